This design comes from an exercise in tuning for small area on the open sky130 flow, not from production work.
Only simulation tests tie the RTL to the original design; equivalence was not proved.
Order is by start time. A run may have started before the one above it ended, and the first run may already hold edits.
Some runs may be left out. An edit can pass the tests and still lose a function that they never use.
No activity file was given, so power comes from the tool's default toggle rates.

--- config.mk ---
export PLATFORM = sky130hd
export DESIGN_NAME = prefetcher_top
export DESIGN_NICKNAME = prefetcher_top
export VERILOG_FILES = /design/flow/design.v
export SDC_FILE = /design/flow/constraint.sdc
export NUM_CORES = 4
export LEC_CHECK = 0
export CAP_MARGIN = 20
export CORE_MARGIN = 2
export CORE_UTILIZATION = 40
export SLEW_MARGIN = 20
--- constraint.sdc ---
create_clock -name core_clock -period 6.0 [get_ports {clk}]
set_input_delay 1.2000 -clock core_clock [delete_from_list [all_inputs] [get_ports {clk}]]
set_output_delay 1.2000 -clock core_clock [all_outputs]
set_load 0.01 [all_outputs]
--- design.v ---
`timescale 1ns/10ps
package prefetch_pkg;
	localparam int WORD_W = 32;
	localparam int NUM_REGS = 16;
	localparam int REG_IDX_W = 4;
	typedef logic [WORD_W-1:0] word_t;
	typedef logic [REG_IDX_W-1:0] reg_idx_t;
	localparam reg_idx_t SP_REG = 4'd13;
	localparam reg_idx_t FP_REG = 4'd11;
	localparam reg_idx_t SL_REG = 4'd10;
	localparam word_t OFS_ROW_CNT = 32'd4;
	localparam word_t OFS_ROW_PTR = 32'd8;
	localparam word_t OFS_ARG = 32'd16;
	localparam word_t OFS_REMAIN = 32'd20;
	localparam word_t OFS_COLIDX = 32'd4;
	localparam word_t OFS_ROWPTR = 32'd8;
	localparam word_t OFS_LIMIT = 32'd16;
	typedef enum logic [3:0] {
		ST_IDLE = 4'd0,
		ST_SETUP = 4'd1,
		ST_ROW_START = 4'd2,
		ST_INNER = 4'd3,
		ST_ROW_END = 4'd4,
		ST_NEXT_ROW = 4'd5,
		ST_COUNT_DOWN = 4'd6,
		ST_DONE = 4'd7
	} slice_state_e;
	typedef logic [2:0] step_t;
endpackage
`timescale 1ns/10ps
module cache_load_port (
	input  logic                clk,
	input  logic                reset,
	input  logic                issue_i,
	input  prefetch_pkg::word_t addr_i,
	input  logic                wait_i,
	input  logic                ready_i,
	input  prefetch_pkg::word_t mem_data_i,
	output logic                req_o,
	output prefetch_pkg::word_t addr_o,
	output prefetch_pkg::word_t data_o,
	output logic                busy_o
);
	logic  req_q;
	prefetch_pkg::word_t addr_q;
	prefetch_pkg::word_t data_q;
	always_ff @(posedge clk) begin
		if (reset) begin
			req_q <= 1'b0;
			addr_q <= '0;
			data_q <= '0;
		end else if (wait_i) begin
			req_q <= 1'b0;
			if (ready_i) begin
				data_q <= mem_data_i;
			end
		end else if (issue_i) begin
			req_q <= 1'b1;
			addr_q <= addr_i;
		end
	end
	assign req_o = req_q;
	assign addr_o = addr_q;
	assign data_o = data_q;
	assign busy_o = wait_i;
endmodule
`timescale 1ns/10ps
module stbuf_load_port (
	input  logic                clk,
	input  logic                reset,
	input  logic                issue_i,
	input  prefetch_pkg::word_t addr_i,
	input  logic                wait_i,
	input  logic                ready_i,
	input  prefetch_pkg::word_t mem_data_i,
	output logic                req_o,
	output prefetch_pkg::word_t addr_o,
	output prefetch_pkg::word_t data_o,
	output logic                busy_o
);
	logic  req_q;
	prefetch_pkg::word_t addr_q;
	prefetch_pkg::word_t data_q;
	always_ff @(posedge clk) begin
		if (reset) begin
			req_q <= 1'b0;
			addr_q <= '0;
			data_q <= '0;
		end else if (wait_i) begin
			req_q <= 1'b0;
			if (ready_i) begin
				data_q <= mem_data_i;
			end
		end else if (issue_i) begin
			req_q <= 1'b1;
			addr_q <= addr_i;
		end
	end
	assign req_o = req_q;
	assign addr_o = addr_q;
	assign data_o = data_q;
	assign busy_o = wait_i;
endmodule
`timescale 1ns/10ps
module slice_sequencer (
	input  logic                       clk,
	input  logic                       reset,
	input  logic                       trigger_i,
	input  logic                       stall_cache_i,
	input  logic                       stall_stbuf_i,
	input  prefetch_pkg::word_t        cache_word_i,
	input  prefetch_pkg::word_t        stbuf_word_i,
	output logic                       cache_issue_o,
	output prefetch_pkg::word_t        cache_addr_o,
	output logic                       stbuf_issue_o,
	output prefetch_pkg::word_t        stbuf_addr_o,
	output prefetch_pkg::word_t        wr_addr_o,
	output prefetch_pkg::word_t        wr_data_o,
	output prefetch_pkg::slice_state_e state_o
);
	prefetch_pkg::word_t        rf [prefetch_pkg::NUM_REGS];
	prefetch_pkg::slice_state_e state_q;
	prefetch_pkg::step_t        step_q;
	logic         stall;
	logic         cache_ld;
	logic         stbuf_ld;
	prefetch_pkg::word_t        sp;
	assign stall = stall_cache_i | stall_stbuf_i;
	assign sp = rf[prefetch_pkg::SP_REG];
	assign state_o = state_q;
	always_comb begin
		cache_ld = 1'b0;
		cache_addr_o = '0;
		stbuf_ld = 1'b0;
		stbuf_addr_o = '0;
		case (state_q)
			prefetch_pkg::ST_SETUP: begin
				case (step_q)
					3'd0: begin
						cache_ld = 1'b1;
						cache_addr_o = sp + prefetch_pkg::OFS_ARG;
					end
					3'd1, 3'd2: begin
						cache_ld = 1'b1;
						cache_addr_o = cache_word_i;
					end
					3'd3: begin
						cache_ld = 1'b1;
						cache_addr_o = rf[0] + prefetch_pkg::OFS_ROWPTR;
					end
					default: ;
				endcase
			end
			prefetch_pkg::ST_ROW_START: begin
				if (step_q == 3'd0) begin
					cache_ld = 1'b1;
					cache_addr_o = rf[prefetch_pkg::FP_REG] + (rf[3] << 2);
				end else if (step_q == 3'd1) begin
					cache_ld = 1'b1;
					cache_addr_o = rf[0] + prefetch_pkg::OFS_COLIDX;
				end
			end
			prefetch_pkg::ST_INNER: begin
				case (step_q)
					3'd1: begin
						cache_ld = 1'b1;
						cache_addr_o = rf[9] + rf[1];
					end
					3'd2: begin
						cache_ld = 1'b1;
						cache_addr_o = rf[2] + (cache_word_i << 2);
					end
					3'd3: begin
						cache_ld = 1'b1;
						cache_addr_o = rf[0] + prefetch_pkg::OFS_LIMIT;
					end
					3'd4: begin
						cache_ld = 1'b1;
						cache_addr_o = rf[prefetch_pkg::SL_REG];
					end
					default: ;
				endcase
			end
			prefetch_pkg::ST_ROW_END: begin
				if (step_q == 3'd0) begin
					cache_ld = 1'b1;
					cache_addr_o = sp + prefetch_pkg::OFS_ARG;
					stbuf_ld = 1'b1;
					stbuf_addr_o = sp + prefetch_pkg::OFS_ROW_CNT;
				end else if (step_q == 3'd1) begin
					cache_ld = 1'b1;
					cache_addr_o = cache_word_i + prefetch_pkg::OFS_ROWPTR;
				end
			end
			prefetch_pkg::ST_NEXT_ROW: begin
				if (step_q == 3'd0) begin
					stbuf_ld = 1'b1;
					stbuf_addr_o = sp + prefetch_pkg::OFS_ROW_PTR;
					cache_ld = 1'b1;
					cache_addr_o = rf[1] + prefetch_pkg::OFS_COLIDX;
				end
			end
			prefetch_pkg::ST_COUNT_DOWN: begin
				if (step_q == 3'd0) begin
					stbuf_ld = 1'b1;
					stbuf_addr_o = sp + prefetch_pkg::OFS_REMAIN;
				end
			end
			default: ;
		endcase
	end
	assign cache_issue_o = cache_ld & ~stall;
	assign stbuf_issue_o = stbuf_ld & ~stall;
	always_ff @(posedge clk) begin
		if (reset) begin
			state_q <= prefetch_pkg::ST_IDLE;
			step_q <= '0;
			wr_addr_o <= '0;
			wr_data_o <= '0;
			for (int i = 0; i < prefetch_pkg::NUM_REGS; i++) begin
				rf[i] <= '0;
			end
		end else if (!stall) begin
			case (state_q)
				prefetch_pkg::ST_IDLE: begin
					if (trigger_i) begin
						for (int i = 0; i < prefetch_pkg::NUM_REGS; i++) begin
							rf[i] <= prefetch_pkg::word_t'(i);
						end
						state_q <= prefetch_pkg::ST_SETUP;
						step_q <= '0;
					end
				end
				prefetch_pkg::ST_SETUP: begin
					case (step_q)
						3'd0: begin
							step_q <= 3'd1;
						end
						3'd1: begin
							rf[1] <= '0;
							step_q <= 3'd2;
						end
						3'd2: begin
							rf[6] <= cache_word_i;
							wr_addr_o <= sp + prefetch_pkg::OFS_ROW_CNT;
							wr_data_o <= rf[1];
							step_q <= 3'd3;
						end
						3'd3: begin
							rf[3] <= cache_word_i;
							wr_addr_o <= sp + prefetch_pkg::OFS_ROW_PTR;
							wr_data_o <= rf[6];
							step_q <= 3'd4;
						end
						3'd4: begin
							rf[prefetch_pkg::FP_REG] <= cache_word_i;
							state_q <= prefetch_pkg::ST_ROW_START;
							step_q <= '0;
						end
						default: begin
							state_q <= prefetch_pkg::ST_IDLE;
							step_q <= '0;
						end
					endcase
				end
				prefetch_pkg::ST_ROW_START: begin
					case (step_q)
						3'd0: begin
							rf[7] <= rf[3] + 32'd1;
							step_q <= 3'd1;
						end
						3'd1: begin
							rf[3] <= cache_word_i;
							rf[8] <= cache_word_i << 2;
							rf[prefetch_pkg::SL_REG] <= rf[prefetch_pkg::FP_REG] + (rf[7] << 2);
							step_q <= 3'd2;
						end
						3'd2: begin
							rf[9] <= cache_word_i + rf[8];
							rf[1] <= '0;
							state_q <= prefetch_pkg::ST_INNER;
							step_q <= 3'd1;
						end
						default: begin
							state_q <= prefetch_pkg::ST_IDLE;
							step_q <= '0;
						end
					endcase
				end
				prefetch_pkg::ST_INNER: begin
					case (step_q)
						3'd0: begin
							rf[1] <= rf[1] + 32'd4;
							step_q <= 3'd1;
						end
						3'd1: begin
							step_q <= 3'd2;
						end
						3'd2: begin
							rf[4] <= cache_word_i;
							step_q <= 3'd3;
						end
						3'd3: begin
							rf[5] <= cache_word_i;
							step_q <= 3'd4;
						end
						3'd4: begin
							rf[4] <= cache_word_i;
							rf[3] <= rf[3] + 32'd1;
							step_q <= 3'd5;
						end
						3'd5: begin
							rf[5] <= cache_word_i;
							state_q <= (rf[3] < cache_word_i) ? prefetch_pkg::ST_INNER : prefetch_pkg::ST_ROW_END;
							step_q <= '0;
						end
						default: begin
							state_q <= prefetch_pkg::ST_IDLE;
							step_q <= '0;
						end
					endcase
				end
				prefetch_pkg::ST_ROW_END: begin
					case (step_q)
						3'd0: begin
							step_q <= 3'd1;
						end
						3'd1: begin
							rf[3] <= cache_word_i;
							rf[1] <= stbuf_word_i + 32'd1;
							step_q <= 3'd2;
						end
						3'd2: begin
							rf[5] <= cache_word_i;
							wr_addr_o <= sp + prefetch_pkg::OFS_ROW_CNT;
							wr_data_o <= rf[1];
							state_q <= (rf[1] >= cache_word_i) ? prefetch_pkg::ST_COUNT_DOWN : prefetch_pkg::ST_NEXT_ROW;
							step_q <= '0;
						end
						default: begin
							state_q <= prefetch_pkg::ST_IDLE;
							step_q <= '0;
						end
					endcase
				end
				prefetch_pkg::ST_NEXT_ROW: begin
					case (step_q)
						3'd0: begin
							step_q <= 3'd1;
						end
						3'd1: begin
							rf[1] <= stbuf_word_i;
							rf[3] <= cache_word_i;
							wr_addr_o <= sp + prefetch_pkg::OFS_ROW_PTR;
							wr_data_o <= stbuf_word_i;
							state_q <= (cache_word_i <= rf[4]) ? prefetch_pkg::ST_ROW_START : prefetch_pkg::ST_COUNT_DOWN;
							step_q <= '0;
						end
						default: begin
							state_q <= prefetch_pkg::ST_IDLE;
							step_q <= '0;
						end
					endcase
				end
				prefetch_pkg::ST_COUNT_DOWN: begin
					case (step_q)
						3'd0: begin
							step_q <= 3'd1;
						end
						3'd1: begin
							rf[3] <= stbuf_word_i - 32'd1;
							wr_addr_o <= sp + prefetch_pkg::OFS_REMAIN;
							wr_data_o <= stbuf_word_i - 32'd1;
							state_q <= (rf[1] != rf[5]) ? prefetch_pkg::ST_SETUP : prefetch_pkg::ST_DONE;
							step_q <= '0;
						end
						default: begin
							state_q <= prefetch_pkg::ST_IDLE;
							step_q <= '0;
						end
					endcase
				end
				prefetch_pkg::ST_DONE: begin
					state_q <= prefetch_pkg::ST_DONE;
				end
				default: begin
					state_q <= prefetch_pkg::ST_IDLE;
					step_q <= '0;
				end
			endcase
		end
	end
endmodule
`timescale 1ns/10ps
module prefetcher_top (
	input  logic                       clk,
	input  logic                       reset,
	input  logic                       trigger_i,
	input  logic                       wait_cache_i,
	input  logic                       wait_stbuf_i,
	input  logic                       cache_ready_i,
	input  logic                       stbuf_ready_i,
	input  prefetch_pkg::word_t        cache_data_i,
	input  prefetch_pkg::word_t        stbuf_data_i,
	output logic                       cache_req_o,
	output prefetch_pkg::word_t        cache_addr_o,
	output logic                       stbuf_req_o,
	output prefetch_pkg::word_t        stbuf_addr_o,
	output prefetch_pkg::word_t        wr_addr_o,
	output prefetch_pkg::word_t        wr_data_o,
	output prefetch_pkg::slice_state_e state_o
);
	logic  cache_issue;
	logic  stbuf_issue;
	logic  cache_busy;
	logic  stbuf_busy;
	prefetch_pkg::word_t cache_issue_addr;
	prefetch_pkg::word_t stbuf_issue_addr;
	prefetch_pkg::word_t cache_word;
	prefetch_pkg::word_t stbuf_word;
	cache_load_port u_cache_port (
		.clk        (clk),
		.reset      (reset),
		.issue_i    (cache_issue),
		.addr_i     (cache_issue_addr),
		.wait_i     (wait_cache_i),
		.ready_i    (cache_ready_i),
		.mem_data_i (cache_data_i),
		.req_o      (cache_req_o),
		.addr_o     (cache_addr_o),
		.data_o     (cache_word),
		.busy_o     (cache_busy)
	);
	stbuf_load_port u_stbuf_port (
		.clk        (clk),
		.reset      (reset),
		.issue_i    (stbuf_issue),
		.addr_i     (stbuf_issue_addr),
		.wait_i     (wait_stbuf_i),
		.ready_i    (stbuf_ready_i),
		.mem_data_i (stbuf_data_i),
		.req_o      (stbuf_req_o),
		.addr_o     (stbuf_addr_o),
		.data_o     (stbuf_word),
		.busy_o     (stbuf_busy)
	);
	slice_sequencer u_seq (
		.clk           (clk),
		.reset         (reset),
		.trigger_i     (trigger_i),
		.stall_cache_i (cache_busy),
		.stall_stbuf_i (stbuf_busy),
		.cache_word_i  (cache_word),
		.stbuf_word_i  (stbuf_word),
		.cache_issue_o (cache_issue),
		.cache_addr_o  (cache_issue_addr),
		.stbuf_issue_o (stbuf_issue),
		.stbuf_addr_o  (stbuf_issue_addr),
		.wr_addr_o     (wr_addr_o),
		.wr_data_o     (wr_data_o),
		.state_o       (state_o)
	);
endmodule
--- run.sh ---
#!/bin/bash
# synth_recipe.tcl (not shown) runs the flow's synth.tcl, then flattens the netlist and writes it again
# the make line also repeats each setting of config.mk as NAME=value (left out here)
make -C /OpenROAD-flow-scripts/flow DESIGN_CONFIG=/design/flow/config.mk WORK_HOME=/design/flow/orfs CLKGATE_MAP_FILE= SYNTH_SCRIPT=/design/flow/synth_recipe.tcl finish
==> results of run 1 <==
power breakdown:
part           switching [W]  leakage (nW)  total (W)  internal, W
Combinational       0.000786          8.50    0.00113     0.000347
Sequential          0.000133          3.74    0.00326      0.00313
Clock                0.00154         0.968    0.00373      0.00219
worst max-delay path, delay by kind of cell (launching register included):
| kind | cells | cell delay [ns] |
|---|---|---|
| AND/OR/NAND/NOR | 4 | 1.60 |
| AO/OA/AOI/OAI | 2 | 1.03 |
| flip-flops | 1 | 0.93 |
| buffers and inverters | 1 | 0.36 |
path summary, 6_finish.rpt:
kind / startpoint / to / slack [ns] / depth (start not counted)
min: u_seq.rf[6][5]$_SDFFE_PP0P_ / u_seq.rf[6][5]$_SDFFE_PP0P_ / 0.46 / 2
min reg2reg: u_seq.rf[6][5]$_SDFFE_PP0P_ / u_seq.rf[6][5]$_SDFFE_PP0P_ / 0.46 / 2
max: u_seq.state_q[0]$_SDFFE_PP0P_ / u_seq.rf[11][28]$_SDFFE_PP0P_ / 1.90 / 7
max reg2reg: u_seq.state_q[0]$_SDFFE_PP0P_ / u_seq.rf[11][28]$_SDFFE_PP0P_ / 1.90 / 7
cells in the final DEF, fill, tap and decap left out, drive strengths merged, types with 18 or more instances in the layout:
cell type      Yosys  final
o21ai            182    182
o21bai            23     23
a221oi            49     49
clkdlybuf4s50      0    148
inv              104    106
nand2            524    524
o22ai             67     67
mux2i             28     28
a21oi            457    457
clkbuf           250     69
ha               219    219
o21a              24     24
buf              135    107
a311oi            26     26
nor3              84     84
dfxtp            463    463
a211oi            59     59
o211ai            24     24
clkinv             4     21
nand4             62     62
nand2b            23     23
a222oi            23     23
xor2              87     87
nor2b             27     27
a21o              75     75
nand3            242    242
nor2             395    395
o221ai            20     20
nor4              25     25
conb               1     55
and3              31     31
a22oi             93     93
xnor2            150    150
or3               18     18
cell type report:
cell class | count | share of cell area (%)
Timing Repair Buffer | 255 | 6.40
Inverter | 108 | 1.13
Clock inverter | 34 | 1.31
Clock buffer | 69 | 4.24
Antenna cell | 1 | 0.00699
Tap cell | 1050 | 3.67
Sequential cell | 463 | 25.9
Multi-Input combinational cell | 3299 | 57.3
cells by family (layout without fill, tap and decap cells):
| family | count (synthesis) | after routing |
|---|---|---|
| compound gates | 1249 | 1249 |
| xor+xnor | 237 | 237 |
| fa+ha+maj | 223 | 223 |
| buf+inv | 493 | 466 |
| flops | 463 | 463 |
| mux | 34 | 34 |
| other cells | 1 | 56 |
| simple gates | 1501 | 1501 |
metal layers:
layer,vias to the layer above,wire [um]
met5,-,103
li1,15037,-
met4,16,11200
met2,1905,58400
met3,451,14900
met1,15817,56100
registers in the layout, indices dropped and copies added, names as in the netlist:
signal	cells
u_seq.rf	317
u_cache_port.addr_q	32
u_cache_port.data_q	32
u_seq.wr_data_o	32
u_stbuf_port.data_q	32
u_seq.wr_addr_o	5
u_stbuf_port.addr_q	5
u_seq.state_q	3
u_seq.step_q	3
u_cache_port.req_q	1
u_stbuf_port.req_q	1
stage by stage:
step	total power (W)	setup WS [ns]
5_1_grt	0.00834	1.78
3_5_place_dp	0.00442	1.53
6_report	0.00813	1.90
4_1_cts	0.00810	2.01
2_1_floorplan	0.00398	2.99
3_3_place_gp	0.00441	1.62
==> implementation parameters, run 1 <==
Parameter                              Value

Synthesis
  Count of warnings emitted by yosys    4
  Predominant post-synthesis flop cell    sky130_fd_sc_hd__dfxtp_1
  Synthesized-area fraction occupied by and/or/nand/nor cells    between 20% and 30%
  Xor/xnor share of the synthesized area    6.57%
  Post-synthesis sequential element count    463
  Area of the mapped netlist    31600 sq um
  Cells after Synth    4201
  Most used standard cells in the synthesized netlist    sky130_fd_sc_hd__nand2_1, sky130_fd_sc_hd__dfxtp_1, sky130_fd_sc_hd__a21oi_1
  Share of synthesized registers carrying an async set or reset    0%
  Adder-Cell Fraction of Synth Area    under 10%
  Compound-gate portion of the synthesized area    between 20 and 30%
  Post-synthesis sequential area ratio    29.3%
  Average instance area after synthesis    approximately 7.5 sq um
  Multiplexer share of the synthesized area    roughly 1.1%
  Main area contributors after synthesis    sky130_fd_sc_hd__dfxtp_1, sky130_fd_sc_hd__ha_1, sky130_fd_sc_hd__a21oi_1
  Dominant combinational cell family by area after synthesis    compound AO/OA/AOI/OAI gates
  Cell with the most instances after synthesis    sky130_fd_sc_hd__nand2_1
  Area share of the largest cell type after synthesis    29.3%
  Yosys top cell by area    sky130_fd_sc_hd__dfxtp_1
  Synth cell types    98
  Count of flip-flops with a built-in enable after synthesis    0

Timing
  Worst relative slew slack    21.0%
  RSZ-0062 raised after global routing    false
  Number of pins exceeding their max-slew limit in the final report    0
  Final Setup Violations    0
  Final cycle utilization of the critical path    around 68%
  Final clock skew    about 0.050 ns
  Final number of hold-violating endpoints    0
  Post-Route Hold Slack    about 0.46 ns
  Slew at the pin with the worst max-slew slack    1.18 ns
  Highest attainable clock frequency    ~240 MHz
  Accumulated negative setup slack    0 ns
  Final worst path period need    a little over 4 ns

Clock tree
  Clock H-tree levels    2
  CTS sink count    roughly 460
  Inserted Clock Buffers    55
  Number of post-CTS setup repair buffers    0
  Clock-pin transition on the worst setup and hold timing paths    0.07 ns
  TritonCTS clock tree    done
  Number of buffers inserted for hold repair after clock tree synthesis    0
  Number of buffers on the longest clock path    3
  Clock root buffer    sky130_fd_sc_hd__clkbuf_16
  Clock latency on the worst-skew pair    approximately 0.67 ns
  Resized cells post-CTS    0

Min path
  Hold Path Class    reg2reg

Setup path
  Maximum net fanout on the critical path    36
  Data required, critical path    between 6 and 7 ns
  Worst path max stage delay    0.93 ns
  Most frequent cell on the critical path    sky130_fd_sc_hd__nor2_1
  Critical Path AT    approximately 4.6 ns
  Critical path class    reg2reg
  Critical-path cell with the highest stage delay    sky130_fd_sc_hd__dfxtp_2
  Category of the worst setup path launch point    flop
  Cell-by-cell trace of the critical path    inv_2 -> or3_1 -> nor2_1 -> nor2_1 -> a21oi_4 -> nand3_1 -> a21oi_1
  Category of the worst setup path capture point    flop

Placed design
  Port bufs    149
  Placed cell areas    roughly 34000 sq um
  Post-DP HPWL    just over 100000 um
  Final weighted congestion in routability-driven placement    just over 1
  Cells after DPL    approximately 5200

Routing
  Detailed-route wire length per cell    approximately 27 um
  First-pass iteration count of the detailed router    10
  Residual DRC count    0
  Total wirelength of the detailed-routed design    around 140000 um
  First-iteration detailed-routing DRC count    4348
  Overall via count from detail_route    33226
  Number of routed nets with antenna violations    0
  Via-to-Cell Ratio    between 6 and 7

Final layout
  Final Util    between 40% and 50%
  Count of fill cells added during filler insertion    roughly 8000
  Share of cells above drive strength 1    under 10%
  # nets final    4476
  Register cell area after layout    9270 sq um
  Area of the multi-input gates    roughly 20000 sq um
  Total non-filler cell area in the finished layout    35800 sq um
  Cell Count, Final, Fillers Out    approximately 5300
  Area delta synth->final    13.4%

Global routing
  Number of global-route vias before repair    30424
  Global-route usage over all layers    33.4%
  GRT met3 Usage    7.06%
  Most heavily used metal layer in global routing    met2
  Number of antenna violations at the first check in global routing    6
  Met1 track demand over resource in global routing    between 40 and 50%
  Largest net degree at the start of global routing    130
  Global-route wire length before repair    205000 um
  Total congestion overflow after global routing    0
  Met2 track utilization from global routing    49.7%

Flow run
  Number of violations of the max-capacitance limit    0

Floorplanning
  Die Span X    285 um
  Die Span Y    around 290 um
  Starting utilization of the core area    40.2%
  # rows    103
  Number of top-level pins    just over 200
  Placeable core region    around 80000 sq um
  Die Footprint    around 81000 sq um

Pwr
  Power density cells    between 200 and 250 nW/um^2
  IR drop worst, VDD    between 150 and 200 uV
  Leakage power    around 13 nW

Outcome
  Status    finished clean
==> run 2, diff against run 1 <==
==> design.v (replaced) <==
`timescale 1ns/10ps
package prefetch_pkg;
	localparam int WORD_W = 32;
	localparam int NUM_REGS = 16;
	localparam int REG_IDX_W = 4;
	typedef logic [WORD_W-1:0] word_t;
	typedef logic [REG_IDX_W-1:0] reg_idx_t;
	localparam reg_idx_t SP_REG = 4'd13;
	localparam reg_idx_t FP_REG = 4'd11;
	localparam reg_idx_t SL_REG = 4'd10;
	localparam word_t OFS_ROW_CNT = 32'd4;
	localparam word_t OFS_ROW_PTR = 32'd8;
	localparam word_t OFS_ARG = 32'd16;
	localparam word_t OFS_REMAIN = 32'd20;
	localparam word_t OFS_COLIDX = 32'd4;
	localparam word_t OFS_ROWPTR = 32'd8;
	localparam word_t OFS_LIMIT = 32'd16;
	typedef enum logic [3:0] {
		ST_IDLE = 4'd0,
		ST_SETUP = 4'd1,
		ST_ROW_START = 4'd2,
		ST_INNER = 4'd3,
		ST_ROW_END = 4'd4,
		ST_NEXT_ROW = 4'd5,
		ST_COUNT_DOWN = 4'd6,
		ST_DONE = 4'd7
	} slice_state_e;
	typedef logic [2:0] step_t;
endpackage
`timescale 1ns/10ps
`timescale 1ns/10ps
`timescale 1ns/10ps
`timescale 1ns/10ps
module prefetcher_top (
	input  logic                       clk,
	input  logic                       reset,
	input  logic                       trigger_i,
	input  logic                       wait_cache_i,
	input  logic                       wait_stbuf_i,
	input  logic                       cache_ready_i,
	input  logic                       stbuf_ready_i,
	input  prefetch_pkg::word_t        cache_data_i,
	input  prefetch_pkg::word_t        stbuf_data_i,
	output logic                       cache_req_o,
	output prefetch_pkg::word_t        cache_addr_o,
	output logic                       stbuf_req_o,
	output prefetch_pkg::word_t        stbuf_addr_o,
	output prefetch_pkg::word_t        wr_addr_o,
	output prefetch_pkg::word_t        wr_data_o,
	output prefetch_pkg::slice_state_e state_o
);
	logic [2:0]  state_q;
	logic [2:0]  step_q;
	logic [31:0] caddr_q, cdata_q, sdata_q, wdata_q;
	logic        creq_q, sreq_q;
	logic [1:0]  saddr_q, waddr_q;    
	logic [31:0] ra, rb, rc, rd;
	logic stall;
	assign stall = wait_cache_i | wait_stbuf_i;
	logic st_idle, su0, su1, su2, su3, su4, rs0, rs1, rs2;
	logic in0, in1, in2, in3, in4, in5, re0, re1, re2, nr0, nr1, cd0, cd1, st_done;
	always_comb begin
		st_idle = state_q == 3'd0;
		su0 = state_q == 3'd1 && step_q == 3'd0;
		su1 = state_q == 3'd1 && step_q == 3'd1;
		su2 = state_q == 3'd1 && step_q == 3'd2;
		su3 = state_q == 3'd1 && step_q == 3'd3;
		su4 = state_q == 3'd1 && step_q == 3'd4;
		rs0 = state_q == 3'd2 && step_q == 3'd0;
		rs1 = state_q == 3'd2 && step_q == 3'd1;
		rs2 = state_q == 3'd2 && step_q == 3'd2;
		in0 = state_q == 3'd3 && step_q == 3'd0;
		in1 = state_q == 3'd3 && step_q == 3'd1;
		in2 = state_q == 3'd3 && step_q == 3'd2;
		in3 = state_q == 3'd3 && step_q == 3'd3;
		in4 = state_q == 3'd3 && step_q == 3'd4;
		in5 = state_q == 3'd3 && step_q == 3'd5;
		re0 = state_q == 3'd4 && step_q == 3'd0;
		re1 = state_q == 3'd4 && step_q == 3'd1;
		re2 = state_q == 3'd4 && step_q == 3'd2;
		nr0 = state_q == 3'd5 && step_q == 3'd0;
		nr1 = state_q == 3'd5 && step_q == 3'd1;
		cd0 = state_q == 3'd6 && step_q == 3'd0;
		cd1 = state_q == 3'd6 && step_q == 3'd1;
		st_done = state_q == 3'd7;
	end
	logic [31:0] sum_a;      
	logic [31:0] cmp_a;
	logic        lt;
	assign sum_a = (rs0 ? rd : ra) + {rb[29:0], 2'b00};
	assign cmp_a = nr1 ? rc : rb;
	assign lt = cmp_a < cdata_q;
	logic        cld;
	logic [31:0] cla;
	always_comb begin
		cld = 1'b1;
		cla = '0;
		if (su0 | re0)     cla = 32'd29;
		else if (su1 | su2) cla = cdata_q;
		else if (su3)      cla = 32'd8;
		else if (rs0 | in1) cla = sum_a;
		else if (rs1)      cla = 32'd4;
		else if (in2)      cla = {cdata_q[29:0], 2'b10};
		else if (in3)      cla = 32'd16;
		else if (in4)      cla = rc;
		else if (re1)      cla = cdata_q + 32'd8;
		else if (nr0)      cla = wdata_q + 32'd4;
		else               cld = 1'b0;
	end
	logic       sld;
	logic [1:0] sla;
	always_comb begin
		sld = re0 | nr0 | cd0;
		sla = re0 ? 2'd1 : nr0 ? 2'd2 : 2'd3;
	end
	logic cissue, sissue;
	assign cissue = cld & ~stall;
	assign sissue = sld & ~stall;
	always_ff @(posedge clk) begin
		if (reset) begin
			creq_q <= 1'b0;
			caddr_q <= '0;
			cdata_q <= '0;
		end else if (wait_cache_i) begin
			creq_q <= 1'b0;
			if (cache_ready_i) cdata_q <= cache_data_i;
		end else if (cissue) begin
			creq_q <= 1'b1;
			caddr_q <= cla;
		end
	end
	always_ff @(posedge clk) begin
		if (reset) begin
			sreq_q <= 1'b0;
			saddr_q <= '0;
			sdata_q <= '0;
		end else if (wait_stbuf_i) begin
			sreq_q <= 1'b0;
			if (stbuf_ready_i) sdata_q <= stbuf_data_i;
		end else if (sissue) begin
			sreq_q <= 1'b1;
			saddr_q <= sla;
		end
	end
	always_ff @(posedge clk) begin
		if (reset) begin
			state_q <= 3'd0;
			step_q <= 3'd0;
			waddr_q <= 2'd0;
			wdata_q <= '0;
		end else if (!stall) begin
			step_q <= step_q + 3'd1;
			if (st_idle) begin
				step_q <= 3'd0;
				if (trigger_i) state_q <= 3'd1;
			end
			if (su2) begin
				waddr_q <= 2'd1;
				wdata_q <= '0;
			end
			if (su3) begin
				waddr_q <= 2'd2;
				wdata_q <= ra;
			end
			if (su4 | nr1 | re2 | in5 | cd1) step_q <= 3'd0;
			if (su4) state_q <= 3'd2;
			if (rs2) begin
				state_q <= 3'd3;
				step_q <= 3'd1;
			end
			if (in5 & ~lt) state_q <= 3'd4;
			if (re2) begin
				waddr_q <= 2'd1;
				wdata_q <= rb;
				state_q <= lt ? 3'd5 : 3'd6;
			end
			if (nr1) begin
				waddr_q <= 2'd2;
				wdata_q <= sdata_q;
				state_q <= lt ? 3'd6 : 3'd2;
			end
			if (cd1) begin
				waddr_q <= 2'd3;
				wdata_q <= sdata_q - 32'd1;
				state_q <= (wdata_q != ra) ? 3'd1 : 3'd7;
			end
			if (st_done) step_q <= step_q;
		end
	end
	always_ff @(posedge clk) begin
		if (!stall) begin
			if (su2 | rs2 | re2) ra <= cdata_q;
			if (su3 | rs1 | nr1) rb <= cdata_q;
			if (in4) rb <= rb + 32'd1;
			if (re1) rb <= sdata_q + 32'd1;
			if (rs1) rc <= caddr_q + 32'd4;
			if (in4) rc <= cdata_q;
			if (in5 & lt) rc <= caddr_q;
			if (su4) rd <= cdata_q;
		end
	end
	assign cache_req_o = creq_q;
	assign cache_addr_o = caddr_q;
	assign stbuf_req_o = sreq_q;
	assign stbuf_addr_o = {26'd0, saddr_q == 2'd3, saddr_q == 2'd1 || saddr_q == 2'd2, 1'b0, saddr_q == 2'd2, 1'b0, saddr_q != 2'd0};
	assign wr_addr_o = {26'd0, waddr_q == 2'd3, waddr_q == 2'd1 || waddr_q == 2'd2, 1'b0, waddr_q == 2'd2, 1'b0, waddr_q != 2'd0};
	assign wr_data_o = wdata_q;
	assign state_o = prefetch_pkg::slice_state_e'({1'b0, state_q});
endmodule
==> run 2 against run 1 <==
Still clean on timing, DRC and antenna. Die area decreased by 38%. Worst hold slack improved by 0.036 ns. Core utilization increased by 1.1 points. Clock skew decreased by 0.031 ns. Register-to-register slack got worse by 0.99 ns. First-iteration DRC count decreased by 46%. Routed wire length decreased by 45%. Non-clock buffer count decreased by 60. Combinational power decreased by 59%. Power decreased by 44%. Critical path depth increased by 8. Sequential share of layout area increased by 3.9 points. Largest cell class unchanged.
==> implementation parameters, run 2 <==
Parameter                              Value

Timing
  Final cycle utilization of the critical path    84.9% (+17 points)
  RSZ-0062 raised after global routing    false
  Slew at the pin with the worst max-slew slack    1.10 ns (-0.0734 ns)
  Final number of hold-violating endpoints    0 (unchanged)
  Final worst path period need    5.09 ns (+0.993 ns)
  Final Setup Violations    0 (unchanged)
  Number of pins exceeding their max-slew limit in the final report    0 (unchanged)
  Accumulated negative setup slack    0 ns (unchanged)
  Highest attainable clock frequency    196 MHz (-19%)
  Final clock skew    0.0192 ns (-0.0306 ns)
  Worst relative slew slack    26.4% (+5.4 points)

Setup path
  Critical path class    reg2reg
  Critical Path AT    5.29 ns (+0.65 ns)
  Category of the worst setup path launch point    flop
  Data required, critical path    6.19 ns (-0.35 ns)
  Number of cells traversed by the worst register-to-register path    15 (+8)
  Setup slack on the worst flop-to-flop path    0.91 ns (-0.99 ns)
  Maximum net fanout on the critical path    32 (-11%)
  Category of the worst setup path capture point    flop
  Startpoint of the worst-slack reg-to-reg timing path    step_q[1]$_SDFFE_PP0P_
  Worst r2r dst    rc[31]$_DFFE_PP_

Flow run
  Number of violations of the max-capacitance limit    0 (unchanged)

Synthesis
  Xor/xnor share of the synthesized area    8.56% (+2.0 points)
  Compound-gate portion of the synthesized area    21.2% (-4.4 points)
  Cells after Synth    2323 (-45%)
  Multiplexer share of the synthesized area    4.17% (+3.1 points)
  Area share of the largest cell type after synthesis    19.8% (-9.6 points)
  Synth cell types    92 (-6.1%)
  Most used standard cells in the synthesized netlist    sky130_fd_sc_hd__nand2_1, sky130_fd_sc_hd__a21oi_1, sky130_fd_sc_hd__nor2_1
  Post-synthesis sequential element count    268 (-42%)
  Share of synthesized registers carrying an async set or reset    0% (unchanged)
  Predominant post-synthesis flop cell    sky130_fd_sc_hd__dfxtp_1
  Post-synthesis sequential area ratio    34.2% (+4.9 points)
  Average instance area after synthesis    8.37 sq um (+11%)
  Count of warnings emitted by yosys    1 (-3)
  Main area contributors after synthesis    sky130_fd_sc_hd__edfxtp_1, sky130_fd_sc_hd__dfxtp_1, sky130_fd_sc_hd__nand2_1
  Count of flip-flops with a built-in enable after synthesis    128 (+128)
  Adder-Cell Fraction of Synth Area    5.06% (-3.9 points)
  Yosys top cell by area    sky130_fd_sc_hd__edfxtp_1
  Synthesized-area fraction occupied by and/or/nand/nor cells    19.6% (-2.1 points)
  Cell with the most instances after synthesis    sky130_fd_sc_hd__nand2_1
  Area of the mapped netlist    19400 sq um (-38%)
  Dominant combinational cell family by area after synthesis    compound AO/OA/AOI/OAI gates

Routing
  Detailed-route wire length per cell    25.6 um (-3.8%)
  Number of routed nets with antenna violations    0 (unchanged)
  First-pass iteration count of the detailed router    10 (unchanged)
  Residual DRC count    0 (unchanged)
  Total wirelength of the detailed-routed design    77300 um (-45%)
  First-iteration detailed-routing DRC count    2328 (-46%)
  Via-to-Cell Ratio    6.29 (about the same)
  Overall via count from detail_route    18970 (-43%)

Clock tree
  Number of buffers on the longest clock path    3 (unchanged)
  CTS sink count    268 (-42%)
  Resized cells post-CTS    0 (unchanged)
  Inserted Clock Buffers    34 (-38%)
  Clock-pin transition on the worst setup and hold timing paths    0.05 ns (-0.02 ns)
  Number of post-CTS setup repair buffers    0 (unchanged)
  Clock root buffer    sky130_fd_sc_hd__clkbuf_16
  TritonCTS clock tree    done
  Clock H-tree levels    2 (unchanged)
  Clock latency on the worst-skew pair    0.56 ns (-0.11 ns)
  Number of buffers inserted for hold repair after clock tree synthesis    0 (unchanged)

Global routing
  Global-route usage over all layers    30.1% (-3.3 points)
  Largest net degree at the start of global routing    83 (-36%)
  Number of antenna violations at the first check in global routing    2 (-4)
  Total congestion overflow after global routing    0 (unchanged)
  Number of global-route vias before repair    17911 (-41%)
  Global-route wire length before repair    115000 um (-44%)

Floorplanning
  Placeable core region    47800 sq um (-39%)
  Die Footprint    50400 sq um (-38%)
  Number of top-level pins    205 (unchanged)
  Starting utilization of the core area    40.6% (+0.43 points)
  # rows    80 (-22%)
  Die Span Y    224 um (-21%)
  Die Span X    224 um (-21%)

Final layout
  Count of fill cells added during filler insertion    4690 (-42%)
  Most used cells in the layout excluding fill and tap cells    sky130_fd_sc_hd__nand2_1, sky130_fd_sc_hd__a21oi_1, sky130_fd_sc_hd__nor2_1, sky130_fd_sc_hd__clkdlybuf4s50_1, sky130_fd_sc_hd__dfxtp_1
  Share of cells above drive strength 1    8.38% (+1.7 points)
  # nets final    2523 (-44%)
  Diode insertion count for antenna repair    0 (-1)
  Commonest non-fill, non-tap cell in the layout    sky130_fd_sc_hd__nand2_1
  Area delta synth->final    14.9%

Outcome
  Status    finished clean

Min path
  Worst hold path depth    2 (unchanged)
  End point of the worst hold path    creq_q$_SDFFE_PP0P_
  Hold Crit Start    creq_q$_SDFFE_PP0P_
  Hold Path Class    reg2reg

Placed design
  Final weighted congestion in routability-driven placement    0.952 (-8.3%)
  Post-DP HPWL    57800 um (-43%)
  Port bufs    147 (-1.3%)

Pwr
  Leakage power    7.60 nW (-42%)
  IR drop worst, VDD    139 uV (-28%)
  Sequential power share    44.2% (+4.1 points)
  Design internal power    0.00333 W (-41%)
  Post-layout power    0.00452 W (-44%)
  Power density cells    203 nW/um^2 (-11%)
  NetSw    0.00120 W (-51%)
  Part of the total power dissipated in the clock network    45.7% (-0.2 points)
  Switching Share    26.4% (-3.8 points)
  Comb power frac    10.1% (-3.8 points)
==> run 2: worst max-delay path, stage by stage (launching register included) <==
cell,delay [ns]
sky130_fd_sc_hd__dfxtp_1,0.34
sky130_fd_sc_hd__inv_1,0.09
sky130_fd_sc_hd__ha_1,0.44
sky130_fd_sc_hd__nand3b_1,0.34
sky130_fd_sc_hd__nor2_4,0.54
sky130_fd_sc_hd__buf_4,0.30
sky130_fd_sc_hd__mux2_2,0.36
sky130_fd_sc_hd__ha_1,0.18
sky130_fd_sc_hd__a21o_1,0.17
sky130_fd_sc_hd__a221oi_1,0.23
sky130_fd_sc_hd__o21ai_0,0.13
sky130_fd_sc_hd__a31oi_1,0.28
sky130_fd_sc_hd__o2111a_1,0.51
sky130_fd_sc_hd__nand2b_1,0.18
sky130_fd_sc_hd__a31oi_4,0.18
sky130_fd_sc_hd__buf_4,0.43
==> run 2: power groups by stage <==
stage | registers, W | clock network, W | logic (W)
finish | 0.00200 | 0.00207 | 0.000458
global route | 0.00200 | 0.00215 | 0.000498
CTS | 0.00200 | 0.00209 | 0.000452
detailed placement | 0.00204 | 0 | 0.000449
global placement | 0.00204 | 0 | 0.000446
floorplan | 0.00199 | 0 | 0.000334
==> run 2: worst max path at each step <==
stage,end,startpoint
floorplan,rc[0]$_DFFE_PP_,step_q[1]$_SDFFE_PP0P_
global placement,rc[28]$_DFFE_PP_,step_q[1]$_SDFFE_PP0P_
detailed placement,rc[27]$_DFFE_PP_,step_q[1]$_SDFFE_PP0P_
CTS,rc[27]$_DFFE_PP_,step_q[1]$_SDFFE_PP0P_
global route,rc[28]$_DFFE_PP_,state_q[2]$_SDFFE_PP0P_
finish,rc[31]$_DFFE_PP_,step_q[1]$_SDFFE_PP0P_
==> run 2: final cells by class <==
class | count | area (sq um) | area share [%]
clock buffer | 44 | 951 | 4.26
clock inverter | 18 | 155 | 0.695
inverter | 66 | 248 | 1.11
multi-input combinational | 1809 | 11700 | 52.4
sequential | 268 | 6650 | 29.8
tap | 615 | 769 | 3.45
timing repair buffer | 195 | 1850 | 8.30
==> run 2: routing by layer <==
| layer | vias to the layer above | part of all wire [%] | routed length, um | global-route usage (%) |
|---|---|---|---|---|
| li1 | 8566 | - | - | - |
| met1 | 9209 | 39 | 30300 | 37.4 |
| met2 | 978 | 48 | 37400 | 51.9 |
| met3 | 217 | 7.3 | 5630 | 3.89 |
| met4 | 0 | 5.1 | 3970 | 13.9 |
| met5 | - | 0 | 0 | 0 |
==> run 2: cell families (layout without fill, tap and decap cells) <==
group | after synthesis | in the layout
adder cells (fa/ha/maj) | 78 | 78
multiplexers | 73 | 73
AO/OA/AOI/OAI | 618 | 618
AND/OR/NAND/NOR | 793 | 793
XOR/XNOR | 190 | 190
other | 1 | 57
buffers and inverters | 302 | 323
flip-flops | 268 | 268
==> run 2: metrics by stage <==
step / instances / setup slack (ns) / util, % / area [sq um] / hold WS (ns)
6_report: 3015 / 0.906 / 46.7 / 22300 / 0.492
5_1_grt: 3015 / 0.667 / 46.7 / 22300 / 0.525
4_1_cts: 3014 / 0.980 / 46.6 / 22300 / 0.497
3_5_place_dp: 2952 / 1.02 / 44.3 / 21200 / 0.490
3_3_place_gp: 2952 / 1.19 / 44.3 / 21200 / 0.483
2_1_floorplan: 2379 / 0.245 / - / 19600 / 0.420
==> run 3, diff against run 2 <==
--- a/design.v
+++ b/design.v
@@ -85,10 +85,28 @@
 		st_done = state_q == 3'd7;
 	end
-	logic [31:0] sum_a;      
-	logic [31:0] cmp_a;
-	logic        lt;
-	assign sum_a = (rs0 ? rd : ra) + {rb[29:0], 2'b00};
-	assign cmp_a = nr1 ? rc : rb;
-	assign lt = cmp_a < cdata_q;
+	logic [31:0] x, y, sum;
+	logic        cin, cout;
+	logic        cmp;
+	always_comb begin
+		cmp = in5 | re2 | nr1;
+		x = '0;
+		if (rs0 | rs1) x = rd;
+		if (in1)       x = ra;
+		if (in3 | in5 | re2 | nr0) x = rb;
+		if (in4 | nr1) x = rc;
+		if (re1 | cd1) x = sdata_q;
+		y = (rs0 | rs1 | in1) ? {rb[29:0], 2'b00} : '0;
+		if (cmp)       y = ~cdata_q;
+		if (rs1)       y[1:0] = 2'b11;
+		if (nr0)       y[2] = 1'b1;
+		if (cd1)       y = '1;
+		cin = rs1 | in3 | re1 | cmp;
+	end
+	logic [33:0] sum33;
+	assign sum33 = {1'b0, x, 1'b1} + {1'b0, y, cin};
+	assign sum = sum33[32:1];
+	assign cout = sum33[33];
+	logic [31:0] cinc;
+	assign cinc = {cdata_q[31:3] + {28'd0, re1}, cdata_q[2:0]};
 	logic        cld;
 	logic [31:0] cla;
@@ -97,13 +115,10 @@
 		cla = '0;
 		if (su0 | re0)     cla = 32'd29;
-		else if (su1 | su2) cla = cdata_q;
 		else if (su3)      cla = 32'd8;
-		else if (rs0 | in1) cla = sum_a;
 		else if (rs1)      cla = 32'd4;
+		else if (in3)      cla = 32'd16;
 		else if (in2)      cla = {cdata_q[29:0], 2'b10};
-		else if (in3)      cla = 32'd16;
-		else if (in4)      cla = rc;
-		else if (re1)      cla = cdata_q + 32'd8;
-		else if (nr0)      cla = wdata_q + 32'd4;
+		else if (su1 | su2 | re1) cla = cinc;
+		else if (rs0 | in1 | in4 | nr0) cla = sum;
 		else               cld = 1'b0;
 	end
@@ -169,18 +184,18 @@
 				step_q <= 3'd1;
 			end
-			if (in5 & ~lt) state_q <= 3'd4;
+			if (in5 & cout) state_q <= 3'd4;
 			if (re2) begin
 				waddr_q <= 2'd1;
 				wdata_q <= rb;
-				state_q <= lt ? 3'd5 : 3'd6;
+				state_q <= cout ? 3'd6 : 3'd5;
 			end
 			if (nr1) begin
 				waddr_q <= 2'd2;
 				wdata_q <= sdata_q;
-				state_q <= lt ? 3'd6 : 3'd2;
+				state_q <= cout ? 3'd2 : 3'd6;
 			end
 			if (cd1) begin
 				waddr_q <= 2'd3;
-				wdata_q <= sdata_q - 32'd1;
+				wdata_q <= sum;
 				state_q <= (wdata_q != ra) ? 3'd1 : 3'd7;
 			end
@@ -192,9 +207,9 @@
 			if (su2 | rs2 | re2) ra <= cdata_q;
 			if (su3 | rs1 | nr1) rb <= cdata_q;
-			if (in4) rb <= rb + 32'd1;
-			if (re1) rb <= sdata_q + 32'd1;
-			if (rs1) rc <= caddr_q + 32'd4;
+			if (in3) rb <= sum;
+			if (re1) rb <= sum;
+			if (rs1) rc <= sum;
 			if (in4) rc <= cdata_q;
-			if (in5 & lt) rc <= caddr_q;
+			if (in5 & ~cout) rc <= caddr_q;
 			if (su4) rd <= cdata_q;
 		end
==> run 3 against run 2 <==
Still clean. Final cell count down 16%. Non-clock buffer count shrank 3. Sequential share of layout area increased by 5.3 points. Area after synthesis decreased by 17%. Critical path type unchanged. Largest cell class unchanged. Largest power group is now sequential cells.
==> implementation parameters, run 3 <==
Parameter                              Value

Routing
  Total wirelength of the detailed-routed design    60900 um (-21%)
  Detailed-route wire length per cell    23.9 um (-6.6%)
  Number of routed nets with antenna violations    0 (unchanged)
  Overall via count from detail_route    15343 (-19%)
  First-iteration detailed-routing DRC count    2008 (-14%)
  Residual DRC count    0 (unchanged)
  Via-to-Cell Ratio    6.03 (-4.1%)
  First-pass iteration count of the detailed router    8 (-2)

Setup path
  First element of the critical path    state_q[1]$_SDFFE_PP0P_
  Number of cells traversed by the worst register-to-register path    19 (+4)
  Category of the worst setup path capture point    flop
  Critical path class    reg2reg
  Worst Setup EP    rc[15]$_DFFE_PP_
  Category of the worst setup path launch point    flop
  Setup slack on the worst flop-to-flop path    0.34 ns (-0.57 ns)
  Startpoint of the worst-slack reg-to-reg timing path    state_q[1]$_SDFFE_PP0P_
  Maximum net fanout on the critical path    24 (-25%)
  Data required, critical path    6.27 ns (+0.08 ns)
  Worst r2r dst    rc[15]$_DFFE_PP_
  Critical Path AT    5.94 ns (+0.65 ns)

Final layout
  Area of the multi-input gates    8610 sq um (-26%)
  Area delta synth->final    17.8%
  Share of cells above drive strength 1    6.49% (-1.9 points)
  # nets final    2110 (-16%)
  Total non-filler cell area in the finished layout    18900 sq um (-15%)
  Most used cells in the layout excluding fill and tap cells    sky130_fd_sc_hd__nand2_1, sky130_fd_sc_hd__a21oi_1, sky130_fd_sc_hd__nor2_1, sky130_fd_sc_hd__clkdlybuf4s50_1, sky130_fd_sc_hd__dfxtp_1
  Count of fill cells added during filler insertion    3863 (-18%)
  Diode insertion count for antenna repair    0 (unchanged)
  Commonest non-fill, non-tap cell in the layout    sky130_fd_sc_hd__nand2_1
  Register cell area after layout    6650 sq um (unchanged)

Floorplanning
  # rows    73 (-8.8%)
  Die Span X    204 um (-8.9%)
  Starting utilization of the core area    40.5% (-0.16 points)
  Die Footprint    41800 sq um (-17%)
  Die Span Y    204 um (-8.9%)
  Placeable core region    39700 sq um (-17%)
  Number of top-level pins    205 (unchanged)

Timing
  Number of pins exceeding their max-slew limit in the final report    0 (unchanged)
  Final worst path period need    5.66 ns (+0.571 ns)
  Final Setup Violations    0 (unchanged)
  Final clock skew    0.0185 ns (-0.000680 ns)
  Slew at the pin with the worst max-slew slack    1.10 ns (-0.00309 ns)
  RSZ-0062 raised after global routing    false
  Worst relative slew slack    26.8% (+0.37 points)
  Accumulated negative setup slack    0 ns (unchanged)
  Final number of hold-violating endpoints    0 (unchanged)
  Final cycle utilization of the critical path    94.4% (+9.5 points)
  Highest attainable clock frequency    177 MHz (-10%)

Pwr
  Power density cells    224 nW/um^2 (+11%)
  Leakage power    6.87 nW (-9.7%)
  IR drop worst, VDD    253 uV (+82%)

Synthesis
  Area of the mapped netlist    16100 sq um (-17%)
  Cell with the most instances after synthesis    sky130_fd_sc_hd__nand2_1
  Main area contributors after synthesis    sky130_fd_sc_hd__edfxtp_1, sky130_fd_sc_hd__dfxtp_1, sky130_fd_sc_hd__nand2_1
  Share of synthesized registers carrying an async set or reset    0% (unchanged)
  Cells after Synth    1925 (-17%)
  Synth cell types    76 (-17%)
  Count of flip-flops with a built-in enable after synthesis    128 (unchanged)
  Predominant post-synthesis flop cell    sky130_fd_sc_hd__dfxtp_1
  Yosys top cell by area    sky130_fd_sc_hd__edfxtp_1
  Count of warnings emitted by yosys    1 (unchanged)
  Post-synthesis sequential element count    268 (unchanged)
  Post-synthesis sequential area ratio    41.4% (+7.1 points)
  Average instance area after synthesis    8.35 sq um (-0.19%)
  Area share of the largest cell type after synthesis    23.9% (+4.1 points)
  Most used standard cells in the synthesized netlist    sky130_fd_sc_hd__nand2_1, sky130_fd_sc_hd__a21oi_1, sky130_fd_sc_hd__nor2_1

Global routing
  Largest net degree at the start of global routing    65 (-22%)
  Total congestion overflow after global routing    0 (unchanged)
  Global-route usage over all layers    28.3% (-1.7 points)
  Global-route wire length before repair    89300 um (-22%)
  Number of antenna violations at the first check in global routing    2 (unchanged)
  Number of global-route vias before repair    14322 (-20%)

Clock tree
  Number of buffers inserted for hold repair after clock tree synthesis    0 (unchanged)
  Number of post-CTS setup repair buffers    0 (unchanged)
  TritonCTS clock tree    done
  Clock H-tree levels    1 (-1)
  Clock latency on the worst-skew pair    0.59 ns (+0.03 ns)
  Inserted Clock Buffers    31 (-8.8%)
  Number of buffers on the longest clock path    3 (unchanged)
  Clock-pin transition on the worst setup and hold timing paths    0.06 ns (about the same)
  Clock root buffer    sky130_fd_sc_hd__clkbuf_16
  CTS sink count    268 (unchanged)

Min path
  Hold Path Class    reg2reg

Placed design
  Placed cell areas    17900 sq um (-16%)
  Port bufs    147 (unchanged)
  Post-DP HPWL    41100 um (-29%)
  Final weighted congestion in routability-driven placement    0.978 (+2.7%)

Flow run
  Number of violations of the max-capacitance limit    0 (unchanged)

Outcome
  Status    finished clean
-- run 3: changes by cell type in the layout (fill, tap and decap cells not counted), sizes merged, moves of 36 or more --
cell,before,now
nor3,45,9
mux2,64,3
nand3,94,30
xnor2,114,47
nand2,314,363
inv,67,20
-- run 3: per-stage QoR --
| stage | instances | setup WS, ns | utilization, % | hold WS (ns) | total power, W |
|---|---|---|---|---|---|
| final | 2543 | 0.335 | 47.7 | 0.488 | 0.00425 |
| after global placement | 2484 | 0.487 | 44.9 | 0.475 | 0.00229 |
| after detailed placement | 2484 | 0.458 | 44.9 | 0.480 | 0.00229 |
| after CTS | 2542 | 0.427 | 47.6 | 0.491 | 0.00426 |
| after global routing | 2543 | 0.000144 | 47.7 | 0.506 | 0.00436 |
| after floorplan | 1981 | 0.180 | - | 0.420 | 0.00219 |
-- run 3: worst min-delay path by stage --
stage,from,to,slack (ns),cells after the start
floorplan,cdata_q[27]$_SDFFE_PP0P_,ra[27]$_DFFE_PP_,0.42,0
global placement,caddr_q[21]$_SDFFE_PP0P_,caddr_q[21]$_SDFFE_PP0P_,0.47,2
detailed placement,caddr_q[21]$_SDFFE_PP0P_,caddr_q[21]$_SDFFE_PP0P_,0.48,2
CTS,sdata_q[5]$_SDFFE_PP0P_,sdata_q[5]$_SDFFE_PP0P_,0.49,2
global route,sdata_q[5]$_SDFFE_PP0P_,sdata_q[5]$_SDFFE_PP0P_,0.51,2
finish,sdata_q[5]$_SDFFE_PP0P_,sdata_q[5]$_SDFFE_PP0P_,0.49,2
-- run 3: timing repair --
item,4_1_cts,5_1_grt
gates resized for setup,0,1
hold endpoints to repair,0,0
setup endpoints to repair,0,1
-- run 3: power breakdown --
group	internal (W)	switching (W)	leakage, nW	total, W
Combinational	0.000107	0.000165	4.05	0.000272
Clock	0.00117	0.000819	0.506	0.00199
Sequential	0.00193	0.0000521	2.31	0.00199
-- run 3: layout make-up --
type	count	share of cell area [%]
Sequential cell	268	35.1
Multi-Input combinational cell	1481	45.5
Clock buffer	39	4.47
Inverter	19	0.377
Tap cell	525	3.47
Clock inverter	19	1.12
Timing Repair Buffer	192	10.0
-- run 3: cell families after synthesis --
| logic type | synth area share, % |
|---|---|
| AO/OA/AOI/OAI | 24.9 |
| XOR/XNOR | 5.01 |
| adder cells (fa/ha/maj) | 3.63 |
| buffers and inverters | 7.11 |
| flip-flops | 41.4 |
| multiplexers | 0.607 |
| other | 0.0233 |
| AND/OR/NAND/NOR | 17.3 |
-- run 3: metal layers --
layer | global-route usage, % | routed length, um | up-vias
met5 | 0 | 26 | -
met4 | 11.6 | 2690 | 4
met3 | 6.01 | 6740 | 161
met2 | 44.3 | 26700 | 930
met1 | 38.1 | 24700 | 7263
li1 | - | - | 6985
-- run 3: worst max-delay path, stage by stage (launching register included) --
cell and delay, ns:
sky130_fd_sc_hd__dfxtp_1 0.78, sky130_fd_sc_hd__nand2_1 0.26, sky130_fd_sc_hd__nor3_1 0.40, sky130_fd_sc_hd__o21a_1 0.19, sky130_fd_sc_hd__buf_4 0.31, sky130_fd_sc_hd__buf_4 0.35, sky130_fd_sc_hd__a22oi_1 0.12, sky130_fd_sc_hd__a211oi_1 0.29
sky130_fd_sc_hd__a21oi_1 0.06, sky130_fd_sc_hd__o21ai_0 0.25, sky130_fd_sc_hd__ha_1 0.40, sky130_fd_sc_hd__and3_1 0.26, sky130_fd_sc_hd__a221oi_1 0.30, sky130_fd_sc_hd__o21a_1 0.21, sky130_fd_sc_hd__o21ai_0 0.11, sky130_fd_sc_hd__nand2b_1 0.15
sky130_fd_sc_hd__nand3_4 0.11, sky130_fd_sc_hd__or2_2 0.36, sky130_fd_sc_hd__a21oi_4 0.18, sky130_fd_sc_hd__buf_12 0.24
==> run 4, diff against run 3 <==
--- a/design.v
+++ b/design.v
@@ -56,6 +56,8 @@
 	logic [1:0]  saddr_q, waddr_q;    
 	logic [31:0] ra, rb, rc, rd;
-	logic stall;
+	logic        ne_q;                
+	logic stall, go;
 	assign stall = wait_cache_i | wait_stbuf_i;
+	assign go = ~stall;
 	logic st_idle, su0, su1, su2, su3, su4, rs0, rs1, rs2;
 	logic in0, in1, in2, in3, in4, in5, re0, re1, re2, nr0, nr1, cd0, cd1, st_done;
@@ -85,51 +87,60 @@
 		st_done = state_q == 3'd7;
 	end
+	logic        cmp;
 	logic [31:0] x, y, sum;
 	logic        cin, cout;
-	logic        cmp;
-	always_comb begin
-		cmp = in5 | re2 | nr1;
-		x = '0;
-		if (rs0 | rs1) x = rd;
-		if (in1)       x = ra;
-		if (in3 | in5 | re2 | nr0) x = rb;
-		if (in4 | nr1) x = rc;
-		if (re1 | cd1) x = sdata_q;
-		y = (rs0 | rs1 | in1) ? {rb[29:0], 2'b00} : '0;
-		if (cmp)       y = ~cdata_q;
-		if (rs1)       y[1:0] = 2'b11;
-		if (nr0)       y[2] = 1'b1;
-		if (cd1)       y = '1;
-		cin = rs1 | in3 | re1 | cmp;
-	end
-	logic [33:0] sum33;
-	assign sum33 = {1'b0, x, 1'b1} + {1'b0, y, cin};
-	assign sum = sum33[32:1];
-	assign cout = sum33[33];
+	assign cmp = in5 | re2 | nr1;
+	assign x = ({32{rs0 | rs1}} & rd)
+		| ({32{in1 | su3 | cd0}} & ra)
+		| ({32{in3 | in5 | re2 | nr0}} & rb)
+		| ({32{in4 | nr1}} & rc)
+		| ({32{re1 | cd1}} & sdata_q);
+	assign y = ({32{rs0 | rs1 | in1}} & {rb[29:0], 2'b00})
+		| ({32{cmp}} & ~cdata_q)
+		| ({32{cd0}} & ~wdata_q)
+		| {{29{cd1}}, nr0 | cd1, rs1 | cd1, rs1 | cd1};
+	assign cin = rs1 | in3 | re1 | cmp | cd0;
+	logic [31:0] hp, gg, pp;
+	always_comb begin
+		hp = x ^ y;
+		gg = x & y;
+		pp = hp;
+		gg[0] = gg[0] | (hp[0] & cin);
+		for (int l = 0; l < 5; l++)
+			for (int i = 0; i < 32; i++)
+				if ((i + 1) % (2 << l) == 0) begin
+					gg[i] = gg[i] | (pp[i] & gg[i - (1 << l)]);
+					pp[i] = pp[i] & pp[i - (1 << l)];
+				end
+		for (int l = 3; l >= 0; l--)
+			for (int i = 0; i < 32; i++)
+				if ((i + 1) % (2 << l) == (1 << l) && i >= (2 << l)) begin
+					gg[i] = gg[i] | (pp[i] & gg[i - (1 << l)]);
+					pp[i] = pp[i] & pp[i - (1 << l)];
+				end
+	end
+	assign sum = hp ^ {gg[30:0], cin};
+	assign cout = gg[31];
 	logic [31:0] cinc;
-	assign cinc = {cdata_q[31:3] + {28'd0, re1}, cdata_q[2:0]};
+	logic [29:0] ic;
+	always_comb begin
+		ic[0] = re1;
+		for (int i = 0; i < 29; i++) ic[i + 1] = ic[i] & cdata_q[i + 3];
+	end
+	assign cinc = {cdata_q[31:3] ^ ic[28:0], cdata_q[2:0]};
 	logic        cld;
 	logic [31:0] cla;
-	always_comb begin
-		cld = 1'b1;
-		cla = '0;
-		if (su0 | re0)     cla = 32'd29;
-		else if (su3)      cla = 32'd8;
-		else if (rs1)      cla = 32'd4;
-		else if (in3)      cla = 32'd16;
-		else if (in2)      cla = {cdata_q[29:0], 2'b10};
-		else if (su1 | su2 | re1) cla = cinc;
-		else if (rs0 | in1 | in4 | nr0) cla = sum;
-		else               cld = 1'b0;
-	end
+	assign cld = su0 | su1 | su2 | su3 | rs0 | rs1 | in1 | in2 | in3 | in4 | re0 | re1 | nr0;
+	assign cla = ({32{su1 | su2 | re1}} & cinc)
+		| ({32{rs0 | in1 | in4 | nr0}} & sum)
+		| ({32{in2}} & {cdata_q[29:0], 2'b10})
+		| {27'd0, in3 | su0 | re0, su3 | su0 | re0, rs1 | su0 | re0, 1'b0, su0 | re0};
 	logic       sld;
 	logic [1:0] sla;
-	always_comb begin
-		sld = re0 | nr0 | cd0;
-		sla = re0 ? 2'd1 : nr0 ? 2'd2 : 2'd3;
-	end
+	assign sld = re0 | nr0 | cd0;
+	assign sla = {nr0 | cd0, re0 | cd0};
 	logic cissue, sissue;
-	assign cissue = cld & ~stall;
-	assign sissue = sld & ~stall;
+	assign cissue = cld & go;
+	assign sissue = sld & go;
 	always_ff @(posedge clk) begin
 		if (reset) begin
@@ -158,4 +169,30 @@
 		end
 	end
+	logic [2:0] state_d, step_d;
+	always_comb begin
+		state_d = state_q;
+		step_d = step_q + 3'd1;
+		if (st_idle) begin
+			step_d = 3'd0;
+			if (trigger_i) state_d = 3'd1;
+		end
+		if (su4 | nr1 | re2 | in5 | cd1) step_d = 3'd0;
+		if (su4) state_d = 3'd2;
+		if (rs2) begin
+			state_d = 3'd3;
+			step_d = 3'd1;
+		end
+		if (in5 & cout) state_d = 3'd4;
+		if (re2) state_d = cout ? 3'd6 : 3'd5;
+		if (nr1) state_d = cout ? 3'd2 : 3'd6;
+		if (cd1) state_d = ne_q ? 3'd1 : 3'd7;
+		if (st_done) step_d = step_q;
+	end
+	logic        wen;
+	logic [31:0] wd;
+	logic [1:0]  wa;
+	assign wen = su2 | su3 | re2 | nr1 | cd1;
+	assign wd = ({32{su3 | cd1}} & sum) | ({32{re2}} & rb) | ({32{nr1}} & sdata_q);
+	assign wa = {su3 | nr1 | cd1, su2 | re2 | cd1};
 	always_ff @(posedge clk) begin
 		if (reset) begin
@@ -164,53 +201,22 @@
 			waddr_q <= 2'd0;
 			wdata_q <= '0;
-		end else if (!stall) begin
-			step_q <= step_q + 3'd1;
-			if (st_idle) begin
-				step_q <= 3'd0;
-				if (trigger_i) state_q <= 3'd1;
+		end else if (go) begin
+			state_q <= state_d;
+			step_q <= step_d;
+			if (wen) begin
+				waddr_q <= wa;
+				wdata_q <= wd;
 			end
-			if (su2) begin
-				waddr_q <= 2'd1;
-				wdata_q <= '0;
-			end
-			if (su3) begin
-				waddr_q <= 2'd2;
-				wdata_q <= ra;
-			end
-			if (su4 | nr1 | re2 | in5 | cd1) step_q <= 3'd0;
-			if (su4) state_q <= 3'd2;
-			if (rs2) begin
-				state_q <= 3'd3;
-				step_q <= 3'd1;
-			end
-			if (in5 & cout) state_q <= 3'd4;
-			if (re2) begin
-				waddr_q <= 2'd1;
-				wdata_q <= rb;
-				state_q <= cout ? 3'd6 : 3'd5;
-			end
-			if (nr1) begin
-				waddr_q <= 2'd2;
-				wdata_q <= sdata_q;
-				state_q <= cout ? 3'd2 : 3'd6;
-			end
-			if (cd1) begin
-				waddr_q <= 2'd3;
-				wdata_q <= sum;
-				state_q <= (wdata_q != ra) ? 3'd1 : 3'd7;
-			end
-			if (st_done) step_q <= step_q;
-		end
-	end
-	always_ff @(posedge clk) begin
-		if (!stall) begin
+		end
+	end
+	always_ff @(posedge clk) begin
+		if (go) begin
 			if (su2 | rs2 | re2) ra <= cdata_q;
-			if (su3 | rs1 | nr1) rb <= cdata_q;
-			if (in3) rb <= sum;
-			if (re1) rb <= sum;
-			if (rs1) rc <= sum;
-			if (in4) rc <= cdata_q;
-			if (in5 & ~cout) rc <= caddr_q;
+			if (su3 | rs1 | nr1 | in3 | re1)
+				rb <= ({32{su3 | rs1 | nr1}} & cdata_q) | ({32{in3 | re1}} & sum);
+			if (rs1 | in4 | (in5 & ~cout))
+				rc <= ({32{rs1}} & sum) | ({32{in4}} & cdata_q) | ({32{in5}} & caddr_q);
 			if (su4) rd <= cdata_q;
+			if (cd0) ne_q <= |sum;
 		end
 	end
==> flow/run.sh (new file) <==
#!/bin/bash
# Own layout flow: the standard ORFS flow (standard synthesis, floorplan,
# power grid and tap cells unchanged) with smaller helper cells:
#  - port buffers use sky130_fd_sc_hd__buf_1 instead of clkdlybuf4s50_1,
#  - clock tree synthesis uses small clock buffers and no dummy loads,
#  - the synthesized netlist's single tie cell is kept (no per-load tie copies).
# Every tool's full output goes to flow.log in the work folder (ORFS's own
# per-step logs stay under orfs/logs).
set -euo pipefail
cd "$(dirname "$0")/.."
export BUFFER_PORTS_ARGS="-buffer_cell sky130_fd_sc_hd__buf_1"
export CTS_ARGS="-sink_clustering_enable -repair_clock_nets -dont_use_dummy_load -buf_list sky130_fd_sc_hd__clkbuf_8"
export SKIP_REPAIR_TIE_FANOUT=1
bash standard.sh finish > flow.log 2>&1
==> standard.sh (new file) <==
#!/bin/bash
# synth_recipe.tcl (not shown) runs the flow's synth.tcl, then flattens the netlist and writes it again
# the make line also repeats each setting of config.mk as NAME=value (left out here)
make -C /OpenROAD-flow-scripts/flow DESIGN_CONFIG=/design/flow/config.mk WORK_HOME=/design/flow/orfs CLKGATE_MAP_FILE= SYNTH_SCRIPT=/design/flow/synth_recipe.tcl "${@:-finish}"
removed: run.sh
==> run 4 against run 3 <==
Non-clock buffer count increased by 42. Sequential power is essentially flat. Core utilization is 1.0 points lower. Still clean. Final cell count is 17% lower. Critical path depth increased by 17. Worst setup slack got worse by 0.27 ns. Highest routed layer is now met4. Synthesized cell count is 20% lower. Routed wire length shrank 12%. Fmax shrank 4.5%.
==> implementation parameters, run 4 <==
Parameter                              Value

Placed design
  Post-DP HPWL    35600 um (-13%)
  Placed cell areas    15600 sq um (-13%)
  Final weighted congestion in routability-driven placement    0.877 (-10%)
  Port bufs    147 (unchanged)

Synthesis
  Count of warnings emitted by yosys    1 (unchanged)
  Cells after Synth    1545 (-20%)
  Area of the mapped netlist    14500 sq um (-9.5%)
  Main area contributors after synthesis    sky130_fd_sc_hd__edfxtp_1, sky130_fd_sc_hd__dfxtp_1, sky130_fd_sc_hd__nand2_1
  Predominant post-synthesis flop cell    sky130_fd_sc_hd__dfxtp_1
  Cell with the most instances after synthesis    sky130_fd_sc_hd__nand2_1
  Yosys top cell by area    sky130_fd_sc_hd__edfxtp_1
  Post-synthesis sequential area ratio    45.9% (+4.5 points)
  Synth cell types    70 (-7.9%)
  Most used standard cells in the synthesized netlist    sky130_fd_sc_hd__nand2_1, sky130_fd_sc_hd__dfxtp_1, sky130_fd_sc_hd__edfxtp_1
  Area share of the largest cell type after synthesis    26.6% (+2.7 points)
  Count of flip-flops with a built-in enable after synthesis    129 (+0.78%)
  Average instance area after synthesis    9.42 sq um (+13%)
  Post-synthesis sequential element count    269 (+0.37%)
  Share of synthesized registers carrying an async set or reset    0% (unchanged)

Final layout
  Area delta synth->final    14.3%
  Commonest non-fill, non-tap cell in the layout    sky130_fd_sc_hd__nand2_1
  Most used cells in the layout excluding fill and tap cells    sky130_fd_sc_hd__nand2_1, sky130_fd_sc_hd__buf_1, sky130_fd_sc_hd__dfxtp_1, sky130_fd_sc_hd__edfxtp_1, sky130_fd_sc_hd__a21oi_1
  # nets final    1812 (-14%)
  Count of fill cells added during filler insertion    3476 (-10%)
  Diode insertion count for antenna repair    0 (unchanged)
  Total non-filler cell area in the finished layout    16600 sq um (-12%)
  Final Util    46.6% (-1.0 points)
  Share of cells above drive strength 1    12.8% (+6.3 points)

Pwr
  Design internal power    0.00272 W (-15%)
  IR drop worst, VDD    200 uV (-21%)
  Post-layout power    0.00367 W (-14%)
  Power density cells    221 nW/um^2 (-1.6%)
  Leakage power    5.73 nW (-17%)
  Comb power frac    7.3% (+0.9 points)
  Sequential power share    54.4% (+7.6 points)
  Part of the total power dissipated in the clock network    38.3% (-8.5 points)
  Switching Share    25.8% (+1.4 points)
  NetSw    0.000946 W (-8.7%)

Timing
  Worst relative slew slack    20.1% (-6.7 points)
  Highest attainable clock frequency    169 MHz (-4.5%)
  Final number of hold-violating endpoints    0 (unchanged)
  Final worst path period need    5.93 ns (+0.266 ns)
  RSZ-0062 raised after global routing    true
  Final cycle utilization of the critical path    98.8% (+4.4 points)
  Post-Route Hold Slack    0.483 ns (-0.00570 ns)
  Final Setup Violations    0 (unchanged)
  Final clock skew    0.0515 ns (+0.0330 ns)
  Slew at the pin with the worst max-slew slack    1.20 ns (+0.100 ns)
  Number of pins exceeding their max-slew limit in the final report    0 (unchanged)

Global routing
  Global-route wire length before repair    80600 um (-9.8%)
  Number of antenna violations at the first check in global routing    0 (-2)
  Met1 track demand over resource in global routing    37.2% (-0.87 points)
  Largest net degree at the start of global routing    92 (+42%)
  Total congestion overflow after global routing    0 (unchanged)
  Met2 track utilization from global routing    44.5% (+0.17 points)
  Global-route usage over all layers    28.0% (-0.30 points)
  Most heavily used metal layer in global routing    met2
  Number of global-route vias before repair    12939 (-9.7%)
  GRT met3 Usage    5.62% (-0.39 points)

Routing
  Overall via count from detail_route    13212 (-14%)
  Residual DRC count    0 (unchanged)
  Via-to-Cell Ratio    6.25 (+3.6%)
  Detailed-route wire length per cell    25.3 um (+5.7%)
  First-iteration detailed-routing DRC count    1883 (-6.2%)
  Total wirelength of the detailed-routed design    53500 um (-12%)
  First-pass iteration count of the detailed router    6 (-2)
  Number of routed nets with antenna violations    0 (unchanged)

Floorplanning
  Die Span X    195 um (-4.8%)
  Starting utilization of the core area    40.8% (+0.34 points)
  Die Span Y    195 um (-4.8%)
  Die Footprint    37900 sq um (-9.3%)
  # rows    69 (-5.5%)
  Number of top-level pins    205 (unchanged)
  Placeable core region    35700 sq um (-10%)

Setup path
  Critical Path AT    6.42 ns (+0.48 ns)
  Category of the worst setup path launch point    flop
  Category of the worst setup path capture point    flop
  Startpoint of the worst-slack reg-to-reg timing path    step_q[1]$_SDFFE_PP0P_
  Worst path max stage delay    0.33 ns (-0.45 ns)
  Number of cells traversed by the worst register-to-register path    36 (+17)
  Maximum net fanout on the critical path    2 (-92%)
  Critical path class    reg2reg
  Setup slack on the worst flop-to-flop path    0.07 ns (-0.27 ns)
  Worst r2r dst    caddr_q[31]$_SDFFE_PP0P_
  Critical-path cell with the highest stage delay    sky130_fd_sc_hd__dfxtp_2
  Data required, critical path    6.49 ns (+0.22 ns)
  Most frequent cell on the critical path    sky130_fd_sc_hd__ha_4

Min path
  Worst hold path depth    2 (unchanged)
  Hold Crit Start    sdata_q[5]$_SDFFE_PP0P_
  Hold Path Class    reg2reg
  End point of the worst hold path    sdata_q[5]$_SDFFE_PP0P_

Clock tree
  CTS sink count    269 (+0.37%)
  Number of buffers inserted for hold repair after clock tree synthesis    0 (unchanged)
  TritonCTS clock tree    done
  Clock-pin transition on the worst setup and hold timing paths    0.06 ns (about the same)
  Number of buffers on the longest clock path    3 (unchanged)
  Clock root buffer    sky130_fd_sc_hd__clkbuf_8
  Inserted Clock Buffers    47 (+52%)
  Clock H-tree levels    2 (+1)
  Clock latency on the worst-skew pair    0.63 ns (+0.04 ns)

Flow run
  Number of violations of the max-capacitance limit    0 (unchanged)

Outcome
  Status    finished clean
-- run 4: final cells by class --
type	instances	area [sq um]	area share [%]
Timing Repair Buffer	234	1250	7.50
Clock buffer	47	647	3.89
Sequential cell	269	6680	40.2
Multi-Input combinational cell	1065	7340	44.1
Inverter	38	143	0.858
Tap cell	461	577	3.47
-- run 4: routing by layer --
metal  share of wire (%)  wire length [um]
met4                 3.8              2040
met5                   0                 0
met2                  46             24500
met3                 9.1              4870
met1                  41             22100
-- run 4: worst max-delay path by stage --
stage                      startpoint  slack [ns]  cells after the start                       end
3_5_place_dp   step_q[1]$_SDFFE_PP0P_       -0.27                     36  caddr_q[31]$_SDFFE_PP0P_
3_3_place_gp   step_q[1]$_SDFFE_PP0P_       -0.25                     36  caddr_q[31]$_SDFFE_PP0P_
4_1_cts        step_q[1]$_SDFFE_PP0P_       0.009                     36  caddr_q[31]$_SDFFE_PP0P_
5_1_grt        step_q[0]$_SDFFE_PP0P_       -0.13                     23            ne_q$_DFFE_PP_
6_report       step_q[1]$_SDFFE_PP0P_        0.07                     36  caddr_q[31]$_SDFFE_PP0P_
2_1_floorplan  step_q[1]$_SDFFE_PP0P_       0.003                     36  caddr_q[31]$_SDFFE_PP0P_
-- run 4: cells by family (layout without fill, tap and decap cells) --
kind of cell               Yosys count  in the layout  synth area share (%)
muxes                                1              1                0.0688
and+or+nand+nor                    428            428                  12.3
AOI/OAI and AO/OA                  520            520                  24.4
other                                1              1                0.0258
buffers and inverters              211            319                  7.28
xor gates and xnor gates            29             29                  1.75
DFF                                269            269                  45.9
adders and majority gates           86             86                  8.27
-- run 4: metrics by stage --
stage | instances | worst slack (ns) | setup TNS, ns
finish | 2114 | 0.0692 | 0
global route | 2114 | -0.133 | -0.310
CTS | 2114 | 0.00894 | 0
detailed placement | 2065 | -0.274 | -0.645
global placement | 2065 | -0.250 | -0.532
floorplan | 1545 | 0.00310 | 0
-- run 4: power groups by stage --
stage / combinational, W / sequential (W) / clock [W]
6_report: 0.000268 / 0.00199 / 0.00141
5_1_grt: 0.000296 / 0.00200 / 0.00150
4_1_cts: 0.000265 / 0.00199 / 0.00143
3_5_place_dp: 0.000262 / 0.00203 / 0
3_3_place_gp: 0.000258 / 0.00203 / 0
2_1_floorplan: 0.000184 / 0.00201 / 0
-- run 4: critical path: cells and delay by family (launching register included) --
family | cells | cell delay (ns)
AO/OA/AOI/OAI | 2 | 0.39
XOR/XNOR | 1 | 0.13
flip-flops | 1 | 0.33
adder cells (fa/ha/maj) | 29 | 4.56
AND/OR/NAND/NOR | 3 | 0.33
buffers and inverters | 1 | 0.05
-- run 4: repair_timing --
item                                    in CTS  in global routing
resized for setup                           33                 11
setup buffers                                2                  0
endpoints found under the setup margin       4                 28
pin swaps                                    4                  3
==> run 5, diff against run 4 <==
--- a/design.v
+++ b/design.v
@@ -124,7 +124,17 @@
 	logic [31:0] cinc;
 	logic [29:0] ic;
-	always_comb begin
+	logic [31:0] pa;
+	always_comb begin
+		pa = {3'b000, cdata_q[31:3]};
+		for (int l = 0; l < 5; l++)
+			for (int i = 0; i < 32; i++)
+				if ((i + 1) % (2 << l) == 0)
+					pa[i] = pa[i] & pa[i - (1 << l)];
+		for (int l = 3; l >= 0; l--)
+			for (int i = 0; i < 32; i++)
+				if ((i + 1) % (2 << l) == (1 << l) && i >= (2 << l))
+					pa[i] = pa[i] & pa[i - (1 << l)];
 		ic[0] = re1;
-		for (int i = 0; i < 29; i++) ic[i + 1] = ic[i] & cdata_q[i + 3];
+		for (int i = 0; i < 29; i++) ic[i + 1] = re1 & pa[i];
 	end
 	assign cinc = {cdata_q[31:3] ^ ic[28:0], cdata_q[2:0]};
==> run.sh (new file) <==
#!/bin/bash
# synth_recipe.tcl (not shown) runs the flow's synth.tcl, then flattens the netlist and writes it again
# the make line also repeats each setting of config.mk as NAME=value (left out here)
make -C /OpenROAD-flow-scripts/flow DESIGN_CONFIG=/design/flow/config.mk WORK_HOME=/design/flow/orfs CLKGATE_MAP_FILE= SYNTH_SCRIPT=/design/flow/synth_recipe.tcl finish
removed: flow/run.sh
removed: standard.sh
==> run 5 against run 4 <==
Clock-buffer cell count down 1. Routed wire length up 2.9%. Largest cell class unchanged. Worst setup slack better by 0.26 ns. Sequential cell count unchanged.
==> implementation parameters, run 5 <==
Parameter                              Value

Synthesis
  Post-synthesis sequential area ratio    45.1% (-0.78 points)
  Cells after Synth    1628 (+5.4%)
  Post-synthesis sequential element count    269 (unchanged)
  Most used standard cells in the synthesized netlist    sky130_fd_sc_hd__nand2_1, sky130_fd_sc_hd__dfxtp_1, sky130_fd_sc_hd__a21oi_1
  Count of flip-flops with a built-in enable after synthesis    129 (unchanged)
  Area share of the largest cell type after synthesis    26.2% (-0.45 points)
  Cell with the most instances after synthesis    sky130_fd_sc_hd__nand2_1
  Share of synthesized registers carrying an async set or reset    0% (unchanged)
  Count of warnings emitted by yosys    1 (unchanged)
  Predominant post-synthesis flop cell    sky130_fd_sc_hd__dfxtp_1
  Yosys top cell by area    sky130_fd_sc_hd__edfxtp_1
  Synth cell types    65 (-7.1%)
  Average instance area after synthesis    9.09 sq um (-3.5%)
  Main area contributors after synthesis    sky130_fd_sc_hd__edfxtp_1, sky130_fd_sc_hd__dfxtp_1, sky130_fd_sc_hd__nand2_1
  Area of the mapped netlist    14800 sq um (+1.7%)

Clock tree
  Number of buffers on the longest clock path    3 (unchanged)
  Clock-pin transition on the worst setup and hold timing paths    0.06 ns (about the same)
  Clock root buffer    sky130_fd_sc_hd__clkbuf_16
  Inserted Clock Buffers    30 (-36%)
  Clock latency on the worst-skew pair    0.57 ns (-0.06 ns)
  Number of buffers inserted for hold repair after clock tree synthesis    0 (unchanged)
  CTS sink count    269 (unchanged)
  Clock H-tree levels    1 (-1)
  TritonCTS clock tree    done

Timing
  Final cycle utilization of the critical path    94.5% (-4.3 points)
  RSZ-0062 raised after global routing    false
  Accumulated negative setup slack    0 ns (unchanged)
  Slew at the pin with the worst max-slew slack    1.24 ns (+0.0423 ns)
  Number of pins exceeding their max-slew limit in the final report    0 (unchanged)
  Worst relative slew slack    17.3% (-2.8 points)
  Final Setup Violations    0 (unchanged)
  Final worst path period need    5.67 ns (-0.258 ns)
  Final clock skew    0.0213 ns (-0.0302 ns)
  Final number of hold-violating endpoints    0 (unchanged)
  Highest attainable clock frequency    176 MHz (+4.6%)

Outcome
  Status    finished clean

Setup path
  First element of the critical path    step_q[1]$_SDFFE_PP0P_
  Worst r2r dst    ne_q$_DFFE_PP_
  Worst Setup EP    ne_q$_DFFE_PP_
  Number of cells traversed by the worst register-to-register path    21 (-42%)
  Category of the worst setup path capture point    flop
  Startpoint of the worst-slack reg-to-reg timing path    step_q[1]$_SDFFE_PP0P_
  Category of the worst setup path launch point    flop
  Maximum net fanout on the critical path    16 (+14)
  Critical Path AT    5.96 ns (-0.46 ns)
  Critical path class    reg2reg
  Data required, critical path    6.29 ns (-0.20 ns)
  Setup slack on the worst flop-to-flop path    0.33 ns (+0.26 ns)

Floorplanning
  Placeable core region    36500 sq um (+2.4%)
  # rows    70 (+1.4%)
  Die Span Y    196 um (+0.84%)
  Die Span X    196 um (+0.84%)
  Die Footprint    38500 sq um (+1.7%)
  Starting utilization of the core area    40.5% (-0.28 points)
  Number of top-level pins    205 (unchanged)

Routing
  Via-to-Cell Ratio    6.07 (-2.8%)
  First-pass iteration count of the detailed router    6 (unchanged)
  Detailed-route wire length per cell    24.7 um (-2.3%)
  Total wirelength of the detailed-routed design    55100 um (+2.9%)
  Overall via count from detail_route    13528 (+2.4%)
  Number of routed nets with antenna violations    0 (unchanged)
  First-iteration detailed-routing DRC count    1921 (+2.0%)
  Residual DRC count    0 (unchanged)

Placed design
  Placed cell areas    16700 sq um (+6.8%)
  Final weighted congestion in routability-driven placement    0.903 (+3.0%)
  Cells after DPL    2170 (+5.1%)
  Port bufs    147 (unchanged)
  Post-DP HPWL    36900 um (+3.5%)

Final layout
  Diode insertion count for antenna repair    0 (unchanged)
  Total non-filler cell area in the finished layout    17800 sq um (+6.8%)
  Share of cells above drive strength 1    9.21% (-3.6 points)
  Cell Count, Final, Fillers Out    2227 (+5.3%)
  Area delta synth->final    20.0%
  Final Util    48.6% (+2.0 points)
  Commonest non-fill, non-tap cell in the layout    sky130_fd_sc_hd__nand2_1
  # nets final    1865 (+2.9%)
  Most used cells in the layout excluding fill and tap cells    sky130_fd_sc_hd__nand2_1, sky130_fd_sc_hd__clkdlybuf4s50_1, sky130_fd_sc_hd__dfxtp_1, sky130_fd_sc_hd__a21oi_1, sky130_fd_sc_hd__edfxtp_1

Global routing
  Number of antenna violations at the first check in global routing    0 (unchanged)
  Largest net degree at the start of global routing    52 (-43%)
  Global-route usage over all layers    28.0% (-0.079 points)
  Total congestion overflow after global routing    0 (unchanged)
  Number of global-route vias before repair    13070 (+1.0%)
  Global-route wire length before repair    82300 um (+2.2%)

Min path
  Hold Path Class    reg2reg
  Worst hold path depth    2 (unchanged)

Pwr
  NetSw    0.000944 W (-0.12%)
  Comb power frac    5.2% (-2.1 points)
  Power density cells    233 nW/um^2 (+5.4%)
  Sequential power share    48.1% (-6.3 points)
  Design internal power    0.00319 W (+17%)
  Switching Share    22.9% (-2.9 points)
  Part of the total power dissipated in the clock network    46.7% (+8.4 points)
  Post-layout power    0.00413 W (+13%)
  Leakage power    6.26 nW (+9.3%)
  IR drop worst, VDD    214 uV (+7.2%)

Flow run
  Number of violations of the max-capacitance limit    0 (unchanged)
-- run 5: layer usage --
metal	track usage, %	wire length [um]
met1	38.0	22800
met2	45.4	25300
met3	4.57	5080
met4	9.51	1910
met5	0	0
-- run 5: worst max-delay path, stage by stage (launching register included) --
cell                       delay [ns]
sky130_fd_sc_hd__dfxtp_2         0.36
sky130_fd_sc_hd__inv_1           0.06
sky130_fd_sc_hd__ha_1            0.21
sky130_fd_sc_hd__and3b_1         0.21
sky130_fd_sc_hd__and2_1          0.18
sky130_fd_sc_hd__or2_2           0.33
sky130_fd_sc_hd__buf_4           0.22
sky130_fd_sc_hd__a222oi_1        0.28
sky130_fd_sc_hd__nand3_1         0.17
sky130_fd_sc_hd__ha_1            0.34
sky130_fd_sc_hd__a21oi_1         0.19
sky130_fd_sc_hd__a21boi_2        0.10
sky130_fd_sc_hd__o41a_1          0.36
sky130_fd_sc_hd__a21o_1          0.26
sky130_fd_sc_hd__a21oi_4         0.21
sky130_fd_sc_hd__o31a_1          0.19
sky130_fd_sc_hd__o21bai_1        0.08
sky130_fd_sc_hd__a21o_1          0.20
sky130_fd_sc_hd__fa_1            0.48
sky130_fd_sc_hd__or4b_2          0.67
sky130_fd_sc_hd__nor4_2          0.16
sky130_fd_sc_hd__nand4_1         0.13
-- run 5: worst min path at each step --
stage / from / end
final: sdata_q[21]$_SDFFE_PP0P_ / sdata_q[21]$_SDFFE_PP0P_
after global routing: sdata_q[23]$_SDFFE_PP0P_ / sdata_q[23]$_SDFFE_PP0P_
after CTS: sdata_q[21]$_SDFFE_PP0P_ / sdata_q[21]$_SDFFE_PP0P_
after detailed placement: sdata_q[21]$_SDFFE_PP0P_ / sdata_q[21]$_SDFFE_PP0P_
after global placement: sdata_q[21]$_SDFFE_PP0P_ / sdata_q[21]$_SDFFE_PP0P_
after floorplan: cdata_q[12]$_SDFFE_PP0P_ / ra[12]$_DFFE_PP_
-- run 5: power groups by stage --
stage | clock, W | combinational (W) | sequential [W]
after floorplan | 0 | 0.000148 | 0.00200
after global placement | 0 | 0.000211 | 0.00203
after detailed placement | 0 | 0.000212 | 0.00203
after CTS | 0.00194 | 0.000213 | 0.00199
after global routing | 0.00201 | 0.000233 | 0.00199
final | 0.00193 | 0.000213 | 0.00199
-- run 5: area by class of cell --
class	instances	area, sq um
fill	3431	18800
multi-input combinational	1172	7280
sequential	269	6680
timing repair buffer	219	2010
clock buffer	46	935
tap	468	586
inverter	43	161
clock inverter	10	110
-- run 5: per-stage QoR --
step           setup slack, ns  hold WS [ns]
2_1_floorplan           0.0341         0.420
3_3_place_gp             0.192         0.475
3_5_place_dp            0.0555         0.476
4_1_cts                0.00156         0.485
5_1_grt                0.00804         0.512
6_report                 0.327         0.482
-- run 5: logic make-up after synthesis --
family / after synthesis / share of synthesized area [%]
AO/OA/AOI/OAI: 491 / 23.0
adder cells (fa/ha/maj): 59 / 5.85
other: 1 / 0.0253
flip-flops: 269 / 45.1
buffers and inverters: 243 / 7.98
XOR/XNOR: 47 / 2.78
AND/OR/NAND/NOR: 518 / 15.3
-- run 5: timing repair --
item,4_1_cts,5_1_grt
gates resized for setup,0,12
setup buffers,0,1
setup endpoints to repair,0,9
==> run 6, diff against run 5 <==
--- a/design.v
+++ b/design.v
@@ -100,5 +100,5 @@
 		| ({32{cd0}} & ~wdata_q)
 		| {{29{cd1}}, nr0 | cd1, rs1 | cd1, rs1 | cd1};
-	assign cin = rs1 | in3 | re1 | cmp | cd0;
+	assign cin = rs1 | in3 | re1 | cmp;
 	logic [31:0] hp, gg, pp;
 	always_comb begin
@@ -228,5 +228,5 @@
 				rc <= ({32{rs1}} & sum) | ({32{in4}} & cdata_q) | ({32{in5}} & caddr_q);
 			if (su4) rd <= cdata_q;
-			if (cd0) ne_q <= |sum;
+			if (cd0) ne_q <= ~&hp;    
 		end
 	end
==> flow/run.sh (new file) <==
#!/bin/bash
# Own layout flow: the standard ORFS flow (standard synthesis, floorplan,
# power grid and tap cells unchanged) with smaller helper cells:
#  - port buffers use sky130_fd_sc_hd__buf_1 instead of clkdlybuf4s50_1,
#  - clock tree synthesis uses small clock buffers and no dummy loads,
#  - the synthesized netlist's single tie cell is kept (no per-load tie copies).
# Every tool's full output goes to flow.log in the work folder (ORFS's own
# per-step logs stay under orfs/logs).
set -euo pipefail
cd "$(dirname "$0")/.."
export BUFFER_PORTS_ARGS="-buffer_cell sky130_fd_sc_hd__buf_1"
export CTS_ARGS="-sink_clustering_enable -repair_clock_nets -dont_use_dummy_load -buf_list sky130_fd_sc_hd__clkbuf_8"
export SKIP_REPAIR_TIE_FANOUT=1
bash standard.sh finish > flow.log 2>&1
==> standard.sh (new file) <==
#!/bin/bash
# synth_recipe.tcl (not shown) runs the flow's synth.tcl, then flattens the netlist and writes it again
# the make line also repeats each setting of config.mk as NAME=value (left out here)
make -C /OpenROAD-flow-scripts/flow DESIGN_CONFIG=/design/flow/config.mk WORK_HOME=/design/flow/orfs CLKGATE_MAP_FILE= SYNTH_SCRIPT=/design/flow/synth_recipe.tcl "${@:-finish}"
removed: run.sh
==> run 6 against run 5 <==
Still clean on timing, DRC and antenna. Clock power shrank 27%. Area after synthesis rose by 0.96%. Combinational power fell by 23%. Sequential power hardly changed. Die area is 0.94% higher. Register-to-register slack is essentially flat. Clock skew up 0.018 ns. Critical endpoint is now wdata_q[29]$_SDFFE_PP0P_. Largest cell class unchanged. Highest routed layer unchanged.
==> implementation parameters, run 6 <==
Parameter                              Value

Outcome
  Status    finished clean

Clock tree
  Clock root buffer    sky130_fd_sc_hd__clkbuf_8
  Number of buffers inserted for hold repair after clock tree synthesis    0 (unchanged)
  Clock-pin transition on the worst setup and hold timing paths    0.07 ns (about the same)
  Number of post-CTS setup repair buffers    0 (unchanged)
  Number of buffers on the longest clock path    3 (unchanged)
  Inserted Clock Buffers    47 (+57%)
  Clock latency on the worst-skew pair    0.59 ns (+0.02 ns)
  CTS sink count    269 (unchanged)
  TritonCTS clock tree    done
  Clock H-tree levels    2 (+1)

Pwr
  Power density cells    219 nW/um^2 (-5.8%)
  Comb power frac    4.6% (-0.6 points)
  Part of the total power dissipated in the clock network    39.3% (-7.4 points)
  IR drop worst, VDD    148 uV (-31%)
  Sequential power share    56.1% (+8.0 points)
  Switching Share    24.6% (+1.8 points)
  NetSw    0.000875 W (-7.3%)
  Design internal power    0.00268 W (-16%)
  Post-layout power    0.00356 W (-14%)
  Leakage power    5.49 nW (-12%)

Timing
  Highest attainable clock frequency    176 MHz (-0.21%)
  Final worst path period need    5.68 ns (+0.0120 ns)
  RSZ-0062 raised after global routing    false
  Final number of hold-violating endpoints    0 (unchanged)
  Final Setup Violations    0 (unchanged)
  Number of pins exceeding their max-slew limit in the final report    0 (unchanged)
  Slew at the pin with the worst max-slew slack    1.08 ns (-0.156 ns)
  Final cycle utilization of the critical path    94.7% (+0.20 points)
  Accumulated negative setup slack    0 ns (unchanged)
  Worst relative slew slack    27.7% (+10 points)
  Final clock skew    0.0392 ns (+0.0179 ns)

Synthesis
  Predominant post-synthesis flop cell    sky130_fd_sc_hd__dfxtp_1
  Yosys top cell by area    sky130_fd_sc_hd__edfxtp_1
  Synth cell types    79 (+22%)
  Area share of the largest cell type after synthesis    25.9% (-0.25 points)
  Most used standard cells in the synthesized netlist    sky130_fd_sc_hd__nand2_1, sky130_fd_sc_hd__dfxtp_1, sky130_fd_sc_hd__a21oi_1, sky130_fd_sc_hd__edfxtp_1, sky130_fd_sc_hd__nor2_1
  Count of warnings emitted by yosys    1 (unchanged)
  Area of the mapped netlist    14900 sq um (+0.96%)
  Post-synthesis sequential area ratio    44.7% (-0.43 points)
  Count of flip-flops with a built-in enable after synthesis    129 (unchanged)
  Post-synthesis sequential element count    269 (unchanged)
  Main area contributors after synthesis    sky130_fd_sc_hd__edfxtp_1, sky130_fd_sc_hd__dfxtp_1, sky130_fd_sc_hd__nand2_1
  Cells after Synth    1616 (-0.74%)
  Cell with the most instances after synthesis    sky130_fd_sc_hd__nand2_1
  Share of synthesized registers carrying an async set or reset    0% (unchanged)
  Average instance area after synthesis    9.24 sq um (+1.7%)

Final layout
  # nets final    1801 (-3.4%)
  Diode insertion count for antenna repair    0 (unchanged)
  Total non-filler cell area in the finished layout    16200 sq um (-8.6%)
  Commonest non-fill, non-tap cell in the layout    sky130_fd_sc_hd__nand2_1
  Most used cells in the layout excluding fill and tap cells    sky130_fd_sc_hd__nand2_1, sky130_fd_sc_hd__buf_1, sky130_fd_sc_hd__dfxtp_1, sky130_fd_sc_hd__a21oi_1, sky130_fd_sc_hd__edfxtp_1
  Count of fill cells added during filler insertion    3600 (+4.9%)
  Share of cells above drive strength 1    9.48% (+0.27 points)
  Area delta synth->final    8.69%
  Cell Count, Final, Fillers Out    2135 (-4.1%)

Floorplanning
  Placeable core region    36700 sq um (+0.48%)
  Die Span Y    197 um (+0.47%)
  Starting utilization of the core area    40.7% (+0.19 points)
  # rows    70 (unchanged)
  Die Span X    197 um (+0.47%)
  Number of top-level pins    205 (unchanged)
  Die Footprint    38900 sq um (+0.94%)

Routing
  First-pass iteration count of the detailed router    6 (unchanged)
  Residual DRC count    0 (unchanged)
  Total wirelength of the detailed-routed design    53600 um (-2.7%)
  First-iteration detailed-routing DRC count    1746 (-9.1%)
  Wire length on met3    4770 um (-6.0%)
  Met1 layer wirelength in the final routing    22300 um (-2.5%)
  Via-to-Cell Ratio    6.29 (+3.6%)
  Detailed-route wire length per cell    25.1 um (+1.5%)
  Overall via count from detail_route    13433 (-0.70%)
  Wire length on met2    24800 um (-1.6%)
  Top layer used by detailed routing    met4
  Number of routed nets with antenna violations    0 (unchanged)

Setup path
  Maximum net fanout on the critical path    18 (+2)
  Cell-by-cell trace of the critical path    inv_2 -> nand2_1 -> nor3_1 -> o21a_1 -> buf_4 -> a222oi_1 -> nand3_1 -> ha_1 -> nand4_1 -> nor4_1 -> o31ai_2 -> nand3_1 -> a31oi_2 -> nor2b_1 -> o21a_1 -> nor2_1 -> fa_1 -> xnor2_1 -> a222oi_1 -> a211oi_1
  Critical Path AT    6.18 ns (+0.22 ns)
  Worst r2r dst    wdata_q[29]$_SDFFE_PP0P_
  Critical path class    reg2reg
  Category of the worst setup path capture point    flop
  Category of the worst setup path launch point    flop
  Worst path max stage delay    0.65 ns (-0.02 ns)
  Setup slack on the worst flop-to-flop path    0.32 ns (about the same)
  Startpoint of the worst-slack reg-to-reg timing path    state_q[0]$_SDFFE_PP0P_
  Data required, critical path    6.50 ns (+0.21 ns)
  Buf/Inv on CP    2 (unchanged)
  Number of cells traversed by the worst register-to-register path    20 (-4.8%)
  Top cell family by delay on the critical path    simple AND/OR/NAND/NOR gates
  Critical-path cell with the highest stage delay    sky130_fd_sc_hd__dfxtp_1

Min path
  End point of the worst hold path    sdata_q[19]$_SDFFE_PP0P_
  Hold Path Class    reg2reg
  Worst hold path depth    2 (unchanged)
  Hold Crit Start    sdata_q[19]$_SDFFE_PP0P_

Placed design
  Port bufs    147 (unchanged)
  Cells after DPL    2088 (-3.8%)
  Post-DP HPWL    35400 um (-3.9%)
  Final weighted congestion in routability-driven placement    0.940 (+4.1%)
  Placed cell areas    15500 sq um (-6.7%)

Flow run
  Number of violations of the max-capacitance limit    0 (unchanged)

Global routing
  Total congestion overflow after global routing    0 (unchanged)
  Global-route wire length before repair    80500 um (-2.2%)
  Global-route usage over all layers    27.3% (-0.67 points)
  Number of global-route vias before repair    13036 (-0.26%)
  Number of antenna violations at the first check in global routing    0 (unchanged)
  Largest net degree at the start of global routing    58 (+12%)
run 6: cell count changes after synthesis, moves of 9 or more:
cell	delta
sky130_fd_sc_hd__a222oi_1	+11
sky130_fd_sc_hd__buf_1	-9
sky130_fd_sc_hd__buf_2	+12
sky130_fd_sc_hd__clkbuf_1	-12
sky130_fd_sc_hd__inv_1	+17
sky130_fd_sc_hd__nand2_1	-10
sky130_fd_sc_hd__o21ai_0	-34
sky130_fd_sc_hd__xor2_1	-12
run 6: power by group through the flow:
stage | Combinational, W | Sequential, W | Clock, W
6_report | 0.000163 | 0.00199 | 0.00140
5_1_grt | 0.000183 | 0.00200 | 0.00149
4_1_cts | 0.000164 | 0.00199 | 0.00142
3_5_place_dp | 0.000164 | 0.00203 | 0
3_3_place_gp | 0.000162 | 0.00203 | 0
2_1_floorplan | 0.000151 | 0.00200 | 0
run 6: metrics by stage:
stage	worst slack (ns)	util (%)	hold WS [ns]
2_1_floorplan	0.399	-	0.420
3_3_place_gp	0.133	42.4	0.475
3_5_place_dp	0.0403	42.4	0.480
4_1_cts	0.210	44.1	0.488
5_1_grt	0.0358	44.2	0.512
6_report	0.315	44.2	0.482
run 6: cells by family (layout without fill, tap and decap cells):
| group | after synthesis | after routing | synth area share [%] |
|---|---|---|---|
| compound gates | 489 | 489 | 23.7 |
| xor+xnor | 40 | 40 | 2.35 |
| fa+ha+maj | 61 | 61 | 5.96 |
| buf+inv | 259 | 310 | 8.57 |
| flops | 269 | 269 | 44.7 |
| mux | 3 | 3 | 0.209 |
| other cells | 1 | 1 | 0.0251 |
| simple gates | 494 | 494 | 14.5 |
run 6: metal layers:
| layer | up-vias | global-route usage, % |
|---|---|---|
| met3 | 124 | 5.17 |
| met1 | 6515 | 36.1 |
| li1 | 6012 | - |
| met2 | 782 | 44.3 |
| met5 | - | 0 |
| met4 | 0 | 10.6 |
run 6: area by class of cell:
class	instances	area, sq um	area share, %
Clock buffer	47	647	3.98
Sequential cell	269	6680	41.1
Timing Repair Buffer	201	973	6.00
Multi-Input combinational cell	1088	7110	43.8
Tap cell	468	586	3.61
Inverter	62	236	1.46
run 6: how the worst max path moves through the flow:
stage / from / end / slack [ns] / depth (start not counted)
floorplan: wait_stbuf_i / ra[0]$_DFFE_PP_ / 0.40 / 3
global placement: step_q[1]$_SDFFE_PP0P_ / wdata_q[31]$_SDFFE_PP0P_ / 0.13 / 22
detailed placement: step_q[1]$_SDFFE_PP0P_ / wdata_q[31]$_SDFFE_PP0P_ / 0.04 / 22
CTS: step_q[1]$_SDFFE_PP0P_ / wdata_q[31]$_SDFFE_PP0P_ / 0.21 / 22
global route: state_q[0]$_SDFFE_PP0P_ / wdata_q[31]$_SDFFE_PP0P_ / 0.04 / 21
finish: state_q[0]$_SDFFE_PP0P_ / wdata_q[29]$_SDFFE_PP0P_ / 0.32 / 20
run 6: what timing repair did:
action / CTS / global route
gates resized for setup: 1 / 9
endpoints found under the hold margin: 0 / 0
endpoints found under the setup margin: 1 / 13
gates cloned: 0 / 0
run 6: tightest hold or removal path, delay by kind of cell (launching register included):
kind	cells	cell delay, ns
AO/OA/AOI/OAI	1	0.05
flip-flops	1	0.32
AND/OR/NAND/NOR	1	0.06
==> run 7, diff against run 6 <==
--- a/design.v
+++ b/design.v
@@ -51,5 +51,5 @@
 );
 	logic [2:0]  state_q;
-	logic [2:0]  step_q;
+	logic [5:0]  step_q;    
 	logic [31:0] caddr_q, cdata_q, sdata_q, wdata_q;
 	logic        creq_q, sreq_q;
@@ -64,25 +64,25 @@
 	always_comb begin
 		st_idle = state_q == 3'd0;
-		su0 = state_q == 3'd1 && step_q == 3'd0;
-		su1 = state_q == 3'd1 && step_q == 3'd1;
-		su2 = state_q == 3'd1 && step_q == 3'd2;
-		su3 = state_q == 3'd1 && step_q == 3'd3;
-		su4 = state_q == 3'd1 && step_q == 3'd4;
-		rs0 = state_q == 3'd2 && step_q == 3'd0;
-		rs1 = state_q == 3'd2 && step_q == 3'd1;
-		rs2 = state_q == 3'd2 && step_q == 3'd2;
-		in0 = state_q == 3'd3 && step_q == 3'd0;
-		in1 = state_q == 3'd3 && step_q == 3'd1;
-		in2 = state_q == 3'd3 && step_q == 3'd2;
-		in3 = state_q == 3'd3 && step_q == 3'd3;
-		in4 = state_q == 3'd3 && step_q == 3'd4;
-		in5 = state_q == 3'd3 && step_q == 3'd5;
-		re0 = state_q == 3'd4 && step_q == 3'd0;
-		re1 = state_q == 3'd4 && step_q == 3'd1;
-		re2 = state_q == 3'd4 && step_q == 3'd2;
-		nr0 = state_q == 3'd5 && step_q == 3'd0;
-		nr1 = state_q == 3'd5 && step_q == 3'd1;
-		cd0 = state_q == 3'd6 && step_q == 3'd0;
-		cd1 = state_q == 3'd6 && step_q == 3'd1;
+		su0 = state_q == 3'd1 && step_q[0];
+		su1 = state_q == 3'd1 && step_q[1];
+		su2 = state_q == 3'd1 && step_q[2];
+		su3 = state_q == 3'd1 && step_q[3];
+		su4 = state_q == 3'd1 && step_q[4];
+		rs0 = state_q == 3'd2 && step_q[0];
+		rs1 = state_q == 3'd2 && step_q[1];
+		rs2 = state_q == 3'd2 && step_q[2];
+		in0 = state_q == 3'd3 && step_q[0];
+		in1 = state_q == 3'd3 && step_q[1];
+		in2 = state_q == 3'd3 && step_q[2];
+		in3 = state_q == 3'd3 && step_q[3];
+		in4 = state_q == 3'd3 && step_q[4];
+		in5 = state_q == 3'd3 && step_q[5];
+		re0 = state_q == 3'd4 && step_q[0];
+		re1 = state_q == 3'd4 && step_q[1];
+		re2 = state_q == 3'd4 && step_q[2];
+		nr0 = state_q == 3'd5 && step_q[0];
+		nr1 = state_q == 3'd5 && step_q[1];
+		cd0 = state_q == 3'd6 && step_q[0];
+		cd1 = state_q == 3'd6 && step_q[1];
 		st_done = state_q == 3'd7;
 	end
@@ -179,17 +179,18 @@
 		end
 	end
-	logic [2:0] state_d, step_d;
+	logic [2:0] state_d;
+	logic [5:0] step_d;
 	always_comb begin
 		state_d = state_q;
-		step_d = step_q + 3'd1;
+		step_d = {step_q[4:0], 1'b0};
 		if (st_idle) begin
-			step_d = 3'd0;
+			step_d = 6'd1;
 			if (trigger_i) state_d = 3'd1;
 		end
-		if (su4 | nr1 | re2 | in5 | cd1) step_d = 3'd0;
+		if (su4 | nr1 | re2 | in5 | cd1) step_d = 6'd1;
 		if (su4) state_d = 3'd2;
 		if (rs2) begin
 			state_d = 3'd3;
-			step_d = 3'd1;
+			step_d = 6'd2;
 		end
 		if (in5 & cout) state_d = 3'd4;
@@ -208,5 +209,5 @@
 		if (reset) begin
 			state_q <= 3'd0;
-			step_q <= 3'd0;
+			step_q <= 6'd1;
 			waddr_q <= 2'd0;
 			wdata_q <= '0;
--- a/flow/run.sh
+++ b/flow/run.sh
@@ -10,5 +10,5 @@
 cd "$(dirname "$0")/.."
 export BUFFER_PORTS_ARGS="-buffer_cell sky130_fd_sc_hd__buf_1"
-export CTS_ARGS="-sink_clustering_enable -repair_clock_nets -dont_use_dummy_load -buf_list sky130_fd_sc_hd__clkbuf_8"
+export CTS_ARGS="-sink_clustering_enable -repair_clock_nets -dont_use_dummy_load -buf_list sky130_fd_sc_hd__clkbuf_4"
 export SKIP_REPAIR_TIE_FANOUT=1
 bash standard.sh finish > flow.log 2>&1
==> run 7 against run 6 <==
Core utilization down 0.57 points. Register-to-register slack better by 0.11 ns. Fmax up 1.9%. Sequential share of layout area up 1.0 points. Die area down 0.66%. Worst setup slack better by 0.11 ns. Area after synthesis down 0.67%. Combinational power down about 10%. Global-route usage up 0.92 points. Critical path type unchanged.
==> implementation parameters, run 7 <==
Parameter                              Value

Synthesis
  Share of synthesized registers carrying an async set or reset    0% (unchanged)
  Count of warnings emitted by yosys    1 (unchanged)
  Average instance area after synthesis    8.96 sq um (-3.1%)
  Cells after Synth    1656 (+2.5%)
  Main area contributors after synthesis    sky130_fd_sc_hd__edfxtp_1, sky130_fd_sc_hd__dfxtp_1, sky130_fd_sc_hd__nand2_1
  Area of the mapped netlist    14800 sq um (-0.67%)
  Most used standard cells in the synthesized netlist    sky130_fd_sc_hd__nand2_1, sky130_fd_sc_hd__dfxtp_1, sky130_fd_sc_hd__a21oi_1
  Synth cell types    63 (-20%)
  Yosys top cell by area    sky130_fd_sc_hd__edfxtp_1
  Area share of the largest cell type after synthesis    26.1% (+0.17 points)
  Post-synthesis sequential element count    272 (+1.1%)
  Predominant post-synthesis flop cell    sky130_fd_sc_hd__dfxtp_1
  Count of flip-flops with a built-in enable after synthesis    129 (unchanged)
  Cell with the most instances after synthesis    sky130_fd_sc_hd__nand2_1
  Post-synthesis sequential area ratio    45.4% (+0.71 points)

Pwr
  NetSw    0.000878 W (+0.25%)
  Switching Share    25.4% (+0.80 points)
  Part of the total power dissipated in the clock network    37.6% (-1.7 points)
  Sequential power share    58.2% (+2.1 points)
  Comb power frac    4.2% (-0.4 points)
  Power density cells    216 nW/um^2 (-1.4%)
  IR drop worst, VDD    101 uV (-31%)
  Post-layout power    0.00345 W (-2.9%)
  Design internal power    0.00257 W (-3.9%)
  Leakage power    5.64 nW (+2.7%)

Final layout
  Commonest non-fill, non-tap cell in the layout    sky130_fd_sc_hd__nand2_1
  # nets final    1850 (+2.7%)
  Area delta synth->final    7.75%
  Share of cells above drive strength 1    8.25% (-1.2 points)
  Most used cells in the layout excluding fill and tap cells    sky130_fd_sc_hd__nand2_1, sky130_fd_sc_hd__buf_1, sky130_fd_sc_hd__dfxtp_1, sky130_fd_sc_hd__a21oi_1, sky130_fd_sc_hd__edfxtp_1

Floorplanning
  Starting utilization of the core area    40.5% (-0.18 points)
  Die Span Y    197 um (-0.33%)
  Die Footprint    38700 sq um (-0.66%)
  Placeable core region    36600 sq um (-0.24%)
  Die Span X    197 um (-0.33%)
  Number of top-level pins    205 (unchanged)
  # rows    70 (unchanged)

Min path
  Hold Path Class    reg2reg

Global routing
  Largest net degree at the start of global routing    66 (+14%)
  Global-route usage over all layers    28.2% (+0.92 points)
  Total congestion overflow after global routing    0 (unchanged)
  Number of antenna violations at the first check in global routing    1 (+1)
  GRT met3 Usage    6.64% (+1.5 points)
  Most heavily used metal layer in global routing    met2
  Global-route wire length before repair    82500 um (+2.5%)
  Number of global-route vias before repair    13558 (+4.0%)
  Met1 track demand over resource in global routing    36.8% (+0.69 points)
  Met2 track utilization from global routing    45.3% (+0.98 points)

Clock tree
  TritonCTS clock tree    done
  Number of post-CTS setup repair buffers    0 (unchanged)
  Clock latency on the worst-skew pair    0.78 ns (+0.19 ns)
  Inserted Clock Buffers    76 (+62%)
  Resized cells post-CTS    0 (-1)
  Number of buffers inserted for hold repair after clock tree synthesis    0 (unchanged)
  Clock-pin transition on the worst setup and hold timing paths    0.06 ns (about the same)
  Number of buffers on the longest clock path    3 (unchanged)
  CTS sink count    272 (+1.1%)
  Clock H-tree levels    3 (+1)
  Clock root buffer    sky130_fd_sc_hd__clkbuf_4

Timing
  Final number of hold-violating endpoints    0 (unchanged)
  Slew at the pin with the worst max-slew slack    1.20 ns (+0.113 ns)
  Final worst path period need    5.58 ns (-0.106 ns)
  Final cycle utilization of the critical path    93.0% (-1.8 points)
  Worst relative slew slack    20.0% (-7.7 points)
  Post-Route Hold Slack    0.489 ns (+0.00724 ns)
  Final clock skew    0.0614 ns (+0.0222 ns)
  Final Setup Violations    0 (unchanged)
  Number of pins exceeding their max-slew limit in the final report    0 (unchanged)
  Accumulated negative setup slack    0 ns (unchanged)
  Highest attainable clock frequency    179 MHz (+1.9%)
  RSZ-0062 raised after global routing    false

Placed design
  Post-DP HPWL    35200 um (-0.60%)
  Port bufs    147 (unchanged)
  Final weighted congestion in routability-driven placement    0.929 (-1.2%)

Routing
  First-iteration detailed-routing DRC count    1591 (-8.9%)
  First-pass iteration count of the detailed router    7 (+1)
  Via-to-Cell Ratio    6.15 (-2.2%)
  Number of routed nets with antenna violations    0 (unchanged)
  Total wirelength of the detailed-routed design    54200 um (+1.1%)
  Detailed-route wire length per cell    24.7 um (-1.6%)
  Overall via count from detail_route    13492 (+0.44%)
  Residual DRC count    0 (unchanged)

Outcome
  Status    finished clean

Setup path
  Most frequent cell on the critical path    sky130_fd_sc_hd__fa_1
  Critical path class    reg2reg
  Data required, critical path    6.63 ns (+0.13 ns)
  Critical Path AT    6.21 ns (+0.03 ns)
  Cell-by-cell trace of the critical path    nor2b_1 -> and3_1 -> buf_4 -> nor2_2 -> o21ai_0 -> inv_1 -> fa_1 -> fa_1 -> nand3b_1 -> a21oi_1 -> o31ai_1 -> and3_1 -> o21ai_0 -> a21o_1 -> a21oi_1 -> fa_1 -> xnor2_1 -> a222oi_1 -> a211oi_1
  Worst path max stage delay    0.49 ns (-0.16 ns)
  Critical-path cell with the highest stage delay    sky130_fd_sc_hd__fa_1
  Buf/Inv on CP    2 (unchanged)
  Top cell family by delay on the critical path    compound AO/OA/AOI/OAI gates
  Maximum net fanout on the critical path    35 (+17)
  Category of the worst setup path launch point    flop
  Category of the worst setup path capture point    flop

Flow run
  Number of violations of the max-capacitance limit    0 (unchanged)
-- run 7: changes by cell type after synthesis, moves of 15 or more --
cell                       change
sky130_fd_sc_hd__clkbuf_1     +30
sky130_fd_sc_hd__nand2_1      +38
sky130_fd_sc_hd__inv_1        -19
sky130_fd_sc_hd__o21ai_0      +71
sky130_fd_sc_hd__a22oi_1      +15
sky130_fd_sc_hd__o221ai_1     -32
sky130_fd_sc_hd__nor2_1       -21
sky130_fd_sc_hd__buf_2        -24
-- run 7: final cells by class --
cell class                      instances  area [sq um]
Fill cell                            3646         20600
Multi-Input combinational cell       1141          7030
Sequential cell                       272          6740
Timing Repair Buffer                  191           906
Tap cell                              468           586
Clock buffer                           76           571
Inverter                               41           154
Antenna cell                            4          10.0
-- run 7: power groups by stage --
| stage | clock network (W) | logic, W | registers [W] |
|---|---|---|---|
| 5_1_grt | 0.00141 | 0.000164 | 0.00201 |
| 3_5_place_dp | 0 | 0.000147 | 0.00205 |
| 3_3_place_gp | 0 | 0.000145 | 0.00205 |
| 4_1_cts | 0.00133 | 0.000148 | 0.00201 |
| 6_report | 0.00130 | 0.000146 | 0.00201 |
| 2_1_floorplan | 0 | 0.000133 | 0.00201 |
-- run 7: cells by family after synthesis --
logic type / synth area share [%]
other: 0.0253
adder cells (fa/ha/maj): 5.58
XOR/XNOR: 2.54
AO/OA/AOI/OAI: 23.1
multiplexers: 0.346
buffers and inverters: 7.78
AND/OR/NAND/NOR: 15.2
flip-flops: 45.4
-- run 7: path summary, 6_finish.rpt --
path	from	endpoint	slack, ns	depth (start not counted)
worst min register to register	sdata_q[24]$_SDFFE_PP0P_	sdata_q[24]$_SDFFE_PP0P_	0.49	2
worst max-delay path	state_q[2]$_SDFFE_PP0P_	wdata_q[31]$_SDFFE_PP0P_	0.42	19
worst max register to register	state_q[2]$_SDFFE_PP0P_	wdata_q[31]$_SDFFE_PP0P_	0.42	19
worst min-delay path	sdata_q[24]$_SDFFE_PP0P_	sdata_q[24]$_SDFFE_PP0P_	0.49	2
-- run 7: metal layers --
layer  wire [um]  vias up  share of wire (%)
li1            -     6120                  -
met1       22200     6460                 41
met2       24900      763                 46
met3        5110      149                9.4
met4        2000        0                3.7
met5           0        -                  0
-- run 7: tightest hold or removal path, stage by stage (launching register included) --
cell	delay, ns
sky130_fd_sc_hd__dfxtp_1	0.33
sky130_fd_sc_hd__nand2_1	0.06
sky130_fd_sc_hd__a21oi_1	0.05
-- run 7: stage by stage --
step,util (%),area (sq um),worst slack (ns),instances
global route,43.7,16000,0.000745,2191
finish,43.7,16000,0.421,2193
floorplan,-,14800,0.949,1656
global placement,42.0,15400,0.623,2112
detailed placement,42.0,15400,0.501,2112
CTS,43.5,15900,0.433,2188
==> run 8, diff against run 7 <==
--- a/config.mk
+++ b/config.mk
@@ -6,6 +6,6 @@
 export NUM_CORES = 4
 export LEC_CHECK = 0
-export CAP_MARGIN = 20
+export CAP_MARGIN = 10
 export CORE_MARGIN = 2
-export CORE_UTILIZATION = 40
-export SLEW_MARGIN = 20
+export CORE_UTILIZATION = 65
+export SLEW_MARGIN = 10
==> run 8 against run 7 <==
Combinational power is 3% lower. Design area down 2.2%. Clock-buffer cell count shrank 4. Via count up 3.5%. Critical endpoint unchanged. Highest routed layer unchanged. Global-route usage rose by 13 points. Routed wire length decreased by 8.4%. Area after synthesis did not move. Still clean.
==> implementation parameters, run 8 <==
Parameter                              Value

Outcome
  Status    finished clean

Final layout
  # nets final    1837 (-0.70%)
  Area delta synth->final    5.42%
  Final Util    69.5% (+26 points)
  Share of cells above drive strength 1    7.55% (-0.70 points)
  Most used cells in the layout excluding fill and tap cells    sky130_fd_sc_hd__nand2_1, sky130_fd_sc_hd__buf_1, sky130_fd_sc_hd__dfxtp_1, sky130_fd_sc_hd__a21oi_1, sky130_fd_sc_hd__edfxtp_1
  Commonest non-fill, non-tap cell in the layout    sky130_fd_sc_hd__nand2_1

Min path
  Hold Crit Start    sdata_q[2]$_SDFFE_PP0P_
  Hold Path Class    reg2reg

Floorplanning
  Number of top-level pins    205 (unchanged)
  Die Span X    155 um (-21%)
  # rows    55 (-21%)
  Die Footprint    24100 sq um (-38%)
  Die Span Y    155 um (-21%)
  Placeable core region    22500 sq um (-39%)
  Starting utilization of the core area    65.9% (+25 points)

Placed design
  Final weighted congestion in routability-driven placement    0.994 (+7.0%)
  Post-DP HPWL    30800 um (-13%)
  Port bufs    147 (unchanged)

Setup path
  Cell-by-cell trace of the critical path    buf_4 -> nor2b_1 -> and3_1 -> or2_2 -> buf_4 -> a222oi_1 -> nand3_1 -> ha_1 -> nand4_1 -> nor4_2 -> o31ai_1 -> and3_1 -> o21ai_1 -> a21o_1 -> a21oi_1 -> fa_1 -> xnor2_1 -> a222oi_1 -> a211oi_1
  Buf/Inv on CP    2 (unchanged)
  Data required, critical path    6.61 ns (-0.02 ns)
  Critical-path cell with the highest stage delay    sky130_fd_sc_hd__nor4_2
  Maximum net fanout on the critical path    31 (-11%)
  Top cell family by delay on the critical path    simple AND/OR/NAND/NOR gates
  Critical Path AT    6.42 ns (+0.21 ns)
  Critical path class    reg2reg
  Category of the worst setup path capture point    flop
  Category of the worst setup path launch point    flop
  First element of the critical path    state_q[1]$_SDFFE_PP0P_
  Worst path max stage delay    0.48 ns (about the same)
  Startpoint of the worst-slack reg-to-reg timing path    state_q[1]$_SDFFE_PP0P_

Global routing
  Global-route wire length before repair    75700 um (-8.3%)
  Largest net degree at the start of global routing    66 (unchanged)
  Number of global-route vias before repair    13484 (-0.55%)
  Total congestion overflow after global routing    0 (unchanged)
  Number of antenna violations at the first check in global routing    1 (unchanged)
  Global-route usage over all layers    40.9% (+13 points)

Routing
  First-iteration detailed-routing DRC count    1827 (+15%)
  Residual DRC count    0 (unchanged)
  Number of routed nets with antenna violations    0 (unchanged)
  Via-to-Cell Ratio    7.00 (+14%)
  First-pass iteration count of the detailed router    9 (+2)
  Overall via count from detail_route    13967 (+3.5%)
  Total wirelength of the detailed-routed design    49600 um (-8.4%)
  Detailed-route wire length per cell    24.9 um (+0.79%)

Synthesis
  Post-synthesis sequential element count    272 (unchanged)
  Area share of the largest cell type after synthesis    26.1% (unchanged)
  Post-synthesis sequential area ratio    45.4% (unchanged)
  Main area contributors after synthesis    sky130_fd_sc_hd__edfxtp_1, sky130_fd_sc_hd__dfxtp_1, sky130_fd_sc_hd__nand2_1
  Synth cell types    63 (unchanged)
  Most used standard cells in the synthesized netlist    sky130_fd_sc_hd__nand2_1, sky130_fd_sc_hd__dfxtp_1, sky130_fd_sc_hd__a21oi_1
  Predominant post-synthesis flop cell    sky130_fd_sc_hd__dfxtp_1
  Yosys top cell by area    sky130_fd_sc_hd__edfxtp_1
  Average instance area after synthesis    8.96 sq um (unchanged)
  Count of warnings emitted by yosys    1 (unchanged)
  Cell with the most instances after synthesis    sky130_fd_sc_hd__nand2_1
  Share of synthesized registers carrying an async set or reset    0% (unchanged)
  Cells after Synth    1656 (unchanged)
  Count of flip-flops with a built-in enable after synthesis    129 (unchanged)
  Area of the mapped netlist    14800 sq um (unchanged)

Timing
  Final clock skew    0.0746 ns (+0.0132 ns)
  RSZ-0062 raised after global routing    true
  Post-Route Hold Slack    0.481 ns (-0.00822 ns)
  Final worst path period need    5.81 ns (+0.231 ns)
  Final cycle utilization of the critical path    96.8% (+3.8 points)
  Slew at the pin with the worst max-slew slack    1.32 ns (+0.120 ns)
  Final number of hold-violating endpoints    0 (unchanged)
  Worst relative slew slack    11.9% (-8.1 points)
  Number of pins exceeding their max-slew limit in the final report    0 (unchanged)
  Highest attainable clock frequency    172 MHz (-4.0%)
  Accumulated negative setup slack    0 ns (unchanged)
  Final Setup Violations    0 (unchanged)

Clock tree
  Clock H-tree levels    3 (unchanged)
  Clock latency on the worst-skew pair    0.70 ns (-0.08 ns)
  Number of buffers on the longest clock path    3 (unchanged)
  Clock root buffer    sky130_fd_sc_hd__clkbuf_4
  Clock-pin transition on the worst setup and hold timing paths    0.07 ns (about the same)
  CTS sink count    272 (unchanged)
  Inserted Clock Buffers    72 (-5.3%)
  Number of buffers inserted for hold repair after clock tree synthesis    0 (unchanged)
  TritonCTS clock tree    done

Pwr
  IR drop worst, VDD    170 uV (+68%)
  Power density cells    217 nW/um^2 (+0.39%)
  Leakage power    5.57 nW (-1.2%)

Flow run
  Number of violations of the max-capacitance limit    0 (unchanged)
[run 8: cell counts after synthesis]
Identical to the previous run, type by type.
[run 8: worst paths after layout]
check	to	slack, ns	cells past startpoint
setup / recovery	wdata_q[31]$_SDFFE_PP0P_	0.19	19
hold / removal	sdata_q[2]$_SDFFE_PP0P_	0.48	2
setup reg to reg	wdata_q[31]$_SDFFE_PP0P_	0.19	19
hold reg to reg	sdata_q[2]$_SDFFE_PP0P_	0.48	2
[run 8: repair_timing]
action,4_1_cts,5_1_grt
setup buffers,0,0
gates resized for setup,0,5
endpoints found under the setup margin,0,11
[run 8: metal layers]
metal  vias to the layer above  GRT usage [%]  part of all wire, %
met4                         0           20.5                  5.3
met2                      1123           64.1                   44
li1                       6093              -                    -
met1                      6506           52.4                   37
met3                       245           11.5                   13
met5                         -              0                    0
[run 8: cell type report]
| class | count | area [sq um] |
|---|---|---|
| inverter | 41 | 154 |
| tap | 285 | 357 |
| fill | 1891 | 6860 |
| clock buffer | 72 | 541 |
| multi-input combinational | 1141 | 7030 |
| timing repair buffer | 182 | 818 |
| sequential | 272 | 6740 |
| antenna | 1 | 2.50 |
[run 8: stage by stage]
stage / worst slack [ns] / instance area, sq um / cells / total power (W)
finish: 0.190 / 15600 / 1994 / 0.00339
global route: -0.122 / 15600 / 1994 / 0.00348
CTS: 0.195 / 15600 / 1993 / 0.00339
detailed placement: 0.212 / 15100 / 1921 / 0.00218
global placement: 0.474 / 15100 / 1921 / 0.00218
floorplan: 0.949 / 14800 / 1656 / 0.00215
[run 8: logic make-up after synthesis]
kind of cell             Yosys count  share of synthesized area (%)
adder cells (fa/ha/maj)           56                           5.58
buffers and inverters            243                           7.78
AND/OR/NAND/NOR                  525                           15.2
multiplexers                       5                          0.346
other                              1                         0.0253
AO/OA/AOI/OAI                    511                           23.1
XOR/XNOR                          43                           2.54
flip-flops                       272                           45.4
[run 8: report_power, final]
part	switching, W	total [W]	internal [W]
sequential	0.0000498	0.00201	0.00196
clock	0.000697	0.00124	0.000545
combinational	0.0000986	0.000142	0.0000433
[run 8: tightest hold or removal path: stages (launching register included)]
cell and delay (ns):
sky130_fd_sc_hd__dfxtp_1 0.33, sky130_fd_sc_hd__nand2_1 0.06, sky130_fd_sc_hd__a21oi_1 0.05
==> run 9, diff against run 8 <==
--- a/flow/run.sh
+++ b/flow/run.sh
@@ -10,5 +10,5 @@
 cd "$(dirname "$0")/.."
 export BUFFER_PORTS_ARGS="-buffer_cell sky130_fd_sc_hd__buf_1"
-export CTS_ARGS="-sink_clustering_enable -repair_clock_nets -dont_use_dummy_load -buf_list sky130_fd_sc_hd__clkbuf_4"
+export CTS_ARGS="-sink_clustering_enable -repair_clock_nets -dont_use_dummy_load -buf_list sky130_fd_sc_hd__clkbuf_8 -sink_clustering_size 16 -sink_clustering_max_diameter 80"
 export SKIP_REPAIR_TIE_FANOUT=1
 bash standard.sh finish > flow.log 2>&1
--- a/config.mk
+++ b/config.mk
@@ -6,6 +6,6 @@
 export NUM_CORES = 4
 export LEC_CHECK = 0
-export CAP_MARGIN = 10
+export CAP_MARGIN = 20
 export CORE_MARGIN = 2
-export CORE_UTILIZATION = 65
-export SLEW_MARGIN = 10
+export CORE_UTILIZATION = 40
+export SLEW_MARGIN = 20
==> run 9 against run 8 <==
Final cell count increased by 7.1%. Synthesized cell count unchanged. Design area increased by 0.46%. Clock power decreased by 24%. Sequential share of layout area decreased by 0.20 points. Global-route usage decreased by 13 points. Critical endpoint unchanged. Power decreased by 8.6%. Area after synthesis unchanged. Combinational power increased by 3%. Core utilization decreased by 27 points. Largest power group unchanged. Via count decreased by 5.1%. Non-clock buffer count increased by 9.
==> implementation parameters, run 9 <==
Parameter                              Value

Final layout
  Final Util    42.9% (-27 points)
  Share of cells above drive strength 1    5.28% (-2.3 points)
  Commonest non-fill, non-tap cell in the layout    sky130_fd_sc_hd__nand2_1
  Diode insertion count for antenna repair    0 (-1)
  Area delta synth->final    5.90%
  # nets final    1796 (-2.2%)
  Most used cells in the layout excluding fill and tap cells    sky130_fd_sc_hd__nand2_1, sky130_fd_sc_hd__buf_1, sky130_fd_sc_hd__dfxtp_1, sky130_fd_sc_hd__a21oi_1, sky130_fd_sc_hd__edfxtp_1
  Count of fill cells added during filler insertion    3655 (+93%)

Global routing
  Number of global-route vias before repair    13126 (-2.7%)
  Global-route usage over all layers    27.6% (-13 points)
  Global-route wire length before repair    81300 um (+7.5%)
  Number of antenna violations at the first check in global routing    0 (-1)
  Total congestion overflow after global routing    0 (unchanged)
  Largest net degree at the start of global routing    66 (unchanged)

Placed design
  Post-DP HPWL    35200 um (+14%)
  Port bufs    147 (unchanged)
  Final weighted congestion in routability-driven placement    0.929 (-6.5%)

Clock tree
  Number of buffers on the longest clock path    3 (unchanged)
  Clock-pin transition on the worst setup and hold timing paths    0.10 ns (+0.03 ns)
  Clock root buffer    sky130_fd_sc_hd__clkbuf_8
  Clock H-tree levels    1 (-2)
  Clock latency on the worst-skew pair    0.59 ns (-0.11 ns)
  Resized cells post-CTS    0 (unchanged)
  Inserted Clock Buffers    22 (-69%)
  TritonCTS clock tree    done
  CTS sink count    272 (unchanged)
  Number of buffers inserted for hold repair after clock tree synthesis    0 (unchanged)
  Number of post-CTS setup repair buffers    0 (unchanged)

Routing
  Number of routed nets with antenna violations    0 (unchanged)
  First-iteration detailed-routing DRC count    1627 (-11%)
  Overall via count from detail_route    13254 (-5.1%)
  Total wirelength of the detailed-routed design    53700 um (+8.2%)
  First-pass iteration count of the detailed router    6 (-3)
  Via-to-Cell Ratio    6.21 (-11%)
  Detailed-route wire length per cell    25.2 um (+1.1%)
  Residual DRC count    0 (unchanged)

Timing
  Final clock skew    0.0551 ns (-0.0196 ns)
  Accumulated negative setup slack    0 ns (unchanged)
  RSZ-0062 raised after global routing    false
  Final Setup Violations    0 (unchanged)
  Final worst path period need    5.43 ns (-0.381 ns)
  Highest attainable clock frequency    184 MHz (+7.0%)
  Final cycle utilization of the critical path    90.5% (-6.4 points)
  Final number of hold-violating endpoints    0 (unchanged)
  Worst relative slew slack    18.1% (+6.2 points)
  Slew at the pin with the worst max-slew slack    1.23 ns (-0.0918 ns)
  Number of pins exceeding their max-slew limit in the final report    0 (unchanged)

Flow run
  Number of violations of the max-capacitance limit    0 (unchanged)

Pwr
  Sequential power share    64.7% (+5.5 points)
  Design internal power    0.00233 W (-8.6%)
  IR drop worst, VDD    125 uV (-27%)
  Comb power frac    4.7% (+0.5 points)
  Switching Share    24.9% (-0.025 points)
  Leakage power    5.45 nW (-2.2%)
  Part of the total power dissipated in the clock network    30.6% (-6.0 points)
  Power density cells    197 nW/um^2 (-9.0%)
  NetSw    0.000772 W (-8.7%)

Synthesis
  Synthesized-area fraction occupied by and/or/nand/nor cells    15.2% (unchanged)
  Share of synthesized registers carrying an async set or reset    0% (unchanged)
  Compound-gate portion of the synthesized area    23.1% (unchanged)
  Area share of the largest cell type after synthesis    26.1% (unchanged)
  Most used standard cells in the synthesized netlist    sky130_fd_sc_hd__nand2_1, sky130_fd_sc_hd__dfxtp_1, sky130_fd_sc_hd__a21oi_1
  Count of flip-flops with a built-in enable after synthesis    129 (unchanged)
  Cells after Synth    1656 (unchanged)
  Adder-Cell Fraction of Synth Area    5.58% (unchanged)
  Post-synthesis sequential area ratio    45.4% (unchanged)
  Main area contributors after synthesis    sky130_fd_sc_hd__edfxtp_1, sky130_fd_sc_hd__dfxtp_1, sky130_fd_sc_hd__nand2_1
  Average instance area after synthesis    8.96 sq um (unchanged)
  Yosys top cell by area    sky130_fd_sc_hd__edfxtp_1
  Xor/xnor share of the synthesized area    2.54% (unchanged)
  Multiplexer share of the synthesized area    0.346% (unchanged)
  Predominant post-synthesis flop cell    sky130_fd_sc_hd__dfxtp_1
  Count of warnings emitted by yosys    1 (unchanged)
  Dominant combinational cell family by area after synthesis    compound AO/OA/AOI/OAI gates
  Area of the mapped netlist    14800 sq um (unchanged)
  Post-synthesis sequential element count    272 (unchanged)
  Synth cell types    63 (unchanged)
  Cell with the most instances after synthesis    sky130_fd_sc_hd__nand2_1

Setup path
  Critical Path AT    5.92 ns (-0.50 ns)
  Maximum net fanout on the critical path    10 (-68%)
  Data required, critical path    6.50 ns (-0.11 ns)
  Setup slack on the worst flop-to-flop path    0.57 ns (+0.38 ns)
  Category of the worst setup path capture point    flop
  Category of the worst setup path launch point    flop
  Critical path class    reg2reg

Floorplanning
  Die Span Y    197 um (+27%)
  Die Span X    197 um (+27%)
  Die Footprint    38700 sq um (+61%)
  Placeable core region    36600 sq um (+63%)
  # rows    70 (+27%)
  Number of top-level pins    205 (unchanged)
  Starting utilization of the core area    40.5% (-25 points)

Outcome
  Status    finished clean

Min path
  Hold Path Class    reg2reg
-- run 9: cell types whose count changed in the layout (fill, tap and decap cells not counted), sizes merged --
cell    before  now
clkbuf      73   23
diode        1    0
buf        181  190
-- run 9: stage by stage --
stage               worst slack, ns  instance area [sq um]  power, W  hold slack [ns]  instances
finish                        0.571                  15700   0.00310            0.496       2135
global route                  0.118                  15700   0.00320            0.509       2135
CTS                           0.430                  15700   0.00312            0.496       2134
detailed placement            0.501                  15400   0.00219            0.482       2112
global placement              0.623                  15400   0.00219            0.478       2112
floorplan                     0.949                  14800   0.00215            0.420       1656
-- run 9: final cells by class --
class	instances	area, sq um	share of cell area [%]
sequential	272	6740	42.9
clock buffer	22	303	1.93
multi-input combinational	1141	7030	44.7
tap	468	586	3.73
timing repair buffer	191	910	5.79
inverter	41	154	0.979
-- run 9: worst max-delay path, stage by stage, from the launching register on --
cell and delay, ns:
sky130_fd_sc_hd__dfxtp_1 0.50, sky130_fd_sc_hd__and3b_1 0.36, sky130_fd_sc_hd__nand2_1 0.16, sky130_fd_sc_hd__nand2b_1 0.23
sky130_fd_sc_hd__a21o_2 0.31, sky130_fd_sc_hd__a221o_1 0.23, sky130_fd_sc_hd__inv_1 0.06, sky130_fd_sc_hd__fa_1 0.40
sky130_fd_sc_hd__fa_1 0.49, sky130_fd_sc_hd__nand3b_1 0.20, sky130_fd_sc_hd__a21oi_1 0.20, sky130_fd_sc_hd__o31ai_1 0.18
sky130_fd_sc_hd__and3_1 0.29, sky130_fd_sc_hd__o21ai_1 0.25, sky130_fd_sc_hd__a21o_1 0.16, sky130_fd_sc_hd__a21oi_1 0.09
sky130_fd_sc_hd__fa_1 0.45, sky130_fd_sc_hd__xnor2_1 0.37, sky130_fd_sc_hd__a222oi_1 0.16, sky130_fd_sc_hd__a211oi_1 0.25
-- run 9: kinds of logic (layout without fill, tap and decap cells) --
family          count (synthesis)  count (layout)
buf+inv                       243             254
compound gates                511             511
simple gates                  525             525
flops                         272             272
mux                             5               5
fa+ha+maj                      56              56
xor+xnor                       43              43
other cells                     1               1
-- run 9: power by group through the flow --
| stage | logic [W] | registers [W] | clock network, W |
|---|---|---|---|
| after floorplan | 0.000133 | 0.00201 | 0 |
| after global placement | 0.000145 | 0.00205 | 0 |
| after detailed placement | 0.000147 | 0.00205 | 0 |
| after CTS | 0.000148 | 0.00200 | 0.000969 |
| after global routing | 0.000164 | 0.00201 | 0.00103 |
| final | 0.000146 | 0.00200 | 0.000948 |
-- run 9: routing by layer --
layer  global-route usage, %  vias to the layer above  share of wire, %
li1                        -                     5985                 -
met1                    37.1                     6411                42
met2                    45.2                      749                46
met3                    4.77                      109               8.9
met4                    8.91                        0               3.3
met5                   0.128                        -                 0
-- run 9: path summary, 6_finish.rpt --
kind,from,end,depth (start not counted)
hold / removal,sdata_q[24]$_SDFFE_PP0P_,sdata_q[24]$_SDFFE_PP0P_,2
setup / recovery,state_q[0]$_SDFFE_PP0P_,wdata_q[31]$_SDFFE_PP0P_,19
setup reg to reg,state_q[0]$_SDFFE_PP0P_,wdata_q[31]$_SDFFE_PP0P_,19
hold reg to reg,sdata_q[24]$_SDFFE_PP0P_,sdata_q[24]$_SDFFE_PP0P_,2
==> run 10, diff against run 9 <==
--- a/flow/run.sh
+++ b/flow/run.sh
@@ -4,4 +4,7 @@
 #  - port buffers use sky130_fd_sc_hd__buf_1 instead of clkdlybuf4s50_1,
 #  - clock tree synthesis uses small clock buffers and no dummy loads,
+#  - after global routing, gates with setup slack to spare are downsized
+#    (ORFS's power recovery, which here mostly shrinks cells) and slew and
+#    capacitance limits are repaired again afterwards (flow/post_grt.tcl),
 #  - the synthesized netlist's single tie cell is kept (no per-load tie copies).
 # Every tool's full output goes to flow.log in the work folder (ORFS's own
@@ -12,3 +15,5 @@
 export CTS_ARGS="-sink_clustering_enable -repair_clock_nets -dont_use_dummy_load -buf_list sky130_fd_sc_hd__clkbuf_8 -sink_clustering_size 16 -sink_clustering_max_diameter 80"
 export SKIP_REPAIR_TIE_FANOUT=1
+export RECOVER_POWER=100
+export POST_GLOBAL_ROUTE_TCL="$PWD/flow/post_grt.tcl"
 bash standard.sh finish > flow.log 2>&1
==> flow/post_grt.tcl (new file) <==
# Runs at the end of ORFS's global route step, after its power recovery
# (RECOVER_POWER), which downsizes cells on paths with setup slack to spare
# but can leave nets over their slew or capacitance limits. Repair those
# limits again, re-legalize, re-route the changed nets and rewrite the guides.
puts "post global route: repair slew and capacitance after power recovery"
global_route -start_incremental
repair_design_helper
detailed_placement
global_route -end_incremental
estimate_parasitics -global_routing
report_check_types -max_slew -max_capacitance -violators
report_worst_slack -max
report_design_area
write_guides $::env(RESULTS_DIR)/route.guide
==> run 10 against run 9 <==
Combinational power barely moved. Die area did not move. Via count rose by 0.12%. Still clean. Non-clock buffer count rose by 5. Synthesized cell count did not move. Power rose by 0.25%. Sequential power barely moved.
==> implementation parameters, run 10 <==
Parameter                              Value

Timing
  Final Setup Violations    0 (unchanged)
  Final cycle utilization of the critical path    90.7% (+0.26 points)
  Worst relative slew slack    19.0% (+0.84 points)
  Slew at the pin with the worst max-slew slack    1.21 ns (-0.0127 ns)
  Final number of hold-violating endpoints    0 (unchanged)
  Final worst path period need    5.44 ns (+0.0159 ns)
  Number of pins exceeding their max-slew limit in the final report    0 (unchanged)
  Accumulated negative setup slack    0 ns (unchanged)
  Post-Route Hold Slack    0.497 ns (+0.00114 ns)
  Final clock skew    0.0601 ns (+0.00502 ns)
  Highest attainable clock frequency    184 MHz (-0.29%)

Setup path
  Critical path class    reg2reg
  Category of the worst setup path capture point    flop
  Cell-by-cell trace of the critical path    clkbuf_1 -> nand3_1 -> nand3_1 -> clkbuf_2 -> nand2_1 -> nand3_1 -> ha_1 -> a21oi_1 -> a21oi_1 -> or3_1 -> a21oi_1 -> o21bai_1 -> a2111oi_0 -> nor3_1 -> fa_1 -> xor2_1 -> a222oi_1 -> a211oi_1
  Worst path max stage delay    0.59 ns (+0.09 ns)
  Maximum net fanout on the critical path    16 (+6)
  Critical Path AT    5.95 ns (+0.03 ns)
  Top cell family by delay on the critical path    compound AO/OA/AOI/OAI gates
  Data required, critical path    6.51 ns (about the same)
  Category of the worst setup path launch point    flop
  Buf/Inv on CP    2 (+1)
  Critical-path cell with the highest stage delay    sky130_fd_sc_hd__clkbuf_1

Routing
  Detailed-route wire length per cell    25.1 um (about the same)
  Residual DRC count    0 (unchanged)
  Number of routed nets with antenna violations    0 (unchanged)
  First-pass iteration count of the detailed router    6 (unchanged)
  Overall via count from detail_route    13270 (+0.12%)
  First-iteration detailed-routing DRC count    1606 (-1.3%)
  Total wirelength of the detailed-routed design    53800 um (+0.17%)
  Via-to-Cell Ratio    6.20 (-0.11%)

Final layout
  Total non-filler cell area in the finished layout    15800 sq um (+0.61%)
  Share of cells above drive strength 1    5.38% (+0.10 points)
  # nets final    1801 (+0.28%)
  Count of fill cells added during filler insertion    3648 (-0.19%)
  Final Util    43.2% (+0.26 points)
  Most used cells in the layout excluding fill and tap cells    sky130_fd_sc_hd__nand2_1, sky130_fd_sc_hd__buf_1, sky130_fd_sc_hd__dfxtp_1, sky130_fd_sc_hd__a21oi_1, sky130_fd_sc_hd__edfxtp_1
  Diode insertion count for antenna repair    0 (unchanged)
  Area delta synth->final    6.54%
  Commonest non-fill, non-tap cell in the layout    sky130_fd_sc_hd__nand2_1

Clock tree
  Clock H-tree levels    1 (unchanged)
  Clock root buffer    sky130_fd_sc_hd__clkbuf_8
  Clock-pin transition on the worst setup and hold timing paths    0.11 ns (about the same)
  Number of buffers inserted for hold repair after clock tree synthesis    0 (unchanged)
  Number of buffers on the longest clock path    3 (unchanged)
  Inserted Clock Buffers    22 (unchanged)
  Number of post-CTS setup repair buffers    0 (unchanged)
  CTS sink count    272 (unchanged)
  TritonCTS clock tree    done
  Clock latency on the worst-skew pair    0.60 ns (about the same)
  Resized cells post-CTS    0 (unchanged)

Synthesis
  Most used standard cells in the synthesized netlist    sky130_fd_sc_hd__nand2_1, sky130_fd_sc_hd__dfxtp_1, sky130_fd_sc_hd__a21oi_1
  Post-synthesis sequential area ratio    45.4% (unchanged)
  Cell with the most instances after synthesis    sky130_fd_sc_hd__nand2_1
  Count of flip-flops with a built-in enable after synthesis    129 (unchanged)
  Compound-gate portion of the synthesized area    23.1% (unchanged)
  Cells after Synth    1656 (unchanged)
  Area share of the largest cell type after synthesis    26.1% (unchanged)
  Main area contributors after synthesis    sky130_fd_sc_hd__edfxtp_1, sky130_fd_sc_hd__dfxtp_1, sky130_fd_sc_hd__nand2_1
  Post-synthesis sequential element count    272 (unchanged)
  Dominant combinational cell family by area after synthesis    compound AO/OA/AOI/OAI gates
  Predominant post-synthesis flop cell    sky130_fd_sc_hd__dfxtp_1
  Count of warnings emitted by yosys    1 (unchanged)
  Multiplexer share of the synthesized area    0.346% (unchanged)
  Adder-Cell Fraction of Synth Area    5.58% (unchanged)
  Synth cell types    63 (unchanged)
  Share of synthesized registers carrying an async set or reset    0% (unchanged)
  Xor/xnor share of the synthesized area    2.54% (unchanged)
  Synthesized-area fraction occupied by and/or/nand/nor cells    15.2% (unchanged)
  Average instance area after synthesis    8.96 sq um (unchanged)
  Yosys top cell by area    sky130_fd_sc_hd__edfxtp_1
  Area of the mapped netlist    14800 sq um (unchanged)

Pwr
  Switching Share    25.0% (+0.14 points)
  Leakage power    5.48 nW (+0.65%)
  Sequential power share    64.5% (-0.2 points)
  IR drop worst, VDD    126 uV (+0.92%)
  NetSw    0.000778 W (+0.81%)
  Design internal power    0.00233 W (about the same)
  Part of the total power dissipated in the clock network    30.7% (about the same)
  Power density cells    197 nW/um^2 (-0.35%)
  Comb power frac    4.8% (about the same)

Floorplanning
  Die Footprint    38700 sq um (unchanged)
  Die Span Y    197 um (unchanged)
  Die Span X    197 um (unchanged)
  # rows    70 (unchanged)
  Number of top-level pins    205 (unchanged)
  Placeable core region    36600 sq um (unchanged)
  Starting utilization of the core area    40.5% (unchanged)

Flow run
  Number of violations of the max-capacitance limit    0 (unchanged)

Global routing
  Largest net degree at the start of global routing    66 (unchanged)
  Global-route usage over all layers    27.6% (unchanged)
  Number of antenna violations at the first check in global routing    0 (unchanged)
  Number of global-route vias before repair    13126 (unchanged)
  Total congestion overflow after global routing    0 (unchanged)
  Global-route wire length before repair    81300 um (unchanged)

Outcome
  Status    finished clean

Placed design
  Placed cell areas    15400 sq um (unchanged)
  Port bufs    147 (unchanged)
  Post-DP HPWL    35200 um (unchanged)
  Final weighted congestion in routability-driven placement    0.929 (unchanged)

Min path
  Hold Path Class    reg2reg
## run 10: changes by cell type in the layout (fill, tap and decap cells not counted), sizes merged
cell,delta
clkinv,+1
clkbuf,+7
inv,-1
buf,-2
## run 10: power by group through the flow
stage	clock [W]	sequential, W	combinational, W
after CTS	0.000969	0.00200	0.000148
after global placement	0	0.00205	0.000145
after floorplan	0	0.00201	0.000133
final	0.000954	0.00200	0.000148
after detailed placement	0	0.00205	0.000147
## run 10: per-layer routing
layer	track usage [%]	up-vias	wire length, um
li1	-	5993	-
met1	37.1	6494	22800
met2	45.2	677	24800
met3	4.77	106	4480
met4	8.91	0	1720
met5	0.128	-	0
## run 10: through the flow
stage,std cells,power (W),setup WS (ns)
2_1_floorplan,1656,0.00215,0.949
6_report,2140,0.00311,0.556
3_5_place_dp,2112,0.00219,0.501
4_1_cts,2134,0.00312,0.430
3_3_place_gp,2112,0.00219,0.623
## run 10: final timing paths
check,slack (ns),end,start,cells after the start
min,0.50,sdata_q[24]$_SDFFE_PP0P_,sdata_q[24]$_SDFFE_PP0P_,2
min reg2reg,0.50,sdata_q[24]$_SDFFE_PP0P_,sdata_q[24]$_SDFFE_PP0P_,2
max,0.56,wdata_q[23]$_SDFFE_PP0P_,state_q[0]$_SDFFE_PP0P_,18
max reg2reg,0.56,wdata_q[23]$_SDFFE_PP0P_,state_q[0]$_SDFFE_PP0P_,18
## run 10: worst register-to-register path, cell delays in order (launching register included)
cell and delay, ns:
sky130_fd_sc_hd__dfxtp_1 0.49, sky130_fd_sc_hd__clkbuf_1 0.59, sky130_fd_sc_hd__nand3_1 0.25, sky130_fd_sc_hd__nand3_1 0.25
sky130_fd_sc_hd__clkbuf_2 0.38, sky130_fd_sc_hd__nand2_1 0.11, sky130_fd_sc_hd__nand3_1 0.09, sky130_fd_sc_hd__ha_1 0.28
sky130_fd_sc_hd__a21oi_1 0.18, sky130_fd_sc_hd__a21oi_1 0.11, sky130_fd_sc_hd__or3_1 0.41, sky130_fd_sc_hd__a21oi_1 0.31
sky130_fd_sc_hd__o21bai_1 0.17, sky130_fd_sc_hd__a2111oi_0 0.41, sky130_fd_sc_hd__nor3_1 0.14, sky130_fd_sc_hd__fa_1 0.44
sky130_fd_sc_hd__xor2_1 0.34, sky130_fd_sc_hd__a222oi_1 0.15, sky130_fd_sc_hd__a211oi_1 0.27
## run 10: cell families after synthesis
logic type               after synthesis
AND/OR/NAND/NOR                      525
AO/OA/AOI/OAI                        511
flip-flops                           272
buffers and inverters                243
adder cells (fa/ha/maj)               56
XOR/XNOR                              43
multiplexers                           5
other                                  1
## run 10: layout make-up
class / instances / area [sq um] / share of cell area, %
clock buffers: 22 / 303 / 1.92
inverters: 41 / 154 / 0.973
well taps: 468 / 586 / 3.70
flip-flops and latches: 272 / 6740 / 42.6
repair buffers: 196 / 1010 / 6.41
multi-input cells: 1141 / 7020 / 44.4
==> run 11, diff against run 10 <==
--- a/config.mk
+++ b/config.mk
@@ -6,6 +6,6 @@
 export NUM_CORES = 4
 export LEC_CHECK = 0
-export CAP_MARGIN = 20
+export CAP_MARGIN = 10
 export CORE_MARGIN = 2
-export CORE_UTILIZATION = 40
-export SLEW_MARGIN = 20
+export CORE_UTILIZATION = 65
+export SLEW_MARGIN = 10
==> run 11 against run 10 <==
Area after synthesis stayed put. Design area is 2.4% lower. Via count grew 2.5%. Sequential cell count unchanged. Critical path depth grew 1. Register-to-register slack lost 0.18 ns. Fmax fell by 3.1%. Critical endpoint is now wdata_q[31]$_SDFFE_PP0P_. Largest cell class unchanged.
==> implementation parameters, run 11 <==
Parameter                              Value

Timing
  Post-layout worst setup margin    0.379 ns (-0.176 ns)
  Number of pins exceeding their max-slew limit in the final report    0 (unchanged)
  Highest attainable clock frequency    178 MHz (-3.1%)
  Final Setup Violations    0 (unchanged)
  Accumulated negative setup slack    0 ns (unchanged)
  Final cycle utilization of the critical path    93.7% (+2.9 points)
  Worst relative slew slack    9.14% (-9.8 points)
  Final clock skew    0.0430 ns (-0.0171 ns)
  Final number of hold-violating endpoints    0 (unchanged)
  Final worst path period need    5.62 ns (+0.176 ns)
  Slew at the pin with the worst max-slew slack    1.36 ns (+0.146 ns)

Routing
  First-pass iteration count of the detailed router    9 (+3)
  Overall via count from detail_route    13604 (+2.5%)
  First-iteration detailed-routing DRC count    1788 (+11%)
  Number of routed nets with antenna violations    0 (unchanged)
  Residual DRC count    0 (unchanged)
  Total wirelength of the detailed-routed design    49100 um (-8.8%)
  Via-to-Cell Ratio    7.00 (+13%)
  Detailed-route wire length per cell    25.3 um (+0.43%)

Floorplanning
  Placeable core region    22500 sq um (-39%)
  # rows    55 (-21%)
  Starting utilization of the core area    65.9% (+25 points)
  Die Footprint    24100 sq um (-38%)
  Die Span Y    155 um (-21%)
  Die Span X    155 um (-21%)
  Number of top-level pins    205 (unchanged)

Clock tree
  Clock latency on the worst-skew pair    0.58 ns (-0.02 ns)
  CTS sink count    272 (unchanged)
  Number of buffers on the longest clock path    3 (unchanged)
  Number of post-CTS setup repair buffers    0 (unchanged)
  TritonCTS clock tree    done
  Resized cells post-CTS    0 (unchanged)
  Number of buffers inserted for hold repair after clock tree synthesis    0 (unchanged)
  Inserted Clock Buffers    20 (-9.1%)
  Clock H-tree levels    1 (unchanged)
  Clock root buffer    sky130_fd_sc_hd__clkbuf_8
  Clock-pin transition on the worst setup and hold timing paths    0.11 ns (about the same)

Synthesis
  Count of warnings emitted by yosys    1 (unchanged)
  Cells after Synth    1656 (unchanged)
  Synth cell types    63 (unchanged)
  Post-synthesis sequential element count    272 (unchanged)
  Share of synthesized registers carrying an async set or reset    0% (unchanged)
  Predominant post-synthesis flop cell    sky130_fd_sc_hd__dfxtp_1
  Area of the mapped netlist    14800 sq um (unchanged)
  Post-synthesis sequential area ratio    45.4% (unchanged)
  Average instance area after synthesis    8.96 sq um (unchanged)
  Cell with the most instances after synthesis    sky130_fd_sc_hd__nand2_1
  Count of flip-flops with a built-in enable after synthesis    129 (unchanged)
  Area share of the largest cell type after synthesis    26.1% (unchanged)
  Yosys top cell by area    sky130_fd_sc_hd__edfxtp_1
  Main area contributors after synthesis    sky130_fd_sc_hd__edfxtp_1, sky130_fd_sc_hd__dfxtp_1, sky130_fd_sc_hd__nand2_1
  Most used standard cells in the synthesized netlist    sky130_fd_sc_hd__nand2_1, sky130_fd_sc_hd__dfxtp_1, sky130_fd_sc_hd__a21oi_1

Setup path
  Maximum net fanout on the critical path    31 (+15)
  Category of the worst setup path launch point    flop
  Worst path max stage delay    0.48 ns (-0.11 ns)
  Data required, critical path    6.49 ns (-0.02 ns)
  Critical-path cell with the highest stage delay    sky130_fd_sc_hd__fa_1
  Critical Path AT    6.11 ns (+0.16 ns)
  Critical path class    reg2reg
  Cell-by-cell trace of the critical path    buf_4 -> nor2b_1 -> and3_1 -> or2_2 -> buf_4 -> a222oi_1 -> nand3_1 -> ha_1 -> nand4_1 -> nor4_2 -> o31ai_1 -> and3_1 -> o21ai_1 -> a21o_1 -> a21oi_1 -> fa_1 -> xnor2_2 -> a222oi_1 -> a211oi_1
  Category of the worst setup path capture point    flop

Pwr
  Leakage power    5.41 nW (-1.4%)
  IR drop worst, VDD    172 uV (+37%)
  Power density cells    198 nW/um^2 (+0.51%)

Placed design
  Port bufs    147 (unchanged)
  Post-DP HPWL    30800 um (-13%)
  Final weighted congestion in routability-driven placement    0.994 (+7.0%)
  Pre-CTS setup slack    0.212 ns (-0.289 ns)

Final layout
  # nets final    1788 (-0.72%)
  Most used cells in the layout excluding fill and tap cells    sky130_fd_sc_hd__nand2_1, sky130_fd_sc_hd__buf_1, sky130_fd_sc_hd__dfxtp_1, sky130_fd_sc_hd__a21oi_1, sky130_fd_sc_hd__edfxtp_1
  Commonest non-fill, non-tap cell in the layout    sky130_fd_sc_hd__nand2_1
  Final Util    68.6% (+25 points)
  Area of the multi-input gates    7040 sq um (+0.32%)
  Count of fill cells added during filler insertion    1904 (-48%)
  Register cell area after layout    6740 sq um (unchanged)
  Area delta synth->final    3.97%
  Share of cells above drive strength 1    4.64% (-0.74 points)
  Diode insertion count for antenna repair    0 (unchanged)

Global routing
  Global-route usage over all layers    40.3% (+13 points)
  Most heavily used metal layer in global routing    met2
  Number of global-route vias before repair    13063 (-0.48%)
  Met2 track utilization from global routing    63.6% (+18 points)
  GRT met3 Usage    9.50% (+4.7 points)
  Total congestion overflow after global routing    0 (unchanged)
  Number of antenna violations at the first check in global routing    0 (unchanged)
  Global-route wire length before repair    75000 um (-7.8%)
  Largest net degree at the start of global routing    66 (unchanged)
  Met1 track demand over resource in global routing    52.9% (+16 points)

Min path
  Hold Path Class    reg2reg

Flow run
  Number of violations of the max-capacitance limit    0 (unchanged)

Outcome
  Status    finished clean
run 11: cell count changes in the layout (fill, tap and decap cells not counted), sizes merged:
cell    before  now
buf        188  177
clkbuf      30   28
clkinv       1    0
inv         40   41
run 11: report_power, final:
part	internal, W	total, W	switching [W]
registers	0.00195	0.00200	0.0000500
logic	0.0000426	0.000141	0.0000983
clock network	0.000301	0.000902	0.000600
total	0.00230	0.00305	0.000749
run 11: layout make-up:
| class | instances | area share, % |
|---|---|---|
| Clock buffer | 20 | 1.78 |
| Timing Repair Buffer | 185 | 5.61 |
| Tap cell | 285 | 2.31 |
| Inverter | 41 | 0.998 |
| Multi-Input combinational cell | 1141 | 45.6 |
| Sequential cell | 272 | 43.7 |
run 11: through the flow:
stage	instance area (sq um)	std cells	hold WS (ns)	power, W
floorplan	14800	1656	0.420	0.00215
finish	15400	1944	0.485	0.00305
detailed placement	15100	1921	0.470	0.00218
global placement	15100	1921	0.468	0.00218
CTS	15400	1941	0.489	0.00304
run 11: path summary, 6_finish.rpt:
path | from | depth (start not counted) | slack, ns | to
worst max-delay path | state_q[1]$_SDFFE_PP0P_ | 19 | 0.38 | wdata_q[31]$_SDFFE_PP0P_
worst min-delay path | sdata_q[2]$_SDFFE_PP0P_ | 2 | 0.49 | sdata_q[2]$_SDFFE_PP0P_
worst max register to register | state_q[1]$_SDFFE_PP0P_ | 19 | 0.38 | wdata_q[31]$_SDFFE_PP0P_
worst min register to register | sdata_q[2]$_SDFFE_PP0P_ | 2 | 0.49 | sdata_q[2]$_SDFFE_PP0P_
run 11: worst max-delay path, delay by kind of cell, from the launching register on:
kind | cells | cell delay (ns)
buf+inv | 2 | 0.57
xor+xnor | 1 | 0.31
simple gates | 7 | 1.95
fa+ha+maj | 2 | 0.84
compound gates | 7 | 1.51
flops | 1 | 0.35
run 11: cell families after synthesis:
logic type | Yosys count | share of synthesized area (%)
adder cells (fa/ha/maj) | 56 | 5.58
multiplexers | 5 | 0.346
AO/OA/AOI/OAI | 511 | 23.1
flip-flops | 272 | 45.4
AND/OR/NAND/NOR | 525 | 15.2
buffers and inverters | 243 | 7.78
XOR/XNOR | 43 | 2.54
other | 1 | 0.0253
run 11: metal layers:
| layer | up-vias | share of wire (%) |
|---|---|---|
| met1 | 6389 | 37 |
| met3 | 206 | 13 |
| li1 | 5952 | - |
| met5 | - | 0 |
| met2 | 1057 | 45 |
| met4 | 0 | 5.0 |
==> run 12, diff against run 11 <==
==> flow/run.sh (replaced) <==
#!/bin/bash
# Own layout flow: the standard ORFS flow (standard synthesis, floorplan,
# power grid and tap cells unchanged) with smaller helper cells:
#  - port buffers use sky130_fd_sc_hd__buf_1 instead of clkdlybuf4s50_1,
#  - clock tree synthesis uses small clock buffers and no dummy loads,
#  - the synthesized netlist's single tie cell is kept (no per-load tie copies).
# Synthesis is the standard flow's (synth_recipe.tcl) with only ABC's script replaced by
# the area-oriented flow/area.abc (flow/abc_override.tcl).
# Every tool's full output goes to flow.log in the work folder (ORFS's own
# per-step logs stay under orfs/logs).
set -euo pipefail
cd "$(dirname "$0")/.."
export BUFFER_PORTS_ARGS="-buffer_cell sky130_fd_sc_hd__buf_1"
export CTS_ARGS="-sink_clustering_enable -repair_clock_nets -dont_use_dummy_load -buf_list sky130_fd_sc_hd__clkbuf_8 -sink_clustering_size 16 -sink_clustering_max_diameter 80"
export SKIP_REPAIR_TIE_FANOUT=1
export AREA_ABC_SCRIPT="$PWD/flow/area.abc"
{ head -n 1 synth_recipe.tcl; cat flow/abc_override.tcl; tail -n +2 synth_recipe.tcl; } > area_synth.tcl
bash standard.sh SYNTH_SCRIPT="$PWD/area_synth.tcl" finish > flow.log 2>&1
==> flow/abc_override.tcl (new file) <==
# Sourced into the synthesis script right after the standard flow's first line: ORFS's
# synthesis runs unchanged (same flip-flop mapping and names) except that
# ABC maps the logic with the area-oriented script flow/area.abc.
proc abc {args} {
  set i [lsearch -exact $args -script]
  if {$i >= 0} {
    set args [lreplace $args [expr {$i + 1}] [expr {$i + 1}] $::env(AREA_ABC_SCRIPT)]
  }
  yosys abc {*}$args
}
==> flow/area.abc (new file) <==
strash
&get -n
&st
&synch2
&nf
&put
topo
--- a/config.mk
+++ b/config.mk
@@ -6,6 +6,6 @@
 export NUM_CORES = 4
 export LEC_CHECK = 0
-export CAP_MARGIN = 10
+export CAP_MARGIN = 20
 export CORE_MARGIN = 2
-export CORE_UTILIZATION = 65
-export SLEW_MARGIN = 10
+export CORE_UTILIZATION = 40
+export SLEW_MARGIN = 20
removed: flow/post_grt.tcl
==> run 12 against run 11 <==
Still clean. Synthesized cell count down 11%. Register-to-register slack about the same. Routed wire length up 8.6%. Core utilization down 24 points. Clock skew up 0.067 ns. Final cell count up 7.3%. First-iteration DRC count down 7.2%. Via count down 4.7%. Critical path depth up 1. Design area down 0.17%. Critical path type unchanged.
==> implementation parameters, run 12 <==
Parameter                              Value

Outcome
  Status    finished clean

Flow run
  Number of violations of the max-capacitance limit    0 (unchanged)

Global routing
  Number of antenna violations at the first check in global routing    0 (unchanged)
  Total congestion overflow after global routing    0 (unchanged)
  Global-route wire length before repair    79200 um (+5.6%)
  Largest net degree at the start of global routing    88 (+33%)
  Global-route usage over all layers    29.0% (-11 points)
  Number of global-route vias before repair    12609 (-3.5%)

Synthesis
  Most used standard cells in the synthesized netlist    sky130_fd_sc_hd__nand2_1, sky130_fd_sc_hd__dfxtp_1, sky130_fd_sc_hd__a21oi_1
  Count of flip-flops with a built-in enable after synthesis    129 (unchanged)
  Cell with the most instances after synthesis    sky130_fd_sc_hd__nand2_1
  Yosys top cell by area    sky130_fd_sc_hd__edfxtp_1
  Average instance area after synthesis    9.49 sq um (+6.0%)
  Area of the mapped netlist    13900 sq um (-6.2%)
  Count of warnings emitted by yosys    1 (unchanged)
  Share of synthesized registers carrying an async set or reset    0% (unchanged)
  Post-synthesis sequential area ratio    48.4% (+3.0 points)
  Main area contributors after synthesis    sky130_fd_sc_hd__edfxtp_1, sky130_fd_sc_hd__dfxtp_1, sky130_fd_sc_hd__nand2_1
  Cells after Synth    1466 (-11%)
  Post-synthesis sequential element count    272 (unchanged)
  Synth cell types    50 (-21%)
  Predominant post-synthesis flop cell    sky130_fd_sc_hd__dfxtp_1
  Area share of the largest cell type after synthesis    27.8% (+1.7 points)

Floorplanning
  Die Span X    191 um (+23%)
  Die Span Y    191 um (+23%)
  Placeable core region    34400 sq um (+53%)
  Starting utilization of the core area    40.5% (-25 points)
  # rows    68 (+24%)
  Die Footprint    36300 sq um (+51%)
  Number of top-level pins    205 (unchanged)

Setup path
  Data required, critical path    6.53 ns (+0.04 ns)
  Maximum net fanout on the critical path    16 (-48%)
  Category of the worst setup path launch point    flop
  Number of cells traversed by the worst register-to-register path    20 (+1)
  Setup slack on the worst flop-to-flop path    0.38 ns (about the same)
  Worst Setup EP    caddr_q[31]$_SDFFE_PP0P_
  Critical path class    reg2reg
  First element of the critical path    state_q[1]$_SDFFE_PP0P_
  Worst r2r dst    caddr_q[31]$_SDFFE_PP0P_
  Category of the worst setup path capture point    flop
  Critical Path AT    6.16 ns (+0.05 ns)
  Startpoint of the worst-slack reg-to-reg timing path    state_q[1]$_SDFFE_PP0P_

Routing
  First-pass iteration count of the detailed router    7 (-2)
  Overall via count from detail_route    12969 (-4.7%)
  Via-to-Cell Ratio    6.22 (-11%)
  Residual DRC count    0 (unchanged)
  Detailed-route wire length per cell    25.6 um (+1.3%)
  Number of routed nets with antenna violations    0 (unchanged)
  Total wirelength of the detailed-routed design    53300 um (+8.6%)
  First-iteration detailed-routing DRC count    1659 (-7.2%)

Clock tree
  Clock latency on the worst-skew pair    0.61 ns (+0.03 ns)
  CTS sink count    272 (unchanged)
  Number of post-CTS setup repair buffers    0 (unchanged)
  TritonCTS clock tree    done
  Inserted Clock Buffers    23 (+15%)
  Number of buffers inserted for hold repair after clock tree synthesis    0 (unchanged)
  Clock-pin transition on the worst setup and hold timing paths    0.11 ns (about the same)
  Number of buffers on the longest clock path    3 (unchanged)
  Clock H-tree levels    1 (unchanged)
  Clock root buffer    sky130_fd_sc_hd__clkbuf_8
  Resized cells post-CTS    0 (unchanged)

Final layout
  Count of fill cells added during filler insertion    3418 (+80%)
  # nets final    1759 (-1.6%)
  Area delta synth->final    10.6%
  Final Util    44.8% (-24 points)
  Commonest non-fill, non-tap cell in the layout    sky130_fd_sc_hd__nand2_1
  Area of the multi-input gates    6680 sq um (-5.0%)
  Share of cells above drive strength 1    5.21% (+0.57 points)
  Diode insertion count for antenna repair    0 (unchanged)
  Cell Count, Final, Fillers Out    2085 (+7.3%)
  Register cell area after layout    6740 sq um (unchanged)
  Most used cells in the layout excluding fill and tap cells    sky130_fd_sc_hd__nand2_1, sky130_fd_sc_hd__buf_1, sky130_fd_sc_hd__dfxtp_1, sky130_fd_sc_hd__a21oi_1, sky130_fd_sc_hd__edfxtp_1

Timing
  Slew at the pin with the worst max-slew slack    1.19 ns (-0.173 ns)
  Highest attainable clock frequency    178 MHz (about the same)
  Final worst path period need    5.62 ns (+0.00351 ns)
  Accumulated negative setup slack    0 ns (unchanged)
  Number of pins exceeding their max-slew limit in the final report    0 (unchanged)
  Final clock skew    0.110 ns (+0.0674 ns)
  RSZ-0062 raised after global routing    false
  Final cycle utilization of the critical path    93.7% (about the same)
  Final number of hold-violating endpoints    0 (unchanged)
  Final Setup Violations    0 (unchanged)
  Worst relative slew slack    20.7% (+12 points)

Placed design
  Port bufs    147 (unchanged)
  Final weighted congestion in routability-driven placement    0.943 (-5.1%)
  Cells after DPL    2062 (+7.3%)
  Post-DP HPWL    33100 um (+7.6%)

Pwr
  IR drop worst, VDD    140 uV (-19%)
  Leakage power    4.99 nW (-7.7%)
  Power density cells    203 nW/um^2 (+2.7%)

Min path
  Hold Path Class    reg2reg
[run 12: cell types whose count changed after synthesis, moves of 14 or more]
cell	previous run	this run
sky130_fd_sc_hd__o21ai_0	121	101
sky130_fd_sc_hd__clkbuf_1	116	0
sky130_fd_sc_hd__inv_1	41	0
sky130_fd_sc_hd__clkinv_1	0	40
sky130_fd_sc_hd__a222oi_1	52	66
sky130_fd_sc_hd__a22oi_1	52	32
sky130_fd_sc_hd__a211oi_1	47	67
[run 12: cell type report]
| class | instances | area share (%) |
|---|---|---|
| multi-input combinational | 1097 | 43.4 |
| clock buffer | 23 | 2.06 |
| timing repair buffer | 198 | 6.13 |
| sequential | 272 | 43.7 |
| inverter | 40 | 0.975 |
| tap | 455 | 3.70 |
[run 12: power by group]
group          switching [W]  internal [W]
clock               0.000630      0.000343
combinational      0.0000990     0.0000440
sequential         0.0000499       0.00196
[run 12: kinds of logic after synthesis]
logic type	after synthesis	share of synthesized area [%]
and+or+nand+nor	524	16.0
AOI/OAI and AO/OA	477	23.0
DFF	272	48.4
buffers and inverters	97	4.15
adders and majority gates	56	5.95
xor gates and xnor gates	39	2.45
other	1	0.0269
[run 12: per-stage QoR]
stage | worst slack [ns] | area (sq um) | hold slack, ns | total power [W]
global placement | 0.641 | 15100 | 0.440 | 0.00219
detailed placement | 0.459 | 15100 | 0.451 | 0.00219
floorplan | 0.0290 | 13900 | 0.421 | 0.00213
finish | 0.376 | 15400 | 0.475 | 0.00312
CTS | 0.463 | 15400 | 0.470 | 0.00313
global route | 0.0356 | 15400 | 0.500 | 0.00321
[run 12: metal layers]
metal	share of wire [%]	GRT usage (%)	vias up
li1	-	-	5832
met1	40	38.6	6234
met2	46	47.7	773
met3	10	4.67	130
met4	3.8	10.8	0
met5	0	0	-
[run 12: worst max-delay path, stage by stage, from the launching register on]
cell	delay (ns)
sky130_fd_sc_hd__dfxtp_1	0.61
sky130_fd_sc_hd__nand2_1	0.12
sky130_fd_sc_hd__nor2_1	0.33
sky130_fd_sc_hd__and2_1	0.23
sky130_fd_sc_hd__buf_4	0.23
sky130_fd_sc_hd__nor3_2	0.08
sky130_fd_sc_hd__o221ai_1	0.24
sky130_fd_sc_hd__clkinv_1	0.14
sky130_fd_sc_hd__fa_1	0.45
sky130_fd_sc_hd__fa_1	0.49
sky130_fd_sc_hd__nand3b_1	0.20
sky130_fd_sc_hd__a21oi_1	0.22
sky130_fd_sc_hd__o21ai_0	0.14
sky130_fd_sc_hd__nand2_1	0.17
sky130_fd_sc_hd__a21oi_1	0.19
sky130_fd_sc_hd__o21bai_1	0.32
sky130_fd_sc_hd__a31oi_1	0.16
sky130_fd_sc_hd__fa_1	0.44
sky130_fd_sc_hd__xnor2_1	0.40
sky130_fd_sc_hd__a222oi_1	0.13
sky130_fd_sc_hd__a211oi_1	0.28
[run 12: worst min-delay path by stage]
stage	cells past startpoint	from	end	slack [ns]
after global placement	2	sreq_q$_SDFFE_PP0P_	sreq_q$_SDFFE_PP0P_	0.44
after floorplan	2	step_q[5]$_SDFFE_PP0P_	step_q[5]$_SDFFE_PP0P_	0.42
after detailed placement	2	sreq_q$_SDFFE_PP0P_	sreq_q$_SDFFE_PP0P_	0.45
after CTS	2	sreq_q$_SDFFE_PP0P_	sreq_q$_SDFFE_PP0P_	0.47
after global routing	2	sreq_q$_SDFFE_PP0P_	sreq_q$_SDFFE_PP0P_	0.50
final	2	sreq_q$_SDFFE_PP0P_	sreq_q$_SDFFE_PP0P_	0.47
==> run 13, diff against run 12 <==
==> flow/area.abc (replaced) <==
strash
&get -n
&st
&synch2
&nf
&put
buffer -c
topo
stime -c
upsize -c
dnsize -c
==> run 13 against run 12 <==
Clock skew is 0.069 ns lower. Clock power is 4.9% lower. Worst hold slack better by 0.0076 ns. Clock-buffer cell count is 2 lower. Power is 1.6% lower. Critical endpoint is now wdata_q[31]$_SDFFE_PP0P_. Largest cell class is now multi-input combinational cells. Largest power group unchanged.
==> implementation parameters, run 13 <==
Parameter                              Value

Setup path
  Critical path class    reg2reg
  Category of the worst setup path capture point    flop
  Data required, critical path    6.45 ns (-0.08 ns)
  Setup slack on the worst flop-to-flop path    0.51 ns (+0.13 ns)
  Cell-by-cell trace of the critical path    nand2_1 -> nor2_1 -> and2_1 -> nor3_2 -> buf_4 -> and3_1 -> fa_1 -> fa_1 -> nand3b_1 -> a21oi_1 -> o21ai_0 -> nand2_1 -> a21oi_1 -> o21bai_1 -> a31oi_1 -> fa_1 -> xnor2_1 -> a222oi_1 -> a211oi_1
  Critical-path cell with the highest stage delay    sky130_fd_sc_hd__dfxtp_2
  Category of the worst setup path launch point    flop
  Worst path max stage delay    0.50 ns (-0.11 ns)
  Maximum net fanout on the critical path    20 (+4)
  Critical Path AT    5.95 ns (-0.21 ns)
  Most frequent cell on the critical path    sky130_fd_sc_hd__fa_1

Routing
  Via-to-Cell Ratio    6.22 (about the same)
  Number of routed nets with antenna violations    0 (unchanged)
  First-iteration detailed-routing DRC count    1771 (+6.8%)
  Residual DRC count    0 (unchanged)
  Total wirelength of the detailed-routed design    51200 um (-3.9%)
  Overall via count from detail_route    12946 (-0.18%)
  First-pass iteration count of the detailed router    7 (unchanged)
  Detailed-route wire length per cell    24.6 um (-3.8%)

Clock tree
  Clock latency on the worst-skew pair    0.58 ns (-0.03 ns)
  CTS sink count    272 (unchanged)
  Number of buffers on the longest clock path    3 (unchanged)
  TritonCTS clock tree    done
  Clock H-tree levels    1 (unchanged)
  Clock root buffer    sky130_fd_sc_hd__clkbuf_8
  Inserted Clock Buffers    21 (-8.7%)
  Number of buffers inserted for hold repair after clock tree synthesis    0 (unchanged)
  Clock-pin transition on the worst setup and hold timing paths    0.11 ns (about the same)

Placed design
  Final weighted congestion in routability-driven placement    0.944 (about the same)
  Post-DP HPWL    32800 um (-0.99%)
  Port bufs    147 (unchanged)

Timing
  Final Setup Violations    0 (unchanged)
  Accumulated negative setup slack    0 ns (unchanged)
  Number of pins exceeding their max-slew limit in the final report    0 (unchanged)
  RSZ-0062 raised after global routing    false
  Final clock skew    0.0413 ns (-0.0690 ns)
  Final cycle utilization of the critical path    91.6% (-2.2 points)
  Highest attainable clock frequency    182 MHz (+2.4%)
  Final number of hold-violating endpoints    0 (unchanged)
  Final worst path period need    5.49 ns (-0.130 ns)
  Slew at the pin with the worst max-slew slack    1.11 ns (-0.0733 ns)
  Worst relative slew slack    25.6% (+4.9 points)

Final layout
  Count of fill cells added during filler insertion    3642 (+6.6%)
  Area delta synth->final    5.62%
  Commonest non-fill, non-tap cell in the layout    sky130_fd_sc_hd__nand2_1
  Most used cells in the layout excluding fill and tap cells    sky130_fd_sc_hd__nand2_1, sky130_fd_sc_hd__buf_1, sky130_fd_sc_hd__dfxtp_1, sky130_fd_sc_hd__a21oi_1, sky130_fd_sc_hd__edfxtp_1
  # nets final    1743 (-0.91%)
  Diode insertion count for antenna repair    0 (unchanged)
  Share of cells above drive strength 1    5.51% (+0.30 points)

Synthesis
  Area share of the largest cell type after synthesis    26.5% (-1.3 points)
  Count of flip-flops with a built-in enable after synthesis    129 (unchanged)
  Share of synthesized registers carrying an async set or reset    0% (unchanged)
  Area of the mapped netlist    14600 sq um (+5.0%)
  Most used standard cells in the synthesized netlist    sky130_fd_sc_hd__nand2_1, sky130_fd_sc_hd__dfxtp_1, sky130_fd_sc_hd__a21oi_1
  Yosys top cell by area    sky130_fd_sc_hd__edfxtp_1
  Post-synthesis sequential area ratio    46.1% (-2.3 points)
  Average instance area after synthesis    9.11 sq um (-4.0%)
  Cells after Synth    1604 (+9.4%)
  Predominant post-synthesis flop cell    sky130_fd_sc_hd__dfxtp_1
  Post-synthesis sequential element count    272 (unchanged)
  Main area contributors after synthesis    sky130_fd_sc_hd__edfxtp_1, sky130_fd_sc_hd__dfxtp_1, sky130_fd_sc_hd__nand2_1
  Cell with the most instances after synthesis    sky130_fd_sc_hd__nand2_1
  Count of warnings emitted by yosys    1 (unchanged)
  Synth cell types    68 (+36%)

Floorplanning
  Number of top-level pins    205 (unchanged)
  Starting utilization of the core area    40.3% (-0.18 points)
  # rows    70 (+2.9%)
  Placeable core region    36300 sq um (+5.5%)
  Die Span X    195 um (+2.4%)
  Die Footprint    38100 sq um (+4.9%)
  Die Span Y    195 um (+2.4%)

Global routing
  Number of global-route vias before repair    12589 (-0.16%)
  Global-route usage over all layers    26.5% (-2.6 points)
  Global-route wire length before repair    77200 um (-2.5%)
  Total congestion overflow after global routing    0 (unchanged)
  Largest net degree at the start of global routing    81 (-8.0%)
  Number of antenna violations at the first check in global routing    0 (unchanged)

Pwr
  Leakage power    5.03 nW (+0.76%)
  IR drop worst, VDD    140 uV (-0.15%)
  Post-layout power    0.00307 W (-1.6%)
  Power density cells    199 nW/um^2 (-1.8%)

Flow run
  Number of violations of the max-capacitance limit    0 (unchanged)

Min path
  Hold Path Class    reg2reg

Outcome
  Status    finished clean
run 13: logic make-up (layout without fill, tap and decap cells):
kind of cell	Yosys count	after routing	synth area share, %
other	1	1	0.0257
and+or+nand+nor	524	524	15.8
buffers and inverters	235	245	8.05
AOI/OAI and AO/OA	477	477	22.0
adders and majority gates	56	56	5.67
xor gates and xnor gates	39	39	2.34
DFF	272	272	46.1
run 13: layout make-up:
| class | count | area, sq um | share of cell area, % |
|---|---|---|---|
| Clock buffer | 21 | 289 | 1.87 |
| Timing Repair Buffer | 184 | 898 | 5.82 |
| Multi-Input combinational cell | 1097 | 6780 | 43.9 |
| Sequential cell | 272 | 6740 | 43.6 |
| Inverter | 40 | 150 | 0.973 |
| Tap cell | 468 | 586 | 3.79 |
run 13: repair_timing:
item,4_1_cts,5_1_grt
setup buffers,0,0
resized for setup,0,1
setup endpoints to repair,0,2
run 13: critical path: cells and delay by family (launching register included):
kind	cells	cell delay (ns)
AO/OA/AOI/OAI	7	1.44
XOR/XNOR	1	0.39
adder cells (fa/ha/maj)	3	1.41
buffers and inverters	1	0.22
flip-flops	1	0.50
AND/OR/NAND/NOR	7	1.42
run 13: metal layers:
layer	GRT usage, %	up-vias	routed length, um
li1	-	5802	-
met1	35.7	6244	20700
met2	43.3	768	23600
met3	3.83	132	4980
met4	9.61	0	1960
met5	0	-	0
run 13: metrics by stage:
stage          worst slack [ns]  cells  util [%]  hold slack, ns  cell area [sq um]
5_1_grt                  0.0720   2082      42.6           0.520              15400
3_5_place_dp              0.519   2061      41.8           0.474              15100
4_1_cts                   0.416   2082      42.6           0.491              15400
2_1_floorplan             0.753   1604         -           0.420              14600
6_report                  0.505   2082      42.6           0.482              15400
3_3_place_gp              0.756   2059      41.6           0.450              15100
run 13: path summary, 6_finish.rpt:
kind | endpoint | depth (start not counted) | startpoint
max reg2reg | wdata_q[31]$_SDFFE_PP0P_ | 19 | state_q[1]$_SDFFE_PP0P_
min | sreq_q$_SDFFE_PP0P_ | 2 | sreq_q$_SDFFE_PP0P_
min reg2reg | sreq_q$_SDFFE_PP0P_ | 2 | sreq_q$_SDFFE_PP0P_
max | wdata_q[31]$_SDFFE_PP0P_ | 19 | state_q[1]$_SDFFE_PP0P_
run 13: where the power goes:
group / switching [W] / internal (W) / leakage (nW) / total (W)
logic: 0.0000971 / 0.0000431 / 2.60 / 0.000140
clock network: 0.000610 / 0.000315 / 0.151 / 0.000925
registers: 0.0000521 / 0.00196 / 2.28 / 0.00201
==> run 14, diff against run 13 <==
==> flow/area.abc (replaced) <==
strash
&get -n
&st
&synch2
&nf
&st
&synch2
&nf
&put
topo
==> run 14 against run 13 <==
Still clean on timing, DRC and antenna. Design area shrank 0.44%. Critical path depth increased by 4. Largest power group unchanged. Clock skew rose by 0.055 ns. Combinational power barely moved.
==> implementation parameters, run 14 <==
Parameter                              Value

Floorplanning
  Die Span Y    191 um (-2.3%)
  Starting utilization of the core area    40.5% (+0.20 points)
  # rows    68 (-2.9%)
  Placeable core region    34400 sq um (-5.2%)
  Die Span X    191 um (-2.3%)
  Number of top-level pins    205 (unchanged)
  Die Footprint    36300 sq um (-4.6%)

Timing
  RSZ-0062 raised after global routing    false
  Worst relative slew slack    20.7% (-4.9 points)
  Final clock skew    0.0961 ns (+0.0548 ns)
  Accumulated negative setup slack    0 ns (unchanged)
  Final number of hold-violating endpoints    0 (unchanged)
  Final worst path period need    5.45 ns (-0.0434 ns)
  Slew at the pin with the worst max-slew slack    1.19 ns (+0.0758 ns)
  Final cycle utilization of the critical path    90.9% (-0.72 points)
  Highest attainable clock frequency    183 MHz (+0.80%)
  Number of pins exceeding their max-slew limit in the final report    0 (unchanged)
  Final Setup Violations    0 (unchanged)

Synthesis
  Compound-gate portion of the synthesized area    23.2% (+1.1 points)
  Share of synthesized registers carrying an async set or reset    0% (unchanged)
  Count of flip-flops with a built-in enable after synthesis    129 (unchanged)
  Most used standard cells in the synthesized netlist    sky130_fd_sc_hd__nand2_1, sky130_fd_sc_hd__dfxtp_1, sky130_fd_sc_hd__edfxtp_1
  Cells after Synth    1463 (-8.8%)
  Area share of the largest cell type after synthesis    27.8% (+1.3 points)
  Synthesized-area fraction occupied by and/or/nand/nor cells    15.3% (-0.47 points)
  Cell with the most instances after synthesis    sky130_fd_sc_hd__nand2_1
  Adder-Cell Fraction of Synth Area    5.95% (+0.28 points)
  Dominant combinational cell family by area after synthesis    compound AO/OA/AOI/OAI gates
  Xor/xnor share of the synthesized area    2.77% (+0.43 points)
  Multiplexer share of the synthesized area    0% (unchanged)
  Predominant post-synthesis flop cell    sky130_fd_sc_hd__dfxtp_1
  Average instance area after synthesis    9.52 sq um (+4.4%)
  Post-synthesis sequential area ratio    48.4% (+2.3 points)
  Area of the mapped netlist    13900 sq um (-4.7%)
  Count of warnings emitted by yosys    1 (unchanged)
  Yosys top cell by area    sky130_fd_sc_hd__edfxtp_1
  Post-synthesis sequential element count    272 (unchanged)
  Main area contributors after synthesis    sky130_fd_sc_hd__edfxtp_1, sky130_fd_sc_hd__dfxtp_1, sky130_fd_sc_hd__nand2_1
  Synth cell types    42 (-38%)

Setup path
  Category of the worst setup path launch point    flop
  Category of the worst setup path capture point    flop
  Critical path class    reg2reg
  Maximum net fanout on the critical path    16 (-20%)
  Cell-by-cell trace of the critical path    nand2_1 -> nor2_1 -> buf_4 -> and2_2 -> or2_2 -> buf_4 -> a222oi_1 -> nand3_1 -> ha_1 -> nor2b_1 -> o21ai_0 -> a21oi_1 -> o21bai_1 -> a21oi_1 -> nor2_1 -> clkinv_1 -> a21oi_1 -> o21ai_1 -> a31oi_1 -> fa_1 -> nor2_1 -> a221oi_1 -> a211oi_1
  Top cell family by delay on the critical path    compound AO/OA/AOI/OAI gates
  Data required, critical path    6.50 ns (+0.05 ns)
  Buf/Inv on CP    3 (+2)
  Worst path max stage delay    0.50 ns (about the same)
  Critical-path cell with the highest stage delay    sky130_fd_sc_hd__fa_1
  Critical Path AT    5.95 ns (about the same)
  Setup slack on the worst flop-to-flop path    0.55 ns (+0.04 ns)

Pwr
  Design internal power    0.00233 W (+0.56%)
  Post-layout power    0.00310 W (+0.77%)
  Leakage power    5.22 nW (+3.7%)
  Power density cells    201 nW/um^2 (+1.2%)
  Switching Share    24.9% (+0.16 points)
  NetSw    0.000770 W (+1.4%)
  Comb power frac    4.6% (about the same)
  IR drop worst, VDD    127 uV (-9.2%)
  Part of the total power dissipated in the clock network    30.7% (+0.6 points)
  Sequential power share    64.7% (-0.6 points)

Clock tree
  CTS sink count    272 (unchanged)
  Clock H-tree levels    1 (unchanged)
  Clock latency on the worst-skew pair    0.60 ns (+0.02 ns)
  Inserted Clock Buffers    22 (+4.8%)
  Clock root buffer    sky130_fd_sc_hd__clkbuf_8
  Clock-pin transition on the worst setup and hold timing paths    0.11 ns (about the same)
  Number of buffers inserted for hold repair after clock tree synthesis    0 (unchanged)
  TritonCTS clock tree    done
  Number of buffers on the longest clock path    3 (unchanged)

Global routing
  Largest net degree at the start of global routing    144 (+78%)
  Number of global-route vias before repair    12267 (-2.6%)
  Total congestion overflow after global routing    0 (unchanged)
  Global-route wire length before repair    76500 um (-0.83%)
  Global-route usage over all layers    27.8% (+1.4 points)
  Number of antenna violations at the first check in global routing    0 (unchanged)

Final layout
  # nets final    1746 (+0.17%)
  Commonest non-fill, non-tap cell in the layout    sky130_fd_sc_hd__nand2_1
  Diode insertion count for antenna repair    0 (unchanged)
  Share of cells above drive strength 1    5.38% (-0.13 points)
  Most used cells in the layout excluding fill and tap cells    sky130_fd_sc_hd__nand2_1, sky130_fd_sc_hd__buf_1, sky130_fd_sc_hd__dfxtp_1, sky130_fd_sc_hd__edfxtp_1, sky130_fd_sc_hd__a21oi_1
  Count of fill cells added during filler insertion    3424 (-6.0%)
  Area delta synth->final    10.4%
  Total non-filler cell area in the finished layout    15400 sq um (-0.44%)

Routing
  Detailed-route wire length per cell    24.6 um (about the same)
  First-iteration detailed-routing DRC count    1948 (+10%)
  Residual DRC count    0 (unchanged)
  Via-to-Cell Ratio    6.20 (-0.25%)
  First-pass iteration count of the detailed router    8 (+1)
  Number of routed nets with antenna violations    0 (unchanged)
  Total wirelength of the detailed-routed design    51000 um (-0.51%)
  Overall via count from detail_route    12852 (-0.73%)

Outcome
  Status    finished clean

Placed design
  Port bufs    147 (unchanged)
  Placed cell areas    15100 sq um (-0.64%)
  Post-DP HPWL    31700 um (-3.3%)
  Final weighted congestion in routability-driven placement    0.890 (-5.7%)

Min path
  Hold Path Class    reg2reg

Flow run
  Number of violations of the max-capacitance limit    0 (unchanged)
## run 14: repair_timing
| item | CTS | global route |
|---|---|---|
| endpoints found under the setup margin | 0 | 23 |
| resized for setup | 0 | 4 |
| setup buffers | 0 | 0 |
## run 14: power by group through the flow
stage / sequential, W / clock, W / combinational (W)
2_1_floorplan: 0.00203 / 0 / 0.0000994
4_1_cts: 0.00200 / 0.000959 / 0.000142
5_1_grt: 0.00201 / 0.00102 / 0.000158
6_report: 0.00200 / 0.000951 / 0.000142
3_5_place_dp: 0.00205 / 0 / 0.000142
3_3_place_gp: 0.00205 / 0 / 0.000139
## run 14: cell type report
class                   instances  area, sq um  share of cell area (%)
flip-flops and latches        272         6740                    43.8
repair buffers                189          896                    5.83
clock buffers                  22          303                    1.97
inverters                      48          180                    1.17
multi-input cells            1086         6680                    43.5
well taps                     455          569                    3.70
## run 14: path summary, 6_finish.rpt
check | start | end | cells after the start
worst max-delay path | state_q[1]$_SDFFE_PP0P_ | caddr_q[30]$_SDFFE_PP0P_ | 23
worst min-delay path | sreq_q$_SDFFE_PP0P_ | sreq_q$_SDFFE_PP0P_ | 2
worst max register to register | state_q[1]$_SDFFE_PP0P_ | caddr_q[30]$_SDFFE_PP0P_ | 23
worst min register to register | sreq_q$_SDFFE_PP0P_ | sreq_q$_SDFFE_PP0P_ | 2
## run 14: cells by family (layout without fill, tap and decap cells)
family	Yosys count	count (layout)
flip-flops	272	272
other	1	1
XOR/XNOR	44	44
buffers and inverters	105	259
AND/OR/NAND/NOR	514	514
adder cells (fa/ha/maj)	56	56
AO/OA/AOI/OAI	471	471
## run 14: worst min-delay path: stages, from the launching register on
cell and delay, ns:
sky130_fd_sc_hd__dfxtp_1 0.33, sky130_fd_sc_hd__clkinv_1 0.04, sky130_fd_sc_hd__a211oi_1 0.05
## run 14: metal layers
layer  vias to the layer above  global-route usage [%]  share of wire, %
met2                       806                    42.8                44
li1                       5793                       -                 -
met4                         0                    8.50               3.0
met5                         -                       0                 0
met3                        97                    5.47                11
met1                      6156                    39.4                42
## run 14: through the flow
stage / util, % / hold slack [ns] / instances / setup slack (ns)
after floorplan: - / 0.442 / 1463 / 0.0132
after global placement: 43.8 / 0.443 / 2050 / 0.398
after detailed placement: 43.8 / 0.441 / 2050 / 0.292
after CTS: 44.7 / 0.463 / 2072 / 0.213
after global routing: 44.7 / 0.495 / 2072 / 0.00954
final: 44.7 / 0.461 / 2072 / 0.549
==> run 15, diff against run 14 <==
--- a/config.mk
+++ b/config.mk
@@ -6,6 +6,6 @@
 export NUM_CORES = 4
 export LEC_CHECK = 0
-export CAP_MARGIN = 20
+export CAP_MARGIN = 10
 export CORE_MARGIN = 2
-export CORE_UTILIZATION = 40
-export SLEW_MARGIN = 20
+export CORE_UTILIZATION = 75
+export SLEW_MARGIN = 10
==> run 15 against run 14 <==
Sequential power is essentially flat. Power shrank 2.2%. Clock power shrank 6.8%. First-iteration DRC count grew 51%. Sequential share of layout area grew 0.99 points. Fmax shrank 2.1%. Synthesized cell count is the same. Sequential cell count is the same. Core utilization grew 38 points. Critical path type unchanged. Register-to-register slack lost 0.12 ns.
==> implementation parameters, run 15 <==
Parameter                              Value

Timing
  Final number of hold-violating endpoints    0 (unchanged)
  Number of pins exceeding their max-slew limit in the final report    0 (unchanged)
  Slew at the pin with the worst max-slew slack    1.36 ns (+0.175 ns)
  Final worst path period need    5.57 ns (+0.116 ns)
  Post-Route Hold Slack    0.458 ns (-0.00263 ns)
  Final cycle utilization of the critical path    92.8% (+1.9 points)
  Worst relative slew slack    8.86% (-12 points)
  Accumulated negative setup slack    0 ns (unchanged)
  Post-layout worst setup margin    0.433 ns (-0.116 ns)
  Final Setup Violations    0 (unchanged)
  RSZ-0062 raised after global routing    false
  Highest attainable clock frequency    180 MHz (-2.1%)
  Final clock skew    0.0261 ns (-0.0700 ns)

Placed design
  Post-DP HPWL    29000 um (-8.7%)
  Port bufs    147 (unchanged)
  Pre-CTS setup slack    0.209 ns (-0.0826 ns)
  Cells after DPL    1822 (-11%)
  Final weighted congestion in routability-driven placement    0.979 (+9.9%)

Synthesis
  Share of synthesized registers carrying an async set or reset    0% (unchanged)
  Count of warnings emitted by yosys    1 (unchanged)
  Count of flip-flops with a built-in enable after synthesis    129 (unchanged)
  Cells after Synth    1463 (unchanged)
  Post-synthesis sequential element count    272 (unchanged)
  Predominant post-synthesis flop cell    sky130_fd_sc_hd__dfxtp_1
  Yosys top cell by area    sky130_fd_sc_hd__edfxtp_1
  Average instance area after synthesis    9.52 sq um (unchanged)
  Area share of the largest cell type after synthesis    27.8% (unchanged)
  Area of the mapped netlist    13900 sq um (unchanged)
  Synth cell types    42 (unchanged)
  Most used standard cells in the synthesized netlist    sky130_fd_sc_hd__nand2_1, sky130_fd_sc_hd__dfxtp_1, sky130_fd_sc_hd__edfxtp_1
  Cell with the most instances after synthesis    sky130_fd_sc_hd__nand2_1
  Main area contributors after synthesis    sky130_fd_sc_hd__edfxtp_1, sky130_fd_sc_hd__dfxtp_1, sky130_fd_sc_hd__nand2_1
  Post-synthesis sequential area ratio    48.4% (unchanged)

Setup path
  Startpoint of the worst-slack reg-to-reg timing path    state_q[0]$_SDFFE_PP0P_
  Critical path class    reg2reg
  Data required, critical path    6.38 ns (-0.12 ns)
  Number of cells traversed by the worst register-to-register path    22 (-4.3%)
  Category of the worst setup path capture point    flop
  First element of the critical path    state_q[0]$_SDFFE_PP0P_
  Worst r2r dst    wdata_q[31]$_SDFFE_PP0P_
  Critical Path AT    5.95 ns (about the same)
  Category of the worst setup path launch point    flop
  Maximum net fanout on the critical path    19 (+3)
  Setup slack on the worst flop-to-flop path    0.43 ns (-0.12 ns)

Min path
  End point of the worst hold path    sreq_q$_SDFFE_PP0P_
  Worst hold path depth    2 (unchanged)
  Hold Crit Start    sreq_q$_SDFFE_PP0P_
  Hold Path Class    reg2reg

Routing
  Detailed-route wire length per cell    25.7 um (+4.3%)
  Residual DRC count    0 (unchanged)
  First-iteration detailed-routing DRC count    2942 (+51%)
  First-pass iteration count of the detailed router    13 (+5)
  Overall via count from detail_route    13708 (+6.7%)
  Number of routed nets with antenna violations    0 (unchanged)
  Total wirelength of the detailed-routed design    47300 um (-7.2%)
  Via-to-Cell Ratio    7.44 (+20%)

Final layout
  Cell Count, Final, Fillers Out    1842 (-11%)
  Area delta synth->final    7.92%
  Most used cells in the layout excluding fill and tap cells    sky130_fd_sc_hd__nand2_1, sky130_fd_sc_hd__buf_1, sky130_fd_sc_hd__dfxtp_1, sky130_fd_sc_hd__edfxtp_1, sky130_fd_sc_hd__a21oi_1
  Diode insertion count for antenna repair    0 (unchanged)
  Commonest non-fill, non-tap cell in the layout    sky130_fd_sc_hd__nand2_1
  # nets final    1742 (-0.23%)
  Share of cells above drive strength 1    5.02% (-0.36 points)

Floorplanning
  # rows    49 (-28%)
  Starting utilization of the core area    77.0% (+36 points)
  Die Span Y    140 um (-26%)
  Die Span X    140 um (-26%)
  Placeable core region    18100 sq um (-47%)
  Die Footprint    19700 sq um (-46%)
  Number of top-level pins    205 (unchanged)

Clock tree
  Inserted Clock Buffers    20 (-9.1%)
  Clock H-tree levels    1 (unchanged)
  TritonCTS clock tree    done
  Number of buffers on the longest clock path    3 (unchanged)
  CTS sink count    272 (unchanged)
  Clock root buffer    sky130_fd_sc_hd__clkbuf_8
  Clock latency on the worst-skew pair    0.56 ns (-0.04 ns)
  Clock-pin transition on the worst setup and hold timing paths    0.10 ns (about the same)

Pwr
  Leakage power    5.19 nW (-0.58%)
  IR drop worst, VDD    215 uV (+70%)
  Power density cells    202 nW/um^2 (about the same)
  Post-layout power    0.00303 W (-2.2%)

Global routing
  Global-route usage over all layers    47.1% (+19 points)
  Number of global-route vias before repair    13489 (+10%)
  Largest net degree at the start of global routing    82 (-43%)
  Total congestion overflow after global routing    0 (unchanged)
  Global-route wire length before repair    72200 um (-5.7%)
  Number of antenna violations at the first check in global routing    0 (unchanged)

Flow run
  Number of violations of the max-capacitance limit    0 (unchanged)

Outcome
  Status    finished clean
run 15: changes by cell type in the layout (fill, tap and decap cells not counted), moves of 2 or more:
cell,previous run,this run
sky130_fd_sc_hd__buf_4,40,38
sky130_fd_sc_hd__clkbuf_8,22,20
sky130_fd_sc_hd__nand2_1,281,283
sky130_fd_sc_hd__nand2_2,2,0
run 15: worst max path at each step:
stage / depth (start not counted) / to
6_report: 22 / wdata_q[31]$_SDFFE_PP0P_
5_1_grt: 23 / wdata_q[31]$_SDFFE_PP0P_
4_1_cts: 22 / wdata_q[31]$_SDFFE_PP0P_
3_5_place_dp: 21 / caddr_q[30]$_SDFFE_PP0P_
3_3_place_gp: 22 / wdata_q[31]$_SDFFE_PP0P_
2_1_floorplan: 21 / wdata_q[31]$_SDFFE_PP0P_
run 15: repair_timing:
item / CTS / global route
endpoints found under the hold margin: 0 / 0
setup buffers: 0 / 0
hold buffers: 0 / 0
setup endpoints to repair: 0 / 23
gates resized for setup: 0 / 6
run 15: per-layer routing:
layer / global-route usage (%) / routed length (um) / vias to the layer above
met5: 0 / 0 / -
li1: - / - / 5772
met4: 25.6 / 3400 / 0
met2: 72.4 / 20100 / 1405
met1: 60.5 / 14900 / 6192
met3: 13.9 / 8860 / 339
run 15: final cells by class:
type / count / area (sq um)
clock buffer: 20 / 275
fill: 1156 / 3060
inverter: 48 / 180
multi-input combinational: 1086 / 6680
sequential: 272 / 6740
tap: 229 / 287
timing repair buffer: 187 / 872
run 15: stage by stage:
step / utilization, % / cell area, sq um
after floorplan: - / 13900
after global placement: 81.5 / 14700
after detailed placement: 81.5 / 14700
after CTS: 83.0 / 15000
after global routing: 83.1 / 15000
final: 83.1 / 15000
run 15: cell families after synthesis:
logic type	count (synthesis)	synth area share, %
xor+xnor	44	2.77
simple gates	514	15.3
buf+inv	105	4.37
compound gates	471	23.2
flops	272	48.4
other cells	1	0.0269
fa+ha+maj	56	5.95
run 15: critical path: stages, from the launching register on:
cell and delay, ns:
sky130_fd_sc_hd__dfxtp_1 0.32, sky130_fd_sc_hd__buf_4 0.20, sky130_fd_sc_hd__nand2b_1 0.21, sky130_fd_sc_hd__o21ai_0 0.29
sky130_fd_sc_hd__nor2_2 0.07, sky130_fd_sc_hd__o221ai_1 0.27, sky130_fd_sc_hd__clkinv_1 0.14, sky130_fd_sc_hd__fa_1 0.45
sky130_fd_sc_hd__fa_1 0.49, sky130_fd_sc_hd__nor2b_1 0.12, sky130_fd_sc_hd__o21ai_0 0.13, sky130_fd_sc_hd__a21oi_1 0.25
sky130_fd_sc_hd__o21bai_1 0.13, sky130_fd_sc_hd__a21oi_1 0.31, sky130_fd_sc_hd__nor2_1 0.17, sky130_fd_sc_hd__clkinv_1 0.12
sky130_fd_sc_hd__a21oi_2 0.10, sky130_fd_sc_hd__o21ai_1 0.28, sky130_fd_sc_hd__a31oi_1 0.17, sky130_fd_sc_hd__fa_1 0.48
sky130_fd_sc_hd__xnor2_2 0.20, sky130_fd_sc_hd__a222oi_1 0.37, sky130_fd_sc_hd__a211oi_1 0.14
run 15: report_power, final:
part           internal, W  total [W]  switching (W)  leakage, nW
sequential         0.00196    0.00200      0.0000465         2.44
combinational    0.0000430   0.000142      0.0000988         2.60
clock             0.000301   0.000886       0.000585        0.144
==> run 16, diff against run 15 <==
--- a/config.mk
+++ b/config.mk
@@ -8,4 +8,4 @@
 export CAP_MARGIN = 10
 export CORE_MARGIN = 2
-export CORE_UTILIZATION = 75
+export CORE_UTILIZATION = 65
 export SLEW_MARGIN = 10
==> run 16 against run 15 <==
Still clean on timing, DRC and antenna. Synthesized cell count unchanged. Fmax about the same. Sequential power about the same. Critical path depth unchanged. Worst hold slack gained 0.0067 ns. Power increased by 0.19%. First-iteration DRC count fell by 28%. Global-route usage decreased by 6.0 points. Area after synthesis is the same. Clock power is 0.8% higher. Design area grew 0.56%. Via count shrank 4.5%. Largest cell class unchanged.
==> implementation parameters, run 16 <==
Parameter                              Value

Routing
  Number of routed nets with antenna violations    0 (unchanged)
  Via-to-Cell Ratio    6.91 (-7.1%)
  First-pass iteration count of the detailed router    8 (-5)
  Detailed-route wire length per cell    25.0 um (-2.7%)
  Total wirelength of the detailed-routed design    47300 um (about the same)
  Residual DRC count    0 (unchanged)
  Overall via count from detail_route    13091 (-4.5%)
  First-iteration detailed-routing DRC count    2105 (-28%)

Clock tree
  Inserted Clock Buffers    20 (unchanged)
  Number of buffers inserted for hold repair after clock tree synthesis    0 (unchanged)
  Clock root buffer    sky130_fd_sc_hd__clkbuf_8
  Clock H-tree levels    1 (unchanged)
  Clock-pin transition on the worst setup and hold timing paths    0.10 ns (about the same)
  Number of post-CTS setup repair buffers    0 (unchanged)
  Resized cells post-CTS    0 (unchanged)
  TritonCTS clock tree    done
  CTS sink count    272 (unchanged)
  Number of buffers on the longest clock path    3 (unchanged)
  Clock latency on the worst-skew pair    0.58 ns (+0.02 ns)

Setup path
  Critical Path AT    6.05 ns (+0.10 ns)
  Data required, critical path    6.48 ns (+0.10 ns)
  Category of the worst setup path capture point    flop
  Category of the worst setup path launch point    flop
  Critical path class    reg2reg
  Maximum net fanout on the critical path    19 (unchanged)

Timing
  Number of pins exceeding their max-slew limit in the final report    0 (unchanged)
  Slew at the pin with the worst max-slew slack    1.17 ns (-0.189 ns)
  Final Setup Violations    0 (unchanged)
  Accumulated negative setup slack    0 ns (unchanged)
  Final clock skew    0.0403 ns (+0.0142 ns)
  Worst relative slew slack    21.1% (+12 points)
  Final cycle utilization of the critical path    92.8% (about the same)
  Final number of hold-violating endpoints    0 (unchanged)
  Highest attainable clock frequency    180 MHz (about the same)
  Final worst path period need    5.57 ns (-0.00113 ns)
  RSZ-0062 raised after global routing    false

Synthesis
  Main area contributors after synthesis    sky130_fd_sc_hd__edfxtp_1, sky130_fd_sc_hd__dfxtp_1, sky130_fd_sc_hd__nand2_1
  Average instance area after synthesis    9.52 sq um (unchanged)
  Area share of the largest cell type after synthesis    27.8% (unchanged)
  Count of warnings emitted by yosys    1 (unchanged)
  Yosys top cell by area    sky130_fd_sc_hd__edfxtp_1
  Count of flip-flops with a built-in enable after synthesis    129 (unchanged)
  Predominant post-synthesis flop cell    sky130_fd_sc_hd__dfxtp_1
  Post-synthesis sequential element count    272 (unchanged)
  Synth cell types    42 (unchanged)
  Area of the mapped netlist    13900 sq um (unchanged)
  Cells after Synth    1463 (unchanged)
  Share of synthesized registers carrying an async set or reset    0% (unchanged)
  Cell with the most instances after synthesis    sky130_fd_sc_hd__nand2_1
  Most used standard cells in the synthesized netlist    sky130_fd_sc_hd__nand2_1, sky130_fd_sc_hd__dfxtp_1, sky130_fd_sc_hd__edfxtp_1
  Post-synthesis sequential area ratio    48.4% (unchanged)

Final layout
  Area of the multi-input gates    6670 sq um (-0.13%)
  Share of cells above drive strength 1    5.19% (+0.17 points)
  # nets final    1747 (+0.29%)
  Total non-filler cell area in the finished layout    15100 sq um (+0.56%)
  Commonest non-fill, non-tap cell in the layout    sky130_fd_sc_hd__nand2_1
  Count of fill cells added during filler insertion    1691 (+46%)
  Register cell area after layout    6740 sq um (about the same)
  Area delta synth->final    8.52%
  Most used cells in the layout excluding fill and tap cells    sky130_fd_sc_hd__nand2_1, sky130_fd_sc_hd__buf_1, sky130_fd_sc_hd__dfxtp_1, sky130_fd_sc_hd__edfxtp_1, sky130_fd_sc_hd__a21oi_1

Min path
  Hold Path Class    reg2reg

Placed design
  Placed cell areas    14800 sq um (+0.68%)
  Post-DP HPWL    29500 um (+1.8%)
  Final weighted congestion in routability-driven placement    0.962 (-1.7%)
  Port bufs    147 (unchanged)

Global routing
  Number of global-route vias before repair    12310 (-8.7%)
  Global-route usage over all layers    41.1% (-6.0 points)
  Global-route wire length before repair    70600 um (-2.2%)
  Largest net degree at the start of global routing    70 (-15%)
  Total congestion overflow after global routing    0 (unchanged)
  Number of antenna violations at the first check in global routing    0 (unchanged)

Floorplanning
  Starting utilization of the core area    66.2% (-11 points)
  Placeable core region    21000 sq um (+16%)
  # rows    53 (+8.2%)
  Number of top-level pins    205 (unchanged)
  Die Span X    150 um (+7.2%)
  Die Span Y    150 um (+7.2%)
  Die Footprint    22600 sq um (+15%)

Pwr
  Power density cells    201 nW/um^2 (-0.37%)
  IR drop worst, VDD    193 uV (-10%)
  Leakage power    5.20 nW (+0.32%)

Flow run
  Number of violations of the max-capacitance limit    0 (unchanged)

Outcome
  Status    finished clean
[run 16: cell counts after synthesis]
No cell type changed its count.
[run 16: metrics by stage]
stage / utilization [%] / setup WS (ns) / total power (W) / instances / hold slack [ns]
3_3_place_gp: 70.6 / 0.649 / 0.00218 / 1873 / 0.442
6_report: 71.9 / 0.434 / 0.00304 / 1894 / 0.465
4_1_cts: 71.9 / 0.493 / 0.00302 / 1893 / 0.465
5_1_grt: 71.9 / 0.0662 / 0.00310 / 1893 / 0.490
3_5_place_dp: 70.6 / 0.571 / 0.00218 / 1873 / 0.448
2_1_floorplan: - / 0.0132 / 0.00213 / 1463 / 0.442
[run 16: cell families after synthesis]
family / synth area share [%]
buf+inv: 4.37
compound gates: 23.2
flops: 48.4
fa+ha+maj: 5.95
simple gates: 15.3
xor+xnor: 2.77
other cells: 0.0269
[run 16: layout make-up]
class	instances	area share, %
sequential	272	44.6
multi-input combinational	1086	44.1
tap	275	2.28
timing repair buffer	192	5.99
antenna	1	0.0166
clock buffer	20	1.82
inverter	48	1.19
[run 16: power breakdown]
group	switching (W)	total [W]	leakage, nW	internal, W
clock	0.000592	0.000893	0.144	0.000301
sequential	0.0000473	0.00200	2.44	0.00196
combinational	0.0000970	0.000139	2.62	0.0000425
total	0.000736	0.00304	5.20	0.00230
[run 16: per-layer routing]
metal	vias up	GRT usage [%]	wire length (um)
li1	5794	-	-
met5	-	0	0
met4	0	16.2	2060
met1	6096	58.1	18000
met2	1037	61.6	20600
met3	164	9.45	6660
[run 16: critical path, cell delays in order, from the launching register on]
cell,delay [ns]
sky130_fd_sc_hd__dfxtp_1,0.32
sky130_fd_sc_hd__buf_4,0.20
sky130_fd_sc_hd__nand2b_1,0.20
sky130_fd_sc_hd__o21ai_0,0.29
sky130_fd_sc_hd__nor2_2,0.07
sky130_fd_sc_hd__o221ai_1,0.28
sky130_fd_sc_hd__clkinv_1,0.16
sky130_fd_sc_hd__fa_1,0.46
sky130_fd_sc_hd__fa_1,0.48
sky130_fd_sc_hd__nor2b_1,0.12
sky130_fd_sc_hd__o21ai_0,0.11
sky130_fd_sc_hd__a21oi_1,0.22
sky130_fd_sc_hd__o21bai_1,0.12
sky130_fd_sc_hd__a21oi_1,0.26
sky130_fd_sc_hd__nor2_1,0.12
sky130_fd_sc_hd__clkinv_1,0.08
sky130_fd_sc_hd__a21oi_1,0.14
sky130_fd_sc_hd__o21ai_0,0.42
sky130_fd_sc_hd__a31oi_1,0.20
sky130_fd_sc_hd__fa_1,0.46
sky130_fd_sc_hd__xnor2_1,0.37
sky130_fd_sc_hd__a222oi_1,0.16
sky130_fd_sc_hd__a211oi_1,0.26
[run 16: worst paths after layout]
path	startpoint	endpoint	slack [ns]	depth (start not counted)
setup / recovery	state_q[0]$_SDFFE_PP0P_	wdata_q[31]$_SDFFE_PP0P_	0.43	22
hold / removal	sreq_q$_SDFFE_PP0P_	sreq_q$_SDFFE_PP0P_	0.46	2
setup reg to reg	state_q[0]$_SDFFE_PP0P_	wdata_q[31]$_SDFFE_PP0P_	0.43	22
hold reg to reg	sreq_q$_SDFFE_PP0P_	sreq_q$_SDFFE_PP0P_	0.46	2
==> run 17, diff against run 16 <==
==> flow/area.abc (replaced) <==
strash
&get -n
&st
&synch2
&nf
&put
topo
==> run 17 against run 16 <==
Largest cell class unchanged. Largest power group unchanged. Sequential power barely moved. Still clean on timing, DRC and antenna. Design area fell by 0.35%. Highest routed layer unchanged. Clock-buffer cell count did not move. Final cell count fell by 0.21%. Sequential cell count did not move.
==> implementation parameters, run 17 <==
Parameter                              Value

Final layout
  Final Util    71.6% (-0.25 points)
  Diode insertion count for antenna repair    0 (-1)
  Cell Count, Final, Fillers Out    1890 (-0.21%)
  Commonest non-fill, non-tap cell in the layout    sky130_fd_sc_hd__nand2_1
  Area delta synth->final    8.19%
  # nets final    1744 (-0.17%)
  Most used cells in the layout excluding fill and tap cells    sky130_fd_sc_hd__nand2_1, sky130_fd_sc_hd__buf_1, sky130_fd_sc_hd__dfxtp_1, sky130_fd_sc_hd__a21oi_1, sky130_fd_sc_hd__edfxtp_1
  Share of cells above drive strength 1    4.52% (-0.67 points)

Floorplanning
  Starting utilization of the core area    66.2% (about the same)
  Number of top-level pins    205 (unchanged)
  Die Span X    150 um (about the same)
  Die Footprint    22600 sq um (about the same)
  Die Span Y    150 um (about the same)
  # rows    53 (unchanged)
  Placeable core region    21000 sq um (unchanged)

Global routing
  Largest net degree at the start of global routing    58 (-17%)
  Global-route wire length before repair    73500 um (+4.2%)
  Number of antenna violations at the first check in global routing    0 (unchanged)
  Number of global-route vias before repair    12760 (+3.7%)
  Global-route usage over all layers    42.8% (+1.7 points)
  Total congestion overflow after global routing    0 (unchanged)

Synthesis
  Area share of the largest cell type after synthesis    27.8% (about the same)
  Synth cell types    50 (+19%)
  Yosys top cell by area    sky130_fd_sc_hd__edfxtp_1
  Post-synthesis sequential element count    272 (unchanged)
  Count of flip-flops with a built-in enable after synthesis    129 (unchanged)
  Count of warnings emitted by yosys    1 (unchanged)
  Share of synthesized registers carrying an async set or reset    0% (unchanged)
  Area of the mapped netlist    13900 sq um (about the same)
  Cells after Synth    1466 (+0.21%)
  Post-synthesis sequential area ratio    48.4% (about the same)
  Main area contributors after synthesis    sky130_fd_sc_hd__edfxtp_1, sky130_fd_sc_hd__dfxtp_1, sky130_fd_sc_hd__nand2_1
  Predominant post-synthesis flop cell    sky130_fd_sc_hd__dfxtp_1
  Cell with the most instances after synthesis    sky130_fd_sc_hd__nand2_1
  Average instance area after synthesis    9.49 sq um (-0.25%)
  Most used standard cells in the synthesized netlist    sky130_fd_sc_hd__nand2_1, sky130_fd_sc_hd__dfxtp_1, sky130_fd_sc_hd__a21oi_1

Timing
  Slew at the pin with the worst max-slew slack    1.30 ns (+0.120 ns)
  Number of pins exceeding their max-slew limit in the final report    0 (unchanged)
  Final number of hold-violating endpoints    0 (unchanged)
  Worst relative slew slack    13.6% (-7.5 points)
  RSZ-0062 raised after global routing    false
  Post-layout worst setup margin    0.533 ns (+0.0990 ns)
  Final Setup Violations    0 (unchanged)
  Highest attainable clock frequency    183 MHz (+1.8%)
  Final worst path period need    5.47 ns (-0.0990 ns)
  Final cycle utilization of the critical path    91.1% (-1.6 points)
  Accumulated negative setup slack    0 ns (unchanged)
  Final clock skew    0.0316 ns (-0.00876 ns)

Routing
  First-iteration detailed-routing DRC count    2056 (-2.3%)
  Number of routed nets with antenna violations    0 (unchanged)
  First-pass iteration count of the detailed router    9 (+1)
  Detailed-route wire length per cell    25.5 um (+2.3%)
  Residual DRC count    0 (unchanged)
  Overall via count from detail_route    13293 (+1.5%)
  Total wirelength of the detailed-routed design    48300 um (+2.1%)
  Via-to-Cell Ratio    7.03 (+1.8%)

Outcome
  Status    finished clean

Clock tree
  Clock latency on the worst-skew pair    0.57 ns (about the same)
  Number of buffers on the longest clock path    3 (unchanged)
  Clock-pin transition on the worst setup and hold timing paths    0.11 ns (about the same)
  Number of buffers inserted for hold repair after clock tree synthesis    0 (unchanged)
  Clock root buffer    sky130_fd_sc_hd__clkbuf_8
  Clock H-tree levels    1 (unchanged)
  Inserted Clock Buffers    20 (unchanged)
  CTS sink count    272 (unchanged)
  Resized cells post-CTS    0 (unchanged)
  TritonCTS clock tree    done
  Number of post-CTS setup repair buffers    0 (unchanged)

Pwr
  Sequential power share    66.2% (+0.2 points)
  IR drop worst, VDD    235 uV (+21%)
  Post-layout power    0.00303 W (-0.24%)
  NetSw    0.000728 W (-1.1%)
  Design internal power    0.00230 W (about the same)
  Leakage power    4.91 nW (-5.7%)
  Comb power frac    4.6% (about the same)
  Switching Share    24.0% (-0.21 points)
  Part of the total power dissipated in the clock network    29.2% (-0.2 points)
  Power density cells    201 nW/um^2 (+0.11%)

Placed design
  Final weighted congestion in routability-driven placement    1.01 (+5.1%)
  Cells after DPL    1870 (-0.16%)
  Pre-CTS setup slack    0.561 ns (-0.0108 ns)
  Post-DP HPWL    29300 um (-0.75%)
  Port bufs    147 (unchanged)

Setup path
  Category of the worst setup path capture point    flop
  Critical path class    reg2reg
  Maximum net fanout on the critical path    20 (+1)
  Category of the worst setup path launch point    flop
  Data required, critical path    6.47 ns (about the same)
  Critical Path AT    5.94 ns (-0.11 ns)
  Setup slack on the worst flop-to-flop path    0.53 ns (+0.10 ns)

Flow run
  Number of violations of the max-capacitance limit    0 (unchanged)

Min path
  Hold Path Class    reg2reg
-- run 17: worst paths after layout --
| check | start | end | cells after the start |
|---|---|---|---|
| min | sreq_q$_SDFFE_PP0P_ | sreq_q$_SDFFE_PP0P_ | 2 |
| max reg2reg | state_q[0]$_SDFFE_PP0P_ | caddr_q[31]$_SDFFE_PP0P_ | 19 |
| max | state_q[0]$_SDFFE_PP0P_ | caddr_q[31]$_SDFFE_PP0P_ | 19 |
| min reg2reg | sreq_q$_SDFFE_PP0P_ | sreq_q$_SDFFE_PP0P_ | 2 |
-- run 17: area by class of cell --
class | count | area (sq um)
flip-flops and latches | 272 | 6740
multi-input cells | 1097 | 6690
fillers | 1671 | 5960
repair buffers | 186 | 865
well taps | 275 | 344
clock buffers | 20 | 275
inverters | 40 | 150
-- run 17: per-stage QoR --
stage	area, sq um	hold WS, ns
after detailed placement	14800	0.450
final	15100	0.462
after CTS	15100	0.465
after floorplan	13900	0.421
after global placement	14800	0.440
after global routing	15100	0.480
-- run 17: cells by family (layout without fill, tap and decap cells) --
logic type	Yosys count	in the layout	share of synthesized area [%]
AO/OA/AOI/OAI	477	477	23.0
adder cells (fa/ha/maj)	56	56	5.95
flip-flops	272	272	48.4
AND/OR/NAND/NOR	524	524	16.0
XOR/XNOR	39	39	2.45
buffers and inverters	97	246	4.15
other	1	1	0.0269
-- run 17: per-layer routing --
| metal | vias to the layer above | routed length, um | track usage (%) |
|---|---|---|---|
| li1 | 5806 | - | - |
| met1 | 6166 | 17100 | 56.6 |
| met2 | 1104 | 21600 | 66.2 |
| met3 | 217 | 7040 | 9.79 |
| met4 | 0 | 2530 | 21.9 |
| met5 | - | 0 | 0 |
-- run 17: worst max-delay path, stage by stage, from the launching register on --
cell and delay, ns:
sky130_fd_sc_hd__dfxtp_1 0.62, sky130_fd_sc_hd__nand2_1 0.14, sky130_fd_sc_hd__nor2_2 0.29, sky130_fd_sc_hd__and2_1 0.26
sky130_fd_sc_hd__nor3_2 0.08, sky130_fd_sc_hd__buf_4 0.21, sky130_fd_sc_hd__and3_1 0.19, sky130_fd_sc_hd__fa_1 0.46
sky130_fd_sc_hd__fa_1 0.48, sky130_fd_sc_hd__nand3b_1 0.23, sky130_fd_sc_hd__a21oi_1 0.21, sky130_fd_sc_hd__o21ai_0 0.19
sky130_fd_sc_hd__nand2_1 0.17, sky130_fd_sc_hd__a21oi_1 0.15, sky130_fd_sc_hd__o21bai_1 0.28, sky130_fd_sc_hd__a31oi_1 0.16
sky130_fd_sc_hd__fa_1 0.45, sky130_fd_sc_hd__xnor2_1 0.37, sky130_fd_sc_hd__a222oi_1 0.12, sky130_fd_sc_hd__a211oi_1 0.31
-- run 17: power groups by stage --
stage | Sequential (W) | Clock, W | Combinational, W
final | 0.00200 | 0.000884 | 0.000139
after global routing | 0.00201 | 0.000928 | 0.000156
after CTS | 0.00200 | 0.000878 | 0.000138
after detailed placement | 0.00205 | 0 | 0.000137
after global placement | 0.00204 | 0 | 0.000134
after floorplan | 0.00203 | 0 | 0.0000994

[afterwards: timing with drivers on the ports]
In the flow no input, the clock included, has a driving cell. The finished layouts below were timed again as built, in two steps.
Step 1: set_driving_cell puts a clkbuf_16 on clk and a buf_2 on each other input, an assumption about the parent block.
Step 2 times the ports against the registers' clock, not the clock port: input delays grow and output delays shrink by t, the midpoint of the rising clock arrivals with the driver on.
a / b / c = ideal ports / drivers / drivers and shift; a / b = the first two.
run | t (ns) | setup WS [ns] | worst setup path after step 2
run 1 | 0.714 | 1.900 / 1.900 / 1.413 | input to register
run 2 | 0.605 | 0.906 / 0.906 / 0.906 | register to register
run 3 | 0.633 | 0.335 / 0.335 / 0.335 | register to register
run 4 | 0.653 | 0.069 / 0.069 / 0.069 | register to register
run 5 | 0.607 | 0.327 / 0.327 / 0.327 | register to register
run 6 | 0.623 | 0.315 / 0.315 / 0.315 | register to register
run 7 | 0.792 | 0.421 / 0.421 / 0.421 | register to register
run 8 | 0.711 | 0.190 / 0.190 / 0.190 | register to register
run 9 | 0.611 | 0.571 / 0.571 / 0.571 | register to register
run 10 | 0.616 | 0.556 / 0.556 / 0.556 | register to register
run 11 | 0.603 | 0.379 / 0.379 / 0.379 | register to register
run 12 | 0.603 | 0.376 / 0.376 / 0.376 | register to register
run 13 | 0.607 | 0.505 / 0.505 / 0.505 | register to register
run 14 | 0.600 | 0.549 / 0.549 / 0.549 | register to register
run 15 | 0.595 | 0.433 / 0.433 / 0.433 | register to register
run 16 | 0.609 | 0.434 / 0.434 / 0.434 | register to register
run 17 | 0.597 | 0.533 / 0.533 / 0.533 | register to register
After both steps setup and hold are still met in every run listed. The setup slack of run 1, which loses most, moves by 0.000 ns with the drivers and by -0.487 ns with both steps.
